Background: an optimization exercise with open tools, aiming at small area and a short achievable clock period. Do not read the settings as production practice.
Where RTL was checked, it was by simulation tests only, not by an equivalence proof against the original.
The runs stand in the order in which they began. Some may have run side by side, so a run need not build on the results above it, and the first need not be the original design.
The series may have gaps, and a smaller design here may also do less where the tests do not look.
Function not checked in runs 4, 5, 15, 29, 30 and 35: the RTL went through the layout flow alone.

--- flow/config.mk ---
export PLATFORM = sky130hd
export DESIGN_NAME = muldiv_engine
export DESIGN_NICKNAME = muldiv_engine
export VERILOG_FILES = /design/flow/design.v
export SDC_FILE = /design/flow/constraint.sdc
export NUM_CORES = 4
export LEC_CHECK = 0
export CAP_MARGIN = 20
export CORE_MARGIN = 2
export CORE_UTILIZATION = 40
export SLEW_MARGIN = 20
--- flow/constraint.sdc ---
create_clock -name core_clock -period 130.0 [get_ports {clk}]
set_input_delay 26.0000 -clock core_clock [delete_from_list [all_inputs] [get_ports {clk}]]
set_output_delay 26.0000 -clock core_clock [all_outputs]
set_load 0.01 [all_outputs]
--- flow/design.v ---
module muldiv_engine #(
    parameter int MULT_CYCLES = 5,
    parameter int DIV_CYCLES  = 10
) (
    input  logic        clk,
    input  logic        reset,
    input  logic        start,
    input  logic [2:0]  op,
    input  logic [31:0] d1,
    input  logic [31:0] d2,
    input  logic        flush,
    output logic        busy,
    output logic [31:0] hi,
    output logic [31:0] lo
);
    logic        busy_reg;
    logic [3:0]  cnt_reg;
    logic        is_div_reg, sgn_reg;
    logic        sa_reg, sb_reg, dz_reg;
    logic [31:0] a_reg, l_reg;
    logic [32:0] h_reg;
    logic [31:0] hi_reg, lo_reg;
    assign busy = busy_reg;
    assign hi   = hi_reg;
    assign lo   = lo_reg;
    wire accept = start && !flush && !busy_reg && (op != 3'd0) && (op != 3'd7);
    wire op_mul = (op == 3'd1) || (op == 3'd2);
    wire op_div = (op == 3'd3) || (op == 3'd4);
    wire last   = (cnt_reg == 4'd1);
    wire         mfin = last;    
    wire [32:0]  a33  = {sgn_reg & a_reg[31], a_reg};
    wire         ext  = sgn_reg & l_reg[3];
    wire [6:0]   mbits = mfin ? {ext, ext, ext, l_reg[3:0]} : l_reg[6:0];
    logic [32:0] mh [0:7];
    logic [6:0]  mout;
    always_comb begin
        mh[0] = h_reg;
        for (int j = 0; j < 7; j++) begin
            logic [33:0] x, y, t;
            logic        c, sub;
            sub = (j == 6) && mfin;
            x = {mh[j][32], mh[j]};
            y = ({34{mbits[j]}} & {a33[32], a33}) ^ {34{sub}};
            c = sub;
            for (int i = 0; i < 34; i++) begin
                t[i] = x[i] ^ y[i] ^ c;
                c    = (x[i] & y[i]) | (c & (x[i] ^ y[i]));
            end
            mout[j]  = t[0];
            mh[j+1]  = t[33:1];
        end
    end
    wire [32:0]  dy  = {1'b1, a_reg ^ {32{~sb_reg}}};
    wire         dci = ~sb_reg;
    logic [31:0] dr [0:4];
    logic [31:0] dq [0:4];
    always_comb begin
        dr[0] = h_reg[31:0];
        dq[0] = l_reg;
        for (int j = 0; j < 4; j++) begin
            logic [32:0] r2;
            logic [33:0] s;
            r2 = {dr[j], dq[j][31]};
            s  = {1'b0, r2} + {1'b0, dy} + {33'd0, dci};
            dr[j+1] = s[33] ? s[31:0] : r2[31:0];
            dq[j+1] = {dq[j][30:0], s[33]};
        end
    end
    wire [31:0] l_abs   = (sgn_reg & l_reg[31]) ? (32'd0 - l_reg) : l_reg;
    wire [31:0] rem_out = sa_reg ? (32'd0 - h_reg[31:0]) : h_reg[31:0];
    wire [31:0] quo_out = (sa_reg ^ sb_reg) ? (32'd0 - l_reg) : l_reg;
    always_ff @(posedge clk) begin
        if (reset) begin
            busy_reg <= 1'b0;
            cnt_reg  <= 4'd0;
            hi_reg   <= 32'd0;
            lo_reg   <= 32'd0;
        end else if (!busy_reg) begin
            if (accept) begin
                a_reg      <= d2;
                l_reg      <= d1;
                h_reg      <= 33'd0;
                sgn_reg    <= (op == 3'd1) || (op == 3'd3);
                is_div_reg <= op_div;
                busy_reg   <= op_mul || op_div;
                cnt_reg    <= op_div ? 4'd10 : 4'd5;
                if (op == 3'd5) hi_reg <= d1;
                if (op == 3'd6) lo_reg <= d1;
            end
        end else begin
            cnt_reg <= cnt_reg - 4'd1;
            if (last) busy_reg <= 1'b0;
            if (!is_div_reg) begin
                if (last) begin
                    hi_reg <= {mh[7][28:0], mout[6:4]};
                    lo_reg <= {mout[3:0], l_reg[31:4]};
                end else begin
                    h_reg <= mh[7];
                    l_reg <= {mout, l_reg[31:7]};
                end
            end else begin
                if (cnt_reg == 4'd10) begin
                    l_reg  <= l_abs;
                    sa_reg <= sgn_reg & l_reg[31];
                    sb_reg <= sgn_reg & a_reg[31];
                    dz_reg <= (a_reg == 32'd0);
                end else if (!last) begin
                    h_reg <= {1'b0, dr[4]};
                    l_reg <= dq[4];
                end else if (!dz_reg) begin
                    hi_reg <= rem_out;
                    lo_reg <= quo_out;
                end
            end
        end
    end
endmodule
--- flow/run.sh ---
#!/bin/bash
# synth_recipe.tcl (not shown) runs the flow's synth.tcl, then flattens the netlist and writes it again
# the make line also repeats each setting of config.mk as NAME=value (left out here)
make -C /OpenROAD-flow-scripts/flow DESIGN_CONFIG=/design/flow/config.mk WORK_HOME=/design/flow/orfs CLKGATE_MAP_FILE= SYNTH_SCRIPT=/design/flow/synth_recipe.tcl finish
==> results.yml, run 1 <==
status:
  status: "no timing/DRC/antenna violations"
placement:
  place.detailed.hpwl_um: 70500
  gpl.final_weighted_congestion: 0.956
  port_buffers: 135
final_layout:
  post_route_cells_drive_above_1_share_pct: 4.15
  fillCellCount: 5865
  mostFrequentLayoutCells: "299 x nand2_1, 237 x a21oi_1, 233 x nor2_1"
  antenna-diode-count: 0
  area.growth.synth_to_final_pct: 10.5
  largest_register_ff_count: 33
  final_common_cell: "nand2_1"
  fin_nets: 3387
run:
  maxCapViolations: 0
critical_path:
  worstSetupEndpointType: "flop"
  timing.critical_path.fanout_max: 14
  timing_worst_setup_path_type: "in2reg"
  setup.reg_to_reg.worst_slack_ns: 109.06
  startpoint_type: "input pin"
  cp_data_arrival_time_ns: 28.33
  data_required_time_of_the_critical_path_ns: 130.38
synth:
  synth_warnings: 4
  synthDistinctLibCells: 85
  synth_top_area_cell: "fa_1"
  post_synth.cell_area_avg_um2: 8.23
  synth-seq-area-share_pct: 18.3
  synth_cells: 2951
  synth_enable_flop_cells: 102
  syn-cell-area_um2: 24300
  top_reg_cell_synth: "edfxtp_1"
  synth_largest_type_area_fraction_pct: 18.8
  ys_top_cells_by_area: "fa_1 19%, edfxtp_1 13%, ha_1 7.0%"
  async_set_or_reset_flop_fraction_in_the_synthesized_netlist_pct: 0
  synth.ff_latch_count: 171
clock_network:
  cts_tree: "done"
  post_cts_resized: 0
  tritoncts.num_buffers: 17
  post_cts_setup_repair_bufs: 0
  clock-sinks: 171
  cts_htree_levels: 4
  ctsHoldBuffers: 0
  clock_path_buffers: 2
  clk_transition_reported_paths_ns: 0.08
  insertion_delay_ns: 0.51
  cts.root.buffer_cell: "clkbuf_16"
sta:
  hold_viol: 0
  rsz0062_at_grt: "no"
  period_minus_slack_ns: 27.96
  worstMarginPinSlew_ns: 1.20
  maxSlewViolCount: 0
  clock-skew-final_ns: 0.0153
  totalNegativeSetupSlack_ns: 0
  fraction_of_the_cycle_the_final_worst_path_needs_pct: 21.5
  setup_viol: 0
  fmax_mhz: 35.8
  slew_headroom_pct: 19.5
floorplanning:
  die_h_um: 250
  die_ar_um2: 62700
  die-width_um: 250
  start_util_pct: 40.3
  io-pin-count: 136
  core_area_um2: 60200
  cell_row_count: 90
drt:
  drt-total-wl_um: 90100
  routedWlPerCell_um: 24.0
  drt-vias-per-instance: 6.05
  drc: 0
  antenna_left: 0
  num_vias: 22700
  drt_pre_antenna_iters: 8
  drtIter0Drc: 1984
min_path:
  hold_path.class: "reg2reg"
global_routing:
  grt_antenna_before_repair: 4
  grt_use_total_pct: 28.7
  grt_pass1_vias: 22200
  grt_start_max_net_pins: 148
  grt_first_pass_wirelength_um: 136000
  global_route.overflow_total: 0
[Yosys cell counts, drive strengths merged, types with 23 or more instances]
library cell,count
buf,33
xnor2,158
a31oi,56
o21ai,168
or3,23
and3,23
o21a,25
mux2i,23
dfxtp,69
xor2,57
edfxtp,102
clkbuf,162
nor2b,57
nand2,300
nor2,241
nor3,82
a211oi,44
fa,228
a21o,68
nand3,51
o22ai,34
inv,186
a21oi,240
ha,135
and2,105
[cell families (layout without fill, tap and decap cells)]
group	count (synthesis)	count (layout)	synth area share [%]
adders and majority gates	363	363	25.7
and+or+nand+nor	973	973	19.1
AOI/OAI and AO/OA	820	820	21.9
buffers and inverters	383	398	6.11
xor gates and xnor gates	215	215	7.75
DFF	171	171	18.3
muxes	26	26	1.10
[final cells by class]
type / count / area, um^2 / share of cell area, %
Timing Repair Buffer: 178 / 1710 / 6.36
Clock inverter: 15 / 170 / 0.634
Multi-Input combinational cell: 2397 / 18400 / 68.6
Tap cell: 782 / 978 / 3.64
Sequential cell: 171 / 4450 / 16.6
Clock buffer: 17 / 425 / 1.58
Inverter: 188 / 706 / 2.63
[metal layers]
layer  track usage (%)  wire (um)  part of all wire, %  up-vias
li1                  -          -                    -    10300
met1              35.8      36800                   41    11200
met2              48.6      43000                   48      952
met3              4.19       5550                  6.2      208
met4              13.8       4630                  5.1        4
met5                 0         29                0.032        -
[path summary, 6_finish.rpt]
check | start | end | cells after the start
setup / recovery | op[2] | hi_reg[0] | 8
hold / removal | lo_reg[13] | lo_reg[13] | 2
setup reg to reg | a_reg[0] | h_reg[31] | 57
hold reg to reg | lo_reg[13] | lo_reg[13] | 2
[per-stage QoR]
step / cells / hold slack, ns / instance area (um^2) / util (%) / setup WS (ns)
final: 3748 / 0.509 / 26800 / 44.6 / 102.05
after global routing: 3748 / 0.535 / 26800 / 44.6 / 101.86
after CTS: 3746 / 0.508 / 26800 / 44.5 / 101.86
after detailed placement: 3714 / 0.498 / 26200 / 43.5 / 101.30
after global placement: 3714 / 0.487 / 26200 / 43.5 / 101.41
after floorplan: 2951 / 0.511 / 24300 / - / 101.61
[critical path, cell delays in order]
cell	delay, ns
clkdlybuf4s50_1	0.52
or3_1	0.44
and3_1	0.22
a21oi_1	0.43
or2_2	0.43
a211oi_1	0.09
a21oi_1	0.15
nor2_1	0.05
Power of run 1 is not shown: the default activity estimate is doubtful for this run.
==> inputs of run 2 (changes only) <==
==> flow/design.v (replaced) <==
module muldiv_engine #(
    parameter int MULT_CYCLES = 5,
    parameter int DIV_CYCLES  = 10
) (
    input  logic        clk,
    input  logic        reset,
    input  logic        start,
    input  logic [2:0]  op,
    input  logic [31:0] d1,
    input  logic [31:0] d2,
    input  logic        flush,
    output logic        busy,
    output logic [31:0] hi,
    output logic [31:0] lo
);
    logic        busy_reg;
    logic [3:0]  cnt_reg;
    logic        is_div_reg, sgn_reg, sa_reg, bprev_reg;
    logic [31:0] a_reg, l_reg;
    logic [33:0] h_reg;
    logic [31:0] hi_reg, lo_reg;
    assign busy = busy_reg;
    assign hi   = hi_reg;
    assign lo   = lo_reg;
    wire accept = start && !flush && !busy_reg && (op != 3'd0) && (op != 3'd7);
    wire op_md  = (op == 3'd1) || (op == 3'd2) || (op == 3'd3) || (op == 3'd4);
    wire last     = (cnt_reg == 4'd1);
    wire div_pre  = is_div_reg && (cnt_reg == 4'd10);
    wire div_step = is_div_reg && !last;
    wire sb       = sgn_reg & a_reg[31];
    wire dz       = (a_reg == 32'd0);
    wire [34:0] m35  = {{3{sgn_reg & a_reg[31]}}, a_reg};
    wire [34:0] m35x2 = {m35[33:0], 1'b0};
    localparam int BLK = 7;
    function automatic logic [34:0] add35(input logic [34:0] x, input logic [34:0] y,
                                          input logic cin);
        logic [34:0] s;
        logic        c, s0, pre, cblk;
        c = cin; pre = 1'b1; cblk = 1'b0;
        for (int i = 0; i < 35; i++) begin
            if (i % BLK == 0 && i != 0) begin
                c = 1'b0; pre = 1'b1;
            end
            s0 = x[i] ^ y[i] ^ c;
            c  = (x[i] & y[i]) | (c & (x[i] ^ y[i]));
            s[i] = (i < BLK) ? s0 : (s0 ^ (cblk & pre));
            pre  = pre & s0;
            if (i % BLK == BLK - 1) cblk = (i < BLK) ? c : (c | (pre & cblk));
        end
        add35 = s;
    endfunction
    function automatic logic [31:0] cneg32(input logic [31:0] x, input logic neg);
        logic [31:0] s;
        logic        z;
        z = 1'b0;
        for (int i = 0; i < 32; i++) begin
            s[i] = x[i] ^ (neg & z);
            z    = z | x[i];
        end
        cneg32 = s;
    endfunction
    logic [34:0] t [0:3];
    logic [3:0]  qb;
    logic [7:0]  pbits;
    always_comb begin
        for (int j = 0; j < 4; j++) begin
            logic [34:0] x, y;
            logic        one, two, neg, b2, b1, b0, rs;
            if (j == 0) begin
                rs = h_reg[33];
                if (div_step) x = {h_reg[32], h_reg[32:0], l_reg[31]};
                else          x = {h_reg[33], h_reg};
            end else begin
                rs = t[j-1][34];
                if (div_step) x = {t[j-1][32], t[j-1][32:0], l_reg[31-j]};
                else          x = {t[j-1][34], t[j-1][34], t[j-1][34:2]};
            end
            b2 = l_reg[2*j+1];
            b1 = l_reg[2*j];
            b0 = (j == 0) ? bprev_reg : l_reg[2*j-1];
            if (is_div_reg) begin
                if (last) begin
                    one = rs; two = 1'b0; neg = rs & sb;          
                end else begin
                    one = 1'b1; two = 1'b0; neg = ~(rs ^ sb);     
                end
            end else if (last) begin
                one = bprev_reg & ~sgn_reg; two = 1'b0; neg = 1'b0;   
            end else begin
                one = b1 ^ b0;
                two = (b2 & ~b1 & ~b0) | (~b2 & b1 & b0);
                neg = b2;
            end
            y = (({35{one}} & m35) | ({35{two}} & m35x2)) ^ {35{neg}};
            t[j] = add35(x, y, neg);
            qb[3-j] = ~t[j][34];
            pbits[2*j+1 -: 2] = t[j][1:0];
        end
    end
    wire        neg_l  = div_pre ? (sgn_reg & l_reg[31]) : (is_div_reg & (sa_reg ^ sb));
    wire [31:0] l_neg  = cneg32(l_reg, neg_l);
    wire        neg_h  = is_div_reg & sa_reg;
    wire [31:0] h_res  = cneg32(t[0][31:0], neg_h);
    always_ff @(posedge clk) begin
        if (!busy_reg) begin
            a_reg      <= d2;
            l_reg      <= d1;
            h_reg      <= 34'd0;
            bprev_reg  <= 1'b0;
            sgn_reg    <= (op == 3'd1) || (op == 3'd3);
            is_div_reg <= (op == 3'd3) || (op == 3'd4);
            if (op == 3'd1 || op == 3'd2) cnt_reg <= 4'd5;
            else                          cnt_reg <= 4'd10;
        end else begin
            cnt_reg <= cnt_reg - 4'd1;
            if (div_pre) begin
                l_reg  <= l_neg;
                sa_reg <= sgn_reg & l_reg[31];
            end else if (!last) begin
                if (is_div_reg) begin
                    h_reg <= t[3][33:0];
                    l_reg <= {l_reg[27:0], qb};
                end else begin
                    h_reg     <= {t[3][34], t[3][34:2]};
                    l_reg     <= {pbits, l_reg[31:8]};
                    bprev_reg <= l_reg[7];
                end
            end
        end
        if (reset) begin
            busy_reg <= 1'b0;
            hi_reg   <= 32'd0;
            lo_reg   <= 32'd0;
        end else if (!busy_reg) begin
            busy_reg <= accept && op_md;
            if (accept && op == 3'd5) hi_reg <= d1;
            if (accept && op == 3'd6) lo_reg <= d1;
        end else if (last) begin
            busy_reg <= 1'b0;
            if (!(is_div_reg && dz)) begin
                hi_reg <= h_res;
                lo_reg <= l_neg;
            end
        end
    end
endmodule
==> run 2 against run 1 <==
Still clean. Die area down 24%. Count of clock-buffer cells in the layout up 1. Hold slack worse by 0.053 ns. Wire length down 28%. Clock skew up 0.0038 ns. Global-route usage down 1.4 points. Synthesized area down 24%. Core utilization up 1.1 points. Non-clock buffer count down 6. Via count down 24%. Cell count down 24%. Critical endpoint is now busy.
==> results.yml, run 2 <==
status:
  status: "no timing/DRC/antenna violations"
critical_path:
  cp_num_buf_inv: 1
  timing_worst_setup_path_type: "reg2out"
  data_required_time_of_the_critical_path_ns: 104.00
  r2r.worst_path.cells: 80
  crit-reg2reg-launch: "is_div_reg"
  critical_path.top_delay_family: "flip-flops"
  critical_path.slowest_cell: "dfxtp_4"
  startpoint_type: "flop"
  critical_path.cell_chain: "clkdlybuf4s50_1"
  timing.critical_path.fanout_max: 53
  cp_data_arrival_time_ns: 1.86
  worstSetupEndpointType: "output pin"
  r2r_end: "l_reg[0]"
  setup.reg_to_reg.worst_slack_ns: 102.54
  cpPeakStageDelay_ns: 0.70
final_layout:
  fillCellCount: 4528
  post_route_cells_drive_above_1_share_pct: 5.95
  sequential_cell_area_um2: 4100
  fin_nets: 2465
  final_common_cell: "nand2_1"
  multi_input_area_um2: 13500
  antenna-diode-count: 0
  area.growth.synth_to_final_pct: 12.5
  mostFrequentLayoutCells: "294 x nand2_1, 191 x nor2_1, 170 x xor2_1"
  final_util_pct: 45.6
  largest_register_ff_count: 34
sta:
  hold_viol: 0
  maxSlewViolCount: 0
  slew_headroom_pct: 30.1
  worstMarginPinSlew_ns: 1.05
  totalNegativeSetupSlack_ns: 0
  final.hold.worst_slack_ns: 0.457
  rsz0062_at_grt: "no"
  clock-skew-final_ns: 0.0191
  fmax_mhz: 35.9
  fraction_of_the_cycle_the_final_worst_path_needs_pct: 21.4
  period_minus_slack_ns: 27.86
  setup_viol: 0
clock_network:
  clk_transition_reported_paths_ns: 0.08
  clock-sinks: 171
  insertion_delay_ns: 0.51
  post_cts_setup_repair_bufs: 0
  cts.root.buffer_cell: "clkbuf_16"
  tritoncts.num_buffers: 17
  post_cts_resized: 0
  cts_tree: "done"
  clock_path_buffers: 2
  ctsHoldBuffers: 0
  cts_htree_levels: 4
global_routing:
  grt_use_total_pct: 27.3
  grt_pass1_vias: 16500
  global_route.overflow_total: 0
  grt_start_max_net_pins: 75
  grt_first_pass_wirelength_um: 99300
  grt_antenna_before_repair: 0
synth:
  synthDistinctLibCells: 86
  synth_compound_gate_area_share_pct: 22.2
  post_synth_fa_ha_maj_area_fraction_pct: 15.3
  synth.ff_latch_count: 171
  synth_mux_area_share_pct: 3.92
  synth_enable_flop_cells: 67
  top_reg_cell_synth: "dfxtp_1"
  synth-seq-area-share_pct: 22.2
  ys_top_cells_by_area: "fa_1 13%, dfxtp_1 11%, edfxtp_1 11%"
  async_set_or_reset_flop_fraction_in_the_synthesized_netlist_pct: 0
  yosys.cell_count.top_type: "nand2_1"
  synth_top_area_cell: "fa_1"
  syn-cell-area_um2: 18400
  synth_largest_type_area_fraction_pct: 12.6
  synth_xor_area_share_pct: 13.6
  synthSimpleGateAreaFrac_pct: 17.3
  post_synth_most_frequent_cells: "295 x nand2_1, 195 x nor2_1, 170 x xor2_1"
  synth_warnings: 2
  synth_cells: 2250
  combinational_family_with_the_most_area_after_synthesis: "compound AO/OA/AOI/OAI gates"
  post_synth.cell_area_avg_um2: 8.18
drt:
  drtIter0Drc: 1771
  drt-vias-per-instance: 6.08
  routedWlPerCell_um: 22.7
  num_vias: 17300
  drt-total-wl_um: 64900
  drt_pre_antenna_iters: 7
  antenna_left: 0
  drc: 0
floorplanning:
  core_area_um2: 45400
  io-pin-count: 136
  die_h_um: 219
  start_util_pct: 40.6
  die-width_um: 219
  die_ar_um2: 47800
  cell_row_count: 78
min_path:
  hold_path.class: "reg2reg"
  startpoint_of_the_worst_hold_path: "hi_reg[22]"
  min_delay_path_depth: 2
  whs_endpoint: "hi_reg[22]"
placement:
  port_buffers: 135
  gpl.final_weighted_congestion: 0.932
  place.detailed.hpwl_um: 48200
run:
  maxCapViolations: 0
-- run 2: cell types whose count changed after synthesis, sizes merged, moves of 55 or more --
cell and change:
a22oi +122, fa -112, nor3 -55, xor2 +114, and2 -89, o21ai -59
ha -96, inv -141, a21oi -85
-- run 2: final cells by class --
| cell class | count | share of cell area (%) |
|---|---|---|
| multi-input cells | 1830 | 65.0 |
| well taps | 600 | 3.63 |
| flip-flops and latches | 171 | 19.8 |
| repair buffers | 172 | 7.84 |
| clock buffers | 18 | 2.18 |
| inverters | 47 | 0.852 |
| clock inverters | 14 | 0.719 |
-- run 2: kinds of logic (layout without fill, tap and decap cells) --
family                     after synthesis  in the layout
muxes                                   70             70
AOI/OAI and AO/OA                      616            616
adders and majority gates              156            156
buffers and inverters                  249            251
and+or+nand+nor                        702            702
DFF                                    171            171
xor gates and xnor gates               286            286
-- run 2: worst max path at each step --
stage | startpoint | endpoint | slack [ns] | depth (start not counted)
final | busy_reg | busy | 102.14 | 1
after global routing | is_div_reg | l_reg[0] | 101.40 | 80
after CTS | busy_reg | busy | 102.12 | 1
after detailed placement | flush | hi_reg[20] | 101.68 | 8
after global placement | flush | hi_reg[20] | 101.73 | 8
after floorplan | flush | hi_reg[23] | 102.60 | 8
-- run 2: per-layer routing --
layer	routed length, um	share of wire [%]	vias to the layer above	global-route usage [%]
met1	28200	44	8537	37.5
met4	2350	3.6	0	10.9
met3	4910	7.6	117	3.98
li1	-	-	7941	-
met5	0	0	-	0
met2	29400	45	748	42.9
-- run 2: per-stage QoR --
step | cells | setup WS [ns] | cell area [um^2]
after floorplan | 2250 | 102.60 | 18400
after global placement | 2820 | 101.73 | 20100
after detailed placement | 2820 | 101.68 | 20100
after CTS | 2852 | 102.12 | 20700
after global routing | 2852 | 101.40 | 20700
final | 2852 | 102.14 | 20700
-- run 2: worst min-delay path, cell delays in order, from the launching register on --
cell,delay [ns]
dfxtp_1,0.32
nand2_1,0.05
a21oi_1,0.05
Power of run 2 is left out: the tool's default activity adds up to more than one toggle a clock period on the data nets, which glitch-free logic cannot reach.
==> inputs of run 3 (changes only) <==
==> flow/flow/run.sh (new file) <==
#!/bin/bash
# Standard ORFS layout, with plain buf_1 cells as the port buffers.
set -euo pipefail
export BUFFER_PORTS_ARGS="-buffer_cell sky130_fd_sc_hd__buf_1"
bash standard.sh finish > standard.log 2>&1
==> flow/standard.sh (new file) <==
#!/bin/bash
# synth_recipe.tcl (not shown) runs the flow's synth.tcl, then flattens the netlist and writes it again
# the make line also repeats each setting of config.mk as NAME=value (left out here)
make -C /OpenROAD-flow-scripts/flow DESIGN_CONFIG=/design/flow/config.mk WORK_HOME=/design/flow/orfs CLKGATE_MAP_FILE= SYNTH_SCRIPT=/design/flow/synth_recipe.tcl "${@:-finish}"
removed: flow/run.sh
==> run 3 against run 2 <==
Highest routed layer unchanged. Die area is the same. Synthesized area is the same. Core utilization shrank 2.0 points. Critical path depth grew 77. Fmax grew 0.91%. Hold slack lost 0.0037 ns. Via count shrank 0.94%.
==> results.yml, run 3 <==
status:
  status: "no timing/DRC/antenna violations"
critical_path:
  critical_path.top_delay_family: "adder cells"
  critical_path.slowest_cell: "buf_4"
  timing_worst_setup_path_type: "reg2reg"
  data_required_time_of_the_critical_path_ns: 130.23
  r2r_end: "l_reg[0]"
  cp_data_arrival_time_ns: 27.84
  crit-reg2reg-launch: "is_div_reg"
  timing.critical_path.fanout_max: 72
  critical-path-top-cell-by-count: "fa_1"
  worstSetupEndpointType: "flop"
  startpoint_type: "flop"
  r2r.worst_path.cells: 78
  setup.reg_to_reg.worst_slack_ns: 102.39
  cp_num_buf_inv: 11
  cpPeakStageDelay_ns: 0.78
sta:
  worstMarginPinSlew_ns: 1.04
  setup_viol: 0
  fraction_of_the_cycle_the_final_worst_path_needs_pct: 21.2
  slew_headroom_pct: 30.6
  rsz0062_at_grt: "no"
  final.hold.worst_slack_ns: 0.453
  fmax_mhz: 36.2
  totalNegativeSetupSlack_ns: 0
  period_minus_slack_ns: 27.61
  clock-skew-final_ns: 0.0190
  hold_viol: 0
  maxSlewViolCount: 0
run:
  maxCapViolations: 0
clock_network:
  cts_tree: "done"
  cts.root.buffer_cell: "clkbuf_16"
  tritoncts.num_buffers: 17
  clk_transition_reported_paths_ns: 0.07
  clock_path_buffers: 2
  insertion_delay_ns: 0.51
  ctsHoldBuffers: 0
  post_cts_setup_repair_bufs: 0
  post_cts_resized: 0
  clock-sinks: 171
  cts_htree_levels: 4
synth:
  syn-cell-area_um2: 18400
  synth_warnings: 2
  async_set_or_reset_flop_fraction_in_the_synthesized_netlist_pct: 0
  yosys.cell_count.top_type: "nand2_1"
  top_reg_cell_synth: "dfxtp_1"
  ys_top_cells_by_area: "fa_1 13%, dfxtp_1 11%, edfxtp_1 11%"
  synth_mux_area_share_pct: 3.92
  synth_xor_area_share_pct: 13.6
  synthDistinctLibCells: 86
  synth_largest_type_area_fraction_pct: 12.6
  post_synth.cell_area_avg_um2: 8.18
  synthSimpleGateAreaFrac_pct: 17.3
  synth_enable_flop_cells: 67
  post_synth_fa_ha_maj_area_fraction_pct: 15.3
  synth_compound_gate_area_share_pct: 22.2
  combinational_family_with_the_most_area_after_synthesis: "compound AO/OA/AOI/OAI gates"
  post_synth_most_frequent_cells: "295 x nand2_1, 195 x nor2_1, 170 x xor2_1"
  synth_top_area_cell: "fa_1"
  synth-seq-area-share_pct: 22.2
  synth_cells: 2250
  synth.ff_latch_count: 171
final_layout:
  fin_nets: 2463
  area.growth.synth_to_final_pct: 7.64
  final-instance-count-excl-fill: 2850
  post_route_cells_drive_above_1_share_pct: 5.78
  mostFrequentLayoutCells: "294 x nand2_1, 191 x nor2_1, 170 x xor2_1"
  largest_register_ff_count: 34
  final_util_pct: 43.7
  antenna-diode-count: 0
  final_common_cell: "nand2_1"
global_routing:
  grt_start_max_net_pins: 73
  grt_pass1_vias: 16500
  global_route.overflow_total: 0
  grt_first_pass_wirelength_um: 99600
  grt_use_total_pct: 27.3
  grt_antenna_before_repair: 0
drt:
  drc: 0
  num_vias: 17200
  drt_pre_antenna_iters: 6
  drtIter0Drc: 1914
  drt-vias-per-instance: 6.03
  drt-total-wl_um: 64700
  antenna_left: 0
  routedWlPerCell_um: 22.7
placement:
  place.detailed.hpwl_um: 47900
  gpl.final_weighted_congestion: 0.912
  port_buffers: 135
  cell_count_after_placement: 2818
min_path:
  hold_path.class: "reg2reg"
  min_delay_path_depth: 2
  whs_endpoint: "lo_reg[20]"
  startpoint_of_the_worst_hold_path: "lo_reg[20]"
floorplanning:
  die-width_um: 219
  start_util_pct: 40.6
  cell_row_count: 78
  core_area_um2: 45400
  die_h_um: 219
  die_ar_um2: 47800
  io-pin-count: 136
-- run 3: cell families (layout without fill, tap and decap cells) --
group                    count (synthesis)  count (layout)
XOR/XNOR                               286             286
buffers and inverters                  249             249
multiplexers                            70              70
AND/OR/NAND/NOR                        702             702
flip-flops                             171             171
adder cells (fa/ha/maj)                156             156
AO/OA/AOI/OAI                          616             616
-- run 3: area by class of cell --
cell class	count	area (um^2)
clock buffers	19	433
clock inverters	13	131
fillers	4625	25600
inverters	47	176
multi-input cells	1830	13500
flip-flops and latches	171	4100
well taps	600	751
repair buffers	170	771
-- run 3: how the worst max path moves through the flow --
stage,slack (ns),end,cells past startpoint,startpoint
after floorplan,102.60,hi_reg[23],8,flush
after detailed placement,102.12,hi_reg[24],7,op[2]
after global routing,101.10,l_reg[0],78,is_div_reg
after CTS,102.41,l_reg[0],78,is_div_reg
after global placement,102.20,hi_reg[24],7,op[2]
final,102.39,l_reg[0],78,is_div_reg
-- run 3: through the flow --
step	instance area (um^2)	setup WS (ns)
5_1_grt	19800	101.10
3_3_place_gp	19200	102.20
4_1_cts	19800	102.41
3_5_place_dp	19200	102.12
6_report	19800	102.39
2_1_floorplan	18400	102.60
-- run 3: per-layer routing --
layer	track usage [%]	routed length, um
met1	38.1	28500
met2	42.9	29200
met3	3.42	5000
met4	10.7	2010
met5	0	0
-- run 3: worst reg2reg max path, delay by kind of cell (launching register included) --
kind	cells	cell delay, ns
adder cells (fa/ha/maj)	31	13.40
AND/OR/NAND/NOR	14	4.23
XOR/XNOR	5	1.41
flip-flops	1	0.32
AO/OA/AOI/OAI	17	4.07
buffers and inverters	11	3.92
Power of run 3 is left out for the same reason.
==> inputs of run 4 (changes only) <==
--- a/flow/design.v
+++ b/flow/design.v
@@ -16,18 +16,20 @@
     logic        busy_reg;
     logic [3:0]  cnt_reg;
     logic        is_div_reg, sgn_reg, sa_reg, bprev_reg;
+    logic        dpre_reg, dstep_reg, last_reg, busy_out_reg;
     logic [31:0] a_reg, l_reg;
     logic [33:0] h_reg;
     logic [31:0] hi_reg, lo_reg;
-    assign busy = busy_reg;
+    assign busy = busy_out_reg;
     assign hi   = hi_reg;
     assign lo   = lo_reg;
     wire accept = start && !flush && !busy_reg && (op != 3'd0) && (op != 3'd7);
     wire op_md  = (op == 3'd1) || (op == 3'd2) || (op == 3'd3) || (op == 3'd4);
-    wire last     = (cnt_reg == 4'd1);
-    wire div_pre  = is_div_reg && (cnt_reg == 4'd10);
-    wire div_step = is_div_reg && !last;
-    wire sb       = sgn_reg & a_reg[31];
+    wire last     = last_reg;
+    wire div_pre  = dpre_reg;
+    wire div_step = dstep_reg;
+    logic sb_reg;
+    wire sb       = sb_reg;
     wire dz       = (a_reg == 32'd0);
     wire [34:0] m35  = {{3{sgn_reg & a_reg[31]}}, a_reg};
     wire [34:0] m35x2 = {m35[33:0], 1'b0};
@@ -108,11 +110,18 @@
             h_reg      <= 34'd0;
             bprev_reg  <= 1'b0;
             sgn_reg    <= (op == 3'd1) || (op == 3'd3);
+            sb_reg     <= ((op == 3'd1) || (op == 3'd3)) && d2[31];
             is_div_reg <= (op == 3'd3) || (op == 3'd4);
             if (op == 3'd1 || op == 3'd2) cnt_reg <= 4'd5;
             else                          cnt_reg <= 4'd10;
+            dpre_reg   <= (op == 3'd3) || (op == 3'd4);
+            dstep_reg  <= (op == 3'd3) || (op == 3'd4);
+            last_reg   <= 1'b0;
         end else begin
-            cnt_reg <= cnt_reg - 4'd1;
+            cnt_reg   <= cnt_reg - 4'd1;
+            dpre_reg  <= 1'b0;
+            dstep_reg <= is_div_reg && (cnt_reg != 4'd2);
+            last_reg  <= (cnt_reg == 4'd2);
             if (div_pre) begin
                 l_reg  <= l_neg;
                 sa_reg <= sgn_reg & l_reg[31];
@@ -129,14 +138,17 @@
         end
         if (reset) begin
             busy_reg <= 1'b0;
+            busy_out_reg <= 1'b0;
             hi_reg   <= 32'd0;
             lo_reg   <= 32'd0;
         end else if (!busy_reg) begin
             busy_reg <= accept && op_md;
+            busy_out_reg <= start && !flush && op_md;
             if (accept && op == 3'd5) hi_reg <= d1;
             if (accept && op == 3'd6) lo_reg <= d1;
         end else if (last) begin
             busy_reg <= 1'b0;
+            busy_out_reg <= 1'b0;
             if (!(is_div_reg && dz)) begin
                 hi_reg <= h_res;
                 lo_reg <= l_neg;
--- a/flow/config.mk
+++ b/flow/config.mk
@@ -7,5 +7,6 @@
 export LEC_CHECK = 0
 export CAP_MARGIN = 20
 export CORE_MARGIN = 2
-export CORE_UTILIZATION = 40
+export CORE_UTILIZATION = 60
+export CTS_BUF_LIST = sky130_fd_sc_hd__clkbuf_8
 export SLEW_MARGIN = 20
==> run 4 against run 3 <==
Largest cell class unchanged. Non-clock buffer count decreased by 3. Wire length is 7.7% lower. Clock skew grew 0.00076 ns.
==> results.yml, run 4 <==
final_layout:
  antenna-diode-count: 0
  largest_register_ff_count: 34
  area.growth.synth_to_final_pct: 5.80
  final_common_cell: "nor2_1"
  design_area_um2: 19500
  fin_nets: 2355
  mostFrequentLayoutCells: "175 x nor2_1, 164 x a21oi_1, 154 x nand2_1"
  post_route_cells_drive_above_1_share_pct: 8.31
  final_util_pct: 64.1
global_routing:
  global_route.overflow_total: 0
  grt_start_max_net_pins: 87
  grt_first_pass_wirelength_um: 91000
  grt_use_total_pct: 37.7
  grt_pass1_vias: 15800
  grt_antenna_before_repair: 0
drt:
  drt-vias-per-instance: 6.53
  drc: 0
  antenna_left: 0
  drtIter0Drc: 1753
  num_vias: 16600
  drt-total-wl_um: 59700
  drt_pre_antenna_iters: 6
  routedWlPerCell_um: 23.5
sta:
  rsz0062_at_grt: "no"
  maxSlewViolCount: 0
  slew_headroom_pct: 35.0
  clock-skew-final_ns: 0.0198
  fraction_of_the_cycle_the_final_worst_path_needs_pct: 21.5
  setup_viol: 0
  totalNegativeSetupSlack_ns: 0
  fmax_mhz: 35.8
  worstMarginPinSlew_ns: 0.966
  hold_viol: 0
  period_minus_slack_ns: 27.95
synth:
  ys_top_cells_by_area: "fa_1 13%, dfxtp_1 12%, edfxtp_1 11%"
  post_synth_most_frequent_cells: "179 x nor2_1, 167 x a21oi_1, 154 x nand2_1"
  synth_cells: 2129
  syn-cell-area_um2: 18400
  synth_top_area_cell: "fa_1"
  top_reg_cell_synth: "dfxtp_1"
  synth_largest_type_area_fraction_pct: 12.6
  synth.ff_latch_count: 176
  synthDistinctLibCells: 85
  synth-seq-area-share_pct: 22.9
  async_set_or_reset_flop_fraction_in_the_synthesized_netlist_pct: 0
  post_synth.cell_area_avg_um2: 8.64
  synth_warnings: 2
  synth_enable_flop_cells: 68
  yosys.cell_count.top_type: "nor2_1"
placement:
  dpl-instance-area_um2: 19000
  place.detailed.hpwl_um: 44700
  port_buffers: 135
  gpl.final_weighted_congestion: 0.933
floorplanning:
  io-pin-count: 136
  die_ar_um2: 32100
  core_area_um2: 30300
  start_util_pct: 60.6
  die-width_um: 179
  cell_row_count: 64
  die_h_um: 179
clock_network:
  ctsHoldBuffers: 0
  cts.root.buffer_cell: "clkbuf_8"
  post_cts_resized: 0
  insertion_delay_ns: 0.54
  tritoncts.num_buffers: 17
  cts_tree: "done"
  cts_htree_levels: 4
  clk_transition_reported_paths_ns: 0.10
  post_cts_setup_repair_bufs: 0
  clock-sinks: 176
  clock_path_buffers: 2
status:
  status: "no timing/DRC/antenna violations"
min_path:
  hold_path.class: "reg2reg"
critical_path:
  timing_worst_setup_path_type: "in2reg"
  startpoint_type: "input pin"
  cp_data_arrival_time_ns: 28.38
  worstSetupEndpointType: "flop"
  timing.critical_path.fanout_max: 28
  data_required_time_of_the_critical_path_ns: 130.43
run:
  maxCapViolations: 0
run 4: cell count changes after synthesis, moves of 8 or more:
cell	delta
nand2_1	-141
mux2_2	+43
xor2_1	-34
xnor2_1	+31
a22oi_1	-30
a22o_1	+27
clkbuf_1	-16
nor2_1	-16
a21oi_1	+14
buf_2	-11
nor2b_1	+9
buf_1	+8
run 4: metal layers:
metal | wire length (um) | global-route usage [%] | share of wire, %
met5 | 0 | 0 | 0
met4 | 3630 | 22.0 | 6.1
met3 | 4340 | 5.15 | 7.3
met2 | 27500 | 61.0 | 46
met1 | 24200 | 48.3 | 41
run 4: path summary, 6_finish.rpt:
path / slack [ns] / to / start / cells past startpoint
worst max register to register: 102.25 / l_reg[0] / is_div_reg / 82
worst max-delay path: 102.05 / hi_reg[26] / flush / 9
worst min-delay path: 0.46 / lo_reg[1] / lo_reg[1] / 2
worst min register to register: 0.46 / lo_reg[1] / lo_reg[1] / 2
run 4: per-stage QoR:
step / instances / hold WS, ns / setup slack (ns)
finish: 2539 / 0.463 / 102.05
global route: 2539 / 0.480 / 101.09
CTS: 2539 / 0.461 / 102.10
detailed placement: 2507 / 0.446 / 101.54
global placement: 2507 / 0.444 / 101.57
floorplan: 2129 / 0.437 / 102.02
run 4: area by class of cell:
| cell class | count | area [um^2] |
|---|---|---|
| multi-input cells | 1726 | 13400 |
| well taps | 396 | 495 |
| repair buffers | 167 | 748 |
| clock buffers | 18 | 248 |
| flip-flops and latches | 176 | 4210 |
| fillers | 2710 | 10900 |
| inverters | 42 | 158 |
| clock inverters | 14 | 205 |
run 4: cells by family (layout without fill, tap and decap cells):
kind of cell | count (synthesis) | after routing | synth area share, %
mux | 109 | 109 | 6.40
buf+inv | 227 | 241 | 4.82
flops | 176 | 176 | 22.9
fa+ha+maj | 155 | 155 | 15.3
xor+xnor | 282 | 282 | 13.4
simple gates | 572 | 572 | 15.3
compound gates | 608 | 608 | 21.9
run 4: critical path: stages:
cell	delay, ns
buf_1	0.07
nor3b_1	0.26
and2_1	0.24
nand3b_1	0.28
nand2_1	0.15
nand2_1	0.50
or4_1	0.66
a21oi_1	0.13
nor3_1	0.07
Power of run 4 is left out for the same reason.
==> inputs of run 5 (changes only) <==
--- a/flow/config.mk
+++ b/flow/config.mk
@@ -7,6 +7,5 @@
 export LEC_CHECK = 0
 export CAP_MARGIN = 20
 export CORE_MARGIN = 2
-export CORE_UTILIZATION = 60
-export CTS_BUF_LIST = sky130_fd_sc_hd__clkbuf_8
+export CORE_UTILIZATION = 40
 export SLEW_MARGIN = 20
==> run 5 against run 4 <==
Flip-flop and latch count is the same. Core utilization shrank 20 points. Die area grew 49%. Largest cell class unchanged. Still clean on timing, DRC and antenna. Register-to-register slack gained 0.18 ns. Synthesized cell count is the same. Non-clock buffer count shrank 5. Global-route usage shrank 11 points. Design area grew 2.0%. Hold slack lost 0.0061 ns. Cell count grew 7.8%. Highest routed layer is now met5. Via count grew 0.55%. Clock skew shrank 0.0042 ns.
==> results.yml, run 5 <==
status:
  status: "no timing/DRC/antenna violations"
clock_network:
  insertion_delay_ns: 0.51
  post_cts_resized: 0
  clock_path_buffers: 2
  post_cts_setup_repair_bufs: 0
  cts_htree_levels: 4
  clock-sinks: 176
  cts_tree: "done"
  tritoncts.num_buffers: 17
  clk_transition_reported_paths_ns: 0.07
  ctsHoldBuffers: 0
  cts.root.buffer_cell: "clkbuf_16"
drt:
  num_vias: 16700
  routedWlPerCell_um: 23.4
  drt-vias-per-instance: 6.09
  drtIter0Drc: 1684
  drt_pre_antenna_iters: 6
  drc: 0
  drt-total-wl_um: 64100
  antenna_left: 0
min_path:
  min_delay_path_depth: 2
  hold_path.class: "reg2reg"
  startpoint_of_the_worst_hold_path: "hi_reg[19]"
  whs_endpoint: "hi_reg[19]"
final_layout:
  area.growth.synth_to_final_pct: 7.90
  fin_nets: 2350
  sequential_cell_area_um2: 4210
  post_route_cells_drive_above_1_share_pct: 8.04
  fillCellCount: 4515
  design_area_um2: 19800
  mostFrequentLayoutCells: "175 x nor2_1, 164 x a21oi_1, 154 x nand2_1"
  antenna-diode-count: 0
  final-instance-count-excl-fill: 2738
  largest_register_ff_count: 34
  multi_input_area_um2: 13400
  final_common_cell: "nor2_1"
floorplanning:
  die_ar_um2: 47700
  die_h_um: 218
  io-pin-count: 136
  cell_row_count: 78
  start_util_pct: 40.5
  core_area_um2: 45400
  die-width_um: 218
critical_path:
  crit-reg2reg-launch: "is_div_reg"
  data_required_time_of_the_critical_path_ns: 130.37
  startpoint_type: "input pin"
  critical-path-top-cell-by-count: "and2_1"
  timing_worst_setup_path_type: "in2reg"
  critical_path.top_delay_family: "simple AND/OR/NAND/NOR gates"
  timing.critical_path.fanout_max: 31
  r2r_end: "l_reg[0]"
  worstSetupEndpointType: "flop"
  critical_path.cell_chain: "buf_1, nor3b_1, and2_1, nand3b_1, a21boi_4, and2_1, a21o_1, mux2i_1, nor2_1"
  cpPeakStageDelay_ns: 0.74
  r2r.worst_path.cells: 80
  cp_num_buf_inv: 1
  cp_data_arrival_time_ns: 28.72
  setup.reg_to_reg.worst_slack_ns: 102.43
  critical_path.slowest_cell: "a21boi_4"
synth:
  synth_warnings: 2
  top_reg_cell_synth: "dfxtp_1"
  synth_top_area_cell: "fa_1"
  synth-seq-area-share_pct: 22.9
  post_synth.cell_area_avg_um2: 8.64
  synth.ff_latch_count: 176
  yosys.cell_count.top_type: "nor2_1"
  syn-cell-area_um2: 18400
  async_set_or_reset_flop_fraction_in_the_synthesized_netlist_pct: 0
  synth_largest_type_area_fraction_pct: 12.6
  ys_top_cells_by_area: "fa_1 13%, dfxtp_1 12%, edfxtp_1 11%"
  synthDistinctLibCells: 85
  synth_enable_flop_cells: 68
  synth_cells: 2129
  post_synth_most_frequent_cells: "179 x nor2_1, 167 x a21oi_1, 154 x nand2_1"
global_routing:
  grt_start_max_net_pins: 128
  gr-usage-met2_pct: 42.9
  grt_antenna_before_repair: 1
  use_met1_pct: 36.4
  grt_util_met3_pct: 4.29
  grt_first_pass_wirelength_um: 97200
  grt_use_total_pct: 27.0
  grt_pass1_vias: 15900
  global_route.overflow_total: 0
  busiest_layer: "met2"
sta:
  clock-skew-final_ns: 0.0156
  period_minus_slack_ns: 28.35
  rsz0062_at_grt: "no"
  fraction_of_the_cycle_the_final_worst_path_needs_pct: 21.8
  slew_headroom_pct: 26.0
  worstMarginPinSlew_ns: 1.10
  final.setup.worst_slack_ns: 101.65
  fmax_mhz: 35.3
  maxSlewViolCount: 0
  setup_viol: 0
  hold_viol: 0
  totalNegativeSetupSlack_ns: 0
placement:
  port_buffers: 135
  cell_count_after_placement: 2706
  gpl.final_weighted_congestion: 0.969
  dp_worst_setup_slack_ns: 100.89
  place.detailed.hpwl_um: 47900
  dpl-instance-area_um2: 19200
run:
  maxCapViolations: 0
[run 5: cell counts after synthesis]
Identical to the previous run, type by type.
[run 5: how the worst max path moves through the flow]
stage	depth (start not counted)	slack, ns	from	endpoint
floorplan	8	102.02	flush	hi_reg[31]
global placement	9	101.00	flush	lo_reg[28]
detailed placement	9	100.89	flush	lo_reg[28]
CTS	9	101.44	flush	lo_reg[28]
global route	80	101.02	is_div_reg	l_reg[0]
finish	9	101.65	flush	lo_reg[28]
[run 5: metrics by stage]
| step | hold WS, ns | utilization (%) |
|---|---|---|
| 4_1_cts | 0.459 | 43.7 |
| 5_1_grt | 0.473 | 43.7 |
| 6_report | 0.456 | 43.7 |
| 3_3_place_gp | 0.441 | 42.4 |
| 2_1_floorplan | 0.437 | - |
| 3_5_place_dp | 0.448 | 42.4 |
[run 5: final cells by class]
class	instances	share of cell area, %
multi-input cells	1726	67.5
inverters	42	0.794
clock buffers	23	2.63
clock inverters	9	0.404
repair buffers	162	3.64
well taps	600	3.78
flip-flops and latches	176	21.2
[run 5: logic make-up (layout without fill, tap and decap cells)]
logic type / after synthesis / in the layout / share of synthesized area [%]
flops: 176 / 176 / 22.9
xor+xnor: 282 / 282 / 13.4
buf+inv: 227 / 236 / 4.82
fa+ha+maj: 155 / 155 / 15.3
mux: 109 / 109 / 6.40
compound gates: 608 / 608 / 21.9
simple gates: 572 / 572 / 15.3
[run 5: tightest hold or removal path: cells and delay by family (launching register included)]
family	cells	cell delay, ns
AND/OR/NAND/NOR	1	0.05
AO/OA/AOI/OAI	1	0.05
flip-flops	1	0.31
[run 5: metal layers]
metal / share of wire, % / wire, um
met1: 44 / 28100
met2: 46 / 29200
met3: 6.8 / 4390
met4: 3.8 / 2420
met5: 0.020 / 13
Power of run 5 is left out for the same reason.
==> inputs of run 6 (changes only) <==
--- a/flow/design.v
+++ b/flow/design.v
@@ -33,7 +33,7 @@
     wire dz       = (a_reg == 32'd0);
     wire [34:0] m35  = {{3{sgn_reg & a_reg[31]}}, a_reg};
     wire [34:0] m35x2 = {m35[33:0], 1'b0};
-    localparam int BLK = 7;
+    localparam int BLK = 6;
     function automatic logic [34:0] add35(input logic [34:0] x, input logic [34:0] y,
                                           input logic cin);
         logic [34:0] s;
==> flow/run.sh (new file) <==
#!/bin/bash
# synth_recipe.tcl (not shown) runs the flow's synth.tcl, then flattens the netlist and writes it again
# the make line also repeats each setting of config.mk as NAME=value (left out here)
make -C /OpenROAD-flow-scripts/flow DESIGN_CONFIG=/design/flow/config.mk WORK_HOME=/design/flow/orfs CLKGATE_MAP_FILE= SYNTH_SCRIPT=/design/flow/synth_recipe.tcl finish
--- a/flow/config.mk
+++ b/flow/config.mk
@@ -5,6 +5,7 @@
 export SDC_FILE = /design/flow/constraint.sdc
 export NUM_CORES = 4
 export LEC_CHECK = 0
+export ABC_AREA = 1
 export CAP_MARGIN = 20
 export CORE_MARGIN = 2
 export CORE_UTILIZATION = 40
removed: flow/flow/run.sh
removed: flow/standard.sh
==> run 6 against run 5 <==
Highest routed layer unchanged. Critical endpoint is now hi_reg[21]. Register-to-register slack improved by 0.48 ns. Setup slack gained 0.62 ns. Cell count up 7.2%. Flip-flop and latch count unchanged. Die area down 4.0%. Fmax increased by 2.2%. Global-route usage decreased by 2.1 points. Non-clock buffer count is 2 lower. Synthesized area down 4.1%. First-iteration DRC count fell by 22%.
==> results.yml, run 6 <==
sta:
  worstMarginPinSlew_ns: 1.03
  rsz0062_at_grt: "no"
  slew_headroom_pct: 31.2
  clock-skew-final_ns: 0.0188
  period_minus_slack_ns: 27.73
  setup_viol: 0
  hold_viol: 0
  fmax_mhz: 36.1
  fraction_of_the_cycle_the_final_worst_path_needs_pct: 21.3
  totalNegativeSetupSlack_ns: 0
  maxSlewViolCount: 0
floorplanning:
  die_ar_um2: 45800
  io-pin-count: 136
  cell_row_count: 76
  die_h_um: 214
  core_area_um2: 43300
  start_util_pct: 40.8
  die-width_um: 214
synth:
  synth_largest_type_area_fraction_pct: 12.7
  synth_top_area_cell: "fa_1"
  ys_top_cells_by_area: "fa_1 13%, dfxtp_1 12%, edfxtp_1 12%"
  post_synth.cell_area_avg_um2: 7.72
  post_synth_most_frequent_cells: "436 x nand2_1, 261 x o21ai_0, 216 x inv_1"
  synth.ff_latch_count: 176
  top_reg_cell_synth: "dfxtp_1"
  synth_cells: 2286
  synth-seq-area-share_pct: 23.8
  synth_enable_flop_cells: 68
  syn-cell-area_um2: 17600
  async_set_or_reset_flop_fraction_in_the_synthesized_netlist_pct: 0
  yosys.cell_count.top_type: "nand2_1"
  synthDistinctLibCells: 54
  synth_warnings: 2
clock_network:
  insertion_delay_ns: 0.51
  cts_htree_levels: 4
  post_cts_setup_repair_bufs: 0
  clock_path_buffers: 2
  ctsHoldBuffers: 0
  clk_transition_reported_paths_ns: 0.07
  post_cts_resized: 0
  cts_tree: "done"
  tritoncts.num_buffers: 17
  clock-sinks: 176
  cts.root.buffer_cell: "clkbuf_16"
critical_path:
  timing.critical_path.fanout_max: 63
  critical_path.top_delay_family: "compound AO/OA/AOI/OAI gates"
  r2r_end: "l_reg[0]"
  critical_path.cell_chain: "clkdlybuf4s50_1, inv_1, o21ai_0, a21oi_1, nand2_1, nand2_2, o21ai_0, a31oi_1"
  cpPeakStageDelay_ns: 0.56
  worst_setup_path_endpoint: "hi_reg[21]"
  critical_path.slowest_cell: "nand2_2"
  cp_data_arrival_time_ns: 28.08
  cp_num_buf_inv: 2
  worstSetupEndpointType: "flop"
  timing_worst_setup_path_type: "in2reg"
  worst_setup_path_startpoint: "op[2]"
  startpoint_type: "input pin"
  critical-path-top-cell-by-count: "o21ai_0"
  data_required_time_of_the_critical_path_ns: 130.35
  timing.critical_path.depth: 8
  crit-reg2reg-launch: "last_reg"
  r2r.worst_path.cells: 144
  setup.reg_to_reg.worst_slack_ns: 102.91
drt:
  antenna_left: 0
  drt_pre_antenna_iters: 5
  drt-total-wl_um: 56600
  drt-vias-per-instance: 5.56
  drtIter0Drc: 1314
  num_vias: 16300
  routedWlPerCell_um: 19.3
  drc: 0
final_layout:
  fillCellCount: 4383
  post_route_cells_drive_above_1_share_pct: 9.20
  antenna-diode-count: 0
  area.growth.synth_to_final_pct: 12.2
  multi_input_area_um2: 11800
  mostFrequentLayoutCells: "433 x nand2_1, 261 x o21ai_0, 216 x inv_1"
  fin_nets: 2565
  final_common_cell: "nand2_1"
  final_util_pct: 45.7
  sequential_cell_area_um2: 4210
  largest_register_ff_count: 34
placement:
  place.detailed.hpwl_um: 41900
  port_buffers: 135
  gpl.final_weighted_congestion: 0.903
global_routing:
  grt_pass1_vias: 15700
  global_route.overflow_total: 0
  grt_first_pass_wirelength_um: 88800
  grt_start_max_net_pins: 73
  grt_antenna_before_repair: 1
  grt_use_total_pct: 24.9
min_path:
  hold_path.class: "reg2reg"
status:
  status: "no timing/DRC/antenna violations"
run:
  maxCapViolations: 0
## run 6: kinds of logic (layout without fill, tap and decap cells)
kind of cell             Yosys count  in the layout  share of synthesized area, %
AO/OA/AOI/OAI                    601            601                          19.7
XOR/XNOR                         216            216                          10.7
adder cells (fa/ha/maj)          158            158                          16.0
buffers and inverters            374            437                          9.37
flip-flops                       176            176                          23.8
multiplexers                       1              1                        0.0567
AND/OR/NAND/NOR                  760            760                          20.3
## run 6: worst reg2reg max path, delay by kind of cell, from the launching register on
family | cells | cell delay (ns)
buffers and inverters | 8 | 2.70
AND/OR/NAND/NOR | 93 | 9.21
adder cells (fa/ha/maj) | 27 | 11.56
AO/OA/AOI/OAI | 11 | 1.65
XOR/XNOR | 5 | 1.03
flip-flops | 1 | 0.72
## run 6: worst min-delay path by stage
stage / endpoint / from / depth (start not counted) / slack, ns
6_report: cnt_reg[0] / cnt_reg[0] / 1 / 0.43
5_1_grt: cnt_reg[0] / cnt_reg[0] / 1 / 0.48
4_1_cts: cnt_reg[0] / cnt_reg[0] / 1 / 0.43
3_5_place_dp: cnt_reg[0] / cnt_reg[0] / 1 / 0.42
3_3_place_gp: cnt_reg[0] / cnt_reg[0] / 1 / 0.42
2_1_floorplan: cnt_reg[0] / cnt_reg[0] / 1 / 0.41
## run 6: metal layers
metal  vias up  global-route usage [%]  share of wire (%)
li1       7786                       -                  -
met1      7912                    33.8                 45
met2       548                    40.5                 46
met3        62                    4.56                6.8
met4         2                    6.95                2.0
met5         -                       0              0.023
## run 6: final cells by class
class | instances | share of cell area [%]
Clock buffer | 18 | 2.17
Clock inverter | 14 | 0.664
Inverter | 245 | 4.66
Multi-Input combinational cell | 1736 | 59.7
Sequential cell | 176 | 21.3
Tap cell | 585 | 3.70
Timing Repair Buffer | 160 | 7.88
## run 6: metrics by stage
step / hold WS, ns / instance area (um^2) / setup WS [ns] / cells
after detailed placement: 0.421 / 19200 / 101.73 / 2901
after global routing: 0.479 / 19800 / 100.80 / 2934
final: 0.430 / 19800 / 102.27 / 2934
after global placement: 0.423 / 19200 / 101.81 / 2901
after floorplan: 0.408 / 17600 / 102.88 / 2286
after CTS: 0.431 / 19800 / 102.28 / 2933
Power of run 6 is left out for the same reason.
==> inputs of run 7 (changes only) <==
==> flow/flow/run.sh (new file) <==
#!/bin/bash
# Standard ORFS layout, with plain buf_1 cells as the port buffers.
set -euo pipefail
export BUFFER_PORTS_ARGS="-buffer_cell sky130_fd_sc_hd__buf_1"
bash standard.sh finish > standard.log 2>&1
==> flow/standard.sh (new file) <==
#!/bin/bash
# synth_recipe.tcl (not shown) runs the flow's synth.tcl, then flattens the netlist and writes it again
# the make line also repeats each setting of config.mk as NAME=value (left out here)
make -C /OpenROAD-flow-scripts/flow DESIGN_CONFIG=/design/flow/config.mk WORK_HOME=/design/flow/orfs CLKGATE_MAP_FILE= SYNTH_SCRIPT=/design/flow/synth_recipe.tcl "${@:-finish}"
removed: flow/run.sh
==> run 7 against run 6 <==
Critical path depth did not move. Wire length is 0.31% lower. Non-clock buffer count increased by 2. Clock skew up 0.0043 ns. Synthesized area stayed put. Setup slack better by 0.36 ns. Highest routed layer is now met4.
==> results.yml, run 7 <==
sta:
  maxSlewViolCount: 0
  period_minus_slack_ns: 27.37
  slew_headroom_pct: 31.5
  fmax_mhz: 36.5
  setup_viol: 0
  hold_viol: 0
  totalNegativeSetupSlack_ns: 0
  clock-skew-final_ns: 0.0232
  fraction_of_the_cycle_the_final_worst_path_needs_pct: 21.1
  final.hold.worst_slack_ns: 0.431
  rsz0062_at_grt: "no"
  worstMarginPinSlew_ns: 1.02
synth:
  post_synth_most_frequent_cells: "436 x nand2_1, 261 x o21ai_0, 216 x inv_1"
  synth.ff_latch_count: 176
  post_synth.cell_area_avg_um2: 7.72
  synth_largest_type_area_fraction_pct: 12.7
  synthDistinctLibCells: 54
  async_set_or_reset_flop_fraction_in_the_synthesized_netlist_pct: 0
  synth_enable_flop_cells: 68
  syn-cell-area_um2: 17600
  top_reg_cell_synth: "dfxtp_1"
  synth_warnings: 2
  yosys.cell_count.top_type: "nand2_1"
  synth_top_area_cell: "fa_1"
  ys_top_cells_by_area: "fa_1 13%, dfxtp_1 12%, edfxtp_1 12%"
  synth-seq-area-share_pct: 23.8
  synth_cells: 2286
critical_path:
  critical-path-top-cell-by-count: "o21ai_0"
  timing.critical_path.fanout_max: 63
  r2r.worst_path.cells: 144
  timing_worst_setup_path_type: "in2reg"
  startpoint_type: "input pin"
  worstSetupEndpointType: "flop"
  critical_path.slowest_cell: "nand2_2"
  critical_path.cell_chain: "buf_1, inv_1, o21ai_0, a21oi_1, nand2_1, nand2_2, o21ai_0, a31oi_1"
  data_required_time_of_the_critical_path_ns: 130.35
  cp_data_arrival_time_ns: 27.72
  cpPeakStageDelay_ns: 0.55
floorplanning:
  die_ar_um2: 45800
  cell_row_count: 76
  core_area_um2: 43300
  die-width_um: 214
  io-pin-count: 136
  start_util_pct: 40.8
  die_h_um: 214
clock_network:
  cts_htree_levels: 4
  ctsHoldBuffers: 0
  clock-sinks: 176
  clock_path_buffers: 2
  tritoncts.num_buffers: 17
  insertion_delay_ns: 0.50
  clk_transition_reported_paths_ns: 0.07
  cts_tree: "done"
  post_cts_setup_repair_bufs: 0
  post_cts_resized: 0
  cts.root.buffer_cell: "clkbuf_16"
placement:
  port_buffers: 135
  place.detailed.hpwl_um: 41700
  gpl.final_weighted_congestion: 0.905
global_routing:
  global_route.overflow_total: 0
  grt_first_pass_wirelength_um: 87900
  grt_pass1_vias: 15600
  grt_use_total_pct: 24.6
  grt_start_max_net_pins: 80
  grt_antenna_before_repair: 0
drt:
  drt-total-wl_um: 56400
  drc: 0
  drt-vias-per-instance: 5.54
  drtIter0Drc: 1395
  routedWlPerCell_um: 19.2
  drt_pre_antenna_iters: 6
  num_vias: 16300
  antenna_left: 0
final_layout:
  fin_nets: 2567
  final_util_pct: 43.8
  post_route_cells_drive_above_1_share_pct: 9.19
  largest_register_ff_count: 34
  mostFrequentLayoutCells: "434 x nand2_1, 261 x o21ai_0, 216 x inv_1"
  final_common_cell: "nand2_1"
  antenna-diode-count: 0
  area.growth.synth_to_final_pct: 7.48
min_path:
  hold_path.class: "reg2reg"
  min_delay_path_depth: 1
run:
  maxCapViolations: 0
status:
  status: "no timing/DRC/antenna violations"
[run 7: changes by cell type in the layout (fill, tap and decap cells not counted), sizes merged]
| cell | change |
|---|---|
| inv | -5 |
| buf | +137 |
| clkinv | +6 |
| clkbuf | -1 |
| clkdlybuf4s50 | -135 |
[run 7: area by class of cell]
| cell class | count | area, um^2 |
|---|---|---|
| fill | 4474 | 24300 |
| multi-input combinational | 1736 | 11800 |
| sequential | 176 | 4210 |
| inverter | 245 | 922 |
| tap | 585 | 732 |
| timing repair buffer | 162 | 717 |
| clock buffer | 17 | 425 |
| clock inverter | 15 | 149 |
[run 7: cells by family after synthesis]
kind of cell    after synthesis  synth area share (%)
flops                       176                  23.8
compound gates              601                  19.7
fa+ha+maj                   158                  16.0
simple gates                760                  20.3
xor+xnor                    216                  10.7
mux                           1                0.0567
buf+inv                     374                  9.37
[run 7: path summary, 6_finish.rpt]
path	startpoint	end	slack, ns
worst max-delay path	op[2]	hi_reg[10]	102.63
worst min-delay path	cnt_reg[0]	cnt_reg[0]	0.43
worst max register to register	last_reg	l_reg[0]	103.18
worst min register to register	cnt_reg[0]	cnt_reg[0]	0.43
[run 7: worst max-delay path, delay by kind of cell]
kind	cells	cell delay [ns]
compound gates	4	0.71
simple gates	2	0.67
buf+inv	2	0.29
[run 7: per-stage QoR]
stage | setup slack, ns | instances | instance area (um^2)
after floorplan | 102.88 | 2286 | 17600
after global placement | 102.13 | 2903 | 18400
after CTS | 102.66 | 2935 | 18900
after global routing | 101.23 | 2936 | 19000
after detailed placement | 102.12 | 2903 | 18400
final | 102.63 | 2936 | 19000
[run 7: metal layers]
layer	up-vias	GRT usage [%]	part of all wire, %
li1	7798	-	-
met1	7776	33.1	45
met2	590	38.7	44
met3	104	4.64	7.3
met4	0	10.0	3.5
met5	-	0	0
Power of run 7 is left out for the same reason.
==> inputs of run 8 (changes only) <==
==> flow/flow/run.sh (replaced) <==
#!/bin/bash
# Standard ORFS layout, with plain buf_1 cells as the port buffers, and the repair steps
# asked to leave setup slack to spare at the design's clock period.
set -euo pipefail
export BUFFER_PORTS_ARGS="-buffer_cell sky130_fd_sc_hd__buf_1"
export SETUP_SLACK_MARGIN=102.8
bash standard.sh finish > standard.log 2>&1
==> run 8 against run 7 <==
Design area up 0.71%. Critical endpoint is now hi[0]. Core utilization rose by 0.31 points. Still clean on timing, DRC and antenna. Register-to-register slack better by 1.3 ns. Clock skew shrank 0.00094 ns. Critical path type is now reg2out. Non-clock buffer count increased by 7. Synthesized cell count stayed put. Largest cell class unchanged. Global-route usage about the same. Wire length is 0.16% higher. Hold slack about the same.
==> results.yml, run 8 <==
status:
  status: "no timing/DRC/antenna violations"
floorplanning:
  die_h_um: 214
  die_ar_um2: 45800
  start_util_pct: 40.8
  io-pin-count: 136
  core_area_um2: 43300
  cell_row_count: 76
  die-width_um: 214
critical_path:
  cp_data_arrival_time_ns: 1.11
  critical_path.slowest_cell: "dfxtp_1"
  data_required_time_of_the_critical_path_ns: 104.00
  timing.critical_path.fanout_max: 2
  startpoint_type: "flop"
  critical_path.cell_chain: "buf_1"
  critical_path.top_delay_family: "flip-flops"
  worstSetupEndpointType: "output pin"
  timing_worst_setup_path_type: "reg2out"
  cp_num_buf_inv: 1
  cpPeakStageDelay_ns: 0.42
placement:
  port_buffers: 135
  gpl.final_weighted_congestion: 0.905
  place.detailed.hpwl_um: 41700
final_layout:
  mostFrequentLayoutCells: "434 x nand2_1, 260 x o21ai_0, 215 x inv_1"
  antenna-diode-count: 0
  final_common_cell: "nand2_1"
  largest_register_ff_count: 34
  fin_nets: 2574
  post_route_cells_drive_above_1_share_pct: 9.58
  area.growth.synth_to_final_pct: 8.25
synth:
  synth_mux_area_share_pct: 0.0567
  async_set_or_reset_flop_fraction_in_the_synthesized_netlist_pct: 0
  synthSimpleGateAreaFrac_pct: 20.3
  synth_compound_gate_area_share_pct: 19.7
  post_synth_fa_ha_maj_area_fraction_pct: 16.0
  synth_largest_type_area_fraction_pct: 12.7
  synth_top_area_cell: "fa_1"
  synth_warnings: 2
  synthDistinctLibCells: 54
  post_synth_most_frequent_cells: "436 x nand2_1, 261 x o21ai_0, 216 x inv_1"
  yosys.cell_count.top_type: "nand2_1"
  synth.ff_latch_count: 176
  top_reg_cell_synth: "dfxtp_1"
  ys_top_cells_by_area: "fa_1 13%, dfxtp_1 12%, edfxtp_1 12%"
  syn-cell-area_um2: 17600
  post_synth.cell_area_avg_um2: 7.72
  synth-seq-area-share_pct: 23.8
  synth_enable_flop_cells: 68
  synth_cells: 2286
  synth_xor_area_share_pct: 10.7
  combinational_family_with_the_most_area_after_synthesis: "simple AND/OR/NAND/NOR gates"
sta:
  maxSlewViolCount: 0
  hold_viol: 0
  clock-skew-final_ns: 0.0223
  slew_headroom_pct: 44.2
  period_minus_slack_ns: 27.11
  fraction_of_the_cycle_the_final_worst_path_needs_pct: 20.9
  fmax_mhz: 36.9
  worstMarginPinSlew_ns: 0.837
  totalNegativeSetupSlack_ns: 0
  setup_viol: 0
  rsz0062_at_grt: "yes"
clock_network:
  insertion_delay_ns: 0.51
  clk_transition_reported_paths_ns: 0.08
  ctsHoldBuffers: 0
  cts_tree: "done"
  cts_htree_levels: 4
  cts.root.buffer_cell: "clkbuf_16"
  clock-sinks: 176
  clock_path_buffers: 2
  tritoncts.num_buffers: 17
global_routing:
  grt_first_pass_wirelength_um: 87900
  global_route.overflow_total: 0
  grt_start_max_net_pins: 80
  grt_antenna_before_repair: 0
  grt_use_total_pct: 24.6
  grt_pass1_vias: 15600
min_path:
  hold_path.class: "reg2reg"
run:
  maxCapViolations: 0
drt:
  drt-total-wl_um: 56500
  drt-vias-per-instance: 5.54
  antenna_left: 0
  drc: 0
  drt_pre_antenna_iters: 8
  num_vias: 16300
  routedWlPerCell_um: 19.2
  drtIter0Drc: 1319
==> run 8: timing repair <==
action | 4_1_cts | 5_1_grt
resized for setup | 1 | 24
hold endpoints to repair | 0 | 0
endpoints found under the setup margin | 32 | 63
pin swaps | 0 | 1
gates cloned | 0 | 0
setup buffers | 0 | 7
==> run 8: per-stage QoR <==
step	hold slack (ns)	area [um^2]	setup WS (ns)	util, %	instances
6_report	0.431	19100	102.89	44.1	2943
3_3_place_gp	0.422	18400	102.13	42.5	2903
4_1_cts	0.433	19000	102.86	43.8	2935
3_5_place_dp	0.423	18400	102.12	42.5	2903
2_1_floorplan	0.408	17600	102.88	-	2286
5_1_grt	0.479	19100	102.77	44.1	2943
==> run 8: final cells by class <==
cell class                      count  area [um^2]
Clock inverter                     15          149
Timing Repair Buffer              169          818
Multi-Input combinational cell   1736        11800
Clock buffer                       17          425
Tap cell                          585          732
Inverter                          245          926
Sequential cell                   176         4210
Fill cell                        4463        24200
==> run 8: path summary, 6_finish.rpt <==
path,end,cells after the start,slack (ns),startpoint
setup / recovery,hi[0],1,102.89,hi_reg[0]
hold / removal,cnt_reg[0],1,0.43,cnt_reg[0]
setup reg to reg,l_reg[0],143,104.45,is_div_reg
hold reg to reg,cnt_reg[0],1,0.43,cnt_reg[0]
==> run 8: cells by family (layout without fill, tap and decap cells) <==
family | count (synthesis) | in the layout
and+or+nand+nor | 760 | 760
AOI/OAI and AO/OA | 601 | 601
buffers and inverters | 374 | 446
xor gates and xnor gates | 216 | 216
DFF | 176 | 176
adders and majority gates | 158 | 158
muxes | 1 | 1
==> run 8: per-layer routing <==
metal / up-vias / part of all wire [%] / GRT usage (%)
li1: 7814 / - / -
met1: 7784 / 45 / 33.1
met2: 594 / 45 / 38.7
met3: 103 / 6.9 / 4.64
met4: 0 / 3.4 / 10.0
met5: - / 0 / 0
Power of run 8 is left out for the same reason.
==> inputs of run 9 (changes only) <==
--- a/flow/flow/run.sh
+++ b/flow/flow/run.sh
@@ -3,5 +3,5 @@
 # asked to leave setup slack to spare at the design's clock period.
 set -euo pipefail
 export BUFFER_PORTS_ARGS="-buffer_cell sky130_fd_sc_hd__buf_1"
-export SETUP_SLACK_MARGIN=102.8
+export SETUP_SLACK_MARGIN=103.2
 bash standard.sh finish > standard.log 2>&1
==> run 9 against run 8 <==
Clock skew decreased by 0.0064 ns. Core utilization increased by 2.3 points. Cell count increased by 0.82%. Register-to-register slack improved by 0.52 ns. Critical endpoint is now hi[2]. Highest routed layer unchanged. Still clean on timing, DRC and antenna. First-iteration DRC count increased by 13%.
==> results.yml, run 9 <==
drt:
  drt-vias-per-instance: 5.67
  routedWlPerCell_um: 19.9
  antenna_left: 0
  drt-total-wl_um: 59100
  drtIter0Drc: 1490
  drc: 0
  num_vias: 16800
  drt_pre_antenna_iters: 6
floorplanning:
  start_util_pct: 40.8
  die_h_um: 214
  cell_row_count: 76
  io-pin-count: 136
  die-width_um: 214
  die_ar_um2: 45800
  core_area_um2: 43300
critical_path:
  startpoint_type: "flop"
  critical_path.slowest_cell: "dfxtp_4"
  timing.critical_path.depth: 1
  timing.critical_path.fanout_max: 2
  cp_data_arrival_time_ns: 0.99
  worst_setup_path_endpoint: "hi[2]"
  worstSetupEndpointType: "output pin"
  data_required_time_of_the_critical_path_ns: 104.00
  r2r_end: "l_reg[0]"
  timing_worst_setup_path_type: "reg2out"
  critical_path.cell_chain: "buf_6"
  r2r.worst_path.cells: 141
  crit-reg2reg-launch: "is_div_reg"
  setup.reg_to_reg.worst_slack_ns: 104.97
  cpPeakStageDelay_ns: 0.39
  worst_setup_path_startpoint: "hi_reg[2]"
  critical_path.top_delay_family: "flip-flops"
  cp_num_buf_inv: 1
clock_network:
  clk_transition_reported_paths_ns: 0.08
  cts_htree_levels: 4
  insertion_delay_ns: 0.50
  clock-sinks: 176
  cts.root.buffer_cell: "clkbuf_16"
  clock_path_buffers: 2
  tritoncts.num_buffers: 17
  ctsHoldBuffers: 0
  cts_tree: "done"
final_layout:
  post_route_cells_drive_above_1_share_pct: 17.0
  antenna-diode-count: 0
  fin_nets: 2598
  largest_register_ff_count: 34
  final_common_cell: "nand2_1"
  mostFrequentLayoutCells: "433 x nand2_1, 229 x o21ai_0, 213 x inv_1"
  fillCellCount: 4229
  area.growth.synth_to_final_pct: 13.9
sta:
  hold_viol: 0
  clock-skew-final_ns: 0.0159
  period_minus_slack_ns: 26.99
  maxSlewViolCount: 0
  worstMarginPinSlew_ns: 1.26
  final.hold.worst_slack_ns: 0.448
  rsz0062_at_grt: "yes"
  totalNegativeSetupSlack_ns: 0
  fmax_mhz: 37.1
  fraction_of_the_cycle_the_final_worst_path_needs_pct: 20.8
  setup_viol: 0
  slew_headroom_pct: 15.6
synth:
  synth.ff_latch_count: 176
  synth_enable_flop_cells: 68
  syn-cell-area_um2: 17600
  ys_top_cells_by_area: "fa_1 13%, dfxtp_1 12%, edfxtp_1 12%"
  synth_top_area_cell: "fa_1"
  post_synth.cell_area_avg_um2: 7.72
  synth_largest_type_area_fraction_pct: 12.7
  yosys.cell_count.top_type: "nand2_1"
  top_reg_cell_synth: "dfxtp_1"
  synth_cells: 2286
  synth_warnings: 2
  synthDistinctLibCells: 54
  async_set_or_reset_flop_fraction_in_the_synthesized_netlist_pct: 0
  synth-seq-area-share_pct: 23.8
  post_synth_most_frequent_cells: "436 x nand2_1, 261 x o21ai_0, 216 x inv_1"
run:
  maxCapViolations: 0
global_routing:
  grt_start_max_net_pins: 76
  grt_use_total_pct: 25.3
  grt_antenna_before_repair: 0
  grt_pass1_vias: 16100
  grt_first_pass_wirelength_um: 90400
  global_route.overflow_total: 0
placement:
  place.detailed.hpwl_um: 42300
  gpl.final_weighted_congestion: 0.929
  port_buffers: 135
min_path:
  hold_path.class: "reg2reg"
status:
  status: "no timing/DRC/antenna violations"
[run 9: cell counts after synthesis]
No cell type changed its count.
[run 9: per-stage QoR]
stage | cells | cell area [um^2] | setup slack [ns] | utilization (%)
global route | 2967 | 20100 | 102.99 | 46.4
detailed placement | 2904 | 18400 | 102.33 | 42.5
floorplan | 2286 | 17700 | 103.03 | -
global placement | 2904 | 18400 | 102.41 | 42.5
finish | 2967 | 20100 | 103.01 | 46.4
CTS | 2948 | 19700 | 102.98 | 45.6
[run 9: cell type report]
type	count	area (um^2)	area share, %
Multi-Input combinational cell	1740	12000	59.7
Inverter	245	925	4.60
Clock inverter	13	138	0.685
Sequential cell	176	4300	21.4
Clock buffer	19	454	2.26
Timing Repair Buffer	189	1540	7.68
Tap cell	585	732	3.64
[run 9: worst min-delay path by stage]
stage	to	slack, ns	cells past startpoint	start
after detailed placement	cnt_reg[0]	0.44	1	cnt_reg[0]
final	cnt_reg[0]	0.45	1	cnt_reg[0]
after global placement	cnt_reg[0]	0.42	1	cnt_reg[0]
after CTS	cnt_reg[0]	0.45	1	cnt_reg[0]
after global routing	cnt_reg[0]	0.48	1	cnt_reg[0]
after floorplan	cnt_reg[0]	0.41	1	cnt_reg[0]
[run 9: cells by family after synthesis]
logic type	synth area share, %
adder cells (fa/ha/maj)	16.0
AND/OR/NAND/NOR	20.3
XOR/XNOR	10.7
multiplexers	0.0567
buffers and inverters	9.37
flip-flops	23.8
AO/OA/AOI/OAI	19.7
[run 9: what timing repair did]
action / in CTS / in global routing
endpoints found under the hold margin: 0 / 0
pin swaps: 2 / 6
setup buffers: 9 / 16
endpoints found under the setup margin: 129 / 132
gates resized for setup: 206 / 59
gates cloned: 3 / 3
[run 9: routing by layer]
| metal | wire length (um) | vias up | GRT usage [%] |
|---|---|---|---|
| li1 | - | 7872 | - |
| met1 | 25200 | 8124 | 32.8 |
| met2 | 27000 | 703 | 40.6 |
| met3 | 4900 | 115 | 5.45 |
| met4 | 2100 | 0 | 11.4 |
| met5 | 0 | - | 0 |
Power of run 9 is left out for the same reason.
==> inputs of run 10 (changes only) <==
--- a/flow/flow/run.sh
+++ b/flow/flow/run.sh
@@ -3,5 +3,5 @@
 # asked to leave setup slack to spare at the design's clock period.
 set -euo pipefail
 export BUFFER_PORTS_ARGS="-buffer_cell sky130_fd_sc_hd__buf_1"
-export SETUP_SLACK_MARGIN=103.2
+export SETUP_SLACK_MARGIN=103.6
 bash standard.sh finish > standard.log 2>&1
==> run 10 against run 9 <==
Synthesized area did not move. Fmax about the same. Count of clock-buffer cells in the layout fell by 2. Flip-flop and latch count unchanged. Global-route usage rose by 1.2 points. Wire length grew 6.2%. Setup slack worse by 0.0070 ns. Design area rose by 6.4%. Synthesized cell count unchanged. Cell count is 1.8% higher. First-iteration DRC count grew 22%.
==> results.yml, run 10 <==
clock_network:
  insertion_delay_ns: 0.51
  ctsHoldBuffers: 0
  clock-sinks: 176
  clock_path_buffers: 2
  cts.root.buffer_cell: "clkbuf_16"
  cts_tree: "done"
  cts_htree_levels: 4
  clk_transition_reported_paths_ns: 0.08
  tritoncts.num_buffers: 17
drt:
  drtIter0Drc: 1819
  drc: 0
  num_vias: 17200
  drt-total-wl_um: 62800
  drt_pre_antenna_iters: 5
  routedWlPerCell_um: 20.8
  antenna_left: 0
  drt-vias-per-instance: 5.70
critical_path:
  timing_worst_setup_path_type: "reg2out"
  setup.reg_to_reg.worst_slack_ns: 105.13
  critical_path.slowest_cell: "dfxtp_4"
  cp_num_buf_inv: 1
  timing.critical_path.fanout_max: 2
  critical_path.top_delay_family: "flip-flops"
  r2r_end: "l_reg[0]"
  startpoint_type: "flop"
  crit-reg2reg-launch: "is_div_reg"
  data_required_time_of_the_critical_path_ns: 104.00
  cpPeakStageDelay_ns: 0.39
  r2r.worst_path.cells: 143
  critical_path.cell_chain: "buf_6"
  worstSetupEndpointType: "output pin"
  cp_data_arrival_time_ns: 0.99
global_routing:
  grt_use_total_pct: 26.6
  global_route.overflow_total: 0
  grt_first_pass_wirelength_um: 95200
  grt_pass1_vias: 16500
  grt_start_max_net_pins: 79
  grt_antenna_before_repair: 1
synth:
  ys_top_cells_by_area: "fa_1 13%, dfxtp_1 12%, edfxtp_1 12%"
  post_synth.cell_area_avg_um2: 7.72
  yosys.cell_count.top_type: "nand2_1"
  synth_top_area_cell: "fa_1"
  syn-cell-area_um2: 17600
  synth_enable_flop_cells: 68
  synth_largest_type_area_fraction_pct: 12.7
  synth.ff_latch_count: 176
  synth-seq-area-share_pct: 23.8
  async_set_or_reset_flop_fraction_in_the_synthesized_netlist_pct: 0
  synthDistinctLibCells: 54
  synth_warnings: 2
  synth_cells: 2286
  post_synth_most_frequent_cells: "436 x nand2_1, 261 x o21ai_0, 216 x inv_1"
  top_reg_cell_synth: "dfxtp_1"
final_layout:
  fin_nets: 2651
  largest_register_ff_count: 34
  final-instance-count-excl-fill: 3020
  final_common_cell: "nand2_1"
  antenna-diode-count: 0
  fillCellCount: 4183
  area.growth.synth_to_final_pct: 21.2
  mostFrequentLayoutCells: "397 x nand2_1, 207 x inv_1, 189 x o21ai_0"
  post_route_cells_drive_above_1_share_pct: 23.1
sta:
  fraction_of_the_cycle_the_final_worst_path_needs_pct: 20.8
  maxSlewViolCount: 0
  period_minus_slack_ns: 26.99
  worstMarginPinSlew_ns: 1.06
  slew_headroom_pct: 29.0
  totalNegativeSetupSlack_ns: 0
  rsz0062_at_grt: "yes"
  setup_viol: 0
  fmax_mhz: 37.0
  hold_viol: 0
  clock-skew-final_ns: 0.0262
placement:
  cell_count_after_placement: 2904
  place.detailed.hpwl_um: 42300
  port_buffers: 135
  gpl.final_weighted_congestion: 0.914
status:
  status: "no timing/DRC/antenna violations"
run:
  maxCapViolations: 0
floorplanning:
  cell_row_count: 76
  die_h_um: 214
  core_area_um2: 43300
  die_ar_um2: 45800
  die-width_um: 214
  start_util_pct: 40.8
  io-pin-count: 136
min_path:
  whs_endpoint: "cnt_reg[0]"
  min_delay_path_depth: 1
  startpoint_of_the_worst_hold_path: "cnt_reg[0]"
  hold_path.class: "reg2reg"
## run 10: cell counts after synthesis
No cell type changed its count.
## run 10: final cells by class
cell class                      count  area, um^2  share of cell area, %
Clock buffer                       17         425                   1.99
Clock inverter                     15         176                  0.825
Inverter                          245         946                   4.42
Multi-Input combinational cell   1749       12800                   59.6
Sequential cell                   176        4300                   20.1
Tap cell                          585         732                   3.42
Timing Repair Buffer              233        2050                   9.58
## run 10: worst max path at each step
stage / start / endpoint / slack (ns) / cells past startpoint
floorplan: flush / hi_reg[29] / 103.03 / 10
global placement: op[0] / lo_reg[30] / 102.19 / 7
detailed placement: op[0] / lo_reg[30] / 102.10 / 7
CTS: lo_reg[26] / lo[26] / 102.98 / 1
global route: lo_reg[19] / lo[19] / 102.97 / 1
finish: lo_reg[26] / lo[26] / 103.01 / 1
## run 10: cells by family after synthesis
family	count (synthesis)	share of synthesized area, %
compound gates	601	19.7
flops	176	23.8
mux	1	0.0567
buf+inv	374	9.37
xor+xnor	216	10.7
fa+ha+maj	158	16.0
simple gates	760	20.3
## run 10: routing by layer
layer  GRT usage [%]  share of wire [%]  vias up  wire (um)
li1                -                  -     7995          -
met5               0              0.029        -         18
met2            43.7                 47      735      29400
met1            35.7                 42     8393      26300
met3            4.17                8.2      104       5150
met4            8.53                3.0        2       1860
## run 10: per-stage QoR
stage                     util (%)  worst slack, ns  hold WS, ns  cell area (um^2)
after floorplan                  -           103.03        0.408             18000
after global placement        43.1           102.19        0.425             18600
after detailed placement      43.1           102.10        0.423             18600
after CTS                     47.0           102.98        0.434             20300
after global routing          49.4           102.97        0.468             21400
final                         49.4           103.01        0.433             21400
## run 10: repair_timing
item / 4_1_cts / 5_1_grt
gates cloned: 14 / 5
setup buffers: 23 / 41
pin swaps: 17 / 28
setup endpoints to repair: 139 / 144
resized for setup: 254 / 142
Power of run 10 is left out for the same reason.
==> inputs of run 11 (changes only) <==
--- a/flow/flow/run.sh
+++ b/flow/flow/run.sh
@@ -3,5 +3,5 @@
 # asked to leave setup slack to spare at the design's clock period.
 set -euo pipefail
 export BUFFER_PORTS_ARGS="-buffer_cell sky130_fd_sc_hd__buf_1"
-export SETUP_SLACK_MARGIN=103.6
+export SETUP_SLACK_MARGIN=102.8
 bash standard.sh finish > standard.log 2>&1
--- a/flow/config.mk
+++ b/flow/config.mk
@@ -9,4 +9,6 @@
 export CAP_MARGIN = 20
 export CORE_MARGIN = 2
 export CORE_UTILIZATION = 40
+export CTS_CLUSTER_DIAMETER = 150
+export CTS_CLUSTER_SIZE = 60
 export SLEW_MARGIN = 20
==> run 11 against run 10 <==
Critical path depth is the same. Flip-flop and latch count stayed put. Largest cell class unchanged. Design area is 11% lower. Synthesized area unchanged. Fmax shrank 0.42%. Count of clock-buffer cells in the layout unchanged. First-iteration DRC count down 27%. Sequential share of layout area is 1.9 points higher. Setup slack worse by 0.11 ns.
==> results.yml, run 11 <==
drt:
  num_vias: 16300
  drt-vias-per-instance: 5.54
  antenna_left: 0
  routedWlPerCell_um: 19.2
  drc: 0
  drt_pre_antenna_iters: 8
  drtIter0Drc: 1319
  drt-total-wl_um: 56500
synth:
  synth_cells: 2286
  async_set_or_reset_flop_fraction_in_the_synthesized_netlist_pct: 0
  top_reg_cell_synth: "dfxtp_1"
  synthDistinctLibCells: 54
  yosys.cell_count.top_type: "nand2_1"
  ys_top_cells_by_area: "fa_1 13%, dfxtp_1 12%, edfxtp_1 12%"
  synth_warnings: 2
  synth_largest_type_area_fraction_pct: 12.7
  synth_top_area_cell: "fa_1"
  synth.ff_latch_count: 176
  syn-cell-area_um2: 17600
  post_synth.cell_area_avg_um2: 7.72
  synth-seq-area-share_pct: 23.8
  synth_enable_flop_cells: 68
  post_synth_most_frequent_cells: "436 x nand2_1, 261 x o21ai_0, 216 x inv_1"
placement:
  port_buffers: 135
  dpl-instance-area_um2: 18400
  gpl.final_weighted_congestion: 0.905
  place.detailed.hpwl_um: 41700
floorplanning:
  die_ar_um2: 45800
  io-pin-count: 136
  cell_row_count: 76
  die-width_um: 214
  start_util_pct: 40.8
  die_h_um: 214
  core_area_um2: 43300
final_layout:
  antenna-diode-count: 0
  final_common_cell: "nand2_1"
  area.growth.synth_to_final_pct: 8.25
  design_area_um2: 19100
  post_route_cells_drive_above_1_share_pct: 9.58
  largest_register_ff_count: 34
  mostFrequentLayoutCells: "434 x nand2_1, 260 x o21ai_0, 215 x inv_1"
  fin_nets: 2574
global_routing:
  grt_start_max_net_pins: 80
  global_route.overflow_total: 0
  grt_antenna_before_repair: 0
  grt_pass1_vias: 15600
  grt_use_total_pct: 24.6
  grt_first_pass_wirelength_um: 87900
sta:
  period_minus_slack_ns: 27.11
  worstMarginPinSlew_ns: 0.837
  setup_viol: 0
  maxSlewViolCount: 0
  fmax_mhz: 36.9
  fraction_of_the_cycle_the_final_worst_path_needs_pct: 20.9
  rsz0062_at_grt: "yes"
  hold_viol: 0
  slew_headroom_pct: 44.2
  clock-skew-final_ns: 0.0223
  totalNegativeSetupSlack_ns: 0
critical_path:
  cpPeakStageDelay_ns: 0.42
  cp_data_arrival_time_ns: 1.11
  worstSetupEndpointType: "output pin"
  cp_num_buf_inv: 1
  critical_path.slowest_cell: "dfxtp_1"
  critical_path.top_delay_family: "flip-flops"
  timing.critical_path.fanout_max: 2
  data_required_time_of_the_critical_path_ns: 104.00
  critical_path.cell_chain: "buf_1"
  startpoint_type: "flop"
  timing_worst_setup_path_type: "reg2out"
clock_network:
  cts.root.buffer_cell: "clkbuf_16"
  cts_htree_levels: 4
  insertion_delay_ns: 0.51
  clock_path_buffers: 2
  cts_tree: "done"
  tritoncts.num_buffers: 17
  clk_transition_reported_paths_ns: 0.08
  clock-sinks: 176
run:
  maxCapViolations: 0
status:
  status: "no timing/DRC/antenna violations"
min_path:
  hold_path.class: "reg2reg"
## run 11: cell count changes in the layout (fill, tap and decap cells not counted), moves of 9 or more
cell	delta
dfxtp_1	+65
a31oi_1	+9
buf_6	-78
nand2_8	-19
dfxtp_2	-62
nand2_4	-14
nand2_1	+37
o21ai_2	-54
o21ai_0	+71
buf_4	-42
o21ai_1	-15
nand2_2	-17
buf_1	+69
## run 11: area by class of cell
| cell class | instances | area, um^2 |
|---|---|---|
| Clock inverter | 15 | 149 |
| Clock buffer | 17 | 425 |
| Multi-Input combinational cell | 1736 | 11800 |
| Inverter | 245 | 926 |
| Tap cell | 585 | 732 |
| Fill cell | 4463 | 24200 |
| Sequential cell | 176 | 4210 |
| Timing Repair Buffer | 169 | 818 |
## run 11: worst paths after layout
check | from | to | slack, ns | depth (start not counted)
max reg2reg | is_div_reg | l_reg[0] | 104.45 | 143
min reg2reg | cnt_reg[0] | cnt_reg[0] | 0.43 | 1
max | hi_reg[0] | hi[0] | 102.89 | 1
min | cnt_reg[0] | cnt_reg[0] | 0.43 | 1
## run 11: per-layer routing
metal	vias up	track usage, %	routed length (um)	part of all wire (%)
li1	7814	-	-	-
met1	7784	33.1	25500	45
met2	594	38.7	25100	45
met3	103	4.64	3900	6.9
met4	0	10.0	1940	3.4
met5	-	0	0	0
## run 11: repair_timing
item,CTS,global route
hold endpoints to repair,0,0
setup buffers,0,7
gates resized for setup,1,24
endpoints found under the setup margin,32,63
pin swaps,0,1
hold buffers,0,0
## run 11: kinds of logic after synthesis
logic type	share of synthesized area [%]
simple gates	20.3
compound gates	19.7
buf+inv	9.37
xor+xnor	10.7
flops	23.8
fa+ha+maj	16.0
mux	0.0567
## run 11: metrics by stage
step	util [%]	setup slack, ns	cells	hold WS [ns]
after floorplan	-	102.88	2286	0.408
after global placement	42.5	102.13	2903	0.422
after detailed placement	42.5	102.12	2903	0.423
after CTS	43.8	102.86	2935	0.433
after global routing	44.1	102.77	2943	0.479
final	44.1	102.89	2943	0.431
Power of run 11 is left out for the same reason.
==> inputs of run 12 (changes only) <==
--- a/flow/config.mk
+++ b/flow/config.mk
@@ -9,6 +9,6 @@
 export CAP_MARGIN = 20
 export CORE_MARGIN = 2
 export CORE_UTILIZATION = 40
-export CTS_CLUSTER_DIAMETER = 150
-export CTS_CLUSTER_SIZE = 60
+export CTS_BUF_LIST = sky130_fd_sc_hd__clkbuf_8
+export CTS_CLUSTER_SIZE = 40
 export SLEW_MARGIN = 20
==> run 12 against run 11 <==
Global-route usage about the same. Clock skew up 0.011 ns. Critical path depth unchanged. Non-clock buffer count unchanged. Wire length down 0.32%. Die area unchanged. Design area down 1.0%. Critical endpoint is now hi[2]. Highest routed layer unchanged.
==> results.yml, run 12 <==
sta:
  clock-skew-final_ns: 0.0336
  worstMarginPinSlew_ns: 1.00
  setup_viol: 0
  maxSlewViolCount: 0
  rsz0062_at_grt: "yes"
  fmax_mhz: 36.8
  slew_headroom_pct: 33.1
  hold_viol: 0
  totalNegativeSetupSlack_ns: 0
  period_minus_slack_ns: 27.17
  fraction_of_the_cycle_the_final_worst_path_needs_pct: 20.9
run:
  maxCapViolations: 0
critical_path:
  critical_path.slowest_cell: "dfxtp_1"
  cp_num_buf_inv: 1
  crit-reg2reg-launch: "is_div_reg"
  cpPeakStageDelay_ns: 0.42
  r2r_end: "l_reg[0]"
  timing_worst_setup_path_type: "reg2out"
  critical_path.top_delay_family: "flip-flops"
  timing.critical_path.fanout_max: 2
  r2r.worst_path.cells: 143
  critical_path.cell_chain: "buf_2"
  worstSetupEndpointType: "output pin"
  setup.reg_to_reg.worst_slack_ns: 104.50
  data_required_time_of_the_critical_path_ns: 104.00
  startpoint_type: "flop"
  cp_data_arrival_time_ns: 1.17
synth:
  post_synth_most_frequent_cells: "436 x nand2_1, 261 x o21ai_0, 216 x inv_1"
  synth_mux_area_share_pct: 0.0567
  post_synth.cell_area_avg_um2: 7.72
  top_reg_cell_synth: "dfxtp_1"
  combinational_family_with_the_most_area_after_synthesis: "simple AND/OR/NAND/NOR gates"
  synth_enable_flop_cells: 68
  synth_xor_area_share_pct: 10.7
  ys_top_cells_by_area: "fa_1 13%, dfxtp_1 12%, edfxtp_1 12%"
  synth.ff_latch_count: 176
  synthSimpleGateAreaFrac_pct: 20.3
  synthDistinctLibCells: 54
  synth_compound_gate_area_share_pct: 19.7
  synth_warnings: 2
  synth-seq-area-share_pct: 23.8
  synth_largest_type_area_fraction_pct: 12.7
  yosys.cell_count.top_type: "nand2_1"
  post_synth_fa_ha_maj_area_fraction_pct: 16.0
  syn-cell-area_um2: 17600
  synth_top_area_cell: "fa_1"
  synth_cells: 2286
  async_set_or_reset_flop_fraction_in_the_synthesized_netlist_pct: 0
min_path:
  whs_endpoint: "cnt_reg[0]"
  min_delay_path_depth: 1
  hold_path.class: "reg2reg"
  startpoint_of_the_worst_hold_path: "cnt_reg[0]"
drt:
  antenna_left: 0
  drtIter0Drc: 1289
  num_vias: 16300
  route.layer.met1.wl_um: 25200
  drt-total-wl_um: 56300
  detailroute.wirelength.met2_um: 25000
  met3_wirelength_um: 4080
  routedWlPerCell_um: 19.1
  drc: 0
  drt-vias-per-instance: 5.54
  maxUsedRoutingLayer: "met4"
  drt_pre_antenna_iters: 6
clock_network:
  ctsHoldBuffers: 0
  tritoncts.num_buffers: 17
  clock_path_buffers: 2
  insertion_delay_ns: 0.58
  clk_transition_reported_paths_ns: 0.12
  cts.root.buffer_cell: "clkbuf_8"
  clock-sinks: 176
  cts_tree: "done"
  cts_htree_levels: 4
global_routing:
  grt_pass1_vias: 15600
  grt_first_pass_wirelength_um: 87800
  grt_antenna_before_repair: 0
  grt_start_max_net_pins: 80
  global_route.overflow_total: 0
  grt_use_total_pct: 24.6
floorplanning:
  die_h_um: 214
  core_area_um2: 43300
  die-width_um: 214
  die_ar_um2: 45800
  start_util_pct: 40.8
  io-pin-count: 136
  cell_row_count: 76
final_layout:
  sequential_cell_area_um2: 4220
  area.growth.synth_to_final_pct: 7.16
  fin_nets: 2574
  final_util_pct: 43.7
  mostFrequentLayoutCells: "434 x nand2_1, 260 x o21ai_0, 215 x inv_1"
  antenna-diode-count: 0
  final_common_cell: "nand2_1"
  fillCellCount: 4491
  largest_register_ff_count: 34
  post_route_cells_drive_above_1_share_pct: 9.75
  multi_input_area_um2: 11800
placement:
  place.detailed.hpwl_um: 41700
  port_buffers: 135
  gpl.final_weighted_congestion: 0.905
status:
  status: "no timing/DRC/antenna violations"
==> run 12: cell types whose count changed in the layout (fill, tap and decap cells not counted) <==
| cell | previous run | this run |
|---|---|---|
| nand2_2 | 37 | 38 |
| clkbuf_16 | 17 | 0 |
| buf_2 | 0 | 2 |
| clkbuf_8 | 2 | 19 |
| buf_1 | 135 | 133 |
| dfxtp_2 | 1 | 3 |
| dfxtp_1 | 105 | 103 |
| nand2_4 | 8 | 7 |
==> run 12: worst max path at each step <==
stage                     from          to  slack [ns]  cells past startpoint
CTS                 hi_reg[31]      hi[31]      102.80                      1
global route        is_div_reg    l_reg[0]      102.77                    143
global placement         flush  hi_reg[31]      102.13                     11
floorplan                flush  hi_reg[28]      102.88                     10
finish               hi_reg[2]       hi[2]      102.83                      1
detailed placement       op[2]  hi_reg[20]      102.12                      8
==> run 12: through the flow <==
stage / worst slack (ns) / hold WS (ns) / std cells / instance area (um^2)
2_1_floorplan: 102.88 / 0.408 / 2286 / 17600
3_3_place_gp: 102.13 / 0.422 / 2903 / 18400
3_5_place_dp: 102.12 / 0.423 / 2903 / 18400
4_1_cts: 102.80 / 0.437 / 2935 / 18800
5_1_grt: 102.77 / 0.483 / 2943 / 18900
6_report: 102.83 / 0.435 / 2943 / 18900
==> run 12: routing by layer <==
layer  GRT usage [%]  up-vias
met2            38.7      596
met3            4.40       95
met4            10.3        0
li1                -     7805
met1            33.2     7816
met5               0        -
==> run 12: repair_timing <==
item,4_1_cts,5_1_grt
pin swaps,0,1
endpoints found under the setup margin,29,19
endpoints found under the hold margin,0,0
resized for setup,5,23
setup buffers,0,7
==> run 12: kinds of logic (layout without fill, tap and decap cells) <==
family | count (synthesis) | after routing
AOI/OAI and AO/OA | 601 | 601
muxes | 1 | 1
xor gates and xnor gates | 216 | 216
buffers and inverters | 374 | 446
adders and majority gates | 158 | 158
and+or+nand+nor | 760 | 760
DFF | 176 | 176
==> run 12: cell type report <==
cell class	instances	area share (%)
clock buffers	17	1.24
clock inverters	15	0.788
inverters	245	4.90
multi-input cells	1736	62.6
flip-flops and latches	176	22.3
well taps	585	3.87
repair buffers	169	4.34
Power of run 12 is left out for the same reason.
==> inputs of run 13 (changes only) <==
--- a/flow/config.mk
+++ b/flow/config.mk
@@ -10,5 +10,4 @@
 export CORE_MARGIN = 2
 export CORE_UTILIZATION = 40
 export CTS_BUF_LIST = sky130_fd_sc_hd__clkbuf_8
-export CTS_CLUSTER_SIZE = 40
 export SLEW_MARGIN = 20
==> run 13 against run 12 <==
Still clean on timing, DRC and antenna. Non-clock buffer count unchanged. Synthesized cell count unchanged. Via count unchanged. Design area unchanged. Flip-flop and latch count unchanged. Critical endpoint unchanged. Largest cell class unchanged. Highest routed layer unchanged.
==> results.yml, run 13 <==
floorplanning:
  io-pin-count: 136
  cell_row_count: 76
  die-width_um: 214
  die_h_um: 214
  start_util_pct: 40.8
  core_area_um2: 43300
  die_ar_um2: 45800
placement:
  place.detailed.hpwl_um: 41700
  gpl.final_weighted_congestion: 0.905
  cell_count_after_placement: 2903
  dpl-instance-area_um2: 18400
  port_buffers: 135
clock_network:
  ctsHoldBuffers: 0
  tritoncts.num_buffers: 17
  cts_htree_levels: 4
  insertion_delay_ns: 0.58
  clock-sinks: 176
  cts.root.buffer_cell: "clkbuf_8"
  cts_tree: "done"
  clk_transition_reported_paths_ns: 0.12
  clock_path_buffers: 2
run:
  maxCapViolations: 0
synth:
  synth_enable_flop_cells: 68
  top_reg_cell_synth: "dfxtp_1"
  post_synth_most_frequent_cells: "436 x nand2_1, 261 x o21ai_0, 216 x inv_1"
  async_set_or_reset_flop_fraction_in_the_synthesized_netlist_pct: 0
  synth.ff_latch_count: 176
  post_synth.cell_area_avg_um2: 7.72
  synth_top_area_cell: "fa_1"
  synthDistinctLibCells: 54
  synth_largest_type_area_fraction_pct: 12.7
  syn-cell-area_um2: 17600
  synth_warnings: 2
  synth_cells: 2286
  synth-seq-area-share_pct: 23.8
  yosys.cell_count.top_type: "nand2_1"
  ys_top_cells_by_area: "fa_1 13%, dfxtp_1 12%, edfxtp_1 12%"
sta:
  maxSlewViolCount: 0
  worstMarginPinSlew_ns: 1.00
  fraction_of_the_cycle_the_final_worst_path_needs_pct: 20.9
  clock-skew-final_ns: 0.0336
  period_minus_slack_ns: 27.17
  fmax_mhz: 36.8
  slew_headroom_pct: 33.1
  rsz0062_at_grt: "yes"
  totalNegativeSetupSlack_ns: 0
  setup_viol: 0
  hold_viol: 0
critical_path:
  critical_path.slowest_cell: "dfxtp_1"
  cp_num_buf_inv: 1
  data_required_time_of_the_critical_path_ns: 104.00
  critical_path.top_delay_family: "flip-flops"
  timing.critical_path.fanout_max: 2
  startpoint_type: "flop"
  worstSetupEndpointType: "output pin"
  critical_path.cell_chain: "buf_2"
  timing_worst_setup_path_type: "reg2out"
  cpPeakStageDelay_ns: 0.42
  cp_data_arrival_time_ns: 1.17
final_layout:
  design_area_um2: 18900
  area.growth.synth_to_final_pct: 7.16
  mostFrequentLayoutCells: "434 x nand2_1, 260 x o21ai_0, 215 x inv_1"
  antenna-diode-count: 0
  fin_nets: 2574
  final-instance-count-excl-fill: 2943
  largest_register_ff_count: 34
  post_route_cells_drive_above_1_share_pct: 9.75
  final_common_cell: "nand2_1"
global_routing:
  grt_first_pass_wirelength_um: 87800
  grt_antenna_before_repair: 0
  grt_start_max_net_pins: 80
  grt_pass1_vias: 15600
  global_route.overflow_total: 0
  grt_use_total_pct: 24.6
drt:
  routedWlPerCell_um: 19.1
  drc: 0
  antenna_left: 0
  drt-vias-per-instance: 5.54
  num_vias: 16300
  drt-total-wl_um: 56300
  drt_pre_antenna_iters: 6
  drtIter0Drc: 1289
status:
  status: "no timing/DRC/antenna violations"
min_path:
  hold_path.class: "reg2reg"
## run 13: stage by stage
step | setup slack (ns) | util (%) | hold WS [ns]
final | 102.83 | 43.7 | 0.435
after global routing | 102.77 | 43.7 | 0.483
after detailed placement | 102.12 | 42.5 | 0.423
after floorplan | 102.88 | - | 0.408
after CTS | 102.80 | 43.4 | 0.437
after global placement | 102.13 | 42.5 | 0.422
## run 13: logic make-up after synthesis
| logic type | Yosys count | share of synthesized area [%] |
|---|---|---|
| fa+ha+maj | 158 | 16.0 |
| buf+inv | 374 | 9.37 |
| mux | 1 | 0.0567 |
| compound gates | 601 | 19.7 |
| simple gates | 760 | 20.3 |
| flops | 176 | 23.8 |
| xor+xnor | 216 | 10.7 |
## run 13: worst register-to-register path, delay by kind of cell, from the launching register on
| kind | cells | cell delay [ns] |
|---|---|---|
| compound gates | 10 | 1.45 |
| flops | 1 | 0.37 |
| simple gates | 93 | 9.29 |
| buf+inv | 8 | 1.79 |
| xor+xnor | 5 | 0.97 |
| fa+ha+maj | 27 | 11.40 |
## run 13: layer usage
layer | part of all wire [%] | wire length (um) | global-route usage, %
met4 | 3.5 | 1980 | 10.3
met1 | 45 | 25200 | 33.2
met5 | 0 | 0 | 0
met3 | 7.2 | 4080 | 4.40
met2 | 44 | 25000 | 38.7
## run 13: final timing paths
check / from / endpoint / slack [ns] / cells after the start
worst min-delay path: cnt_reg[0] / cnt_reg[0] / 0.43 / 1
worst max register to register: is_div_reg / l_reg[0] / 104.50 / 143
worst max-delay path: hi_reg[2] / hi[2] / 102.83 / 1
worst min register to register: cnt_reg[0] / cnt_reg[0] / 0.43 / 1
## run 13: what timing repair did
item                                    4_1_cts  5_1_grt
pin swaps                                     0        1
setup buffers                                 0        7
gates resized for setup                       5       23
endpoints found under the setup margin       29       19
## run 13: layout make-up
class / count / area (um^2)
clock buffer: 17 / 234
clock inverter: 15 / 149
fill: 4491 / 24400
inverter: 245 / 926
multi-input combinational: 1736 / 11800
sequential: 176 / 4220
tap: 585 / 732
timing repair buffer: 169 / 821
Power of run 13 is left out for the same reason.
==> inputs of run 14 (changes only) <==
--- a/flow/config.mk
+++ b/flow/config.mk
@@ -6,8 +6,9 @@
 export NUM_CORES = 4
 export LEC_CHECK = 0
 export ABC_AREA = 1
-export CAP_MARGIN = 20
+export CAP_MARGIN = 0
 export CORE_MARGIN = 2
 export CORE_UTILIZATION = 40
 export CTS_BUF_LIST = sky130_fd_sc_hd__clkbuf_8
-export SLEW_MARGIN = 20
+export CTS_CLUSTER_SIZE = 40
+export SLEW_MARGIN = 0
==> run 14 against run 13 <==
Synthesized cell count did not move. Critical path depth stayed put. Synthesized area did not move. Clock skew barely moved. Via count hardly changed. Setup slack better by 0.016 ns. Critical path type unchanged. Critical endpoint unchanged. Largest cell class unchanged.
==> results.yml, run 14 <==
drt:
  drt_pre_antenna_iters: 5
  routedWlPerCell_um: 19.2
  drt-vias-per-instance: 5.55
  drtIter0Drc: 1246
  antenna_left: 0
  drt-total-wl_um: 56300
  num_vias: 16300
  drc: 0
synth:
  synthDistinctLibCells: 54
  synth_top_area_cell: "fa_1"
  synth_largest_type_area_fraction_pct: 12.7
  post_synth.cell_area_avg_um2: 7.72
  synth_warnings: 2
  synthSimpleGateAreaFrac_pct: 20.3
  post_synth_most_frequent_cells: "436 x nand2_1, 261 x o21ai_0, 216 x inv_1"
  ys_top_cells_by_area: "fa_1 13%, dfxtp_1 12%, edfxtp_1 12%"
  synth_compound_gate_area_share_pct: 19.7
  combinational_family_with_the_most_area_after_synthesis: "simple AND/OR/NAND/NOR gates"
  yosys.cell_count.top_type: "nand2_1"
  synth.ff_latch_count: 176
  top_reg_cell_synth: "dfxtp_1"
  synth_xor_area_share_pct: 10.7
  synth_enable_flop_cells: 68
  synth-seq-area-share_pct: 23.8
  synth_mux_area_share_pct: 0.0567
  async_set_or_reset_flop_fraction_in_the_synthesized_netlist_pct: 0
  synth_cells: 2286
  syn-cell-area_um2: 17600
  post_synth_fa_ha_maj_area_fraction_pct: 16.0
sta:
  maxSlewViolCount: 0
  hold_viol: 0
  slew_headroom_pct: 30.4
  period_minus_slack_ns: 27.15
  fmax_mhz: 36.8
  fraction_of_the_cycle_the_final_worst_path_needs_pct: 20.9
  setup_viol: 0
  totalNegativeSetupSlack_ns: 0
  rsz0062_at_grt: "yes"
  worstMarginPinSlew_ns: 1.04
  clock-skew-final_ns: 0.0339
critical_path:
  critical_path.slowest_cell: "dfxtp_1"
  worst_setup_path_startpoint: "hi_reg[2]"
  worst_setup_path_endpoint: "hi[2]"
  data_required_time_of_the_critical_path_ns: 104.00
  setup.reg_to_reg.worst_slack_ns: 104.48
  r2r.worst_path.cells: 143
  cpPeakStageDelay_ns: 0.41
  timing.critical_path.fanout_max: 2
  critical_path.cell_chain: "buf_2"
  r2r_end: "l_reg[0]"
  critical_path.top_delay_family: "flip-flops"
  cp_num_buf_inv: 1
  timing_worst_setup_path_type: "reg2out"
  startpoint_type: "flop"
  crit-reg2reg-launch: "is_div_reg"
  worstSetupEndpointType: "output pin"
  timing.critical_path.depth: 1
  cp_data_arrival_time_ns: 1.15
placement:
  gpl.final_weighted_congestion: 0.905
  port_buffers: 135
  place.detailed.hpwl_um: 41700
floorplanning:
  die-width_um: 214
  die_ar_um2: 45800
  io-pin-count: 136
  core_area_um2: 43300
  die_h_um: 214
  cell_row_count: 76
  start_util_pct: 40.8
clock_network:
  cts.root.buffer_cell: "clkbuf_8"
  insertion_delay_ns: 0.58
  cts_tree: "done"
  ctsHoldBuffers: 0
  tritoncts.num_buffers: 17
  clk_transition_reported_paths_ns: 0.11
  clock_path_buffers: 2
  cts_htree_levels: 4
  clock-sinks: 176
run:
  maxCapViolations: 0
final_layout:
  fin_nets: 2573
  area.growth.synth_to_final_pct: 7.08
  largest_register_ff_count: 34
  antenna-diode-count: 0
  post_route_cells_drive_above_1_share_pct: 9.72
  mostFrequentLayoutCells: "434 x nand2_1, 260 x o21ai_0, 215 x inv_1"
  final_common_cell: "nand2_1"
status:
  status: "no timing/DRC/antenna violations"
min_path:
  hold_path.class: "reg2reg"
global_routing:
  grt_start_max_net_pins: 80
  grt_pass1_vias: 15600
  grt_use_total_pct: 24.6
  grt_antenna_before_repair: 0
  grt_first_pass_wirelength_um: 87800
  global_route.overflow_total: 0
==> run 14: cell types whose count changed in the layout (fill, tap and decap cells not counted), sizes merged <==
cell and delta:
buf -1
==> run 14: worst reg2reg max path, delay by kind of cell (launching register included) <==
kind	cells	cell delay [ns]
DFF	1	0.37
AOI/OAI and AO/OA	10	1.45
and+or+nand+nor	93	9.29
xor gates and xnor gates	5	0.98
adders and majority gates	27	11.37
buffers and inverters	8	1.79
==> run 14: area by class of cell <==
cell class | count | area (um^2)
clock buffers | 17 | 234
repair buffers | 168 | 806
well taps | 585 | 732
inverters | 245 | 926
multi-input cells | 1736 | 11800
flip-flops and latches | 176 | 4220
fillers | 4492 | 24400
clock inverters | 15 | 149
==> run 14: how the worst min path moves through the flow <==
stage,from,to,slack (ns),cells after the start
after floorplan,cnt_reg[0],cnt_reg[0],0.41,1
after global placement,cnt_reg[0],cnt_reg[0],0.42,1
after detailed placement,cnt_reg[0],cnt_reg[0],0.42,1
after CTS,cnt_reg[0],cnt_reg[0],0.44,1
after global routing,cnt_reg[0],cnt_reg[0],0.48,1
final,cnt_reg[0],cnt_reg[0],0.43,1
==> run 14: cells by family after synthesis <==
family | count (synthesis)
AND/OR/NAND/NOR | 760
AO/OA/AOI/OAI | 601
buffers and inverters | 374
XOR/XNOR | 216
flip-flops | 176
adder cells (fa/ha/maj) | 158
multiplexers | 1
==> run 14: metal layers <==
layer | wire length (um) | part of all wire, % | global-route usage, % | vias to the layer above
met3 | 4120 | 7.3 | 4.40 | 91
met5 | 0 | 0 | 0 | -
met4 | 1930 | 3.4 | 10.3 | 0
met2 | 25100 | 45 | 38.7 | 608
li1 | - | - | - | 7810
met1 | 25200 | 45 | 33.2 | 7807
==> run 14: what timing repair did <==
action / CTS / global route
hold endpoints to repair: 0 / 0
pin swaps: 0 / 1
endpoints found under the setup margin: 29 / 19
resized for setup: 5 / 23
setup buffers: 0 / 7
==> run 14: stage by stage <==
| stage | hold WS (ns) | worst slack [ns] | util (%) | std cells | cell area [um^2] |
|---|---|---|---|---|---|
| after global placement | 0.422 | 102.13 | 42.5 | 2903 | 18400 |
| after global routing | 0.483 | 102.77 | 43.7 | 2942 | 18900 |
| after floorplan | 0.408 | 102.88 | - | 2286 | 17600 |
| after detailed placement | 0.423 | 102.12 | 42.5 | 2903 | 18400 |
| after CTS | 0.437 | 102.80 | 43.4 | 2935 | 18800 |
| final | 0.435 | 102.85 | 43.7 | 2942 | 18900 |
Power of run 14 is left out for the same reason.
==> inputs of run 15 (changes only) <==
--- a/flow/design.v
+++ b/flow/design.v
@@ -33,7 +33,7 @@
     wire dz       = (a_reg == 32'd0);
     wire [34:0] m35  = {{3{sgn_reg & a_reg[31]}}, a_reg};
     wire [34:0] m35x2 = {m35[33:0], 1'b0};
-    localparam int BLK = 6;
+    localparam int BLK = 7;
     function automatic logic [34:0] add35(input logic [34:0] x, input logic [34:0] y,
                                           input logic cin);
         logic [34:0] s;
--- a/flow/config.mk
+++ b/flow/config.mk
@@ -6,9 +6,9 @@
 export NUM_CORES = 4
 export LEC_CHECK = 0
 export ABC_AREA = 1
-export CAP_MARGIN = 0
+export CAP_MARGIN = 20
 export CORE_MARGIN = 2
 export CORE_UTILIZATION = 40
 export CTS_BUF_LIST = sky130_fd_sc_hd__clkbuf_8
 export CTS_CLUSTER_SIZE = 40
-export SLEW_MARGIN = 0
+export SLEW_MARGIN = 20
==> run 15 against run 14 <==
Critical endpoint is now hi[9]. Largest cell class unchanged. Sequential share of layout area is 0.57 points lower. Via count increased by 1.4%. Count of clock-buffer cells in the layout unchanged. Critical path depth stayed put. Synthesized area decreased by 1.1%. Fmax is essentially flat. Core utilization increased by 1.3 points. Still clean on timing, DRC and antenna.
==> results.yml, run 15 <==
status:
  status: "no timing/DRC/antenna violations"
sta:
  period_minus_slack_ns: 27.15
  fmax_mhz: 36.8
  hold_viol: 0
  setup_viol: 0
  clock-skew-final_ns: 0.0287
  final.hold.worst_slack_ns: 0.439
  maxSlewViolCount: 0
  worstMarginPinSlew_ns: 1.01
  totalNegativeSetupSlack_ns: 0
  final.setup.worst_slack_ns: 102.85
  fraction_of_the_cycle_the_final_worst_path_needs_pct: 20.9
  rsz0062_at_grt: "no"
  slew_headroom_pct: 32.3
drt:
  drc: 0
  detailroute.wirelength.met2_um: 26500
  met3_wirelength_um: 4950
  drt-total-wl_um: 57200
  route.layer.met1.wl_um: 24700
  maxUsedRoutingLayer: "met4"
  drt_pre_antenna_iters: 5
  num_vias: 16500
  routedWlPerCell_um: 19.4
  antenna_left: 0
  drtIter0Drc: 1675
  drt-vias-per-instance: 5.61
critical_path:
  r2r.worst_path.cells: 131
  worstSetupEndpointType: "output pin"
  critical_path.top_delay_family: "flip-flops"
  data_required_time_of_the_critical_path_ns: 104.00
  cp_data_arrival_time_ns: 1.15
  crit-reg2reg-launch: "is_div_reg"
  critical_path.slowest_cell: "dfxtp_1"
  cp_num_buf_inv: 1
  worst_setup_path_startpoint: "hi_reg[9]"
  timing.critical_path.fanout_max: 2
  critical_path.cell_chain: "buf_1"
  timing.critical_path.depth: 1
  cpPeakStageDelay_ns: 0.37
  timing_worst_setup_path_type: "reg2out"
  startpoint_type: "flop"
synth:
  synth_largest_type_area_fraction_pct: 13.3
  async_set_or_reset_flop_fraction_in_the_synthesized_netlist_pct: 0
  synth_top_area_cell: "fa_1"
  synth.ff_latch_count: 176
  syn-cell-area_um2: 17500
  synth_warnings: 2
  synthDistinctLibCells: 59
  synth_cells: 2260
  top_reg_cell_synth: "dfxtp_1"
  ys_top_cells_by_area: "fa_1 13%, dfxtp_1 12%, edfxtp_1 12%"
  post_synth_most_frequent_cells: "428 x nand2_1, 282 x o21ai_0, 192 x inv_1"
  yosys.cell_count.top_type: "nand2_1"
  synth_enable_flop_cells: 68
  synth-seq-area-share_pct: 24.1
  post_synth.cell_area_avg_um2: 7.72
global_routing:
  grt_start_max_net_pins: 75
  grt_use_total_pct: 24.8
  grt_pass1_vias: 15400
  grt_antenna_before_repair: 1
  global_route.overflow_total: 0
  grt_first_pass_wirelength_um: 86300
run:
  maxCapViolations: 0
final_layout:
  multi_input_area_um2: 11900
  final-instance-count-excl-fill: 2949
  final_common_cell: "nand2_1"
  largest_register_ff_count: 34
  fillCellCount: 4418
  sequential_cell_area_um2: 4210
  mostFrequentLayoutCells: "425 x nand2_1, 279 x o21ai_0, 191 x inv_1"
  area.growth.synth_to_final_pct: 10.9
  fin_nets: 2575
  post_route_cells_drive_above_1_share_pct: 11.1
clock_network:
  insertion_delay_ns: 0.56
  clock_path_buffers: 2
  cts.root.buffer_cell: "clkbuf_8"
  cts_htree_levels: 4
  tritoncts.num_buffers: 17
  clock-sinks: 176
  clk_transition_reported_paths_ns: 0.09
  cts_tree: "done"
placement:
  port_buffers: 135
  place.detailed.hpwl_um: 40800
  cell_count_after_placement: 2879
  dp_worst_setup_slack_ns: 102.15
  gpl.final_weighted_congestion: 0.914
min_path:
  min_delay_path_depth: 1
  hold_path.class: "reg2reg"
  startpoint_of_the_worst_hold_path: "cnt_reg[0]"
floorplanning:
  die_ar_um2: 45300
  core_area_um2: 43100
  die-width_um: 213
  start_util_pct: 40.5
  cell_row_count: 76
  die_h_um: 213
  io-pin-count: 136
[run 15: what timing repair did]
item / in CTS / in global routing
setup buffers: 0 / 30
cloned: 0 / 6
setup endpoints to repair: 4 / 50
hold buffers: 0 / 0
resized for setup: 5 / 48
pin swaps: 0 / 9
[run 15: layout make-up]
type | instances | area share (%)
antenna | 1 | 0.0129
clock buffer | 17 | 1.21
clock inverter | 15 | 0.982
inverter | 227 | 4.43
multi-input combinational | 1726 | 61.6
sequential | 176 | 21.7
tap | 585 | 3.78
timing repair buffer | 202 | 6.26
[run 15: final timing paths]
kind | endpoint | slack (ns)
setup / recovery | hi[9] | 102.85
hold / removal | cnt_reg[0] | 0.44
setup reg to reg | l_reg[0] | 104.32
hold reg to reg | cnt_reg[0] | 0.44
[run 15: kinds of logic (layout without fill, tap and decap cells)]
kind of cell | count (synthesis) | after routing | share of synthesized area [%]
xor gates and xnor gates | 220 | 220 | 11.0
adders and majority gates | 154 | 154 | 16.0
and+or+nand+nor | 742 | 742 | 20.2
DFF | 176 | 176 | 24.1
AOI/OAI and AO/OA | 607 | 607 | 20.3
buffers and inverters | 358 | 461 | 8.14
muxes | 3 | 3 | 0.172
other | 0 | 1 | 0
[run 15: stage by stage]
stage | instance area, um^2 | utilization (%)
2_1_floorplan | 17500 | -
3_3_place_gp | 18400 | 42.7
3_5_place_dp | 18400 | 42.7
4_1_cts | 18800 | 43.7
5_1_grt | 19400 | 44.9
6_report | 19400 | 44.9
[run 15: metal layers]
| metal | vias up | GRT usage [%] |
|---|---|---|
| li1 | 7833 | - |
| met1 | 7921 | 34.7 |
| met2 | 720 | 39.7 |
| met3 | 67 | 3.90 |
| met4 | 0 | 6.61 |
| met5 | - | 0 |
Power of run 15 is left out for the same reason.
==> inputs of run 16 (changes only) <==
--- a/flow/design.v
+++ b/flow/design.v
@@ -33,7 +33,7 @@
     wire dz       = (a_reg == 32'd0);
     wire [34:0] m35  = {{3{sgn_reg & a_reg[31]}}, a_reg};
     wire [34:0] m35x2 = {m35[33:0], 1'b0};
-    localparam int BLK = 7;
+    localparam int BLK = 6;
     function automatic logic [34:0] add35(input logic [34:0] x, input logic [34:0] y,
                                           input logic cin);
         logic [34:0] s;
--- a/flow/config.mk
+++ b/flow/config.mk
@@ -9,6 +9,5 @@
 export CAP_MARGIN = 20
 export CORE_MARGIN = 2
 export CORE_UTILIZATION = 40
-export CTS_BUF_LIST = sky130_fd_sc_hd__clkbuf_8
-export CTS_CLUSTER_SIZE = 40
+export CTS_BUF_LIST = sky130_fd_sc_hd__clkbuf_8 sky130_fd_sc_hd__clkbuf_16
 export SLEW_MARGIN = 20
==> run 16 against run 15 <==
Still clean. Critical path depth unchanged. Global-route usage decreased by 0.20 points. Wire length decreased by 1.2%. Via count decreased by 1.5%. Design area decreased by 1.4%. Cell count decreased by 0.20%. Flip-flop and latch count unchanged. First-iteration DRC count decreased by 21%. Hold slack got worse by 0.0083 ns. Core utilization decreased by 0.81 points.
==> results.yml, run 16 <==
status:
  status: "no timing/DRC/antenna violations"
sta:
  maxSlewViolCount: 0
  setup_viol: 0
  rsz0062_at_grt: "yes"
  totalNegativeSetupSlack_ns: 0
  period_minus_slack_ns: 27.11
  fraction_of_the_cycle_the_final_worst_path_needs_pct: 20.9
  slew_headroom_pct: 44.2
  hold_viol: 0
  worstMarginPinSlew_ns: 0.837
  fmax_mhz: 36.9
  clock-skew-final_ns: 0.0223
min_path:
  whs_endpoint: "cnt_reg[0]"
  hold_path.class: "reg2reg"
  startpoint_of_the_worst_hold_path: "cnt_reg[0]"
  min_delay_path_depth: 1
global_routing:
  busiest_layer: "met2"
  grt_first_pass_wirelength_um: 87900
  grt_use_total_pct: 24.6
  use_met1_pct: 33.1
  gr-usage-met2_pct: 38.7
  grt_antenna_before_repair: 0
  grt_util_met3_pct: 4.64
  grt_start_max_net_pins: 80
  grt_pass1_vias: 15600
  global_route.overflow_total: 0
drt:
  drc: 0
  num_vias: 16300
  drt_pre_antenna_iters: 8
  routedWlPerCell_um: 19.2
  drtIter0Drc: 1319
  drt-total-wl_um: 56500
  drt-vias-per-instance: 5.54
  antenna_left: 0
final_layout:
  fillCellCount: 4463
  mostFrequentLayoutCells: "434 x nand2_1, 260 x o21ai_0, 215 x inv_1"
  antenna-diode-count: 0
  final_common_cell: "nand2_1"
  final-instance-count-excl-fill: 2943
  post_route_cells_drive_above_1_share_pct: 9.58
  largest_register_ff_count: 34
  area.growth.synth_to_final_pct: 8.25
  design_area_um2: 19100
  fin_nets: 2574
placement:
  port_buffers: 135
  gpl.final_weighted_congestion: 0.905
  cell_count_after_placement: 2903
  dpl-instance-area_um2: 18400
  place.detailed.hpwl_um: 41700
run:
  maxCapViolations: 0
critical_path:
  worstSetupEndpointType: "output pin"
  timing.critical_path.fanout_max: 2
  r2r.worst_path.cells: 143
  critical_path.cell_chain: "buf_1"
  cp_data_arrival_time_ns: 1.11
  timing_worst_setup_path_type: "reg2out"
  cpPeakStageDelay_ns: 0.42
  r2r_end: "l_reg[0]"
  startpoint_type: "flop"
  data_required_time_of_the_critical_path_ns: 104.00
  critical_path.top_delay_family: "flip-flops"
  critical_path.slowest_cell: "dfxtp_1"
  setup.reg_to_reg.worst_slack_ns: 104.45
  crit-reg2reg-launch: "is_div_reg"
  cp_num_buf_inv: 1
synth:
  synth-seq-area-share_pct: 23.8
  syn-cell-area_um2: 17600
  ys_top_cells_by_area: "fa_1 13%, dfxtp_1 12%, edfxtp_1 12%"
  post_synth_most_frequent_cells: "436 x nand2_1, 261 x o21ai_0, 216 x inv_1"
  synth_enable_flop_cells: 68
  synth_top_area_cell: "fa_1"
  post_synth.cell_area_avg_um2: 7.72
  yosys.cell_count.top_type: "nand2_1"
  synthDistinctLibCells: 54
  synth.ff_latch_count: 176
  async_set_or_reset_flop_fraction_in_the_synthesized_netlist_pct: 0
  synth_warnings: 2
  synth_cells: 2286
  synth_largest_type_area_fraction_pct: 12.7
  top_reg_cell_synth: "dfxtp_1"
clock_network:
  clk_transition_reported_paths_ns: 0.08
  cts_htree_levels: 4
  cts_tree: "done"
  tritoncts.num_buffers: 17
  ctsHoldBuffers: 0
  clock-sinks: 176
  cts.root.buffer_cell: "clkbuf_16"
  clock_path_buffers: 2
  insertion_delay_ns: 0.51
floorplanning:
  start_util_pct: 40.8
  die_ar_um2: 45800
  core_area_um2: 43300
  cell_row_count: 76
  die-width_um: 214
  die_h_um: 214
  io-pin-count: 136
-- run 16: cell count changes after synthesis, moves of 10 or more --
| cell | previous run | this run |
|---|---|---|
| xor2_1 | 130 | 104 |
| inv_1 | 192 | 216 |
| xnor2_1 | 90 | 112 |
| o21ai_0 | 282 | 261 |
| a21oi_1 | 63 | 81 |
| a31oi_1 | 50 | 64 |
| o211ai_1 | 40 | 27 |
| clkbuf_1 | 98 | 87 |
| nand4_2 | 11 | 0 |
| nand2_2 | 27 | 37 |
-- run 16: worst reg2reg max path, delay by kind of cell, from the launching register on --
| family | cells | cell delay, ns |
|---|---|---|
| buffers and inverters | 8 | 1.79 |
| flip-flops | 1 | 0.36 |
| XOR/XNOR | 5 | 0.96 |
| adder cells (fa/ha/maj) | 27 | 11.41 |
| AO/OA/AOI/OAI | 10 | 1.46 |
| AND/OR/NAND/NOR | 93 | 9.30 |
-- run 16: metal layers --
metal	vias to the layer above	part of all wire [%]
met2	594	45
met4	0	3.4
li1	7814	-
met1	7784	45
met5	-	0
met3	103	6.9
-- run 16: cell type report --
| type | count | area [um^2] | area share, % |
|---|---|---|---|
| clock buffer | 17 | 425 | 2.23 |
| inverter | 245 | 926 | 4.85 |
| multi-input combinational | 1736 | 11800 | 62.0 |
| tap | 585 | 732 | 3.83 |
| clock inverter | 15 | 149 | 0.780 |
| timing repair buffer | 169 | 818 | 4.29 |
| sequential | 176 | 4210 | 22.1 |
-- run 16: how the worst max path moves through the flow --
| stage | slack [ns] | depth (start not counted) | end | start |
|---|---|---|---|---|
| after detailed placement | 102.12 | 8 | hi_reg[20] | op[2] |
| after global placement | 102.13 | 11 | hi_reg[31] | flush |
| after global routing | 102.77 | 143 | l_reg[0] | is_div_reg |
| final | 102.89 | 1 | hi[0] | hi_reg[0] |
| after floorplan | 102.88 | 10 | hi_reg[28] | flush |
| after CTS | 102.86 | 1 | lo[26] | lo_reg[26] |
-- run 16: stage by stage --
stage / util, % / hold WS, ns / setup slack [ns]
floorplan: - / 0.408 / 102.88
global placement: 42.5 / 0.422 / 102.13
detailed placement: 42.5 / 0.423 / 102.12
CTS: 43.8 / 0.433 / 102.86
global route: 44.1 / 0.479 / 102.77
finish: 44.1 / 0.431 / 102.89
-- run 16: timing repair --
| action | 4_1_cts | 5_1_grt |
|---|---|---|
| gates resized for setup | 1 | 24 |
| pin swaps | 0 | 1 |
| setup buffers | 0 | 7 |
| setup endpoints to repair | 32 | 63 |
-- run 16: cell families after synthesis --
| kind of cell | synth area share [%] |
|---|---|
| xor+xnor | 10.7 |
| mux | 0.0567 |
| flops | 23.8 |
| fa+ha+maj | 16.0 |
| buf+inv | 9.37 |
| simple gates | 20.3 |
| compound gates | 19.7 |
Power of run 16 is left out for the same reason.
==> inputs of run 17 (changes only) <==
--- a/flow/flow/run.sh
+++ b/flow/flow/run.sh
@@ -3,5 +3,5 @@
 # asked to leave setup slack to spare at the design's clock period.
 set -euo pipefail
 export BUFFER_PORTS_ARGS="-buffer_cell sky130_fd_sc_hd__buf_1"
-export SETUP_SLACK_MARGIN=102.8
+export SETUP_SLACK_MARGIN=102.7
 bash standard.sh finish > standard.log 2>&1
--- a/flow/config.mk
+++ b/flow/config.mk
@@ -9,5 +9,5 @@
 export CAP_MARGIN = 20
 export CORE_MARGIN = 2
 export CORE_UTILIZATION = 40
-export CTS_BUF_LIST = sky130_fd_sc_hd__clkbuf_8 sky130_fd_sc_hd__clkbuf_16
+export CTS_BUF_LIST = sky130_fd_sc_hd__clkbuf_8
 export SLEW_MARGIN = 20
==> run 17 against run 16 <==
Clock skew is 0.017 ns higher. Die area did not move. Critical path depth stayed put. Hold slack gained 0.0036 ns. Flip-flop and latch count stayed put. Register-to-register slack is essentially flat. Design area down 1.1%. Count of clock-buffer cells in the layout stayed put. Global-route usage about the same. Critical endpoint is now hi[2]. Largest cell class unchanged.
==> results.yml, run 17 <==
placement:
  dp_worst_setup_slack_ns: 102.12
  gpl.final_weighted_congestion: 0.905
  port_buffers: 135
  place.detailed.hpwl_um: 41700
synth:
  synth_largest_type_area_fraction_pct: 12.7
  synthDistinctLibCells: 54
  yosys.cell_count.top_type: "nand2_1"
  post_synth_most_frequent_cells: "436 x nand2_1, 261 x o21ai_0, 216 x inv_1"
  post_synth.cell_area_avg_um2: 7.72
  async_set_or_reset_flop_fraction_in_the_synthesized_netlist_pct: 0
  top_reg_cell_synth: "dfxtp_1"
  synth_enable_flop_cells: 68
  syn-cell-area_um2: 17600
  synth_cells: 2286
  synth_top_area_cell: "fa_1"
  synth-seq-area-share_pct: 23.8
  ys_top_cells_by_area: "fa_1 13%, dfxtp_1 12%, edfxtp_1 12%"
  synth.ff_latch_count: 176
  synth_warnings: 2
final_layout:
  post_route_cells_drive_above_1_share_pct: 9.58
  fin_nets: 2574
  final_util_pct: 43.6
  largest_register_ff_count: 34
  antenna-diode-count: 0
  mostFrequentLayoutCells: "434 x nand2_1, 260 x o21ai_0, 215 x inv_1"
  area.growth.synth_to_final_pct: 7.06
  final_common_cell: "nand2_1"
sta:
  rsz0062_at_grt: "no"
  maxSlewViolCount: 0
  slew_headroom_pct: 33.5
  fraction_of_the_cycle_the_final_worst_path_needs_pct: 20.9
  final.setup.worst_slack_ns: 102.80
  totalNegativeSetupSlack_ns: 0
  setup_viol: 0
  clock-skew-final_ns: 0.0388
  fmax_mhz: 36.8
  worstMarginPinSlew_ns: 0.995
  hold_viol: 0
  period_minus_slack_ns: 27.20
clock_network:
  clock_path_buffers: 2
  cts_htree_levels: 4
  insertion_delay_ns: 0.59
  clk_transition_reported_paths_ns: 0.11
  clock-sinks: 176
  ctsHoldBuffers: 0
  cts.root.buffer_cell: "clkbuf_8"
  cts_tree: "done"
  tritoncts.num_buffers: 17
global_routing:
  grt_antenna_before_repair: 0
  grt_pass1_vias: 15600
  grt_use_total_pct: 24.6
  grt_start_max_net_pins: 80
  global_route.overflow_total: 0
  grt_first_pass_wirelength_um: 87800
min_path:
  hold_path.class: "reg2reg"
  startpoint_of_the_worst_hold_path: "cnt_reg[0]"
  min_delay_path_depth: 1
  whs_endpoint: "cnt_reg[0]"
drt:
  num_vias: 16300
  drc: 0
  drtIter0Drc: 1375
  drt-total-wl_um: 56400
  drt_pre_antenna_iters: 5
  drt-vias-per-instance: 5.55
  antenna_left: 0
  routedWlPerCell_um: 19.2
floorplanning:
  cell_row_count: 76
  die-width_um: 214
  start_util_pct: 40.8
  core_area_um2: 43300
  die_h_um: 214
  io-pin-count: 136
  die_ar_um2: 45800
critical_path:
  r2r.worst_path.cells: 143
  crit-reg2reg-launch: "is_div_reg"
  critical_path.slowest_cell: "dfxtp_1"
  cp_data_arrival_time_ns: 1.20
  r2r_end: "l_reg[0]"
  timing_worst_setup_path_type: "reg2out"
  timing.critical_path.fanout_max: 2
  cpPeakStageDelay_ns: 0.42
  setup.reg_to_reg.worst_slack_ns: 104.44
  worstSetupEndpointType: "output pin"
  critical_path.cell_chain: "buf_1"
  critical_path.top_delay_family: "flip-flops"
  cp_num_buf_inv: 1
  data_required_time_of_the_critical_path_ns: 104.00
  startpoint_type: "flop"
status:
  status: "no timing/DRC/antenna violations"
run:
  maxCapViolations: 0
[run 17: cell counts after synthesis]
Identical to the previous run, type by type.
[run 17: cell families after synthesis]
logic type	Yosys count	synth area share [%]
AND/OR/NAND/NOR	760	20.3
AO/OA/AOI/OAI	601	19.7
buffers and inverters	374	9.37
XOR/XNOR	216	10.7
flip-flops	176	23.8
adder cells (fa/ha/maj)	158	16.0
multiplexers	1	0.0567
[run 17: worst max-delay path by stage]
stage	endpoint	cells after the start	slack, ns	from
floorplan	hi_reg[28]	10	102.88	flush
detailed placement	hi_reg[20]	8	102.12	op[2]
global route	l_reg[0]	143	102.72	is_div_reg
global placement	hi_reg[31]	11	102.13	flush
finish	hi[2]	1	102.80	hi_reg[2]
CTS	lo[26]	1	102.76	lo_reg[26]
[run 17: timing repair]
| item | in CTS | in global routing |
|---|---|---|
| hold endpoints to repair | 0 | 0 |
| resized for setup | 0 | 22 |
| setup endpoints to repair | 0 | 45 |
| setup buffers | 0 | 7 |
[run 17: through the flow]
| step | hold WS [ns] | cell area (um^2) | instances |
|---|---|---|---|
| 6_report | 0.434 | 18900 | 2943 |
| 5_1_grt | 0.483 | 18900 | 2943 |
| 4_1_cts | 0.437 | 18800 | 2935 |
| 3_5_place_dp | 0.423 | 18400 | 2903 |
| 3_3_place_gp | 0.422 | 18400 | 2903 |
| 2_1_floorplan | 0.408 | 17600 | 2286 |
[run 17: final cells by class]
type / count / area [um^2]
multi-input cells: 1736 / 11800
well taps: 585 / 732
fillers: 4491 / 24400
flip-flops and latches: 176 / 4210
clock buffers: 17 / 234
inverters: 245 / 926
repair buffers: 169 / 813
clock inverters: 15 / 149
[run 17: per-layer routing]
| metal | share of wire (%) | track usage, % | up-vias |
|---|---|---|---|
| met5 | 0 | 0 | - |
| met4 | 3.4 | 10.3 | 0 |
| met3 | 7.7 | 4.40 | 93 |
| met2 | 44 | 38.7 | 623 |
| met1 | 44 | 33.2 | 7816 |
| li1 | - | - | 7805 |
Power of run 17 is left out for the same reason.
==> inputs of run 18 (changes only) <==
--- a/flow/flow/run.sh
+++ b/flow/flow/run.sh
@@ -3,5 +3,5 @@
 # asked to leave setup slack to spare at the design's clock period.
 set -euo pipefail
 export BUFFER_PORTS_ARGS="-buffer_cell sky130_fd_sc_hd__buf_1"
-export SETUP_SLACK_MARGIN=102.7
+export SETUP_SLACK_MARGIN=102.8
 bash standard.sh finish > standard.log 2>&1
--- a/flow/config.mk
+++ b/flow/config.mk
@@ -8,6 +8,5 @@
 export ABC_AREA = 1
 export CAP_MARGIN = 20
 export CORE_MARGIN = 2
-export CORE_UTILIZATION = 40
-export CTS_BUF_LIST = sky130_fd_sc_hd__clkbuf_8
+export CORE_UTILIZATION = 55
 export SLEW_MARGIN = 20
==> run 18 against run 17 <==
Die area is 27% lower. Clock skew is 0.026 ns lower. Largest cell class unchanged. Wire length shrank 0.58%. Critical path depth unchanged. Non-clock buffer count is 2 lower. Critical path type unchanged.
==> results.yml, run 18 <==
critical_path:
  data_required_time_of_the_critical_path_ns: 104.00
  crit-reg2reg-launch: "last_reg"
  worstSetupEndpointType: "output pin"
  timing_worst_setup_path_type: "reg2out"
  cp_num_buf_inv: 1
  critical_path.slowest_cell: "dfxtp_1"
  r2r.worst_path.cells: 144
  timing.critical_path.fanout_max: 2
  startpoint_type: "flop"
  setup.reg_to_reg.worst_slack_ns: 104.49
  r2r_end: "l_reg[0]"
  critical_path.top_delay_family: "flip-flops"
  cpPeakStageDelay_ns: 0.39
  critical_path.cell_chain: "buf_1"
  cp_data_arrival_time_ns: 1.03
synth:
  synthSimpleGateAreaFrac_pct: 20.3
  synth.ff_latch_count: 176
  synth_compound_gate_area_share_pct: 19.7
  synth_xor_area_share_pct: 10.7
  synth_cells: 2286
  post_synth.cell_area_avg_um2: 7.72
  yosys.cell_count.top_type: "nand2_1"
  synth_warnings: 2
  async_set_or_reset_flop_fraction_in_the_synthesized_netlist_pct: 0
  post_synth_fa_ha_maj_area_fraction_pct: 16.0
  synth_largest_type_area_fraction_pct: 12.7
  syn-cell-area_um2: 17600
  combinational_family_with_the_most_area_after_synthesis: "simple AND/OR/NAND/NOR gates"
  synth-seq-area-share_pct: 23.8
  post_synth_most_frequent_cells: "436 x nand2_1, 261 x o21ai_0, 216 x inv_1"
  synthDistinctLibCells: 54
  synth_mux_area_share_pct: 0.0567
  synth_enable_flop_cells: 68
  ys_top_cells_by_area: "fa_1 13%, dfxtp_1 12%, edfxtp_1 12%"
  synth_top_area_cell: "fa_1"
  top_reg_cell_synth: "dfxtp_1"
global_routing:
  grt_start_max_net_pins: 77
  grt_first_pass_wirelength_um: 86400
  grt_antenna_before_repair: 0
  grt_use_total_pct: 33.8
  global_route.overflow_total: 0
  grt_pass1_vias: 15300
sta:
  rsz0062_at_grt: "yes"
  worstMarginPinSlew_ns: 0.859
  totalNegativeSetupSlack_ns: 0
  slew_headroom_pct: 42.5
  setup_viol: 0
  maxSlewViolCount: 0
  fraction_of_the_cycle_the_final_worst_path_needs_pct: 20.8
  hold_viol: 0
  fmax_mhz: 37.0
  clock-skew-final_ns: 0.0127
  period_minus_slack_ns: 27.03
drt:
  routedWlPerCell_um: 20.3
  drt-vias-per-instance: 5.99
  drt_pre_antenna_iters: 7
  drc: 0
  drtIter0Drc: 1708
  antenna_left: 0
  drt-total-wl_um: 56000
  num_vias: 16500
placement:
  place.detailed.hpwl_um: 41600
  port_buffers: 135
  gpl.final_weighted_congestion: 0.884
final_layout:
  largest_register_ff_count: 34
  antenna-diode-count: 0
  sequential_cell_area_um2: 4210
  multi_input_area_um2: 11800
  fin_nets: 2572
  final_common_cell: "nand2_1"
  fillCellCount: 3014
  post_route_cells_drive_above_1_share_pct: 9.55
  mostFrequentLayoutCells: "434 x nand2_1, 260 x o21ai_0, 216 x inv_1"
  area.growth.synth_to_final_pct: 6.67
floorplanning:
  io-pin-count: 136
  start_util_pct: 55.9
  die-width_um: 183
  die_ar_um2: 33500
  die_h_um: 183
  cell_row_count: 65
  core_area_um2: 31600
run:
  maxCapViolations: 0
clock_network:
  clk_transition_reported_paths_ns: 0.08
  tritoncts.num_buffers: 17
  clock_path_buffers: 2
  cts.root.buffer_cell: "clkbuf_16"
  ctsHoldBuffers: 0
  cts_tree: "done"
  clock-sinks: 176
  insertion_delay_ns: 0.46
  cts_htree_levels: 4
min_path:
  startpoint_of_the_worst_hold_path: "cnt_reg[0]"
  hold_path.class: "reg2reg"
  min_delay_path_depth: 1
  whs_endpoint: "cnt_reg[0]"
status:
  status: "no timing/DRC/antenna violations"
-- run 18: cell counts after synthesis --
No cell type changed its count.
-- run 18: timing repair --
action	4_1_cts	5_1_grt
setup buffers	0	4
gates resized for setup	2	6
endpoints found under the setup margin	35	38
pin swaps	0	1
gates cloned	0	0
-- run 18: metrics by stage --
| stage | instances | setup slack, ns | util [%] | instance area, um^2 | hold slack [ns] |
|---|---|---|---|---|---|
| floorplan | 2286 | 102.88 | - | 17600 | 0.408 |
| global placement | 2722 | 102.19 | 57.5 | 18200 | 0.421 |
| detailed placement | 2722 | 102.16 | 57.5 | 18200 | 0.423 |
| CTS | 2754 | 102.95 | 59.5 | 18800 | 0.435 |
| global route | 2758 | 102.77 | 59.6 | 18800 | 0.482 |
| finish | 2758 | 102.97 | 59.6 | 18800 | 0.433 |
-- run 18: final cells by class --
type	instances	share of cell area [%]
timing repair buffer	167	4.02
sequential	176	22.4
inverter	245	4.90
clock inverter	13	0.765
multi-input combinational	1736	62.9
tap	402	2.67
clock buffer	19	2.41
-- run 18: how the worst max path moves through the flow --
stage | startpoint | to | slack, ns | cells after the start
after floorplan | flush | hi_reg[28] | 102.88 | 10
after global placement | flush | hi_reg[30] | 102.19 | 11
after detailed placement | flush | hi_reg[30] | 102.16 | 11
after CTS | lo_reg[26] | lo[26] | 102.95 | 1
after global routing | last_reg | l_reg[0] | 102.77 | 144
final | lo_reg[26] | lo[26] | 102.97 | 1
-- run 18: cells by family after synthesis --
group / Yosys count
flops: 176
fa+ha+maj: 158
buf+inv: 374
xor+xnor: 216
compound gates: 601
mux: 1
simple gates: 760
-- run 18: metal layers --
layer | GRT usage, % | part of all wire (%) | vias up
met5 | 0 | 0 | -
met4 | 9.57 | 2.0 | 0
met3 | 6.57 | 9.0 | 72
met2 | 51.8 | 44 | 707
met1 | 48.8 | 45 | 7938
li1 | - | - | 7810
Power of run 18 is left out for the same reason.
==> inputs of run 19 (changes only) <==
--- a/flow/config.mk
+++ b/flow/config.mk
@@ -8,5 +8,5 @@
 export ABC_AREA = 1
 export CAP_MARGIN = 20
 export CORE_MARGIN = 2
-export CORE_UTILIZATION = 55
+export CORE_UTILIZATION = 68
 export SLEW_MARGIN = 20
==> run 19 against run 18 <==
Die area down 19%. Still clean. Flip-flop and latch count unchanged. Register-to-register slack worse by 0.10 ns. Count of clock-buffer cells in the layout down 2. Critical path depth up 7.
==> results.yml, run 19 <==
sta:
  slew_headroom_pct: 31.7
  worstMarginPinSlew_ns: 1.02
  period_minus_slack_ns: 27.04
  clock-skew-final_ns: 0.0216
  fraction_of_the_cycle_the_final_worst_path_needs_pct: 20.8
  rsz0062_at_grt: "yes"
  hold_viol: 0
  setup_viol: 0
  fmax_mhz: 37.0
  maxSlewViolCount: 0
  totalNegativeSetupSlack_ns: 0
floorplanning:
  die-width_um: 165
  start_util_pct: 69.7
  die_ar_um2: 27200
  die_h_um: 165
  cell_row_count: 58
  core_area_um2: 25300
  io-pin-count: 136
clock_network:
  cts_htree_levels: 4
  clock-sinks: 176
  clock_path_buffers: 2
  ctsHoldBuffers: 0
  tritoncts.num_buffers: 17
  post_cts_setup_repair_bufs: 0
  cts_tree: "done"
  insertion_delay_ns: 0.46
  cts.root.buffer_cell: "clkbuf_16"
  clk_transition_reported_paths_ns: 0.10
synth:
  synth_warnings: 2
  top_reg_cell_synth: "dfxtp_1"
  synth_enable_flop_cells: 68
  synthDistinctLibCells: 54
  synth_cells: 2286
  synth_top_area_cell: "fa_1"
  yosys.cell_count.top_type: "nand2_1"
  post_synth_most_frequent_cells: "436 x nand2_1, 261 x o21ai_0, 216 x inv_1"
  async_set_or_reset_flop_fraction_in_the_synthesized_netlist_pct: 0
  syn-cell-area_um2: 17600
  synth-seq-area-share_pct: 23.8
  ys_top_cells_by_area: "fa_1 13%, dfxtp_1 12%, edfxtp_1 12%"
  synth_largest_type_area_fraction_pct: 12.7
  synth.ff_latch_count: 176
  post_synth.cell_area_avg_um2: 7.72
global_routing:
  grt_util_met3_pct: 9.94
  global_route.overflow_total: 0
  grt_use_total_pct: 40.2
  use_met1_pct: 54.9
  gr-usage-met2_pct: 61.6
  grt_antenna_before_repair: 0
  grt_start_max_net_pins: 76
  grt_pass1_vias: 15800
  busiest_layer: "met2"
  grt_first_pass_wirelength_um: 83700
drt:
  drt-vias-per-instance: 6.33
  num_vias: 17000
  drt-total-wl_um: 54500
  drtIter0Drc: 2130
  drt_pre_antenna_iters: 6
  drc: 0
  routedWlPerCell_um: 20.3
  antenna_left: 0
status:
  status: "no timing/DRC/antenna violations"
final_layout:
  mostFrequentLayoutCells: "434 x nand2_1, 260 x o21ai_0, 216 x inv_1"
  area.growth.synth_to_final_pct: 6.35
  largest_register_ff_count: 34
  fin_nets: 2568
  final_common_cell: "nand2_1"
  antenna-diode-count: 0
  post_route_cells_drive_above_1_share_pct: 9.44
critical_path:
  cp_num_buf_inv: 2
  cp_data_arrival_time_ns: 27.37
  critical_path.top_delay_family: "compound AO/OA/AOI/OAI gates"
  timing_worst_setup_path_type: "in2reg"
  critical-path-top-cell-by-count: "o21ai_0"
  data_required_time_of_the_critical_path_ns: 130.33
  timing.critical_path.fanout_max: 63
  startpoint_type: "input pin"
  critical_path.slowest_cell: "o21ai_0"
  critical_path.cell_chain: "buf_1, inv_1, o21ai_0, a21oi_1, nand2_1, nand2_8, o21ai_0, a31oi_1"
  worstSetupEndpointType: "flop"
  cpPeakStageDelay_ns: 0.29
placement:
  port_buffers: 135
  place.detailed.hpwl_um: 39300
  gpl.final_weighted_congestion: 0.944
run:
  maxCapViolations: 0
min_path:
  hold_path.class: "reg2reg"
run 19: path summary, 6_finish.rpt:
path         slack, ns        from    endpoint  cells past startpoint
max reg2reg     104.39  is_div_reg    l_reg[0]                    141
min reg2reg       0.44  cnt_reg[0]  cnt_reg[0]                      1
min               0.44  cnt_reg[0]  cnt_reg[0]                      1
max             102.96       op[2]  hi_reg[24]                      8
run 19: cells by family (layout without fill, tap and decap cells):
logic type | Yosys count | in the layout | share of synthesized area, %
XOR/XNOR | 216 | 216 | 10.7
adder cells (fa/ha/maj) | 158 | 158 | 16.0
AO/OA/AOI/OAI | 601 | 601 | 19.7
buffers and inverters | 374 | 440 | 9.37
multiplexers | 1 | 1 | 0.0567
flip-flops | 176 | 176 | 23.8
AND/OR/NAND/NOR | 760 | 760 | 20.3
run 19: layer usage:
layer	part of all wire [%]	routed length [um]
met1	40	21900
met2	44	23700
met5	0	0
met4	4.0	2190
met3	12	6690
run 19: layout make-up:
cell class / count / area, um^2
Timing Repair Buffer: 163 / 737
Tap cell: 330 / 413
Fill cell: 2035 / 6570
Multi-Input combinational cell: 1736 / 11800
Sequential cell: 176 / 4210
Inverter: 245 / 925
Clock inverter: 15 / 218
Clock buffer: 17 / 425
run 19: stage by stage:
stage / area (um^2) / worst slack (ns) / instances / hold slack, ns / utilization [%]
after floorplan: 17600 / 102.88 / 2286 / 0.408 / -
after global placement: 18100 / 102.24 / 2650 / 0.420 / 71.3
after detailed placement: 18100 / 102.10 / 2650 / 0.423 / 71.3
after CTS: 18700 / 102.81 / 2682 / 0.437 / 73.9
after global routing: 18800 / 102.75 / 2682 / 0.453 / 74.1
final: 18800 / 102.96 / 2682 / 0.443 / 74.1
run 19: timing repair:
action	in CTS	in global routing
cloned	0	0
gates resized for setup	1	14
endpoints found under the setup margin	32	68
Power of run 19 is left out for the same reason.
==> inputs of run 20 (changes only) <==
--- a/flow/config.mk
+++ b/flow/config.mk
@@ -8,5 +8,6 @@
 export ABC_AREA = 1
 export CAP_MARGIN = 20
 export CORE_MARGIN = 2
-export CORE_UTILIZATION = 68
+export CORE_UTILIZATION = 55
+export GPL_TIMING_DRIVEN = 0
 export SLEW_MARGIN = 20
==> run 20 against run 19 <==
Register-to-register slack got worse by 0.13 ns. Core utilization decreased by 13 points. Clock skew decreased by 0.0044 ns. Setup slack got worse by 0.024 ns. Fmax about the same. Flip-flop and latch count unchanged. First-iteration DRC count increased by 15%. Count of clock-buffer cells in the layout increased by 2. Critical path depth unchanged. Still clean. Synthesized cell count unchanged. Critical endpoint is now lo_reg[25].
==> results.yml, run 20 <==
clock_network:
  cts_tree: "done"
  clock_path_buffers: 2
  clock-sinks: 176
  ctsHoldBuffers: 0
  cts.root.buffer_cell: "clkbuf_16"
  insertion_delay_ns: 0.47
  tritoncts.num_buffers: 17
  cts_htree_levels: 4
  clk_transition_reported_paths_ns: 0.08
critical_path:
  critical_path.cell_chain: "buf_1, nor2_1, nand2_1, inv_1, nand4_1, nand2_1, clkbuf_1, a31oi_1"
  critical_path.top_delay_family: "buffers and inverters"
  critical_path.slowest_cell: "clkbuf_1"
  timing_worst_setup_path_type: "in2reg"
  critical-path-top-cell-by-count: "nand2_1"
  cp_data_arrival_time_ns: 27.39
  setup.reg_to_reg.worst_slack_ns: 104.26
  crit-reg2reg-launch: "dstep_reg"
  cpPeakStageDelay_ns: 0.50
  worstSetupEndpointType: "flop"
  data_required_time_of_the_critical_path_ns: 130.33
  r2r_end: "l_reg[0]"
  startpoint_type: "input pin"
  timing.critical_path.fanout_max: 10
  r2r.worst_path.cells: 145
  cp_num_buf_inv: 3
sta:
  clock-skew-final_ns: 0.0172
  final.setup.worst_slack_ns: 102.94
  rsz0062_at_grt: "yes"
  fmax_mhz: 37.0
  setup_viol: 0
  maxSlewViolCount: 0
  worstMarginPinSlew_ns: 1.17
  period_minus_slack_ns: 27.06
  hold_viol: 0
  slew_headroom_pct: 22.0
  fraction_of_the_cycle_the_final_worst_path_needs_pct: 20.8
  totalNegativeSetupSlack_ns: 0
run:
  maxCapViolations: 0
synth:
  synthDistinctLibCells: 54
  yosys.cell_count.top_type: "nand2_1"
  synth_largest_type_area_fraction_pct: 12.7
  ys_top_cells_by_area: "fa_1 13%, dfxtp_1 12%, edfxtp_1 12%"
  post_synth_fa_ha_maj_area_fraction_pct: 16.0
  post_synth.cell_area_avg_um2: 7.72
  syn-cell-area_um2: 17600
  synth_top_area_cell: "fa_1"
  synth_cells: 2286
  synthSimpleGateAreaFrac_pct: 20.3
  combinational_family_with_the_most_area_after_synthesis: "simple AND/OR/NAND/NOR gates"
  async_set_or_reset_flop_fraction_in_the_synthesized_netlist_pct: 0
  top_reg_cell_synth: "dfxtp_1"
  synth_enable_flop_cells: 68
  synth_mux_area_share_pct: 0.0567
  synth_compound_gate_area_share_pct: 19.7
  synth_warnings: 2
  synth-seq-area-share_pct: 23.8
  synth_xor_area_share_pct: 10.7
  post_synth_most_frequent_cells: "436 x nand2_1, 261 x o21ai_0, 216 x inv_1"
  synth.ff_latch_count: 176
global_routing:
  grt_start_max_net_pins: 37
  grt_use_total_pct: 41.5
  grt_antenna_before_repair: 3
  grt_pass1_vias: 17000
  global_route.overflow_total: 0
  grt_first_pass_wirelength_um: 103000
min_path:
  min_delay_path_depth: 1
  whs_endpoint: "cnt_reg[0]"
  hold_path.class: "reg2reg"
  startpoint_of_the_worst_hold_path: "cnt_reg[0]"
placement:
  dpl-instance-area_um2: 18700
  port_buffers: 135
  place.detailed.hpwl_um: 55900
  dp_worst_setup_slack_ns: 102.17
  gpl.final_weighted_congestion: 1.03
drt:
  antenna_left: 0
  route.layer.met1.wl_um: 28100
  drt-total-wl_um: 69500
  maxUsedRoutingLayer: "met5"
  routedWlPerCell_um: 24.3
  met3_wirelength_um: 9840
  num_vias: 17900
  drc: 0
  drt_pre_antenna_iters: 8
  drtIter0Drc: 2441
  detailroute.wirelength.met2_um: 29100
  drt-vias-per-instance: 6.25
final_layout:
  mostFrequentLayoutCells: "434 x nand2_1, 260 x o21ai_0, 215 x inv_1"
  final_common_cell: "nand2_1"
  area.growth.synth_to_final_pct: 9.93
  post_route_cells_drive_above_1_share_pct: 9.92
  largest_register_ff_count: 34
  fin_nets: 2675
  design_area_um2: 19400
floorplanning:
  start_util_pct: 55.9
  die_ar_um2: 33500
  die-width_um: 183
  die_h_um: 183
  core_area_um2: 31600
  io-pin-count: 136
  cell_row_count: 65
status:
  status: "no timing/DRC/antenna violations"
==> run 20: what timing repair did <==
action | CTS | global route
endpoints found under the setup margin | 29 | 78
gates resized for setup | 6 | 42
gates cloned | 0 | 0
pin swaps | 0 | 1
setup buffers | 0 | 4
==> run 20: worst max-delay path by stage <==
| stage | startpoint | end | slack, ns | depth (start not counted) |
|---|---|---|---|---|
| final | flush | lo_reg[25] | 102.94 | 8 |
| after global routing | sb_reg | l_reg[0] | 102.74 | 145 |
| after CTS | flush | lo_reg[25] | 102.85 | 9 |
| after detailed placement | op[2] | hi_reg[7] | 102.17 | 9 |
| after global placement | flush | hi_reg[4] | 102.25 | 11 |
| after floorplan | flush | hi_reg[28] | 102.88 | 10 |
==> run 20: routing by layer <==
metal	up-vias	global-route usage (%)
met4	2	15.2
met1	8515	57.8
met2	1192	61.0
met5	-	0
li1	8013	-
met3	173	12.6
==> run 20: layout make-up <==
class / count / area [um^2]
antenna: 2 / 5.00
fill: 3000 / 12200
clock buffer: 19 / 453
multi-input combinational: 1736 / 11800
tap: 402 / 503
clock inverter: 13 / 146
buffer: 129 / 768
inverter: 245 / 920
timing repair buffer: 141 / 577
sequential: 176 / 4200
==> run 20: kinds of logic after synthesis <==
kind of cell / Yosys count
mux: 1
buf+inv: 374
fa+ha+maj: 158
xor+xnor: 216
compound gates: 601
simple gates: 760
flops: 176
==> run 20: metrics by stage <==
step / hold slack (ns) / instances / utilization (%)
after detailed placement: 0.429 / 2825 / 59.2
after CTS: 0.439 / 2857 / 61.2
final: 0.437 / 2863 / 61.5
after global routing: 0.467 / 2862 / 61.4
after global placement: 0.423 / 2823 / 59.1
after floorplan: 0.408 / 2286 / -
==> run 20: worst reg2reg max path, delay by kind of cell (launching register included) <==
family	cells	cell delay (ns)
adders and majority gates	27	11.41
and+or+nand+nor	94	9.45
DFF	1	0.31
AOI/OAI and AO/OA	9	1.29
buffers and inverters	11	2.57
xor gates and xnor gates	4	0.52
Power of run 20 is left out for the same reason.
==> inputs of run 21 (changes only) <==
--- a/flow/config.mk
+++ b/flow/config.mk
@@ -9,5 +9,5 @@
 export CAP_MARGIN = 20
 export CORE_MARGIN = 2
 export CORE_UTILIZATION = 55
-export GPL_TIMING_DRIVEN = 0
 export SLEW_MARGIN = 20
+export TNS_END_PERCENT = 30
==> run 21 against run 20 <==
Still clean. Setup slack gained 0.033 ns. Flip-flop and latch count is the same. Die area is the same. Cell count shrank 3.7%. Non-clock buffer count shrank 103. Fmax grew 0.13%. Design area shrank 3.0%. Core utilization shrank 1.8 points. Clock skew shrank 0.0045 ns. First-iteration DRC count shrank 30%. Sequential share of layout area grew 0.70 points. Critical endpoint is now lo[26].
==> results.yml, run 21 <==
clock_network:
  clock_path_buffers: 2
  cts.root.buffer_cell: "clkbuf_16"
  tritoncts.num_buffers: 17
  ctsHoldBuffers: 0
  cts_htree_levels: 4
  clock-sinks: 176
  insertion_delay_ns: 0.46
  cts_tree: "done"
  clk_transition_reported_paths_ns: 0.08
floorplanning:
  start_util_pct: 55.9
  io-pin-count: 136
  die_h_um: 183
  die-width_um: 183
  cell_row_count: 65
  core_area_um2: 31600
  die_ar_um2: 33500
global_routing:
  grt_util_met3_pct: 6.57
  grt_use_total_pct: 33.8
  grt_antenna_before_repair: 0
  grt_start_max_net_pins: 77
  gr-usage-met2_pct: 51.8
  grt_first_pass_wirelength_um: 86400
  busiest_layer: "met2"
  global_route.overflow_total: 0
  grt_pass1_vias: 15300
  use_met1_pct: 48.8
synth:
  combinational_family_with_the_most_area_after_synthesis: "simple AND/OR/NAND/NOR gates"
  synth_cells: 2286
  synthDistinctLibCells: 54
  synthSimpleGateAreaFrac_pct: 20.3
  syn-cell-area_um2: 17600
  synth_warnings: 2
  top_reg_cell_synth: "dfxtp_1"
  ys_top_cells_by_area: "fa_1 13%, dfxtp_1 12%, edfxtp_1 12%"
  yosys.cell_count.top_type: "nand2_1"
  post_synth.cell_area_avg_um2: 7.72
  synth_compound_gate_area_share_pct: 19.7
  async_set_or_reset_flop_fraction_in_the_synthesized_netlist_pct: 0
  synth_top_area_cell: "fa_1"
  post_synth_fa_ha_maj_area_fraction_pct: 16.0
  synth_xor_area_share_pct: 10.7
  synth.ff_latch_count: 176
  synth_largest_type_area_fraction_pct: 12.7
  synth_mux_area_share_pct: 0.0567
  synth_enable_flop_cells: 68
  post_synth_most_frequent_cells: "436 x nand2_1, 261 x o21ai_0, 216 x inv_1"
  synth-seq-area-share_pct: 23.8
critical_path:
  cp_num_buf_inv: 1
  data_required_time_of_the_critical_path_ns: 104.00
  startpoint_type: "flop"
  timing.critical_path.fanout_max: 2
  critical_path.cell_chain: "buf_1"
  timing_worst_setup_path_type: "reg2out"
  critical_path.slowest_cell: "dfxtp_1"
  cp_data_arrival_time_ns: 1.03
  cpPeakStageDelay_ns: 0.39
  critical_path.top_delay_family: "flip-flops"
  worstSetupEndpointType: "output pin"
final_layout:
  multi_input_area_um2: 11800
  area.growth.synth_to_final_pct: 6.67
  fin_nets: 2572
  final_util_pct: 59.6
  sequential_cell_area_um2: 4210
  antenna-diode-count: 0
  post_route_cells_drive_above_1_share_pct: 9.55
  mostFrequentLayoutCells: "434 x nand2_1, 260 x o21ai_0, 216 x inv_1"
  final_common_cell: "nand2_1"
  fillCellCount: 3014
  largest_register_ff_count: 34
  final-instance-count-excl-fill: 2758
drt:
  drt_pre_antenna_iters: 7
  num_vias: 16500
  drc: 0
  drt-vias-per-instance: 5.99
  drt-total-wl_um: 56000
  routedWlPerCell_um: 20.3
  drtIter0Drc: 1708
  antenna_left: 0
sta:
  fraction_of_the_cycle_the_final_worst_path_needs_pct: 20.8
  slew_headroom_pct: 42.5
  final.hold.worst_slack_ns: 0.433
  setup_viol: 0
  clock-skew-final_ns: 0.0127
  rsz0062_at_grt: "yes"
  maxSlewViolCount: 0
  totalNegativeSetupSlack_ns: 0
  fmax_mhz: 37.0
  period_minus_slack_ns: 27.03
  worstMarginPinSlew_ns: 0.859
  hold_viol: 0
placement:
  port_buffers: 135
  gpl.final_weighted_congestion: 0.884
  place.detailed.hpwl_um: 41600
  cell_count_after_placement: 2722
run:
  maxCapViolations: 0
status:
  status: "no timing/DRC/antenna violations"
min_path:
  hold_path.class: "reg2reg"
[run 21: cell types whose count changed in the layout (fill, tap and decap cells not counted), moves of 3 or more]
cell,delta
clkbuf_1,-71
buf_4,+23
clkbuf_2,-11
buf_1,-8
buf_2,-8
clkbuf_8,-8
buf_6,-7
buf_8,-7
clkbuf_4,-3
dfxtp_1,-3
[run 21: stage by stage]
| stage | worst slack, ns | area, um^2 |
|---|---|---|
| 2_1_floorplan | 102.88 | 17600 |
| 3_3_place_gp | 102.19 | 18200 |
| 3_5_place_dp | 102.16 | 18200 |
| 4_1_cts | 102.78 | 18800 |
| 5_1_grt | 102.77 | 18800 |
| 6_report | 102.97 | 18800 |
[run 21: cell families (layout without fill, tap and decap cells)]
group	Yosys count	after routing
compound gates	601	601
xor+xnor	216	216
fa+ha+maj	158	158
buf+inv	374	444
flops	176	176
mux	1	1
simple gates	760	760
[run 21: area by class of cell]
type | count | share of cell area, %
tap | 402 | 2.67
timing repair buffer | 167 | 4.02
clock inverter | 13 | 0.765
multi-input combinational | 1736 | 62.9
clock buffer | 19 | 2.41
inverter | 245 | 4.90
sequential | 176 | 22.4
[run 21: what timing repair did]
item,CTS,global route
gates cloned,0,0
pin swaps,0,1
setup buffers,0,4
gates resized for setup,1,6
setup endpoints to repair,35,38
[run 21: path summary, 6_finish.rpt]
path                                 start    endpoint  slack, ns  cells past startpoint
worst max-delay path            lo_reg[26]      lo[26]     102.97                      1
worst min-delay path            cnt_reg[0]  cnt_reg[0]       0.43                      1
worst max register to register    last_reg    l_reg[0]     104.49                    144
worst min register to register  cnt_reg[0]  cnt_reg[0]       0.43                      1
[run 21: per-layer routing]
layer,vias to the layer above,part of all wire (%),wire [um]
met5,-,0,0
met4,0,2.0,1130
met3,72,9.0,5030
met2,707,44,24800
met1,7938,45,25100
li1,7810,-,-
Power of run 21 is left out for the same reason.
==> inputs of run 22 (changes only) <==
--- a/flow/design.v
+++ b/flow/design.v
@@ -70,11 +70,11 @@
             logic        one, two, neg, b2, b1, b0, rs;
             if (j == 0) begin
                 rs = h_reg[33];
-                if (div_step) x = {h_reg[32], h_reg[32:0], l_reg[31]};
+                if (div_step) x = {h_reg[32], h_reg[32:0], l_reg[31] & ~div_pre};
                 else          x = {h_reg[33], h_reg};
             end else begin
                 rs = t[j-1][34];
-                if (div_step) x = {t[j-1][32], t[j-1][32:0], l_reg[31-j]};
+                if (div_step) x = {t[j-1][32], t[j-1][32:0], l_reg[31-j] & ~div_pre};
                 else          x = {t[j-1][34], t[j-1][34], t[j-1][34:2]};
             end
             b2 = l_reg[2*j+1];
@@ -122,18 +122,16 @@
             dpre_reg  <= 1'b0;
             dstep_reg <= is_div_reg && (cnt_reg != 4'd2);
             last_reg  <= (cnt_reg == 4'd2);
+            if (is_div_reg) h_reg <= t[3][33:0];
+            else            h_reg <= {t[3][34], t[3][34:2]};
             if (div_pre) begin
                 l_reg  <= l_neg;
                 sa_reg <= sgn_reg & l_reg[31];
-            end else if (!last) begin
-                if (is_div_reg) begin
-                    h_reg <= t[3][33:0];
-                    l_reg <= {l_reg[27:0], qb};
-                end else begin
-                    h_reg     <= {t[3][34], t[3][34:2]};
-                    l_reg     <= {pbits, l_reg[31:8]};
-                    bprev_reg <= l_reg[7];
-                end
+            end else if (is_div_reg) begin
+                l_reg <= {l_reg[27:0], qb};
+            end else begin
+                l_reg     <= {pbits, l_reg[31:8]};
+                bprev_reg <= l_reg[7];
             end
         end
         if (reset) begin
--- a/flow/config.mk
+++ b/flow/config.mk
@@ -10,4 +10,3 @@
 export CORE_MARGIN = 2
 export CORE_UTILIZATION = 55
 export SLEW_MARGIN = 20
-export TNS_END_PERCENT = 30
==> run 22 against run 21 <==
Now fails the layout checks on max-capacitance violations, max-slew violations. Design area is 1.2% lower. Core utilization is 0.83 points higher. Global-route usage is 0.11 points lower. Register-to-register slack worse by 0.24 ns. Sequential share of layout area is 1.4 points lower. Critical path depth is 7 higher. Critical path type is now in2reg.
==> results.yml, run 22 <==
drt:
  drc: 0
  drt-total-wl_um: 55700
  routedWlPerCell_um: 20.7
  num_vias: 16200
  antenna_left: 0
  drt-vias-per-instance: 6.03
  drt_pre_antenna_iters: 5
  drtIter0Drc: 1620
floorplanning:
  cell_row_count: 64
  core_area_um2: 30700
  die_h_um: 181
  io-pin-count: 136
  die_ar_um2: 32900
  die-width_um: 181
  start_util_pct: 56.2
sta:
  period_minus_slack_ns: 27.09
  fraction_of_the_cycle_the_final_worst_path_needs_pct: 20.8
  fmax_mhz: 36.9
  worstMarginPinSlew_ns: 2.70
  hold_viol: 0
  maxSlewViolCount: 6
  rsz0062_at_grt: "yes"
  setup_viol: 0
  clock-skew-final_ns: 0.0272
  slew_headroom_pct: -82.3
  totalNegativeSetupSlack_ns: 0
synth:
  synth_enable_flop_cells: 37
  syn-cell-area_um2: 17300
  synth_largest_type_area_fraction_pct: 16.1
  synthDistinctLibCells: 56
  synth_warnings: 2
  yosys.cell_count.top_type: "nand2_1"
  top_reg_cell_synth: "dfxtp_1"
  synth.ff_latch_count: 176
  ys_top_cells_by_area: "dfxtp_1 16%, fa_1 13%, nand2_1 11%"
  post_synth.cell_area_avg_um2: 7.80
  synth_top_area_cell: "dfxtp_1"
  synth-seq-area-share_pct: 22.5
  post_synth_most_frequent_cells: "487 x nand2_1, 226 x inv_1, 218 x o21ai_0"
  async_set_or_reset_flop_fraction_in_the_synthesized_netlist_pct: 0
  synth_cells: 2217
min_path:
  min_delay_path_depth: 1
  hold_path.class: "reg2reg"
  startpoint_of_the_worst_hold_path: "cnt_reg[0]"
  whs_endpoint: "cnt_reg[0]"
final_layout:
  final_common_cell: "nand2_1"
  area.growth.synth_to_final_pct: 7.57
  fillCellCount: 2977
  design_area_um2: 18600
  antenna-diode-count: 0
  fin_nets: 2508
  mostFrequentLayoutCells: "485 x nand2_1, 224 x inv_1, 211 x o21ai_0"
  multi_input_area_um2: 11900
  post_route_cells_drive_above_1_share_pct: 11.3
  sequential_cell_area_um2: 3900
  largest_register_ff_count: 34
clock_network:
  tritoncts.num_buffers: 17
  clock-sinks: 176
  cts_htree_levels: 4
  cts.root.buffer_cell: "clkbuf_16"
  cts_tree: "done"
  ctsHoldBuffers: 0
  clock_path_buffers: 2
  insertion_delay_ns: 0.48
  clk_transition_reported_paths_ns: 0.08
critical_path:
  r2r.worst_path.cells: 144
  timing_worst_setup_path_type: "in2reg"
  startpoint_type: "input pin"
  cp_data_arrival_time_ns: 27.43
  timing.critical_path.fanout_max: 16
  crit-reg2reg-launch: "sb_reg"
  data_required_time_of_the_critical_path_ns: 130.34
  r2r_end: "l_reg[0]"
  worstSetupEndpointType: "flop"
  setup.reg_to_reg.worst_slack_ns: 104.25
placement:
  port_buffers: 135
  gpl.final_weighted_congestion: 0.921
  dpl-instance-area_um2: 17800
  place.detailed.hpwl_um: 40700
status:
  status: "failed layout checks"
  violations: "max-capacitance violations, max-slew violations"
global_routing:
  grt_use_total_pct: 33.7
  grt_pass1_vias: 15300
  grt_start_max_net_pins: 83
  global_route.overflow_total: 0
  grt_first_pass_wirelength_um: 86100
  grt_antenna_before_repair: 1
run:
  maxCapViolations: 1
-- run 22: cell count changes after synthesis, moves of 13 or more --
cell / change
a21oi_1: -49
nor2_1: -20
dfxtp_1: +31
clkbuf_1: -13
xnor2_1: +16
or2_2: -24
clkinv_1: -25
o21ai_0: -43
o22ai_1: +15
edfxtp_1: -31
nand2_1: +51
o211ai_1: -19
o22ai_2: +16
-- run 22: kinds of logic (layout without fill, tap and decap cells) --
logic type / count (synthesis) / count (layout) / share of synthesized area, %
compound gates: 528 / 528 / 18.7
buf+inv: 360 / 432 / 9.01
flops: 176 / 176 / 22.5
xor+xnor: 224 / 224 / 11.4
fa+ha+maj: 158 / 158 / 16.3
simple gates: 771 / 774 / 22.1
-- run 22: cell type report --
type / count / area share, %
multi-input cells: 1684 / 64.1
well taps: 396 / 2.67
clock inverters: 15 / 1.06
flip-flops and latches: 176 / 21.0
inverters: 236 / 4.78
clock buffers: 17 / 2.29
repair buffers: 164 / 4.12
-- run 22: worst max path at each step --
stage                     startpoint          to  slack [ns]
final                          op[2]  hi_reg[10]      102.91
after floorplan                flush  hi_reg[30]      102.86
after CTS                      op[0]  lo_reg[20]      102.85
after detailed placement       flush  hi_reg[31]      102.07
after global routing          sb_reg    l_reg[0]      102.72
after global placement         flush  hi_reg[28]      102.13
-- run 22: critical path, cell delays in order --
cell	delay (ns)
buf_1	0.18
inv_1	0.11
o21ai_0	0.17
a21oi_1	0.08
nand2_2	0.21
nand2_4	0.20
o21ai_0	0.40
a31oi_1	0.07
-- run 22: metrics by stage --
| stage | utilization [%] | worst slack (ns) | hold WS [ns] | std cells |
|---|---|---|---|---|
| floorplan | - | 102.86 | 0.412 | 2217 |
| global placement | 58.0 | 102.13 | 0.423 | 2647 |
| detailed placement | 58.0 | 102.07 | 0.430 | 2647 |
| CTS | 60.0 | 102.85 | 0.441 | 2679 |
| global route | 60.5 | 102.72 | 0.459 | 2688 |
| finish | 60.5 | 102.91 | 0.437 | 2688 |
-- run 22: routing by layer --
metal  global-route usage [%]  routed length, um  up-vias
li1                         -                  -     7558
met1                     48.4              25100     7753
met2                     51.0              23800      798
met3                     7.44               5420       84
met4                     9.66               1260        4
met5                        0                 34        -
-- run 22: repair_timing --
action                                  4_1_cts  5_1_grt
gates cloned                                  0        3
setup buffers                                 0        6
endpoints found under the hold margin         0        0
gates resized for setup                       1       28
pin swaps                                     0        3
endpoints found under the setup margin       32       73
Power of run 22 is left out for the same reason.
==> inputs of run 23 (changes only) <==
--- a/flow/config.mk
+++ b/flow/config.mk
@@ -8,5 +8,5 @@
 export ABC_AREA = 1
 export CAP_MARGIN = 20
 export CORE_MARGIN = 2
-export CORE_UTILIZATION = 55
+export CORE_UTILIZATION = 40
 export SLEW_MARGIN = 20
==> run 23 against run 22 <==
Now clean on timing, DRC and antenna. Critical path depth fell by 7. Count of clock-buffer cells in the layout did not move. Hold slack improved by 0.0029 ns. Design area rose by 0.96%. Via count fell by 2.8%. Sequential share of layout area fell by 0.20 points. Critical path type is now reg2out.
==> results.yml, run 23 <==
critical_path:
  data_required_time_of_the_critical_path_ns: 104.00
  critical_path.slowest_cell: "dfxtp_1"
  timing.critical_path.fanout_max: 2
  timing_worst_setup_path_type: "reg2out"
  startpoint_type: "flop"
  setup.reg_to_reg.worst_slack_ns: 104.45
  cp_data_arrival_time_ns: 1.10
  worstSetupEndpointType: "output pin"
  crit-reg2reg-launch: "sb_reg"
  cpPeakStageDelay_ns: 0.42
  cp_num_buf_inv: 1
  critical_path.cell_chain: "buf_1"
  critical_path.top_delay_family: "flip-flops"
  worst_setup_path_startpoint: "hi_reg[1]"
synth:
  synth_enable_flop_cells: 37
  async_set_or_reset_flop_fraction_in_the_synthesized_netlist_pct: 0
  synthDistinctLibCells: 56
  post_synth.cell_area_avg_um2: 7.80
  synth.ff_latch_count: 176
  synth_warnings: 2
  post_synth_most_frequent_cells: "487 x nand2_1, 226 x inv_1, 218 x o21ai_0"
  synth_top_area_cell: "dfxtp_1"
  top_reg_cell_synth: "dfxtp_1"
  synth-seq-area-share_pct: 22.5
  syn-cell-area_um2: 17300
  yosys.cell_count.top_type: "nand2_1"
  ys_top_cells_by_area: "dfxtp_1 16%, fa_1 13%, nand2_1 11%"
  synth_largest_type_area_fraction_pct: 16.1
  synth_cells: 2217
clock_network:
  cts.root.buffer_cell: "clkbuf_16"
  insertion_delay_ns: 0.51
  cts_tree: "done"
  clk_transition_reported_paths_ns: 0.08
  cts_htree_levels: 4
  tritoncts.num_buffers: 17
  clock_path_buffers: 2
  clock-sinks: 176
global_routing:
  grt_start_max_net_pins: 80
  grt_first_pass_wirelength_um: 85800
  global_route.overflow_total: 0
  grt_pass1_vias: 15100
  grt_antenna_before_repair: 1
  grt_use_total_pct: 25.1
sta:
  fmax_mhz: 36.9
  fraction_of_the_cycle_the_final_worst_path_needs_pct: 20.8
  rsz0062_at_grt: "yes"
  period_minus_slack_ns: 27.10
  clock-skew-final_ns: 0.0212
  setup_viol: 0
  totalNegativeSetupSlack_ns: 0
  hold_viol: 0
  final.setup.worst_slack_ns: 102.90
  worstMarginPinSlew_ns: 1.26
  maxSlewViolCount: 0
  slew_headroom_pct: 14.9
drt:
  drt_pre_antenna_iters: 7
  antenna_left: 0
  drc: 0
  num_vias: 15800
  routedWlPerCell_um: 19.2
  drtIter0Drc: 1439
  drt-total-wl_um: 55100
  drt-vias-per-instance: 5.48
placement:
  cell_count_after_placement: 2834
  port_buffers: 135
  dp_worst_setup_slack_ns: 102.01
  place.detailed.hpwl_um: 41000
  gpl.final_weighted_congestion: 0.917
final_layout:
  final_common_cell: "nand2_1"
  final-instance-count-excl-fill: 2876
  area.growth.synth_to_final_pct: 8.60
  fin_nets: 2507
  post_route_cells_drive_above_1_share_pct: 11.0
  largest_register_ff_count: 34
  final_util_pct: 43.8
  antenna-diode-count: 0
  mostFrequentLayoutCells: "485 x nand2_1, 225 x inv_1, 218 x o21ai_0"
floorplanning:
  die_ar_um2: 44900
  io-pin-count: 136
  die-width_um: 212
  cell_row_count: 76
  core_area_um2: 42900
  start_util_pct: 40.3
  die_h_um: 212
status:
  status: "no timing/DRC/antenna violations"
run:
  maxCapViolations: 0
min_path:
  hold_path.class: "reg2reg"
  startpoint_of_the_worst_hold_path: "cnt_reg[0]"
[run 23: cell counts after synthesis]
No cell type changed its count.
[run 23: kinds of logic after synthesis]
logic type                 share of synthesized area (%)
AOI/OAI and AO/OA                                   18.7
and+or+nand+nor                                     22.1
adders and majority gates                           16.3
DFF                                                 22.5
xor gates and xnor gates                            11.4
buffers and inverters                               9.01
[run 23: per-layer routing]
metal	vias up	routed length, um	GRT usage (%)
met5	-	0	0
met4	0	1330	8.69
met3	69	3700	4.08
met2	588	25100	40.3
met1	7534	25000	34.3
li1	7559	-	-
[run 23: final cells by class]
cell class | instances | area [um^2]
inverters | 236 | 891
flip-flops and latches | 176 | 3900
well taps | 585 | 732
clock inverters | 15 | 176
repair buffers | 166 | 763
multi-input cells | 1681 | 11900
fillers | 4355 | 24100
clock buffers | 17 | 425
[run 23: worst paths after layout]
kind / end / cells past startpoint
hold reg to reg: cnt_reg[0] / 1
hold / removal: cnt_reg[0] / 1
setup / recovery: hi[1] / 1
setup reg to reg: l_reg[0] / 143
[run 23: what timing repair did]
action,in CTS,in global routing
gates cloned,0,0
setup buffers,0,10
resized for setup,1,14
endpoints found under the setup margin,32,60
hold buffers,0,0
hold endpoints to repair,0,0
[run 23: metrics by stage]
| stage | hold slack [ns] | cell area [um^2] |
|---|---|---|
| 2_1_floorplan | 0.412 | 17300 |
| 3_3_place_gp | 0.427 | 18000 |
| 3_5_place_dp | 0.439 | 18000 |
| 4_1_cts | 0.450 | 18700 |
| 5_1_grt | 0.467 | 18800 |
| 6_report | 0.440 | 18800 |
Power of run 23 is left out for the same reason.
==> inputs of run 24 (changes only) <==
--- a/flow/config.mk
+++ b/flow/config.mk
@@ -8,5 +8,5 @@
 export ABC_AREA = 1
 export CAP_MARGIN = 20
 export CORE_MARGIN = 2
-export CORE_UTILIZATION = 40
+export CORE_UTILIZATION = 50
 export SLEW_MARGIN = 20
==> run 24 against run 23 <==
Via count rose by 0.29%. Hold slack improved by 0.0035 ns. Critical path depth increased by 7. Design area fell by 1.0%. Flip-flop and latch count is the same. Non-clock buffer count fell by 5. Synthesized cell count unchanged. Core utilization rose by 10 points. Fmax about the same. Wire length is 1.7% lower. Critical path type is now in2reg.
==> results.yml, run 24 <==
min_path:
  hold_path.class: "reg2reg"
  startpoint_of_the_worst_hold_path: "cnt_reg[0]"
synth:
  synth_top_area_cell: "dfxtp_1"
  synth_cells: 2217
  async_set_or_reset_flop_fraction_in_the_synthesized_netlist_pct: 0
  syn-cell-area_um2: 17300
  synth_enable_flop_cells: 37
  ys_top_cells_by_area: "dfxtp_1 16%, fa_1 13%, nand2_1 11%"
  synth_xor_area_share_pct: 11.4
  post_synth.cell_area_avg_um2: 7.80
  combinational_family_with_the_most_area_after_synthesis: "simple AND/OR/NAND/NOR gates"
  synth_largest_type_area_fraction_pct: 16.1
  post_synth_most_frequent_cells: "487 x nand2_1, 226 x inv_1, 218 x o21ai_0"
  synth-seq-area-share_pct: 22.5
  synth_mux_area_share_pct: 0
  synth_compound_gate_area_share_pct: 18.7
  synthDistinctLibCells: 56
  post_synth_fa_ha_maj_area_fraction_pct: 16.3
  synth.ff_latch_count: 176
  synthSimpleGateAreaFrac_pct: 22.1
  yosys.cell_count.top_type: "nand2_1"
  synth_warnings: 2
  top_reg_cell_synth: "dfxtp_1"
floorplanning:
  die-width_um: 190
  io-pin-count: 136
  cell_row_count: 68
  die_ar_um2: 36100
  start_util_pct: 50.4
  die_h_um: 190
  core_area_um2: 34300
sta:
  totalNegativeSetupSlack_ns: 0
  hold_viol: 0
  fmax_mhz: 36.9
  setup_viol: 0
  slew_headroom_pct: 41.8
  period_minus_slack_ns: 27.12
  maxSlewViolCount: 0
  worstMarginPinSlew_ns: 0.872
  rsz0062_at_grt: "no"
  fraction_of_the_cycle_the_final_worst_path_needs_pct: 20.9
  clock-skew-final_ns: 0.0143
critical_path:
  r2r_end: "l_reg[0]"
  cp_data_arrival_time_ns: 27.47
  crit-reg2reg-launch: "sb_reg"
  critical_path.top_delay_family: "simple AND/OR/NAND/NOR gates"
  data_required_time_of_the_critical_path_ns: 130.35
  critical_path.slowest_cell: "nor3_1"
  cpPeakStageDelay_ns: 0.33
  cp_num_buf_inv: 3
  worstSetupEndpointType: "flop"
  timing.critical_path.depth: 8
  r2r.worst_path.cells: 143
  setup.reg_to_reg.worst_slack_ns: 104.32
  worst_setup_path_endpoint: "hi_reg[28]"
  critical_path.cell_chain: "buf_1, inv_1, nor3_1, nand2_4, nand2_8, inv_1, a21oi_1, a21oi_1"
  timing.critical_path.fanout_max: 31
  timing_worst_setup_path_type: "in2reg"
  worst_setup_path_startpoint: "op[2]"
  startpoint_type: "input pin"
final_layout:
  area.growth.synth_to_final_pct: 7.48
  mostFrequentLayoutCells: "484 x nand2_1, 225 x inv_1, 218 x o21ai_0"
  largest_register_ff_count: 34
  multi_input_area_um2: 11900
  final_common_cell: "nand2_1"
  post_route_cells_drive_above_1_share_pct: 10.9
  fillCellCount: 3354
  sequential_cell_area_um2: 3900
  fin_nets: 2503
  final-instance-count-excl-fill: 2741
  antenna-diode-count: 0
drt:
  num_vias: 15800
  drt_pre_antenna_iters: 5
  drc: 0
  drt-total-wl_um: 54200
  antenna_left: 0
  drtIter0Drc: 1178
  drt-vias-per-instance: 5.76
  routedWlPerCell_um: 19.8
clock_network:
  clk_transition_reported_paths_ns: 0.07
  clock-sinks: 176
  clock_path_buffers: 2
  cts.root.buffer_cell: "clkbuf_16"
  cts_tree: "done"
  tritoncts.num_buffers: 17
  cts_htree_levels: 4
  insertion_delay_ns: 0.46
global_routing:
  grt_pass1_vias: 15200
  grt_antenna_before_repair: 0
  grt_first_pass_wirelength_um: 85100
  global_route.overflow_total: 0
  grt_use_total_pct: 30.3
  grt_start_max_net_pins: 79
status:
  status: "no timing/DRC/antenna violations"
placement:
  cell_count_after_placement: 2707
  port_buffers: 135
  gpl.final_weighted_congestion: 0.922
  place.detailed.hpwl_um: 40500
run:
  maxCapViolations: 0
==> run 24: changes by cell type in the layout (fill, tap and decap cells not counted), moves of 2 or more <==
cell	change
clkbuf_16	+2
buf_4	-4
inv_6	+3
nand2_4	+2
clkinv_4	-4
inv_4	+2
clkinv_8	-2
==> run 24: logic make-up (layout without fill, tap and decap cells) <==
group / count (synthesis) / count (layout)
compound gates: 528 / 528
xor+xnor: 224 / 224
fa+ha+maj: 158 / 158
flops: 176 / 176
simple gates: 771 / 772
buf+inv: 360 / 428
==> run 24: cell type report <==
class / instances / share of cell area, %
multi-input combinational: 1682 / 64.1
inverter: 236 / 4.80
timing repair buffer: 161 / 3.88
clock buffer: 19 / 2.56
sequential: 176 / 21.0
clock inverter: 12 / 0.593
tap: 455 / 3.06
==> run 24: worst min path at each step <==
stage                 end  depth (start not counted)
2_1_floorplan  cnt_reg[0]                          1
3_3_place_gp   cnt_reg[0]                          1
3_5_place_dp   cnt_reg[0]                          1
4_1_cts        cnt_reg[0]                          1
5_1_grt        cnt_reg[0]                          1
6_report       cnt_reg[0]                          1
==> run 24: per-layer routing <==
layer	wire length (um)	part of all wire [%]	track usage (%)	up-vias
li1	-	-	-	7542
met1	24800	46	43.7	7561
met2	24000	44	47.8	622
met3	4240	7.8	4.26	70
met4	1160	2.1	7.81	0
met5	0	0	0	-
==> run 24: through the flow <==
stage / util (%) / hold slack (ns) / setup slack, ns / area (um^2)
finish: 54.2 / 0.444 / 102.88 / 18600
global route: 54.2 / 0.475 / 102.80 / 18600
CTS: 54.0 / 0.450 / 102.86 / 18500
detailed placement: 52.2 / 0.440 / 101.95 / 17900
global placement: 52.2 / 0.425 / 102.09 / 17900
floorplan: - / 0.412 / 102.86 / 17300
==> run 24: repair_timing <==
action | 4_1_cts | 5_1_grt
hold buffers | 0 | 0
pin swaps | 0 | 1
endpoints found under the setup margin | 32 | 25
gates resized for setup | 2 | 14
endpoints found under the hold margin | 0 | 0
cloned | 0 | 1
setup buffers | 0 | 2
Power of run 24 is left out for the same reason.
==> inputs of run 25 (changes only) <==
==> flow/flow/run.sh (replaced) <==
#!/bin/bash
# Standard ORFS layout, with plain buf_1 cells as the port buffers, the repair steps
# asked to leave setup slack to spare at the design's clock period, and larger clock
# sink clusters (fewer leaf clock buffers).
set -euo pipefail
export BUFFER_PORTS_ARGS="-buffer_cell sky130_fd_sc_hd__buf_1"
export SETUP_SLACK_MARGIN=102.8
export CTS_ARGS="-sink_clustering_enable -repair_clock_nets -dont_use_dummy_load -sink_clustering_size 50 -sink_clustering_max_diameter 250"
bash standard.sh finish > standard.log 2>&1
==> run 25 against run 24 <==
Die area stayed put. Synthesized cell count is the same. Via count shrank 0.85%. Largest cell class unchanged. Fmax about the same. Clock skew increased by 0.0088 ns. Count of clock-buffer cells in the layout fell by 2. Core utilization fell by 0.47 points. Still clean. Flip-flop and latch count did not move.
==> results.yml, run 25 <==
status:
  status: "no timing/DRC/antenna violations"
clock_network:
  cts_htree_levels: 4
  insertion_delay_ns: 0.46
  clock-sinks: 176
  cts_tree: "done"
  cts.root.buffer_cell: "clkbuf_16"
  clk_transition_reported_paths_ns: 0.06
  clock_path_buffers: 2
  tritoncts.num_buffers: 17
  ctsHoldBuffers: 0
synth:
  ys_top_cells_by_area: "dfxtp_1 16%, fa_1 13%, nand2_1 11%"
  synthDistinctLibCells: 56
  async_set_or_reset_flop_fraction_in_the_synthesized_netlist_pct: 0
  synth_largest_type_area_fraction_pct: 16.1
  post_synth_most_frequent_cells: "487 x nand2_1, 226 x inv_1, 218 x o21ai_0"
  top_reg_cell_synth: "dfxtp_1"
  synth-seq-area-share_pct: 22.5
  post_synth.cell_area_avg_um2: 7.80
  syn-cell-area_um2: 17300
  synth_top_area_cell: "dfxtp_1"
  synth.ff_latch_count: 176
  synth_warnings: 2
  yosys.cell_count.top_type: "nand2_1"
  synth_enable_flop_cells: 37
  synth_cells: 2217
drt:
  num_vias: 15700
  drtIter0Drc: 1237
  drc: 0
  antenna_left: 0
  routedWlPerCell_um: 19.8
  drt-total-wl_um: 54100
  drt_pre_antenna_iters: 6
  drt-vias-per-instance: 5.74
sta:
  rsz0062_at_grt: "no"
  totalNegativeSetupSlack_ns: 0
  hold_viol: 0
  setup_viol: 0
  worstMarginPinSlew_ns: 0.879
  slew_headroom_pct: 41.4
  maxSlewViolCount: 0
  final.hold.worst_slack_ns: 0.443
  period_minus_slack_ns: 27.13
  fmax_mhz: 36.9
  clock-skew-final_ns: 0.0231
  fraction_of_the_cycle_the_final_worst_path_needs_pct: 20.9
min_path:
  startpoint_of_the_worst_hold_path: "cnt_reg[0]"
  hold_path.class: "reg2reg"
floorplanning:
  die_ar_um2: 36100
  start_util_pct: 50.4
  io-pin-count: 136
  cell_row_count: 68
  core_area_um2: 34300
  die_h_um: 190
  die-width_um: 190
final_layout:
  fillCellCount: 3363
  area.growth.synth_to_final_pct: 6.55
  antenna-diode-count: 0
  fin_nets: 2503
  final_common_cell: "nand2_1"
  post_route_cells_drive_above_1_share_pct: 10.3
  largest_register_ff_count: 34
  mostFrequentLayoutCells: "484 x nand2_1, 225 x inv_1, 218 x o21ai_0"
critical_path:
  startpoint_type: "input pin"
  crit-reg2reg-launch: "sb_reg"
  cp_data_arrival_time_ns: 27.47
  timing.critical_path.fanout_max: 31
  worst_setup_path_startpoint: "op[2]"
  timing_worst_setup_path_type: "in2reg"
  worstSetupEndpointType: "flop"
  data_required_time_of_the_critical_path_ns: 130.34
global_routing:
  grt_pass1_vias: 15100
  grt_first_pass_wirelength_um: 84800
  grt_antenna_before_repair: 0
  global_route.overflow_total: 0
  grt_start_max_net_pins: 79
  grt_use_total_pct: 30.2
placement:
  place.detailed.hpwl_um: 40500
  port_buffers: 135
  gpl.final_weighted_congestion: 0.922
run:
  maxCapViolations: 0
==> run 25: cell types whose count changed in the layout (fill, tap and decap cells not counted), sizes merged <==
| cell | previous run | this run |
|---|---|---|
| inv | 242 | 233 |
| clkbuf | 22 | 20 |
| clkinv | 4 | 3 |
| clkinvlp | 2 | 0 |
==> run 25: worst paths after layout <==
| path | to | slack, ns | depth (start not counted) |
|---|---|---|---|
| hold / removal | cnt_reg[0] | 0.44 | 1 |
| setup / recovery | hi_reg[28] | 102.87 | 8 |
| hold reg to reg | cnt_reg[0] | 0.44 | 1 |
| setup reg to reg | l_reg[0] | 104.32 | 143 |
==> run 25: timing repair <==
| action | 4_1_cts | 5_1_grt |
|---|---|---|
| resized for setup | 2 | 14 |
| setup buffers | 0 | 2 |
| pin swaps | 0 | 1 |
| endpoints found under the setup margin | 32 | 25 |
| cloned | 0 | 1 |
==> run 25: layout make-up <==
class | instances | area, um^2 | share of cell area (%)
Clock buffer | 17 | 425 | 2.31
Inverter | 236 | 891 | 4.84
Multi-Input combinational cell | 1682 | 11900 | 64.7
Tap cell | 455 | 569 | 3.09
Timing Repair Buffer | 161 | 721 | 3.91
Sequential cell | 176 | 3900 | 21.2
==> run 25: layer usage <==
layer,global-route usage (%),part of all wire (%),vias to the layer above
met5,0,0,-
met4,8.23,2.0,0
met3,4.15,7.4,62
met2,47.6,44,585
met1,43.5,46,7501
li1,-,-,7513
==> run 25: per-stage QoR <==
| step | cells | util, % | setup slack, ns | instance area (um^2) |
|---|---|---|---|---|
| after CTS | 2724 | 53.5 | 102.87 | 18300 |
| after floorplan | 2217 | - | 102.86 | 17300 |
| after global routing | 2727 | 53.7 | 102.79 | 18400 |
| final | 2727 | 53.7 | 102.87 | 18400 |
| after detailed placement | 2707 | 52.2 | 101.95 | 17900 |
| after global placement | 2707 | 52.2 | 102.09 | 17900 |
==> run 25: cells by family after synthesis <==
group                    Yosys count  share of synthesized area [%]
AO/OA/AOI/OAI                    528                           18.7
XOR/XNOR                         224                           11.4
adder cells (fa/ha/maj)          158                           16.3
AND/OR/NAND/NOR                  771                           22.1
buffers and inverters            360                           9.01
flip-flops                       176                           22.5
==> run 25: critical path, cell delays in order <==
cell and delay, ns:
buf_1 0.20, inv_1 0.13, nor3_1 0.33, nand2_4 0.20, nand2_8 0.23, inv_1 0.12, a21oi_1 0.14, a21oi_1 0.08
Power of run 25 is left out for the same reason.
==> inputs of run 26 (changes only) <==
--- a/flow/flow/run.sh
+++ b/flow/flow/run.sh
@@ -5,5 +5,5 @@
 set -euo pipefail
 export BUFFER_PORTS_ARGS="-buffer_cell sky130_fd_sc_hd__buf_1"
 export SETUP_SLACK_MARGIN=102.8
-export CTS_ARGS="-sink_clustering_enable -repair_clock_nets -dont_use_dummy_load -sink_clustering_size 50 -sink_clustering_max_diameter 250"
+export CTS_ARGS="-repair_clock_nets -dont_use_dummy_load"
 bash standard.sh finish > standard.log 2>&1
==> run 26 against run 25 <==
Wire length is the same. Highest routed layer unchanged. First-iteration DRC count is the same. Synthesized cell count is the same. Critical path depth is the same. Sequential share of layout area is the same. Via count is the same. Count of clock-buffer cells in the layout is the same. Die area is the same. Synthesized area is the same. Still clean on timing, DRC and antenna. Clock skew is the same. Fmax is the same.
==> results.yml, run 26 <==
status:
  status: "no timing/DRC/antenna violations"
synth:
  yosys.cell_count.top_type: "nand2_1"
  synth_enable_flop_cells: 37
  post_synth.cell_area_avg_um2: 7.80
  synth.ff_latch_count: 176
  ys_top_cells_by_area: "dfxtp_1 16%, fa_1 13%, nand2_1 11%"
  synth_top_area_cell: "dfxtp_1"
  top_reg_cell_synth: "dfxtp_1"
  synth_warnings: 2
  synth_largest_type_area_fraction_pct: 16.1
  syn-cell-area_um2: 17300
  synth-seq-area-share_pct: 22.5
  synth_cells: 2217
  post_synth_most_frequent_cells: "487 x nand2_1, 226 x inv_1, 218 x o21ai_0"
  async_set_or_reset_flop_fraction_in_the_synthesized_netlist_pct: 0
  synthDistinctLibCells: 56
sta:
  final.setup.worst_slack_ns: 102.87
  worstMarginPinSlew_ns: 0.879
  maxSlewViolCount: 0
  rsz0062_at_grt: "no"
  setup_viol: 0
  fmax_mhz: 36.9
  period_minus_slack_ns: 27.13
  slew_headroom_pct: 41.4
  fraction_of_the_cycle_the_final_worst_path_needs_pct: 20.9
  totalNegativeSetupSlack_ns: 0
  hold_viol: 0
  clock-skew-final_ns: 0.0231
final_layout:
  mostFrequentLayoutCells: "484 x nand2_1, 225 x inv_1, 218 x o21ai_0"
  fin_nets: 2503
  final_common_cell: "nand2_1"
  largest_register_ff_count: 34
  area.growth.synth_to_final_pct: 6.55
  antenna-diode-count: 0
  post_route_cells_drive_above_1_share_pct: 10.3
critical_path:
  cp_data_arrival_time_ns: 27.47
  critical_path.cell_chain: "buf_1, inv_1, nor3_1, nand2_4, nand2_8, inv_1, a21oi_1, a21oi_1"
  timing_worst_setup_path_type: "in2reg"
  setup.reg_to_reg.worst_slack_ns: 104.32
  crit-reg2reg-launch: "sb_reg"
  startpoint_type: "input pin"
  r2r.worst_path.cells: 143
  worst_setup_path_endpoint: "hi_reg[28]"
  timing.critical_path.depth: 8
  cpPeakStageDelay_ns: 0.33
  worstSetupEndpointType: "flop"
  timing.critical_path.fanout_max: 31
  critical_path.top_delay_family: "simple AND/OR/NAND/NOR gates"
  critical_path.slowest_cell: "nor3_1"
  data_required_time_of_the_critical_path_ns: 130.34
  cp_num_buf_inv: 3
  r2r_end: "l_reg[0]"
  worst_setup_path_startpoint: "op[2]"
placement:
  dp_worst_setup_slack_ns: 101.95
  place.detailed.hpwl_um: 40500
  gpl.final_weighted_congestion: 0.922
  port_buffers: 135
floorplanning:
  die_ar_um2: 36100
  start_util_pct: 50.4
  die_h_um: 190
  io-pin-count: 136
  cell_row_count: 68
  core_area_um2: 34300
  die-width_um: 190
run:
  maxCapViolations: 0
clock_network:
  cts_htree_levels: 4
  cts.root.buffer_cell: "clkbuf_16"
  ctsHoldBuffers: 0
  tritoncts.num_buffers: 17
  clk_transition_reported_paths_ns: 0.06
  cts_tree: "done"
  insertion_delay_ns: 0.46
  clock_path_buffers: 2
  clock-sinks: 176
drt:
  routedWlPerCell_um: 19.8
  antenna_left: 0
  drt-vias-per-instance: 5.74
  drc: 0
  drt-total-wl_um: 54100
  num_vias: 15700
  drtIter0Drc: 1237
  drt_pre_antenna_iters: 6
global_routing:
  grt_first_pass_wirelength_um: 84800
  grt_pass1_vias: 15100
  global_route.overflow_total: 0
  grt_start_max_net_pins: 79
  grt_antenna_before_repair: 0
  grt_use_total_pct: 30.2
min_path:
  hold_path.class: "reg2reg"
## run 26: final cells by class
cell class / instances / area, um^2
Inverter: 236 / 891
Tap cell: 455 / 569
Multi-Input combinational cell: 1682 / 11900
Sequential cell: 176 / 3900
Clock buffer: 17 / 425
Fill cell: 3363 / 15900
Timing Repair Buffer: 161 / 721
## run 26: cells by family after synthesis
family / synth area share, %
AOI/OAI and AO/OA: 18.7
xor gates and xnor gates: 11.4
adders and majority gates: 16.3
buffers and inverters: 9.01
DFF: 22.5
and+or+nand+nor: 22.1
## run 26: metal layers
metal | GRT usage (%) | part of all wire, % | vias up
li1 | - | - | 7513
met1 | 43.5 | 46 | 7501
met2 | 47.6 | 44 | 585
met3 | 4.15 | 7.4 | 62
met4 | 8.23 | 2.0 | 0
met5 | 0 | 0 | -
## run 26: worst min path at each step
| stage | slack (ns) | cells past startpoint | startpoint | end |
|---|---|---|---|---|
| 2_1_floorplan | 0.41 | 1 | cnt_reg[0] | cnt_reg[0] |
| 3_3_place_gp | 0.42 | 1 | cnt_reg[0] | cnt_reg[0] |
| 3_5_place_dp | 0.44 | 1 | cnt_reg[0] | cnt_reg[0] |
| 4_1_cts | 0.45 | 1 | cnt_reg[0] | cnt_reg[0] |
| 5_1_grt | 0.47 | 1 | cnt_reg[0] | cnt_reg[0] |
| 6_report | 0.44 | 1 | cnt_reg[0] | cnt_reg[0] |
## run 26: per-stage QoR
stage | cell area (um^2) | hold slack (ns) | util [%] | std cells
final | 18400 | 0.443 | 53.7 | 2727
after global routing | 18400 | 0.473 | 53.7 | 2727
after CTS | 18300 | 0.449 | 53.5 | 2724
after detailed placement | 17900 | 0.440 | 52.2 | 2707
after global placement | 17900 | 0.425 | 52.2 | 2707
after floorplan | 17300 | 0.412 | - | 2217
## run 26: timing repair
action	CTS	global route
pin swaps	0	1
gates resized for setup	2	14
cloned	0	1
setup buffers	0	2
setup endpoints to repair	32	25
## run 26: worst register-to-register path: cells and delay by family (launching register included)
family                     cells  cell delay (ns)
adders and majority gates     28            11.66
and+or+nand+nor               93             9.08
buffers and inverters          8             1.74
AOI/OAI and AO/OA              9             1.25
xor gates and xnor gates       5             1.22
DFF                            1             0.51
Power of run 26 is left out for the same reason.
==> inputs of run 27 (changes only) <==
--- a/flow/flow/run.sh
+++ b/flow/flow/run.sh
@@ -5,5 +5,6 @@
 set -euo pipefail
 export BUFFER_PORTS_ARGS="-buffer_cell sky130_fd_sc_hd__buf_1"
 export SETUP_SLACK_MARGIN=102.8
-export CTS_ARGS="-repair_clock_nets -dont_use_dummy_load"
+export CTS_ARGS="-sink_clustering_enable -repair_clock_nets -dont_use_dummy_load"
+export REMOVE_ABC_BUFFERS=1
 bash standard.sh finish > standard.log 2>&1
==> run 27 against run 26 <==
Core utilization barely moved. Critical path depth rose by 1. Register-to-register slack improved by 0.13 ns. Cell count did not move. Synthesized area did not move. Clock skew rose by 0.0038 ns. Non-clock buffer count rose by 1. First-iteration DRC count rose by 3.3%. Critical endpoint is now hi_reg[31]. Largest cell class unchanged.
==> results.yml, run 27 <==
final_layout:
  final_common_cell: "nand2_1"
  mostFrequentLayoutCells: "485 x nand2_1, 225 x inv_1, 217 x o21ai_0"
  antenna-diode-count: 0
  area.growth.synth_to_final_pct: 6.62
  final_util_pct: 53.7
  post_route_cells_drive_above_1_share_pct: 10.3
  largest_register_ff_count: 34
  fin_nets: 2503
  final-instance-count-excl-fill: 2727
sta:
  clock-skew-final_ns: 0.0269
  setup_viol: 0
  period_minus_slack_ns: 27.10
  final.setup.worst_slack_ns: 102.90
  worstMarginPinSlew_ns: 1.32
  totalNegativeSetupSlack_ns: 0
  slew_headroom_pct: 10.7
  maxSlewViolCount: 0
  hold_viol: 0
  fmax_mhz: 36.9
  fraction_of_the_cycle_the_final_worst_path_needs_pct: 20.8
  rsz0062_at_grt: "yes"
floorplanning:
  core_area_um2: 34300
  die_h_um: 190
  die_ar_um2: 36100
  die-width_um: 190
  start_util_pct: 50.4
  cell_row_count: 68
  io-pin-count: 136
synth:
  async_set_or_reset_flop_fraction_in_the_synthesized_netlist_pct: 0
  post_synth.cell_area_avg_um2: 7.80
  ys_top_cells_by_area: "dfxtp_1 16%, fa_1 13%, nand2_1 11%"
  synth-seq-area-share_pct: 22.5
  synth_enable_flop_cells: 37
  synth_largest_type_area_fraction_pct: 16.1
  synth_cells: 2217
  syn-cell-area_um2: 17300
  yosys.cell_count.top_type: "nand2_1"
  synthDistinctLibCells: 56
  synth.ff_latch_count: 176
  post_synth_most_frequent_cells: "487 x nand2_1, 226 x inv_1, 218 x o21ai_0"
  top_reg_cell_synth: "dfxtp_1"
  synth_top_area_cell: "dfxtp_1"
  synth_warnings: 2
critical_path:
  cp_data_arrival_time_ns: 27.48
  timing.critical_path.fanout_max: 62
  critical-path-top-cell-by-count: "a21oi_1"
  crit-reg2reg-launch: "is_div_reg"
  setup.reg_to_reg.worst_slack_ns: 104.45
  data_required_time_of_the_critical_path_ns: 130.38
  worstSetupEndpointType: "flop"
  worst_setup_path_startpoint: "op[2]"
  timing_worst_setup_path_type: "in2reg"
  critical_path.slowest_cell: "nand2_8"
  cpPeakStageDelay_ns: 0.24
  critical_path.cell_chain: "buf_1, inv_1, o21ai_0, a21oi_1, nand2_1, nand2_8, inv_1, a21oi_1, a21oi_1"
  startpoint_type: "input pin"
drt:
  drt-vias-per-instance: 5.72
  drt_pre_antenna_iters: 5
  antenna_left: 0
  routedWlPerCell_um: 19.3
  drtIter0Drc: 1278
  drc: 0
  num_vias: 15600
  drt-total-wl_um: 52700
global_routing:
  grt_first_pass_wirelength_um: 83700
  grt_use_total_pct: 29.9
  grt_antenna_before_repair: 0
  grt_start_max_net_pins: 74
  global_route.overflow_total: 0
  grt_pass1_vias: 15000
clock_network:
  cts_htree_levels: 4
  clk_transition_reported_paths_ns: 0.06
  clock-sinks: 176
  insertion_delay_ns: 0.46
  ctsHoldBuffers: 0
  clock_path_buffers: 2
  tritoncts.num_buffers: 17
  cts_tree: "done"
  cts.root.buffer_cell: "clkbuf_16"
placement:
  dp_worst_setup_slack_ns: 102.06
  gpl.final_weighted_congestion: 0.921
  place.detailed.hpwl_um: 38700
  cell_count_after_placement: 2706
  port_buffers: 135
run:
  maxCapViolations: 0
status:
  status: "no timing/DRC/antenna violations"
min_path:
  hold_path.class: "reg2reg"
  startpoint_of_the_worst_hold_path: "cnt_reg[0]"
## run 27: changes by cell type in the layout (fill, tap and decap cells not counted), sizes merged
cell / before / now
buf: 158 / 159
nand2: 535 / 534
## run 27: final cells by class
| cell class | count | area, um^2 |
|---|---|---|
| timing repair buffer | 162 | 748 |
| inverter | 236 | 888 |
| multi-input combinational | 1681 | 11900 |
| tap | 455 | 569 |
| sequential | 176 | 3900 |
| fill | 3388 | 15900 |
| clock buffer | 17 | 425 |
## run 27: what timing repair did
action,4_1_cts,5_1_grt
setup endpoints to repair,32,43
gates resized for setup,1,12
setup buffers,0,3
pin swaps,0,1
## run 27: layer usage
| layer | share of wire [%] | GRT usage (%) |
|---|---|---|
| met3 | 6.5 | 3.49 |
| met4 | 2.9 | 10.9 |
| met2 | 47 | 49.6 |
| met5 | 0 | 0 |
| met1 | 43 | 40.2 |
## run 27: worst max-delay path: cells and delay by family
kind                   cells  cell delay [ns]
buffers and inverters      3             0.56
AO/OA/AOI/OAI              4             0.51
AND/OR/NAND/NOR            2             0.40
## run 27: worst paths after layout
| path | end | cells past startpoint |
|---|---|---|
| worst max-delay path | hi_reg[31] | 9 |
| worst min-delay path | cnt_reg[0] | 1 |
| worst max register to register | l_reg[0] | 142 |
| worst min register to register | cnt_reg[0] | 1 |
## run 27: kinds of logic (layout without fill, tap and decap cells)
logic type / after synthesis / count (layout) / share of synthesized area [%]
xor gates and xnor gates: 224 / 224 / 11.4
and+or+nand+nor: 771 / 771 / 22.1
buffers and inverters: 360 / 415 / 9.01
adders and majority gates: 158 / 158 / 16.3
DFF: 176 / 176 / 22.5
AOI/OAI and AO/OA: 528 / 528 / 18.7
## run 27: stage by stage
step / hold slack, ns / cell area [um^2]
floorplan: 0.412 / 16600
global placement: 0.424 / 17900
detailed placement: 0.439 / 17900
CTS: 0.454 / 18300
global route: 0.480 / 18400
finish: 0.449 / 18400
Power of run 27 is left out for the same reason.
==> inputs of run 28 (changes only) <==
--- a/flow/flow/run.sh
+++ b/flow/flow/run.sh
@@ -5,6 +5,5 @@
 set -euo pipefail
 export BUFFER_PORTS_ARGS="-buffer_cell sky130_fd_sc_hd__buf_1"
 export SETUP_SLACK_MARGIN=102.8
-export CTS_ARGS="-sink_clustering_enable -repair_clock_nets -dont_use_dummy_load"
-export REMOVE_ABC_BUFFERS=1
+export CTS_ARGS="-sink_clustering_enable -repair_clock_nets -dont_use_dummy_load -sink_clustering_size 30 -sink_clustering_max_diameter 150"
 bash standard.sh finish > standard.log 2>&1
==> run 28 against run 27 <==
Hold slack worse by 0.0060 ns. Wire length up 2.7%. Sequential share of layout area hardly changed. Synthesized area did not move. Largest cell class unchanged. Synthesized cell count did not move. Non-clock buffer count fell by 1.
==> results.yml, run 28 <==
synth:
  synth_enable_flop_cells: 37
  synth_largest_type_area_fraction_pct: 16.1
  synth_cells: 2217
  post_synth.cell_area_avg_um2: 7.80
  synthDistinctLibCells: 56
  synth-seq-area-share_pct: 22.5
  ys_top_cells_by_area: "dfxtp_1 16%, fa_1 13%, nand2_1 11%"
  yosys.cell_count.top_type: "nand2_1"
  post_synth_most_frequent_cells: "487 x nand2_1, 226 x inv_1, 218 x o21ai_0"
  syn-cell-area_um2: 17300
  top_reg_cell_synth: "dfxtp_1"
  synth_warnings: 2
  async_set_or_reset_flop_fraction_in_the_synthesized_netlist_pct: 0
  synth.ff_latch_count: 176
  synth_top_area_cell: "dfxtp_1"
clock_network:
  clock-sinks: 176
  clk_transition_reported_paths_ns: 0.06
  tritoncts.num_buffers: 17
  cts.root.buffer_cell: "clkbuf_16"
  ctsHoldBuffers: 0
  insertion_delay_ns: 0.46
  cts_htree_levels: 4
  clock_path_buffers: 2
  cts_tree: "done"
global_routing:
  grt_start_max_net_pins: 79
  grt_first_pass_wirelength_um: 84800
  grt_antenna_before_repair: 0
  grt_use_total_pct: 30.2
  grt_pass1_vias: 15100
  global_route.overflow_total: 0
critical_path:
  critical_path.cell_chain: "buf_1, inv_1, nor3_1, nand2_4, nand2_8, inv_1, a21oi_1, a21oi_1"
  cpPeakStageDelay_ns: 0.33
  critical_path.top_delay_family: "simple AND/OR/NAND/NOR gates"
  critical_path.slowest_cell: "nor3_1"
  startpoint_type: "input pin"
  cp_data_arrival_time_ns: 27.47
  r2r.worst_path.cells: 143
  data_required_time_of_the_critical_path_ns: 130.34
  timing_worst_setup_path_type: "in2reg"
  timing.critical_path.fanout_max: 31
  setup.reg_to_reg.worst_slack_ns: 104.32
  worstSetupEndpointType: "flop"
  r2r_end: "l_reg[0]"
  cp_num_buf_inv: 3
  crit-reg2reg-launch: "sb_reg"
status:
  status: "no timing/DRC/antenna violations"
floorplanning:
  cell_row_count: 68
  start_util_pct: 50.4
  die-width_um: 190
  die_h_um: 190
  io-pin-count: 136
  core_area_um2: 34300
  die_ar_um2: 36100
drt:
  drc: 0
  drt-total-wl_um: 54100
  antenna_left: 0
  drt-vias-per-instance: 5.74
  drtIter0Drc: 1237
  num_vias: 15700
  routedWlPerCell_um: 19.8
  drt_pre_antenna_iters: 6
sta:
  hold_viol: 0
  fraction_of_the_cycle_the_final_worst_path_needs_pct: 20.9
  maxSlewViolCount: 0
  worstMarginPinSlew_ns: 0.879
  rsz0062_at_grt: "no"
  fmax_mhz: 36.9
  setup_viol: 0
  clock-skew-final_ns: 0.0231
  period_minus_slack_ns: 27.13
  totalNegativeSetupSlack_ns: 0
  slew_headroom_pct: 41.4
run:
  maxCapViolations: 0
final_layout:
  largest_register_ff_count: 34
  area.growth.synth_to_final_pct: 6.55
  post_route_cells_drive_above_1_share_pct: 10.3
  final_common_cell: "nand2_1"
  antenna-diode-count: 0
  fin_nets: 2503
  mostFrequentLayoutCells: "484 x nand2_1, 225 x inv_1, 218 x o21ai_0"
  fillCellCount: 3363
min_path:
  startpoint_of_the_worst_hold_path: "cnt_reg[0]"
  whs_endpoint: "cnt_reg[0]"
  min_delay_path_depth: 1
  hold_path.class: "reg2reg"
placement:
  gpl.final_weighted_congestion: 0.922
  port_buffers: 135
  place.detailed.hpwl_um: 40500
## run 28: changes by cell type in the layout (fill, tap and decap cells not counted), sizes merged
cell,delta
buf,-1
nand2,+1
## run 28: what timing repair did
action,CTS,global route
pin swaps,0,1
gates cloned,0,1
setup buffers,0,2
setup endpoints to repair,32,25
gates resized for setup,2,14
## run 28: final cells by class
class | instances | area (um^2) | share of cell area, %
flip-flops and latches | 176 | 3900 | 21.2
inverters | 236 | 891 | 4.84
well taps | 455 | 569 | 3.09
repair buffers | 161 | 721 | 3.91
clock buffers | 17 | 425 | 2.31
multi-input cells | 1682 | 11900 | 64.7
## run 28: worst register-to-register path: cells and delay by family, from the launching register on
family / cells / cell delay (ns)
AND/OR/NAND/NOR: 93 / 9.08
adder cells (fa/ha/maj): 28 / 11.66
buffers and inverters: 8 / 1.74
AO/OA/AOI/OAI: 9 / 1.25
flip-flops: 1 / 0.51
XOR/XNOR: 5 / 1.22
## run 28: logic make-up (layout without fill, tap and decap cells)
| group | after synthesis | after routing | share of synthesized area (%) |
|---|---|---|---|
| AOI/OAI and AO/OA | 528 | 528 | 18.7 |
| DFF | 176 | 176 | 22.5 |
| buffers and inverters | 360 | 414 | 9.01 |
| and+or+nand+nor | 771 | 772 | 22.1 |
| xor gates and xnor gates | 224 | 224 | 11.4 |
| adders and majority gates | 158 | 158 | 16.3 |
## run 28: per-layer routing
| layer | GRT usage [%] | up-vias | part of all wire, % |
|---|---|---|---|
| met1 | 43.5 | 7501 | 46 |
| met5 | 0 | - | 0 |
| met3 | 4.15 | 62 | 7.4 |
| met2 | 47.6 | 585 | 44 |
| li1 | - | 7513 | - |
| met4 | 8.23 | 0 | 2.0 |
## run 28: worst max-delay path by stage
stage / cells after the start / to / startpoint / slack, ns
2_1_floorplan: 10 / hi_reg[30] / flush / 102.86
3_3_place_gp: 11 / hi_reg[28] / flush / 102.09
3_5_place_dp: 9 / hi_reg[28] / op[2] / 101.95
4_1_cts: 8 / lo_reg[15] / flush / 102.87
5_1_grt: 8 / hi_reg[31] / op[2] / 102.79
6_report: 8 / hi_reg[28] / op[2] / 102.87
## run 28: metrics by stage
stage                     hold slack [ns]  util (%)  area [um^2]  cells  setup WS (ns)
after floorplan                     0.412         -        17300   2217         102.86
after detailed placement            0.440      52.2        17900   2707         101.95
final                               0.443      53.7        18400   2727         102.87
after global routing                0.473      53.7        18400   2727         102.79
after global placement              0.425      52.2        17900   2707         102.09
after CTS                           0.449      53.5        18300   2724         102.87
Power of run 28 is left out for the same reason.
==> inputs of run 29 (changes only) <==
--- a/flow/design.v
+++ b/flow/design.v
@@ -33,7 +33,7 @@
     wire dz       = (a_reg == 32'd0);
     wire [34:0] m35  = {{3{sgn_reg & a_reg[31]}}, a_reg};
     wire [34:0] m35x2 = {m35[33:0], 1'b0};
-    localparam int BLK = 6;
+    localparam int BLK = 5;
     function automatic logic [34:0] add35(input logic [34:0] x, input logic [34:0] y,
                                           input logic cin);
         logic [34:0] s;
==> run 29 against run 28 <==
Via count down 0.61%. Setup slack better by 0.10 ns. Core utilization grew 0.31 points. Flip-flop and latch count did not move. Critical path depth is 7 lower. Non-clock buffer count is the same. Sequential share of layout area is 0.30 points lower. Design area increased by 1.3%. Hold slack about the same. Synthesized cell count shrank 2.2%. Global-route usage is 0.74 points lower. First-iteration DRC count shrank 11%.
==> results.yml, run 29 <==
final_layout:
  post_route_cells_drive_above_1_share_pct: 12.4
  area.growth.synth_to_final_pct: 6.41
  largest_register_ff_count: 34
  mostFrequentLayoutCells: "428 x nand2_1, 235 x o21ai_0, 193 x inv_1"
  final_common_cell: "nand2_1"
  fin_nets: 2460
  antenna-diode-count: 0
  final_util_pct: 54.0
  final-instance-count-excl-fill: 2680
run:
  maxCapViolations: 0
critical_path:
  timing_worst_setup_path_type: "reg2out"
  setup.reg_to_reg.worst_slack_ns: 106.03
  startpoint_type: "flop"
  critical_path.slowest_cell: "dfxtp_1"
  timing.critical_path.fanout_max: 2
  timing.critical_path.depth: 1
  data_required_time_of_the_critical_path_ns: 104.00
  r2r_end: "l_reg[0]"
  worst_setup_path_endpoint: "hi[28]"
  crit-reg2reg-launch: "is_div_reg"
  critical_path.top_delay_family: "flip-flops"
  cp_num_buf_inv: 1
  cp_data_arrival_time_ns: 1.03
  critical_path.cell_chain: "buf_1"
  worst_setup_path_startpoint: "hi_reg[28]"
  cpPeakStageDelay_ns: 0.37
  worstSetupEndpointType: "output pin"
  r2r.worst_path.cells: 125
clock_network:
  cts_htree_levels: 4
  insertion_delay_ns: 0.47
  clock_path_buffers: 2
  clock-sinks: 176
  cts_tree: "done"
  cts.root.buffer_cell: "clkbuf_16"
  tritoncts.num_buffers: 17
  clk_transition_reported_paths_ns: 0.07
placement:
  gpl.final_weighted_congestion: 0.937
  place.detailed.hpwl_um: 40300
  port_buffers: 135
  cell_count_after_placement: 2660
min_path:
  hold_path.class: "reg2reg"
drt:
  drt-vias-per-instance: 5.81
  drtIter0Drc: 1098
  drt_pre_antenna_iters: 5
  routedWlPerCell_um: 19.9
  num_vias: 15600
  drc: 0
  drt-total-wl_um: 53400
  antenna_left: 0
synth:
  synth-seq-area-share_pct: 22.2
  top_reg_cell_synth: "dfxtp_1"
  post_synth_most_frequent_cells: "430 x nand2_1, 235 x o21ai_0, 193 x inv_1"
  synth_warnings: 2
  synth_enable_flop_cells: 37
  async_set_or_reset_flop_fraction_in_the_synthesized_netlist_pct: 0
  synth_largest_type_area_fraction_pct: 15.9
  yosys.cell_count.top_type: "nand2_1"
  ys_top_cells_by_area: "dfxtp_1 16%, fa_1 12%, nand2_1 9.2%"
  synth_top_area_cell: "dfxtp_1"
  syn-cell-area_um2: 17500
  synth.ff_latch_count: 176
  synthDistinctLibCells: 62
  post_synth.cell_area_avg_um2: 8.08
  synth_cells: 2169
sta:
  slew_headroom_pct: 29.4
  maxSlewViolCount: 0
  period_minus_slack_ns: 27.03
  fmax_mhz: 37.0
  rsz0062_at_grt: "no"
  final.hold.worst_slack_ns: 0.442
  worstMarginPinSlew_ns: 1.05
  setup_viol: 0
  totalNegativeSetupSlack_ns: 0
  fraction_of_the_cycle_the_final_worst_path_needs_pct: 20.8
  clock-skew-final_ns: 0.0402
  hold_viol: 0
global_routing:
  grt_pass1_vias: 15000
  global_route.overflow_total: 0
  grt_start_max_net_pins: 70
  grt_use_total_pct: 29.5
  grt_first_pass_wirelength_um: 82900
  grt_antenna_before_repair: 0
floorplanning:
  die-width_um: 191
  start_util_pct: 50.8
  core_area_um2: 34500
  cell_row_count: 68
  io-pin-count: 136
  die_ar_um2: 36600
  die_h_um: 191
status:
  status: "no timing/DRC/antenna violations"
[run 29: worst min path at each step]
stage / slack [ns] / start / endpoint / cells after the start
after floorplan: 0.41 / cnt_reg[0] / cnt_reg[0] / 1
after global placement: 0.42 / cnt_reg[0] / cnt_reg[0] / 1
after detailed placement: 0.44 / cnt_reg[0] / cnt_reg[0] / 1
after global routing: 0.47 / cnt_reg[0] / cnt_reg[0] / 1
final: 0.44 / cnt_reg[0] / cnt_reg[0] / 1
after CTS: 0.45 / cnt_reg[0] / cnt_reg[0] / 1
[run 29: logic make-up (layout without fill, tap and decap cells)]
| logic type | after synthesis | count (layout) | share of synthesized area (%) |
|---|---|---|---|
| buf+inv | 330 | 386 | 8.36 |
| fa+ha+maj | 162 | 162 | 16.2 |
| xor+xnor | 222 | 222 | 11.1 |
| mux | 2 | 2 | 0.114 |
| compound gates | 562 | 562 | 20.4 |
| simple gates | 715 | 715 | 21.7 |
| flops | 176 | 176 | 22.2 |
[run 29: metal layers]
metal / routed length, um / vias up / GRT usage, %
met5: 0 / - / 0
met2: 25000 / 522 / 49.2
met4: 1340 / 0 / 9.41
met3: 3070 / 79 / 3.43
li1: - / 7481 / -
met1: 24000 / 7484 / 39.8
[run 29: layout make-up]
cell class	count	area [um^2]
multi-input combinational	1663	12200
clock buffer	17	425
fill	3398	15900
sequential	176	3900
inverter	208	808
timing repair buffer	161	733
tap	455	569
[run 29: what timing repair did]
action                                 4_1_cts  5_1_grt
endpoints found under the hold margin        0        0
pin swaps                                    1        1
resized for setup                            7        5
setup buffers                                1        1
setup endpoints to repair                   28       26
hold buffers                                 0        0
cloned                                       0        1
[run 29: metrics by stage]
stage | instance area, um^2 | setup WS (ns)
2_1_floorplan | 17500 | 102.86
3_3_place_gp | 18100 | 102.03
3_5_place_dp | 18200 | 101.91
4_1_cts | 18600 | 102.83
5_1_grt | 18700 | 102.81
6_report | 18700 | 102.97
Power of run 29 is left out for the same reason.
==> inputs of run 30 (changes only) <==
--- a/flow/design.v
+++ b/flow/design.v
@@ -33,7 +33,7 @@
     wire dz       = (a_reg == 32'd0);
     wire [34:0] m35  = {{3{sgn_reg & a_reg[31]}}, a_reg};
     wire [34:0] m35x2 = {m35[33:0], 1'b0};
-    localparam int BLK = 5;
+    localparam int BLK = 7;
     function automatic logic [34:0] add35(input logic [34:0] x, input logic [34:0] y,
                                           input logic cin);
         logic [34:0] s;
==> run 30 against run 29 <==
Flip-flop and latch count unchanged. Setup slack worse by 0.064 ns. Register-to-register slack got worse by 1.9 ns. Via count rose by 1.0%. Synthesized area decreased by 4.2%. Clock skew decreased by 0.019 ns. Core utilization rose by 1.6 points. Sequential share of layout area increased by 0.18 points. Hold slack hardly changed. Design area decreased by 0.76%. Largest cell class unchanged.
==> results.yml, run 30 <==
synth:
  synth_cells: 2188
  synth.ff_latch_count: 176
  synth_warnings: 2
  post_synth_most_frequent_cells: "459 x nand2_1, 226 x o21ai_0, 198 x inv_1"
  synth_largest_type_area_fraction_pct: 16.6
  top_reg_cell_synth: "dfxtp_1"
  async_set_or_reset_flop_fraction_in_the_synthesized_netlist_pct: 0
  yosys.cell_count.top_type: "nand2_1"
  ys_top_cells_by_area: "dfxtp_1 17%, fa_1 14%, nand2_1 10%"
  synth_top_area_cell: "dfxtp_1"
  synthDistinctLibCells: 56
  syn-cell-area_um2: 16800
  synth-seq-area-share_pct: 23.2
  synth_enable_flop_cells: 37
  post_synth.cell_area_avg_um2: 7.67
clock_network:
  tritoncts.num_buffers: 17
  cts_htree_levels: 4
  cts.root.buffer_cell: "clkbuf_16"
  cts_tree: "done"
  ctsHoldBuffers: 0
  clk_transition_reported_paths_ns: 0.08
  clock_path_buffers: 2
  insertion_delay_ns: 0.46
  clock-sinks: 176
sta:
  hold_viol: 0
  worstMarginPinSlew_ns: 1.16
  maxSlewViolCount: 0
  fmax_mhz: 36.9
  slew_headroom_pct: 21.8
  clock-skew-final_ns: 0.0215
  period_minus_slack_ns: 27.09
  fraction_of_the_cycle_the_final_worst_path_needs_pct: 20.8
  totalNegativeSetupSlack_ns: 0
  rsz0062_at_grt: "yes"
  setup_viol: 0
critical_path:
  critical_path.cell_chain: "buf_1"
  cpPeakStageDelay_ns: 0.43
  cp_data_arrival_time_ns: 1.09
  timing_worst_setup_path_type: "reg2out"
  worstSetupEndpointType: "output pin"
  data_required_time_of_the_critical_path_ns: 104.00
  critical_path.top_delay_family: "flip-flops"
  critical_path.slowest_cell: "dfxtp_1"
  timing.critical_path.fanout_max: 2
  startpoint_type: "flop"
  cp_num_buf_inv: 1
drt:
  maxUsedRoutingLayer: "met4"
  route.layer.met1.wl_um: 24300
  drt_pre_antenna_iters: 5
  routedWlPerCell_um: 20.4
  drtIter0Drc: 1294
  detailroute.wirelength.met2_um: 26000
  met3_wirelength_um: 3630
  drt-vias-per-instance: 5.75
  num_vias: 15700
  drc: 0
  drt-total-wl_um: 55800
  antenna_left: 0
run:
  maxCapViolations: 0
floorplanning:
  die_ar_um2: 35100
  io-pin-count: 136
  core_area_um2: 33300
  die-width_um: 187
  die_h_um: 187
  cell_row_count: 67
  start_util_pct: 50.4
final_layout:
  fin_nets: 2512
  area.growth.synth_to_final_pct: 10.3
  fillCellCount: 3265
  mostFrequentLayoutCells: "455 x nand2_1, 222 x o21ai_0, 195 x inv_1"
  post_route_cells_drive_above_1_share_pct: 11.2
  antenna-diode-count: 0
  largest_register_ff_count: 34
  final_common_cell: "nand2_1"
placement:
  place.detailed.hpwl_um: 41100
  port_buffers: 135
  gpl.final_weighted_congestion: 0.929
global_routing:
  grt_start_max_net_pins: 72
  grt_use_total_pct: 31.2
  grt_pass1_vias: 14900
  global_route.overflow_total: 0
  grt_first_pass_wirelength_um: 85000
  grt_antenna_before_repair: 0
status:
  status: "no timing/DRC/antenna violations"
min_path:
  hold_path.class: "reg2reg"
==> run 30: cell types whose count changed in the layout (fill, tap and decap cells not counted), moves of 16 or more <==
cell and change:
buf_4 +33, clkinv_1 +28, ha_1 -16, nand2_1 +27, nor2_1 +17, xnor2_1 +28, xor2_1 -35
==> run 30: final timing paths <==
path	startpoint	end	slack [ns]	cells past startpoint
max reg2reg	is_div_reg	l_reg[0]	104.17	142
min	cnt_reg[0]	cnt_reg[0]	0.44	1
max	hi_reg[31]	hi[31]	102.91	1
min reg2reg	cnt_reg[0]	cnt_reg[0]	0.44	1
==> run 30: timing repair <==
| action | in CTS | in global routing |
|---|---|---|
| gates cloned | 0 | 4 |
| gates resized for setup | 5 | 42 |
| endpoints found under the setup margin | 35 | 80 |
| setup buffers | 4 | 35 |
| pin swaps | 1 | 8 |
==> run 30: routing by layer <==
metal	track usage, %	vias up
li1	-	7526
met1	42.0	7536
met2	51.5	581
met3	3.90	78
met4	12.0	0
met5	0	-
==> run 30: kinds of logic after synthesis <==
logic type | Yosys count | synth area share [%]
XOR/XNOR | 218 | 11.4
adder cells (fa/ha/maj) | 154 | 16.7
AND/OR/NAND/NOR | 734 | 20.1
buffers and inverters | 361 | 8.41
flip-flops | 176 | 23.2
multiplexers | 6 | 0.358
AO/OA/AOI/OAI | 539 | 19.8
==> run 30: metrics by stage <==
| step | instance area, um^2 | setup WS (ns) | util, % | hold slack [ns] | cells |
|---|---|---|---|---|---|
| floorplan | 16800 | 102.86 | - | 0.412 | 2188 |
| global placement | 17600 | 102.16 | 52.8 | 0.427 | 2673 |
| detailed placement | 17600 | 102.05 | 52.8 | 0.429 | 2673 |
| CTS | 18000 | 102.80 | 54.2 | 0.444 | 2694 |
| global route | 18500 | 102.56 | 55.6 | 0.456 | 2733 |
| finish | 18500 | 102.91 | 55.6 | 0.443 | 2733 |
==> run 30: final cells by class <==
class	instances	area [um^2]	area share, %
sequential	176	3900	21.1
inverter	237	903	4.88
tap	448	561	3.03
timing repair buffer	204	1140	6.18
multi-input combinational	1651	11600	62.5
clock buffer	17	425	2.30
Power of run 30 is left out for the same reason.
==> inputs of run 31 (changes only) <==
--- a/flow/design.v
+++ b/flow/design.v
@@ -33,7 +33,7 @@
     wire dz       = (a_reg == 32'd0);
     wire [34:0] m35  = {{3{sgn_reg & a_reg[31]}}, a_reg};
     wire [34:0] m35x2 = {m35[33:0], 1'b0};
-    localparam int BLK = 7;
+    localparam int BLK = 6;
     function automatic logic [34:0] add35(input logic [34:0] x, input logic [34:0] y,
                                           input logic cin);
         logic [34:0] s;
==> flow/run.sh (new file) <==
#!/bin/bash
# synth_recipe.tcl (not shown) runs the flow's synth.tcl, then flattens the netlist and writes it again
# the make line also repeats each setting of config.mk as NAME=value (left out here)
make -C /OpenROAD-flow-scripts/flow DESIGN_CONFIG=/design/flow/config.mk WORK_HOME=/design/flow/orfs CLKGATE_MAP_FILE= SYNTH_SCRIPT=/design/flow/synth_recipe.tcl finish
removed: flow/flow/run.sh
removed: flow/standard.sh
==> run 31 against run 30 <==
Still clean on timing, DRC and antenna. Count of clock-buffer cells in the layout up 1. Sequential share of layout area decreased by 0.90 points. Register-to-register slack lost 0.85 ns. Synthesized cell count up 1.3%. Clock skew down 0.0043 ns. Synthesized area is 2.9% higher. Highest routed layer unchanged.
==> results.yml, run 31 <==
clock_network:
  cts_tree: "done"
  cts_htree_levels: 4
  post_cts_setup_repair_bufs: 0
  insertion_delay_ns: 0.47
  clk_transition_reported_paths_ns: 0.08
  post_cts_resized: 0
  ctsHoldBuffers: 0
  tritoncts.num_buffers: 17
  clock-sinks: 176
  cts.root.buffer_cell: "clkbuf_16"
  clock_path_buffers: 2
synth:
  synth_enable_flop_cells: 37
  synth_cells: 2217
  ys_top_cells_by_area: "dfxtp_1 16%, fa_1 13%, nand2_1 11%"
  async_set_or_reset_flop_fraction_in_the_synthesized_netlist_pct: 0
  synth.ff_latch_count: 176
  synth_warnings: 2
  top_reg_cell_synth: "dfxtp_1"
  syn-cell-area_um2: 17300
  synthDistinctLibCells: 56
  post_synth.cell_area_avg_um2: 7.80
  synth_top_area_cell: "dfxtp_1"
  yosys.cell_count.top_type: "nand2_1"
  synth-seq-area-share_pct: 22.5
  synth_largest_type_area_fraction_pct: 16.1
  post_synth_most_frequent_cells: "487 x nand2_1, 226 x inv_1, 218 x o21ai_0"
global_routing:
  grt_antenna_before_repair: 0
  gr-usage-met2_pct: 48.8
  global_route.overflow_total: 0
  grt_pass1_vias: 15400
  use_met1_pct: 42.9
  busiest_layer: "met2"
  grt_start_max_net_pins: 68
  grt_use_total_pct: 30.8
  grt_first_pass_wirelength_um: 85500
  grt_util_met3_pct: 6.11
drt:
  routedWlPerCell_um: 19.9
  drc: 0
  num_vias: 15700
  drt-vias-per-instance: 5.74
  drt-total-wl_um: 54500
  drt_pre_antenna_iters: 5
  drtIter0Drc: 1308
  antenna_left: 0
final_layout:
  mostFrequentLayoutCells: "485 x nand2_1, 225 x inv_1, 218 x o21ai_0"
  multi_input_area_um2: 11900
  post_route_cells_drive_above_1_share_pct: 10.6
  fillCellCount: 3256
  fin_nets: 2500
  largest_register_ff_count: 34
  final-instance-count-excl-fill: 2739
  final_common_cell: "nand2_1"
  area.growth.synth_to_final_pct: 11.9
  antenna-diode-count: 0
  sequential_cell_area_um2: 3900
placement:
  cell_count_after_placement: 2706
  gpl.final_weighted_congestion: 0.908
  port_buffers: 135
  place.detailed.hpwl_um: 41300
run:
  maxCapViolations: 0
critical_path:
  data_required_time_of_the_critical_path_ns: 130.36
  worstSetupEndpointType: "flop"
  timing.critical_path.fanout_max: 62
  startpoint_type: "input pin"
  cp_data_arrival_time_ns: 27.95
  timing_worst_setup_path_type: "in2reg"
floorplanning:
  die_h_um: 190
  cell_row_count: 68
  core_area_um2: 34300
  die_ar_um2: 36100
  start_util_pct: 50.4
  io-pin-count: 136
  die-width_um: 190
sta:
  rsz0062_at_grt: "no"
  slew_headroom_pct: 30.8
  hold_viol: 0
  final.hold.worst_slack_ns: 0.438
  fmax_mhz: 36.3
  worstMarginPinSlew_ns: 1.04
  setup_viol: 0
  clock-skew-final_ns: 0.0172
  totalNegativeSetupSlack_ns: 0
  maxSlewViolCount: 0
  fraction_of_the_cycle_the_final_worst_path_needs_pct: 21.2
  period_minus_slack_ns: 27.58
min_path:
  hold_path.class: "reg2reg"
status:
  status: "no timing/DRC/antenna violations"
-- run 31: cell families after synthesis --
group	Yosys count	share of synthesized area (%)
DFF	176	22.5
adders and majority gates	158	16.3
AOI/OAI and AO/OA	528	18.7
buffers and inverters	360	9.01
xor gates and xnor gates	224	11.4
and+or+nand+nor	771	22.1
-- run 31: metrics by stage --
stage / util [%] / instance area [um^2] / worst slack [ns]
4_1_cts: 56.3 / 19300 / 102.12
2_1_floorplan: - / 17300 / 102.86
3_3_place_gp: 54.7 / 18700 / 101.75
3_5_place_dp: 54.7 / 18700 / 101.61
6_report: 56.4 / 19300 / 102.42
5_1_grt: 56.4 / 19300 / 101.64
-- run 31: final timing paths --
path,from,slack [ns],endpoint,cells past startpoint
setup / recovery,op[2],102.42,hi_reg[28],9
hold / removal,cnt_reg[0],0.44,cnt_reg[0],1
setup reg to reg,is_div_reg,103.32,l_reg[0],142
hold reg to reg,cnt_reg[0],0.44,cnt_reg[0],1
-- run 31: worst max-delay path, cell delays in order --
cell and delay (ns):
clkdlybuf4s50_1 0.49, inv_1 0.13, o21ai_0 0.09, a21oi_1 0.16, nand2_1 0.12, nand2_4 0.47, inv_1 0.18, a21oi_1 0.17
a21oi_1 0.08
-- run 31: cell type report --
| class | count | area share, % |
|---|---|---|
| sequential | 176 | 20.2 |
| clock inverter | 14 | 0.750 |
| clock buffer | 18 | 2.22 |
| inverter | 236 | 4.59 |
| timing repair buffer | 159 | 7.98 |
| tap | 455 | 2.94 |
| multi-input combinational | 1681 | 61.3 |
-- run 31: metal layers --
metal  vias to the layer above  wire (um)
li1                       7538          -
met1                      7551      24800
met2                       561      24200
met3                        73       4160
met4                         0       1280
met5                         -          0
Power of run 31 is left out for the same reason.
==> inputs of run 32 (changes only) <==
==> flow/flow/run.sh (new file) <==
#!/bin/bash
# Standard ORFS layout, with plain buf_1 cells as the port buffers, the repair steps
# asked to leave setup slack to spare at the design's clock period, and larger clock
# sink clusters (fewer leaf clock buffers).
set -euo pipefail
export BUFFER_PORTS_ARGS="-buffer_cell sky130_fd_sc_hd__buf_1"
export SETUP_SLACK_MARGIN=102.8
export CTS_ARGS="-sink_clustering_enable -repair_clock_nets -dont_use_dummy_load -sink_clustering_size 30 -sink_clustering_max_diameter 150"
bash standard.sh finish > standard.log 2>&1
==> flow/standard.sh (new file) <==
#!/bin/bash
# synth_recipe.tcl (not shown) runs the flow's synth.tcl, then flattens the netlist and writes it again
# the make line also repeats each setting of config.mk as NAME=value (left out here)
make -C /OpenROAD-flow-scripts/flow DESIGN_CONFIG=/design/flow/config.mk WORK_HOME=/design/flow/orfs CLKGATE_MAP_FILE= SYNTH_SCRIPT=/design/flow/synth_recipe.tcl "${@:-finish}"
--- a/flow/config.mk
+++ b/flow/config.mk
@@ -8,5 +8,5 @@
 export ABC_AREA = 1
 export CAP_MARGIN = 20
 export CORE_MARGIN = 2
-export CORE_UTILIZATION = 50
+export CORE_UTILIZATION = 60
 export SLEW_MARGIN = 20
removed: flow/run.sh
==> run 32 against run 31 <==
Now fails the layout checks on max-capacitance violations, max-slew violations. Register-to-register slack improved by 1.1 ns. Design area decreased by 5.0%. Global-route usage increased by 4.3 points. Hold slack improved by 0.00069 ns. Via count increased by 2.1%. Synthesized area unchanged. Wire length decreased by 1.3%. Setup slack improved by 0.41 ns. Core utilization increased by 8.0 points.
==> results.yml, run 32 <==
final_layout:
  mostFrequentLayoutCells: "485 x nand2_1, 225 x inv_1, 217 x o21ai_0"
  post_route_cells_drive_above_1_share_pct: 10.7
  design_area_um2: 18400
  largest_register_ff_count: 34
  fillCellCount: 2661
  fin_nets: 2511
  area.growth.synth_to_final_pct: 6.33
  final_common_cell: "nand2_1"
  antenna-diode-count: 0
global_routing:
  global_route.overflow_total: 0
  grt_antenna_before_repair: 1
  grt_start_max_net_pins: 86
  grt_first_pass_wirelength_um: 83300
  grt_pass1_vias: 15000
  grt_use_total_pct: 35.2
critical_path:
  critical_path.cell_chain: "buf_1, nand2_1, o21ai_0, a21oi_1, nand2_2, nand2_2, clkbuf_16, a31oi_1"
  cpPeakStageDelay_ns: 0.41
  critical_path.slowest_cell: "clkbuf_16"
  timing_worst_setup_path_type: "in2reg"
  timing.critical_path.fanout_max: 8
  critical_path.top_delay_family: "simple AND/OR/NAND/NOR gates"
  data_required_time_of_the_critical_path_ns: 130.38
  cp_num_buf_inv: 2
  critical-path-top-cell-by-count: "nand2_2"
  cp_data_arrival_time_ns: 27.55
  startpoint_type: "input pin"
  worstSetupEndpointType: "flop"
synth:
  post_synth.cell_area_avg_um2: 7.80
  synth_mux_area_share_pct: 0
  post_synth_most_frequent_cells: "487 x nand2_1, 226 x inv_1, 218 x o21ai_0"
  synth_top_area_cell: "dfxtp_1"
  syn-cell-area_um2: 17300
  synthSimpleGateAreaFrac_pct: 22.1
  ys_top_cells_by_area: "dfxtp_1 16%, fa_1 13%, nand2_1 11%"
  synth_cells: 2217
  synth_largest_type_area_fraction_pct: 16.1
  async_set_or_reset_flop_fraction_in_the_synthesized_netlist_pct: 0
  synth_warnings: 2
  yosys.cell_count.top_type: "nand2_1"
  synth.ff_latch_count: 176
  synth_enable_flop_cells: 37
  synth-seq-area-share_pct: 22.5
  combinational_family_with_the_most_area_after_synthesis: "simple AND/OR/NAND/NOR gates"
  synth_xor_area_share_pct: 11.4
  top_reg_cell_synth: "dfxtp_1"
  post_synth_fa_ha_maj_area_fraction_pct: 16.3
  synth_compound_gate_area_share_pct: 18.7
  synthDistinctLibCells: 56
sta:
  clock-skew-final_ns: 0.0270
  period_minus_slack_ns: 27.17
  fmax_mhz: 36.8
  maxSlewViolCount: 6
  rsz0062_at_grt: "yes"
  slew_headroom_pct: -99.7
  fraction_of_the_cycle_the_final_worst_path_needs_pct: 20.9
  totalNegativeSetupSlack_ns: 0
  setup_viol: 0
  hold_viol: 0
  worstMarginPinSlew_ns: 2.96
floorplanning:
  start_util_pct: 60.5
  cell_row_count: 62
  core_area_um2: 28500
  io-pin-count: 136
  die_h_um: 174
  die-width_um: 174
  die_ar_um2: 30200
drt:
  drt-vias-per-instance: 6.02
  drc: 0
  drt-total-wl_um: 53700
  routedWlPerCell_um: 20.2
  drtIter0Drc: 1688
  num_vias: 16000
  drt_pre_antenna_iters: 6
  antenna_left: 0
clock_network:
  clock-sinks: 176
  cts.root.buffer_cell: "clkbuf_16"
  insertion_delay_ns: 0.46
  clk_transition_reported_paths_ns: 0.08
  cts_htree_levels: 4
  cts_tree: "done"
  clock_path_buffers: 2
  tritoncts.num_buffers: 17
  ctsHoldBuffers: 0
placement:
  port_buffers: 135
  dpl-instance-area_um2: 17800
  gpl.final_weighted_congestion: 0.897
  place.detailed.hpwl_um: 39200
status:
  status: "failed layout checks"
  violations: "max-capacitance violations, max-slew violations"
min_path:
  hold_path.class: "reg2reg"
run:
  maxCapViolations: 1
run 32: changes by cell type in the layout (fill, tap and decap cells not counted), sizes merged, moves of 2 or more:
cell,before,now
clkdlybuf4s50,135,0
nand2,534,537
clkbuf,18,20
inv,242,234
clkinv,6,2
buf,24,164
run 32: layout make-up:
class	count	area (um^2)	share of cell area (%)
well taps	384	480	2.61
inverters	236	887	4.83
repair buffers	167	791	4.30
clock buffers	17	425	2.31
flip-flops and latches	176	3900	21.2
multi-input cells	1684	11900	64.7
run 32: cells by family after synthesis:
kind of cell,after synthesis
AO/OA/AOI/OAI,528
XOR/XNOR,224
adder cells (fa/ha/maj),158
buffers and inverters,360
flip-flops,176
AND/OR/NAND/NOR,771
run 32: per-layer routing:
layer | up-vias | global-route usage, % | part of all wire, %
li1 | 7536 | - | -
met1 | 7655 | 50.4 | 44
met2 | 758 | 54.5 | 44
met3 | 97 | 6.91 | 10
met4 | 2 | 9.14 | 2.2
met5 | - | 0 | 0.024
run 32: final timing paths:
path / startpoint / end / slack [ns] / depth (start not counted)
worst max-delay path: op[0] / hi_reg[22] / 102.83 / 8
worst min-delay path: cnt_reg[0] / cnt_reg[0] / 0.44 / 1
worst min register to register: cnt_reg[0] / cnt_reg[0] / 0.44 / 1
worst max register to register: last_reg / l_reg[0] / 104.38 / 143
run 32: through the flow:
stage                     instances  worst slack (ns)  hold slack (ns)  utilization [%]
after floorplan                2217            102.86            0.412                -
after global placement         2636            102.20            0.424             62.4
after detailed placement       2636            102.08            0.431             62.4
after CTS                      2653            102.86            0.442             63.9
after global routing           2664            102.77            0.466             64.4
final                          2664            102.83            0.439             64.4
run 32: timing repair:
action                     CTS  global route
setup buffers                0             7
pin swaps                    0             2
setup endpoints to repair   32            62
gates cloned                 0             4
resized for setup            1            10
Power of run 32 is left out for the same reason.
==> inputs of run 33 (changes only) <==
--- a/flow/flow/run.sh
+++ b/flow/flow/run.sh
@@ -4,6 +4,6 @@
 # sink clusters (fewer leaf clock buffers).
 set -euo pipefail
 export BUFFER_PORTS_ARGS="-buffer_cell sky130_fd_sc_hd__buf_1"
-export SETUP_SLACK_MARGIN=102.8
+export SETUP_SLACK_MARGIN=102.9
 export CTS_ARGS="-sink_clustering_enable -repair_clock_nets -dont_use_dummy_load -sink_clustering_size 30 -sink_clustering_max_diameter 150"
 bash standard.sh finish > standard.log 2>&1
--- a/flow/config.mk
+++ b/flow/config.mk
@@ -8,5 +8,5 @@
 export ABC_AREA = 1
 export CAP_MARGIN = 20
 export CORE_MARGIN = 2
-export CORE_UTILIZATION = 60
+export CORE_UTILIZATION = 50
 export SLEW_MARGIN = 20
==> run 33 against run 32 <==
The run now finishes clean. Hold slack hardly changed. Flip-flop and latch count stayed put. Design area is 0.55% higher. Global-route usage is 5.0 points lower. Wire length is 0.25% lower. Cell count is 2.4% higher. Synthesized area stayed put. Non-clock buffer count is 4 lower. Die area is 20% higher. Clock skew is 0.0018 ns lower. Sequential share of layout area is 0.11 points lower. Count of clock-buffer cells in the layout stayed put. Critical endpoint is now hi[30].
==> results.yml, run 33 <==
status:
  status: "no timing/DRC/antenna violations"
drt:
  routedWlPerCell_um: 19.6
  drt-total-wl_um: 53600
  drc: 0
  drt-vias-per-instance: 5.76
  drtIter0Drc: 1234
  drt_pre_antenna_iters: 8
  num_vias: 15700
  antenna_left: 0
synth:
  top_reg_cell_synth: "dfxtp_1"
  synth-seq-area-share_pct: 22.5
  synth_top_area_cell: "dfxtp_1"
  synth_cells: 2217
  yosys.cell_count.top_type: "nand2_1"
  synthDistinctLibCells: 56
  synth_largest_type_area_fraction_pct: 16.1
  synth.ff_latch_count: 176
  post_synth_most_frequent_cells: "487 x nand2_1, 226 x inv_1, 218 x o21ai_0"
  synth_warnings: 2
  post_synth.cell_area_avg_um2: 7.80
  synth_enable_flop_cells: 37
  ys_top_cells_by_area: "dfxtp_1 16%, fa_1 13%, nand2_1 11%"
  syn-cell-area_um2: 17300
  async_set_or_reset_flop_fraction_in_the_synthesized_netlist_pct: 0
sta:
  final.hold.worst_slack_ns: 0.438
  clock-skew-final_ns: 0.0252
  slew_headroom_pct: 42.2
  rsz0062_at_grt: "yes"
  totalNegativeSetupSlack_ns: 0
  hold_viol: 0
  maxSlewViolCount: 0
  fraction_of_the_cycle_the_final_worst_path_needs_pct: 20.8
  worstMarginPinSlew_ns: 0.866
  fmax_mhz: 37.0
  setup_viol: 0
  period_minus_slack_ns: 27.03
critical_path:
  worstSetupEndpointType: "output pin"
  data_required_time_of_the_critical_path_ns: 104.00
  cpPeakStageDelay_ns: 0.40
  critical_path.cell_chain: "buf_1"
  critical_path.slowest_cell: "dfxtp_1"
  startpoint_type: "flop"
  cp_num_buf_inv: 1
  worst_setup_path_startpoint: "hi_reg[30]"
  crit-reg2reg-launch: "last_reg"
  timing_worst_setup_path_type: "reg2out"
  critical_path.top_delay_family: "flip-flops"
  timing.critical_path.fanout_max: 2
  cp_data_arrival_time_ns: 1.03
final_layout:
  final_common_cell: "nand2_1"
  post_route_cells_drive_above_1_share_pct: 10.5
  final-instance-count-excl-fill: 2729
  area.growth.synth_to_final_pct: 6.92
  largest_register_ff_count: 34
  mostFrequentLayoutCells: "484 x nand2_1, 225 x inv_1, 218 x o21ai_0"
  fillCellCount: 3365
  fin_nets: 2505
  antenna-diode-count: 0
placement:
  place.detailed.hpwl_um: 40500
  gpl.final_weighted_congestion: 0.921
  port_buffers: 135
  cell_count_after_placement: 2707
clock_network:
  insertion_delay_ns: 0.46
  tritoncts.num_buffers: 17
  clock-sinks: 176
  cts.root.buffer_cell: "clkbuf_16"
  clock_path_buffers: 2
  cts_htree_levels: 4
  cts_tree: "done"
  clk_transition_reported_paths_ns: 0.07
min_path:
  hold_path.class: "reg2reg"
  startpoint_of_the_worst_hold_path: "cnt_reg[0]"
floorplanning:
  die-width_um: 190
  start_util_pct: 50.4
  core_area_um2: 34300
  die_ar_um2: 36100
  cell_row_count: 68
  io-pin-count: 136
  die_h_um: 190
global_routing:
  grt_first_pass_wirelength_um: 83900
  grt_use_total_pct: 30.1
  grt_start_max_net_pins: 69
  grt_antenna_before_repair: 0
  global_route.overflow_total: 0
  grt_pass1_vias: 14900
run:
  maxCapViolations: 0
run 33: final cells by class:
class                   count  area [um^2]  share of cell area [%]
flip-flops and latches    176         3900                    21.1
multi-input cells        1682        11900                    64.6
well taps                 455          569                    3.08
clock buffers              17          425                    2.30
inverters                 236          891                    4.82
repair buffers            163          762                    4.12
run 33: through the flow:
step / setup WS, ns / utilization [%] / area, um^2
floorplan: 102.89 / - / 17300
global placement: 102.02 / 52.2 / 17900
detailed placement: 101.94 / 52.2 / 17900
CTS: 102.95 / 53.6 / 18400
global route: 102.82 / 53.9 / 18500
finish: 102.97 / 53.9 / 18500
run 33: what timing repair did:
item	CTS	global route
endpoints found under the hold margin	0	0
hold buffers	0	0
gates cloned	1	0
pin swaps	1	0
resized for setup	4	23
setup buffers	0	4
endpoints found under the setup margin	63	55
run 33: final timing paths:
path,end,cells after the start,slack [ns]
worst min register to register,cnt_reg[0],1,0.44
worst min-delay path,cnt_reg[0],1,0.44
worst max-delay path,hi[30],1,102.97
worst max register to register,l_reg[0],143,104.70
run 33: routing by layer:
metal,track usage [%],vias to the layer above,wire (um)
met3,4.02,68,3970
met1,43.4,7506,24700
met5,0,-,0
met2,47.2,599,23700
li1,-,7543,-
met4,8.65,0,1210
run 33: kinds of logic after synthesis:
| group | count (synthesis) | share of synthesized area (%) |
|---|---|---|
| and+or+nand+nor | 771 | 22.1 |
| AOI/OAI and AO/OA | 528 | 18.7 |
| buffers and inverters | 360 | 9.01 |
| adders and majority gates | 158 | 16.3 |
| DFF | 176 | 22.5 |
| xor gates and xnor gates | 224 | 11.4 |
Power of run 33 is left out for the same reason.
==> inputs of run 34 (changes only) <==
--- a/flow/flow/run.sh
+++ b/flow/flow/run.sh
@@ -4,6 +4,6 @@
 # sink clusters (fewer leaf clock buffers).
 set -euo pipefail
 export BUFFER_PORTS_ARGS="-buffer_cell sky130_fd_sc_hd__buf_1"
-export SETUP_SLACK_MARGIN=102.9
+export SETUP_SLACK_MARGIN=102.7
 export CTS_ARGS="-sink_clustering_enable -repair_clock_nets -dont_use_dummy_load -sink_clustering_size 30 -sink_clustering_max_diameter 150"
 bash standard.sh finish > standard.log 2>&1
==> run 34 against run 33 <==
Die area did not move. Largest cell class unchanged. Hold slack improved by 0.0043 ns. Fmax fell by 0.33%.
==> results.yml, run 34 <==
status:
  status: "no timing/DRC/antenna violations"
synth:
  post_synth_most_frequent_cells: "487 x nand2_1, 226 x inv_1, 218 x o21ai_0"
  yosys.cell_count.top_type: "nand2_1"
  post_synth.cell_area_avg_um2: 7.80
  synth-seq-area-share_pct: 22.5
  synth.ff_latch_count: 176
  synth_warnings: 2
  syn-cell-area_um2: 17300
  synth_cells: 2217
  ys_top_cells_by_area: "dfxtp_1 16%, fa_1 13%, nand2_1 11%"
  synth_enable_flop_cells: 37
  async_set_or_reset_flop_fraction_in_the_synthesized_netlist_pct: 0
  synth_top_area_cell: "dfxtp_1"
  synthDistinctLibCells: 56
  top_reg_cell_synth: "dfxtp_1"
  synth_largest_type_area_fraction_pct: 16.1
placement:
  gpl.final_weighted_congestion: 0.922
  place.detailed.hpwl_um: 40500
  port_buffers: 135
floorplanning:
  core_area_um2: 34300
  cell_row_count: 68
  io-pin-count: 136
  die-width_um: 190
  start_util_pct: 50.4
  die_h_um: 190
  die_ar_um2: 36100
sta:
  worstMarginPinSlew_ns: 0.866
  slew_headroom_pct: 42.2
  rsz0062_at_grt: "no"
  hold_viol: 0
  fmax_mhz: 36.9
  totalNegativeSetupSlack_ns: 0
  maxSlewViolCount: 0
  setup_viol: 0
  period_minus_slack_ns: 27.12
  fraction_of_the_cycle_the_final_worst_path_needs_pct: 20.9
  clock-skew-final_ns: 0.0247
clock_network:
  post_cts_setup_repair_bufs: 0
  tritoncts.num_buffers: 17
  clock-sinks: 176
  insertion_delay_ns: 0.46
  cts.root.buffer_cell: "clkbuf_16"
  cts_htree_levels: 4
  clock_path_buffers: 2
  ctsHoldBuffers: 0
  clk_transition_reported_paths_ns: 0.06
  cts_tree: "done"
critical_path:
  cp_data_arrival_time_ns: 27.41
  data_required_time_of_the_critical_path_ns: 130.29
  timing_worst_setup_path_type: "in2reg"
  worstSetupEndpointType: "flop"
  timing.critical_path.fanout_max: 62
  startpoint_type: "input pin"
drt:
  drt-total-wl_um: 53400
  drt_pre_antenna_iters: 5
  num_vias: 15500
  drt-vias-per-instance: 5.71
  drtIter0Drc: 1232
  drc: 0
  routedWlPerCell_um: 19.6
  antenna_left: 0
final_layout:
  final_common_cell: "nand2_1"
  largest_register_ff_count: 34
  area.growth.synth_to_final_pct: 6.33
  post_route_cells_drive_above_1_share_pct: 10.1
  antenna-diode-count: 0
  fin_nets: 2500
  mostFrequentLayoutCells: "485 x nand2_1, 225 x inv_1, 218 x o21ai_0"
global_routing:
  grt_pass1_vias: 15100
  grt_antenna_before_repair: 0
  grt_first_pass_wirelength_um: 84800
  grt_start_max_net_pins: 79
  global_route.overflow_total: 0
  grt_use_total_pct: 30.2
run:
  maxCapViolations: 0
min_path:
  hold_path.class: "reg2reg"
==> run 34: cell counts after synthesis <==
Identical to the previous run, type by type.
==> run 34: worst paths after layout <==
path / startpoint / to / slack [ns] / cells after the start
worst max-delay path: op[2] / hi_reg[23] / 102.88 / 8
worst min-delay path: cnt_reg[0] / cnt_reg[0] / 0.44 / 1
worst max register to register: sb_reg / l_reg[0] / 104.27 / 143
worst min register to register: cnt_reg[0] / cnt_reg[0] / 0.44 / 1
==> run 34: layout make-up <==
cell class / instances / area, um^2
fillers: 3367 / 15900
multi-input cells: 1681 / 11900
flip-flops and latches: 176 / 3900
inverters: 236 / 891
repair buffers: 159 / 706
well taps: 455 / 569
clock buffers: 17 / 425
==> run 34: metrics by stage <==
step | util, % | setup WS, ns | cell area, um^2 | std cells | hold WS (ns)
3_3_place_gp | 52.2 | 102.09 | 17900 | 2707 | 0.425
5_1_grt | 53.6 | 102.71 | 18400 | 2724 | 0.473
3_5_place_dp | 52.2 | 101.95 | 17900 | 2707 | 0.440
6_report | 53.6 | 102.88 | 18400 | 2724 | 0.443
4_1_cts | 53.5 | 102.79 | 18300 | 2724 | 0.449
2_1_floorplan | - | 102.86 | 17300 | 2217 | 0.412
==> run 34: cell families after synthesis <==
group / count (synthesis) / share of synthesized area [%]
and+or+nand+nor: 771 / 22.1
AOI/OAI and AO/OA: 528 / 18.7
buffers and inverters: 360 / 9.01
xor gates and xnor gates: 224 / 11.4
DFF: 176 / 22.5
adders and majority gates: 158 / 16.3
==> run 34: critical path: stages <==
cell	delay [ns]
buf_1	0.20
inv_1	0.12
o21ai_0	0.17
a21oi_1	0.07
nand2_1	0.18
nand2_8	0.23
o21ai_0	0.30
a31oi_1	0.07
==> run 34: timing repair <==
| item | CTS | global route |
|---|---|---|
| resized for setup | 1 | 12 |
| pin swaps | 0 | 1 |
| setup endpoints to repair | 32 | 38 |
==> run 34: metal layers <==
| layer | vias up | GRT usage (%) | routed length [um] |
|---|---|---|---|
| li1 | 7515 | - | - |
| met1 | 7383 | 43.5 | 24700 |
| met2 | 586 | 47.6 | 23600 |
| met3 | 65 | 4.15 | 4000 |
| met4 | 0 | 8.23 | 1070 |
| met5 | - | 0 | 0 |
Power of run 34 is left out for the same reason.
==> inputs of run 35 (changes only) <==
--- a/flow/design.v
+++ b/flow/design.v
@@ -51,15 +51,16 @@
         end
         add35 = s;
     endfunction
-    function automatic logic [31:0] cneg32(input logic [31:0] x, input logic neg);
+    function automatic logic [31:0] lfix32(input logic [31:0] x, input logic neg,
+                                           input logic inv);
         logic [31:0] s;
         logic        z;
         z = 1'b0;
         for (int i = 0; i < 32; i++) begin
-            s[i] = x[i] ^ (neg & z);
+            s[i] = x[i] ^ ((neg & z) | inv);
             z    = z | x[i];
         end
-        cneg32 = s;
+        lfix32 = s;
     endfunction
     logic [34:0] t [0:3];
     logic [3:0]  qb;
@@ -67,22 +68,25 @@
     always_comb begin
         for (int j = 0; j < 4; j++) begin
             logic [34:0] x, y;
-            logic        one, two, neg, b2, b1, b0, rs;
+            logic        one, two, neg, b2, b1, b0, rs, dbit;
+            dbit = div_pre ? sa_reg : (l_reg[31-j] & ~last);
             if (j == 0) begin
                 rs = h_reg[33];
-                if (div_step) x = {h_reg[32], h_reg[32:0], l_reg[31] & ~div_pre};
-                else          x = {h_reg[33], h_reg};
+                if (div_step)   x = {h_reg[32], h_reg[32:0], dbit};
+                else            x = {h_reg[33], h_reg};
             end else begin
                 rs = t[j-1][34];
-                if (div_step) x = {t[j-1][32], t[j-1][32:0], l_reg[31-j] & ~div_pre};
-                else          x = {t[j-1][34], t[j-1][34], t[j-1][34:2]};
+                if (is_div_reg) x = {t[j-1][32], t[j-1][32:0], dbit};
+                else            x = {t[j-1][34], t[j-1][34], t[j-1][34:2]};
             end
             b2 = l_reg[2*j+1];
             b1 = l_reg[2*j];
             b0 = (j == 0) ? bprev_reg : l_reg[2*j-1];
             if (is_div_reg) begin
-                if (last) begin
-                    one = rs; two = 1'b0; neg = rs & sb;          
+                if (last && j == 0) begin
+                    one = rs ^ sa_reg; two = 1'b0; neg = one & (sb ^ sa_reg);
+                end else if (last) begin
+                    one = 1'b0; two = 1'b1; neg = sb;             
                 end else begin
                     one = 1'b1; two = 1'b0; neg = ~(rs ^ sb);     
                 end
@@ -95,19 +99,21 @@
             end
             y = (({35{one}} & m35) | ({35{two}} & m35x2)) ^ {35{neg}};
             t[j] = add35(x, y, neg);
-            qb[3-j] = ~t[j][34];
+            qb[3-j] = ~t[j][34] ^ (sa_reg & ~sb);
             pbits[2*j+1 -: 2] = t[j][1:0];
         end
     end
-    wire        neg_l  = div_pre ? (sgn_reg & l_reg[31]) : (is_div_reg & (sa_reg ^ sb));
-    wire [31:0] l_neg  = cneg32(l_reg, neg_l);
-    wire        neg_h  = is_div_reg & sa_reg;
-    wire [31:0] h_res  = cneg32(t[0][31:0], neg_h);
+    wire        e      = (t[1] == 35'd0);
+    wire [31:0] h_res  = t[0][31:0] & ~{32{sa_reg & e}};
+    wire        lneg   = is_div_reg & (sa_reg ? ~(sb ^ e) : sb);
+    wire        linv   = is_div_reg & sa_reg & (sb ^ e);
+    wire [31:0] l_res  = lfix32(l_reg, lneg, linv);
     always_ff @(posedge clk) begin
         if (!busy_reg) begin
             a_reg      <= d2;
             l_reg      <= d1;
-            h_reg      <= 34'd0;
+            h_reg      <= {34{(op == 3'd3) && d1[31]}};
+            sa_reg     <= (op == 3'd3) && d1[31];
             bprev_reg  <= 1'b0;
             sgn_reg    <= (op == 3'd1) || (op == 3'd3);
             sb_reg     <= ((op == 3'd1) || (op == 3'd3)) && d2[31];
@@ -125,8 +131,7 @@
             if (is_div_reg) h_reg <= t[3][33:0];
             else            h_reg <= {t[3][34], t[3][34:2]};
             if (div_pre) begin
-                l_reg  <= l_neg;
-                sa_reg <= sgn_reg & l_reg[31];
+                l_reg <= l_reg;
             end else if (is_div_reg) begin
                 l_reg <= {l_reg[27:0], qb};
             end else begin
@@ -149,7 +154,7 @@
             busy_out_reg <= 1'b0;
             if (!(is_div_reg && dz)) begin
                 hi_reg <= h_res;
-                lo_reg <= l_neg;
+                lo_reg <= l_res;
             end
         end
     end
--- a/flow/flow/run.sh
+++ b/flow/flow/run.sh
@@ -4,6 +4,6 @@
 # sink clusters (fewer leaf clock buffers).
 set -euo pipefail
 export BUFFER_PORTS_ARGS="-buffer_cell sky130_fd_sc_hd__buf_1"
-export SETUP_SLACK_MARGIN=102.7
+export SETUP_SLACK_MARGIN=102.8
 export CTS_ARGS="-sink_clustering_enable -repair_clock_nets -dont_use_dummy_load -sink_clustering_size 30 -sink_clustering_max_diameter 150"
 bash standard.sh finish > standard.log 2>&1
==> run 35 against run 34 <==
Still clean. Synthesized area down 0.41%. Core utilization up 1.1 points. Design area rose by 0.28%. Fmax decreased by 0.14%.
==> results.yml, run 35 <==
synth:
  syn-cell-area_um2: 17200
  synth.ff_latch_count: 176
  ys_top_cells_by_area: "fa_1 13%, dfxtp_1 13%, edfxtp_1 12%"
  synth_top_area_cell: "fa_1"
  post_synth.cell_area_avg_um2: 7.26
  yosys.cell_count.top_type: "nand2_1"
  synthDistinctLibCells: 47
  async_set_or_reset_flop_fraction_in_the_synthesized_netlist_pct: 0
  synth_warnings: 2
  synth_largest_type_area_fraction_pct: 13.0
  synth_cells: 2370
  post_synth_most_frequent_cells: "493 x nand2_1, 277 x inv_1, 210 x o21ai_0"
  synth-seq-area-share_pct: 24.4
  synth_enable_flop_cells: 68
  top_reg_cell_synth: "dfxtp_1"
critical_path:
  critical_path.slowest_cell: "or4_4"
  cp_data_arrival_time_ns: 27.52
  cpPeakStageDelay_ns: 0.54
  timing.critical_path.fanout_max: 32
  timing_worst_setup_path_type: "in2reg"
  data_required_time_of_the_critical_path_ns: 130.37
  worstSetupEndpointType: "flop"
  cp_num_buf_inv: 3
  critical_path.top_delay_family: "simple AND/OR/NAND/NOR gates"
  critical_path.cell_chain: "buf_2, inv_8, or4_4, a21oi_4, buf_12, o21ai_0, a31oi_1"
  startpoint_type: "input pin"
global_routing:
  grt_first_pass_wirelength_um: 90300
  grt_antenna_before_repair: 0
  global_route.overflow_total: 0
  grt_pass1_vias: 15900
  grt_use_total_pct: 32.8
  grt_start_max_net_pins: 69
run:
  maxCapViolations: 0
drt:
  drt-vias-per-instance: 5.90
  antenna_left: 0
  num_vias: 16900
  drt-total-wl_um: 59300
  drc: 0
  drtIter0Drc: 1470
  routedWlPerCell_um: 20.7
  drt_pre_antenna_iters: 6
sta:
  fmax_mhz: 36.8
  totalNegativeSetupSlack_ns: 0
  rsz0062_at_grt: "no"
  fraction_of_the_cycle_the_final_worst_path_needs_pct: 20.9
  worstMarginPinSlew_ns: 1.06
  maxSlewViolCount: 0
  period_minus_slack_ns: 27.15
  clock-skew-final_ns: 0.0346
  hold_viol: 0
  setup_viol: 0
  slew_headroom_pct: 29.3
placement:
  port_buffers: 135
  place.detailed.hpwl_um: 43600
  gpl.final_weighted_congestion: 0.934
floorplanning:
  core_area_um2: 33700
  die_h_um: 190
  die_ar_um2: 35900
  start_util_pct: 51.1
  die-width_um: 190
  cell_row_count: 67
  io-pin-count: 136
clock_network:
  tritoncts.num_buffers: 17
  cts_tree: "done"
  insertion_delay_ns: 0.46
  clock-sinks: 176
  clock_path_buffers: 2
  cts.root.buffer_cell: "clkbuf_16"
  clk_transition_reported_paths_ns: 0.07
  cts_htree_levels: 4
final_layout:
  antenna-diode-count: 0
  final_common_cell: "nand2_1"
  largest_register_ff_count: 34
  area.growth.synth_to_final_pct: 7.07
  post_route_cells_drive_above_1_share_pct: 5.84
  fin_nets: 2644
  final_util_pct: 54.7
  fillCellCount: 3405
  mostFrequentLayoutCells: "491 x nand2_1, 272 x inv_1, 182 x o21ai_0"
min_path:
  hold_path.class: "reg2reg"
status:
  status: "no timing/DRC/antenna violations"
[run 35: area by class of cell]
class                   instances  area [um^2]  area share, %
inverters                     308         1170           6.38
repair inverters                2         15.0         0.0815
clock buffers                  17          425           2.31
well taps                     448          561           3.04
multi-input cells            1747        11300           61.2
flip-flops and latches        176         4210           22.8
repair buffers                166          772           4.19
[run 35: cells by family (layout without fill, tap and decap cells)]
kind of cell / count (synthesis) / after routing / synth area share [%]
DFF: 176 / 176 / 24.4
muxes: 7 / 7 / 0.436
and+or+nand+nor: 923 / 923 / 24.0
AOI/OAI and AO/OA: 541 / 541 / 18.4
buffers and inverters: 447 / 493 / 10.4
adders and majority gates: 155 / 155 / 16.2
xor gates and xnor gates: 121 / 121 / 6.16
[run 35: final timing paths]
| path | slack, ns | cells after the start | end | from |
|---|---|---|---|---|
| setup / recovery | 102.85 | 7 | hi_reg[1] | op[0] |
| hold reg to reg | 0.44 | 1 | cnt_reg[0] | cnt_reg[0] |
| setup reg to reg | 105.21 | 123 | l_reg[0] | last_reg |
| hold / removal | 0.44 | 1 | cnt_reg[0] | cnt_reg[0] |
[run 35: worst register-to-register path: cells and delay by family (launching register included)]
| kind | cells | cell delay, ns |
|---|---|---|
| AOI/OAI and AO/OA | 8 | 1.37 |
| xor gates and xnor gates | 2 | 0.34 |
| adders and majority gates | 23 | 9.79 |
| buffers and inverters | 9 | 2.19 |
| DFF | 1 | 0.66 |
| and+or+nand+nor | 81 | 10.18 |
[run 35: layer usage]
layer	share of wire [%]	vias to the layer above	track usage, %
li1	-	8040	-
met4	4.1	0	14.0
met5	0	-	0
met1	43	7977	44.2
met3	7.5	121	4.69
met2	46	747	52.8
[run 35: repair_timing]
action                                  4_1_cts  5_1_grt
hold buffers                                  0        0
cloned                                        1        2
gates resized for setup                       9        3
setup buffers                                 3        3
pin swaps                                     0        1
endpoints found under the setup margin       94       55
[run 35: through the flow]
stage	cell area, um^2	setup WS [ns]	instances	hold WS (ns)
4_1_cts	18400	102.75	2859	0.442
6_report	18400	102.85	2864	0.441
3_5_place_dp	17900	101.47	2838	0.431
5_1_grt	18400	102.81	2864	0.483
3_3_place_gp	17900	101.50	2838	0.425
2_1_floorplan	17300	102.76	2370	0.412
Power of run 35 is left out for the same reason.

-- re-timing with driven ports --
The flow's constraints put no driver on any port. The routed layouts listed below were extracted and timed again, unchanged, in two steps. Step 1 assumes that a clkbuf_16 drives the clock port and a buf_2 every other input. Step 2 also shifts input and output timing later by t, the mid clock arrival at the registers, as if the neighbouring blocks saw the same clock. a / b / c = ideal / step 1 / step 2; a / b = the first two.
run | t, ns | setup WS [ns] | hold WS [ns] | pins driven straight from the clock port
run 1 | 0.569 | 102.045 / 102.088 / 101.519 | 0.509 / 0.509 / 0.509 | 1
run 2 | 0.550 | 102.142 / 102.090 / 101.641 | 0.457 / 0.457 / 0.457 | 1
run 3 | 0.552 | 102.393 / 102.393 / 102.101 | 0.453 / 0.453 / 0.453 | 1
run 4 | 0.579 | 102.050 / 102.078 / 101.498 | 0.462 / 0.463 / 0.463 | 1
run 5 | 0.564 | 101.653 / 101.682 / 101.118 | 0.456 / 0.456 / 0.456 | 1
run 6 | 0.550 | 102.274 / 102.300 / 101.750 | 0.430 / 0.430 / 0.430 | 1
run 7 | 0.544 | 102.631 / 102.656 / 102.112 | 0.431 / 0.431 / 0.431 | 1
run 8 | 0.548 | 102.893 / 102.840 / 102.514 | 0.431 / 0.431 / 0.431 | 1
run 9 | 0.542 | 103.014 / 102.960 / 102.675 | 0.448 / 0.448 / 0.448 | 1
run 10 | 0.552 | 103.007 / 102.952 / 102.564 | 0.433 / 0.433 / 0.433 | 1
run 11 | 0.548 | 102.893 / 102.840 / 102.514 | 0.431 / 0.431 / 0.431 | 1
run 12 | 0.615 | 102.832 / 102.784 / 102.351 | 0.435 / 0.435 / 0.435 | 1
run 13 | 0.615 | 102.832 / 102.784 / 102.351 | 0.435 / 0.435 / 0.435 | 1
run 14 | 0.612 | 102.848 / 102.800 / 102.354 | 0.435 / 0.435 / 0.435 | 1
run 15 | 0.595 | 102.852 / 102.801 / 102.407 | 0.439 / 0.439 / 0.439 | 1
run 16 | 0.548 | 102.893 / 102.840 / 102.514 | 0.431 / 0.431 / 0.431 | 1
run 17 | 0.615 | 102.804 / 102.756 / 102.354 | 0.434 / 0.434 / 0.434 | 1
run 18 | 0.514 | 102.972 / 102.916 / 102.566 | 0.433 / 0.433 / 0.433 | 1
run 19 | 0.504 | 102.963 / 102.922 / 102.491 | 0.443 / 0.443 / 0.443 | 1
run 20 | 0.513 | 102.939 / 102.956 / 102.459 | 0.437 / 0.437 / 0.437 | 1
run 21 | 0.514 | 102.972 / 102.916 / 102.566 | 0.433 / 0.433 / 0.433 | 1
run 22 | 0.518 | 102.911 / 102.904 / 102.425 | 0.437 / 0.437 / 0.437 | 1
run 23 | 0.555 | 102.897 / 102.843 / 102.389 | 0.440 / 0.440 / 0.440 | 1
run 24 | 0.510 | 102.877 / 102.903 / 102.393 | 0.444 / 0.444 / 0.444 | 1
run 25 | 0.501 | 102.872 / 102.900 / 102.399 | 0.443 / 0.443 / 0.443 | 1
run 26 | 0.501 | 102.872 / 102.900 / 102.399 | 0.443 / 0.443 / 0.443 | 1
run 27 | 0.497 | 102.903 / 102.884 / 102.437 | 0.449 / 0.449 / 0.449 | 1
run 28 | 0.501 | 102.872 / 102.900 / 102.399 | 0.443 / 0.443 / 0.443 | 1
run 29 | 0.505 | 102.974 / 102.919 / 102.508 | 0.442 / 0.442 / 0.442 | 1
run 30 | 0.504 | 102.910 / 102.854 / 102.476 | 0.443 / 0.443 / 0.443 | 1
run 31 | 0.520 | 102.416 / 102.448 / 101.929 | 0.438 / 0.438 / 0.438 | 1
run 32 | 0.497 | 102.829 / 102.854 / 102.364 | 0.439 / 0.439 / 0.439 | 1
run 33 | 0.503 | 102.971 / 102.917 / 102.538 | 0.438 / 0.438 / 0.438 | 1
run 34 | 0.502 | 102.883 / 102.910 / 102.409 | 0.443 / 0.443 / 0.443 | 1
run 35 | 0.500 | 102.846 / 102.877 / 102.379 | 0.441 / 0.441 / 0.441 | 1
For run 4, which loses most, drivers alone change the setup slack by +0.028 ns; drivers and shift together by -0.552 ns.
